This design comes from an exercise in tuning for small area, a short achievable clock period and few clock cycles on the open sky130 flow, not from production work. The RTL was checked by simulation tests, not by an equivalence proof against the original design. The runs stand in the order in which they began. Some may have run side by side, so a run need not build on the results above it, and the first need not be the original design. The series may have gaps, and a smaller design here may also do less where the tests do not look. Power is estimated from default activity; no workload was simulated.

File: flow/run.sh
#!/bin/bash
# synth_recipe.tcl (not shown) runs the flow's synth.tcl, then flattens the netlist and writes it again
# the make line also repeats each setting of config.mk as NAME=value (left out here)
make -C /OpenROAD-flow-scripts/flow DESIGN_CONFIG=/design/flow/config.mk WORK_HOME=/design/flow/orfs CLKGATE_MAP_FILE= SYNTH_SCRIPT=/design/flow/synth_recipe.tcl finish
File: flow/config.mk
export PLATFORM = sky130hd
export DESIGN_NAME = centered_pixel_doubler
export DESIGN_NICKNAME = centered_pixel_doubler
export VERILOG_FILES = /design/flow/design.v
export SDC_FILE = /design/flow/constraint.sdc
export NUM_CORES = 4
export LEC_CHECK = 0
export CAP_MARGIN = 20
export CORE_MARGIN = 2
export CORE_UTILIZATION = 40
export SLEW_MARGIN = 20
File: flow/constraint.sdc
create_clock -name core_clock -period 6.0 [get_ports {clk}]
set_input_delay 1.2000 -clock core_clock [delete_from_list [all_inputs] [get_ports {clk}]]
set_output_delay 1.2000 -clock core_clock [all_outputs]
set_load 0.01 [all_outputs]
File: flow/design.v
`timescale 1ns / 1ps
`default_nettype none
module cpd_fifo #(
  parameter int WIDTH = 8,
  parameter int DEPTH = 2
) (
  input  wire logic                       clk,
  input  wire logic                       rst_n,
  input  wire logic                       push,
  input  wire logic [WIDTH-1:0]           wdata,
  input  wire logic                       pop,
  output logic      [WIDTH-1:0]           rdata,
  output logic      [$clog2(DEPTH+1)-1:0] count,
  output logic                            full,
  output logic                            empty
);
  localparam int PTR_W = $clog2(DEPTH);
  localparam int CNT_W = $clog2(DEPTH + 1);
  logic [WIDTH-1:0] mem_r [0:DEPTH-1];
  logic [PTR_W-1:0] wr_ptr_r, wr_ptr_nxt;
  logic [PTR_W-1:0] rd_ptr_r, rd_ptr_nxt;
  logic [CNT_W-1:0] count_r, count_nxt;
  always_comb begin
    wr_ptr_nxt = push ? wr_ptr_r + 1'b1 : wr_ptr_r;
    rd_ptr_nxt = pop ? rd_ptr_r + 1'b1 : rd_ptr_r;
    count_nxt  = count_r;
    if (push && !pop) begin
      count_nxt = count_r + 1'b1;
    end else if (pop && !push) begin
      count_nxt = count_r - 1'b1;
    end
  end
  always_ff @(posedge clk) begin
    if (!rst_n) begin
      wr_ptr_r <= '0;
      rd_ptr_r <= '0;
      count_r  <= '0;
    end else begin
      wr_ptr_r <= wr_ptr_nxt;
      rd_ptr_r <= rd_ptr_nxt;
      count_r  <= count_nxt;
    end
  end
  always_ff @(posedge clk) begin
    if (push) begin
      mem_r[wr_ptr_r] <= wdata;
    end
  end
  assign rdata = mem_r[rd_ptr_r];
  assign count = count_r;
  assign full  = (count_r == CNT_W'(DEPTH));
  assign empty = (count_r == '0);
endmodule
`default_nettype wire
`timescale 1ns / 1ps
`default_nettype none
module cpd_cfg #(
  parameter int SRC_COLS   = 256,
  parameter int SRC_ROWS   = 261,
  parameter int FB_DIM_MAX = 4096
) (
  input  wire logic               clk,
  input  wire logic               rst_n,
  input  wire logic               cfg_we,
  input  wire logic [0:0]         cfg_index,
  input  wire logic [12:0]        cfg_wdata,
  output logic                    g_scale2,
  output logic [12:0]             g_w,
  output logic [12:0]             g_h,
  output logic signed [15:0]      g_off_x,
  output logic signed [15:0]      g_off_y,
  output logic [12:0]             g_lim_w,
  output logic [12:0]             g_lim_h
);
  localparam int DIM_W   = 13;
  localparam int COORD_W = 16;
  localparam int BIG_W   = 512;
  localparam int BIG_H   = 480;
  localparam int SMALL_W = 256;
  localparam int SMALL_H = 240;
  localparam logic [DIM_W-1:0] LIM_COLS = DIM_W'(SRC_COLS);
  localparam logic [DIM_W-1:0] LIM_ROWS = DIM_W'(SRC_ROWS);
  localparam logic [DIM_W-1:0] DIM_SAT  = DIM_W'(FB_DIM_MAX);
  logic             scale2_r, scale2_nxt;
  logic [DIM_W-1:0] w_r, h_r, w_nxt, h_nxt, wd_sat;
  logic signed [COORD_W-1:0] off_x_r, off_y_r, off_x_nxt, off_y_nxt;
  logic signed [COORD_W-1:0] dx, dy;
  logic [DIM_W-1:0] lim_w_r, lim_h_r, lim_w_nxt, lim_h_nxt, lw, lh;
  always_comb begin
    wd_sat = (cfg_wdata > DIM_SAT) ? DIM_SAT : cfg_wdata;
    w_nxt = w_r;
    h_nxt = h_r;
    if (cfg_we) begin
      if (cfg_index == 1'b0) w_nxt = wd_sat;
      else                   h_nxt = wd_sat;
    end
    scale2_nxt = (w_nxt >= DIM_W'(BIG_W)) && (h_nxt >= DIM_W'(BIG_H));
    if (scale2_nxt) begin
      dx = $signed({3'b000, w_nxt}) - $signed(COORD_W'(BIG_W));
      dy = $signed({3'b000, h_nxt}) - $signed(COORD_W'(BIG_H));
      lw = w_nxt >> 1;
      lh = h_nxt >> 1;
    end else begin
      dx = $signed({3'b000, w_nxt}) - $signed(COORD_W'(SMALL_W));
      dy = $signed({3'b000, h_nxt}) - $signed(COORD_W'(SMALL_H));
      lw = w_nxt;
      lh = h_nxt;
    end
    off_x_nxt = (dx + $signed({15'd0, dx[COORD_W-1]})) >>> 1;
    off_y_nxt = (dy + $signed({15'd0, dy[COORD_W-1]})) >>> 1;
    lim_w_nxt = (lw < LIM_COLS) ? lw : LIM_COLS;
    lim_h_nxt = (lh < LIM_ROWS) ? lh : LIM_ROWS;
  end
  always_ff @(posedge clk) begin
    if (!rst_n) begin
      scale2_r <= 1'b1;
      w_r      <= DIM_W'(BIG_W);
      h_r      <= DIM_W'(BIG_H);
      off_x_r  <= '0;
      off_y_r  <= '0;
      lim_w_r  <= DIM_W'(BIG_W / 2);
      lim_h_r  <= DIM_W'(BIG_H / 2);
    end else begin
      scale2_r <= scale2_nxt;
      w_r      <= w_nxt;
      h_r      <= h_nxt;
      off_x_r  <= off_x_nxt;
      off_y_r  <= off_y_nxt;
      lim_w_r  <= lim_w_nxt;
      lim_h_r  <= lim_h_nxt;
    end
  end
  assign g_scale2 = scale2_r;
  assign g_w      = w_r;
  assign g_h      = h_r;
  assign g_off_x  = off_x_r;
  assign g_off_y  = off_y_r;
  assign g_lim_w  = lim_w_r;
  assign g_lim_h  = lim_h_r;
endmodule
`default_nettype wire
`timescale 1ns / 1ps
`default_nettype none
module cpd_front (
  input  wire logic               in_push,
  input  wire logic [7:0]         src_col,
  input  wire logic [8:0]         src_row,
  input  wire logic [31:0]        pixel_color,
  output logic                    in_full,
  input  wire logic               g_scale2,
  input  wire logic [12:0]        g_w,
  input  wire logic [12:0]        g_h,
  input  wire logic signed [15:0] g_off_x,
  input  wire logic signed [15:0] g_off_y,
  input  wire logic [12:0]        g_lim_w,
  input  wire logic [12:0]        g_lim_h,
  input  wire logic               q_full,
  output logic                    q_push,
  output logic [61:0]             q_cmd
);
  localparam int DIM_W   = 13;
  localparam int COORD_W = 16;
  localparam int COL_W   = 8;
  localparam int ROW_W   = 9;
  logic                      in_pic;
  logic [COORD_W-1:0]        col_pos, row_pos;
  logic signed [COORD_W-1:0] bx, by, bx1, by1;
  logic signed [COORD_W-1:0] w_s, h_s;
  logic                      x0_ok, x1_ok, y0_ok, y1_ok;
  logic [3:0]                mask;
  always_comb begin
    w_s = $signed({3'b000, g_w});
    h_s = $signed({3'b000, g_h});
    in_pic = ({5'd0, src_col} < g_lim_w) && ({4'd0, src_row} < g_lim_h);
    if (g_scale2) begin
      col_pos = {7'd0, src_col, 1'b0};
      row_pos = {6'd0, src_row, 1'b0};
    end else begin
      col_pos = {8'd0, src_col};
      row_pos = {7'd0, src_row};
    end
    bx  = $signed(col_pos) + g_off_x;
    by  = $signed(row_pos) + g_off_y;
    bx1 = bx + 16'sd1;
    by1 = by + 16'sd1;
    x0_ok = !bx[COORD_W-1]  && (bx  < w_s);
    x1_ok = !bx1[COORD_W-1] && (bx1 < w_s);
    y0_ok = !by[COORD_W-1]  && (by  < h_s);
    y1_ok = !by1[COORD_W-1] && (by1 < h_s);
    if (!in_pic) begin
      mask = 4'b0000;
    end else if (g_scale2) begin
      mask = {x0_ok & y1_ok, x1_ok & y1_ok, x1_ok & y0_ok, x0_ok & y0_ok};
    end else begin
      mask = {3'b000, x0_ok & y0_ok};
    end
  end
  assign in_full = q_full;
  assign q_push  = in_push && !q_full && (mask != 4'b0000);
  assign q_cmd   = {bx[DIM_W-1:0], by[DIM_W-1:0], mask, pixel_color};
endmodule
`default_nettype wire
`timescale 1ns / 1ps
`default_nettype none
module cpd_back #(
  parameter int OUT_DEPTH = 4
) (
  input  wire logic                             clk,
  input  wire logic                             rst_n,
  input  wire logic                             q_empty,
  input  wire logic [61:0]                      q_cmd,
  output logic                                  q_pop,
  input  wire logic [12:0]                      fb_w,
  input  wire logic [$clog2(OUT_DEPTH+1)-1:0]   of_count,
  output logic                                  of_push,
  output logic [56:0]                           of_word
);
  localparam int DIM_W   = 13;
  localparam int COLOR_W = 32;
  localparam int IDX_W   = 24;
  localparam int CNT_W   = $clog2(OUT_DEPTH + 1);
  logic               cur_valid_r, cur_valid_nxt;
  logic [3:0]         cur_mask_r, cur_mask_nxt;
  logic [DIM_W-1:0]   cur_bx_r, cur_by_r;
  logic [COLOR_W-1:0] cur_color_r;
  logic               s1_valid_r;
  logic [DIM_W-1:0]   s1_x_r, s1_y_r;
  logic [COLOR_W-1:0] s1_color_r;
  logic               s1_last_r;
  logic [DIM_W-1:0]   q_bx, q_by;
  logic [3:0]         q_mask;
  logic [COLOR_W-1:0] q_color;
  logic [3:0]         sel, rem_after;
  logic               issue, last, load, space_ok;
  logic [DIM_W-1:0]   wx, wy;
  logic [2*DIM_W-1:0] prod;
  logic [2*DIM_W:0]   idx_sum;
  assign {q_bx, q_by, q_mask, q_color} = q_cmd;
  assign space_ok = ({1'b0, of_count} + {{CNT_W{1'b0}}, s1_valid_r}) <
                    (CNT_W + 1)'(OUT_DEPTH);
  always_comb begin
    sel       = cur_mask_r & (~cur_mask_r + 4'd1);
    rem_after = cur_mask_r & ~sel;
    last      = (rem_after == 4'b0000);
    issue     = cur_valid_r && space_ok;
    wx        = cur_bx_r + {{(DIM_W-1){1'b0}}, sel[1] | sel[2]};
    wy        = cur_by_r + {{(DIM_W-1){1'b0}}, sel[2] | sel[3]};
    load      = !q_empty && (!cur_valid_r || (issue && last));
    cur_mask_nxt  = issue ? rem_after : cur_mask_r;
    cur_valid_nxt = cur_valid_r && !(issue && last);
    if (load) begin
      cur_mask_nxt  = q_mask;
      cur_valid_nxt = 1'b1;
    end
  end
  always_ff @(posedge clk) begin
    if (!rst_n) begin
      cur_valid_r <= 1'b0;
      s1_valid_r  <= 1'b0;
    end else begin
      cur_valid_r <= cur_valid_nxt;
      s1_valid_r  <= issue;
    end
  end
  always_ff @(posedge clk) begin
    cur_mask_r <= cur_mask_nxt;
    if (load) begin
      cur_bx_r    <= q_bx;
      cur_by_r    <= q_by;
      cur_color_r <= q_color;
    end
    if (issue) begin
      s1_x_r     <= wx;
      s1_y_r     <= wy;
      s1_color_r <= cur_color_r;
      s1_last_r  <= last;
    end
  end
  assign prod    = s1_y_r * fb_w;
  assign idx_sum = {1'b0, prod} + {{(DIM_W+1){1'b0}}, s1_x_r};
  assign q_pop   = load;
  assign of_push = s1_valid_r;
  assign of_word = {idx_sum[IDX_W-1:0], s1_color_r, s1_last_r};
endmodule
`default_nettype wire
`timescale 1ns / 1ps
`default_nettype none
module centered_pixel_doubler (
  input  wire logic        clk,
  input  wire logic        rst_n,
  input  wire logic        in_push,
  output logic             in_full,
  input  wire logic [48:0] in_word,
  output logic             out_empty,
  input  wire logic        out_pop,
  output logic [56:0]      out_word,
  input  wire logic        cfg_we,
  input  wire logic [0:0]  cfg_index,
  input  wire logic [12:0] cfg_wdata
);
  localparam int SRC_COLS   = 256;
  localparam int SRC_ROWS   = 261;
  localparam int FB_DIM_MAX = 4096;
  localparam int CMD_DEPTH  = 2;
  localparam int OUT_DEPTH  = 4;
  localparam int CMD_BITS   = 62;
  localparam int OUT_BITS   = 57;
  logic                             g_scale2;
  logic [12:0]                      g_w, g_h, g_lim_w, g_lim_h;
  logic signed [15:0]               g_off_x, g_off_y;
  logic                             q_push, q_pop, q_full, q_empty;
  logic [CMD_BITS-1:0]              q_cmd_in, q_cmd_out;
  logic [$clog2(CMD_DEPTH+1)-1:0]   q_count;
  logic                             of_push, of_full;
  logic [OUT_BITS-1:0]              of_word;
  logic [$clog2(OUT_DEPTH+1)-1:0]   of_count;
  cpd_cfg #(
    .SRC_COLS   (SRC_COLS),
    .SRC_ROWS   (SRC_ROWS),
    .FB_DIM_MAX (FB_DIM_MAX)
  ) u_cfg (
    .clk       (clk),
    .rst_n     (rst_n),
    .cfg_we    (cfg_we),
    .cfg_index (cfg_index),
    .cfg_wdata (cfg_wdata),
    .g_scale2  (g_scale2),
    .g_w       (g_w),
    .g_h       (g_h),
    .g_off_x   (g_off_x),
    .g_off_y   (g_off_y),
    .g_lim_w   (g_lim_w),
    .g_lim_h   (g_lim_h)
  );
  cpd_front u_front (
    .in_push     (in_push),
    .src_col     (in_word[48:41]),
    .src_row     (in_word[40:32]),
    .pixel_color (in_word[31:0]),
    .in_full     (in_full),
    .g_scale2    (g_scale2),
    .g_w         (g_w),
    .g_h         (g_h),
    .g_off_x     (g_off_x),
    .g_off_y     (g_off_y),
    .g_lim_w     (g_lim_w),
    .g_lim_h     (g_lim_h),
    .q_full      (q_full),
    .q_push      (q_push),
    .q_cmd       (q_cmd_in)
  );
  cpd_fifo #(
    .WIDTH (CMD_BITS),
    .DEPTH (CMD_DEPTH)
  ) u_cmd_q (
    .clk   (clk),
    .rst_n (rst_n),
    .push  (q_push),
    .wdata (q_cmd_in),
    .pop   (q_pop),
    .rdata (q_cmd_out),
    .count (q_count),
    .full  (q_full),
    .empty (q_empty)
  );
  cpd_back #(
    .OUT_DEPTH (OUT_DEPTH)
  ) u_back (
    .clk      (clk),
    .rst_n    (rst_n),
    .q_empty  (q_empty),
    .q_cmd    (q_cmd_out),
    .q_pop    (q_pop),
    .fb_w     (g_w),
    .of_count (of_count),
    .of_push  (of_push),
    .of_word  (of_word)
  );
  cpd_fifo #(
    .WIDTH (OUT_BITS),
    .DEPTH (OUT_DEPTH)
  ) u_out_q (
    .clk   (clk),
    .rst_n (rst_n),
    .push  (of_push && !of_full),
    .wdata (of_word),
    .pop   (out_pop && !out_empty),
    .rdata (out_word),
    .count (of_count),
    .full  (of_full),
    .empty (out_empty)
  );
  logic unused_q_count;
  assign unused_q_count = ^q_count;
endmodule
`default_nettype wire
==> reports/metrics.cfg, run 1 <==
[sta]
fmax_mhz = 171
finalMaxSlewViolations = 0
whs_ns = 0.415
worstMarginPinSlew_ns = 0.972
finClkSkew_ns = 0.0405
setup_violations = 0
rsz0062_at_grt = yes
slew_headroom_pct = 34.8
period_needed_ns = 5.84
setup_slack_ns = 0.156
finalSetupTns_ns = 0
finalHoldViolations = 0
period_share_pct = 97.4

[pwr]
ir_drop_mv = 0.262
power.total_mw = 15.0
p_leak_nw = 14.2
powerDensity_nw_per_um2 = 406

[logic_synthesis]
yosysTopAreaCellShare_pct = 46.5
yosysMostFrequentCell = edfxtp_1
synth_top_cells_by_area = edfxtp_1 (47%), fa_1 (8.7%), ha_1 (7.5%), dfxtp_1 (6.5%), mux4_2 (4.2%)
synth_edf_count = 473
synthDistinctLibCells = 95
synthFlopType = edfxtp_1
synthTopCellsByCount = edfxtp_1 (473), inv_1 (213), ha_1 (182)
syn_area_per_cell_sq_um = 13.2
synthArstFlopShare_pct = 0
yosysWarnings = 5
ys_seq_area_share_pct = 53.0
syn_area_sq_um = 30500
synth_cells = 2315
synth_top_area_cell = edfxtp_1
ys_seq_elements = 572

[detailed_routing]
vias = 18700
wl_microns = 68400
dr.pass1.iters = 5
routedWlPerCell_microns = 18.6
drt-initial-drc-count = 1073
ant_nets = 0
drc = 0
routed_via_density = 5.08

[critical_path]
crit_path_start_kind = flop
required_ns = 6.36
critPathMaxFanout = 7
arrival_ns = 6.20
end_kind = flop
crit_type = flop to flop

[die]
design.die.area_sq_um = 78600
fp.dieH_microns = 280
ioPinCount = 127
start_util_pct = 40.3
std_cell_rows = 101
core_area_sq_um = 75800
fp.dieW_microns = 280

[grt]
overflow = 0
grt_pass1_vias = 19700
antenna_found_initial = 1
grt_pass1_wl_microns = 108000
grtUsageTotal_pct = 17.6
grt_start_max_net_pins = 62

[cts]
numCtsBuffers = 58
clk_latency_ns = 0.63
htree_levels = 2
cts_root_buf = clkbuf_16
cts_tree = built
cts_hold_buf = 0
clk_pin_slew_ns = 0.06
cts.sink_count = 572
cts_buffer_depth = 3

[placed_design]
place_inst = 3550
pre_cts_ws_ns = -0.813
dp_hpwl_microns = 50300
port_buffers = 126
gp_congestion = 0.894
placed_cell_area_sq_um = 34400

[finish]
drive_gt1_share_pct = 20.6
fin_nets = 3038
post-route-util_pct = 48.6
areaGrowthSynthToFinish_pct = 20.6
instances_no_fill = 3681
fin_area_sq_um = 36800

[job]
max-cap-violations = 0

[status]
status = complete, no violations

[worst_hold_path]
worstHoldPathType = flop to flop

-- repair_timing --
action,4_1_cts,5_1_grt
pin swaps,18,46
resized for setup,23,72
setup buffers,5,18
gates cloned,0,0
endpoints found under the setup margin,145,150
endpoints found under the hold margin,0,0
-- worst max-delay path, cell delays in order (launching register included) --
cell	delay, ns
edfxtp_1	0.52
nand2_1	0.13
fa_1	0.57
inv_2	0.05
fa_1	0.50
inv_1	0.05
fa_1	0.47
inv_1	0.05
fa_1	0.46
fa_1	0.53
fa_1	0.45
ha_4	0.29
o21ai_0	0.07
nand2b_1	0.11
and2_4	0.16
o21ai_2	0.06
o31a_1	0.30
a211o_1	0.37
buf_6	0.15
nand3_1	0.07
o211ai_1	0.09
buf_4	0.17
-- area by class of cell --
class                   count  area [sq um]
flip-flops and latches    572         16200
multi-input cells        1465         13700
repair buffers            343          2990
fillers                  6614         39000
well taps                 978          1220
clock buffers              64          1470
diodes                      1          2.50
inverters                 216           816
clock inverters            42           409
-- routing by layer --
layer  vias up  track usage (%)  wire length, microns
met5         -                0                    10
met2       336             30.2                 33700
met4         2             4.76                  1520
met1      9304             23.3                 30600
li1       8976                -                     -
met3        94             2.51                  2510
-- sequential cells by signal (all words and copies together) (netlist names), 2 cells and up, named ones only --
name	flops
u_cmd_q.mem_r	124
u_back.s1_x_r	13
u_back.s1_y_r	13
u_cfg.lim_w_r	13
u_back.s1_color_r	32
u_back.cur_bx_r	13
u_out_q.wr_ptr_r	2
u_out_q.mem_r	228
u_out_q.rd_ptr_r	2
u_out_q.count_r	3
u_cfg.off_x_r	15
u_cfg.off_y_r	15
u_cmd_q.count_r	2
u_cfg.h_r	13
u_back.cur_color_r	32
u_back.cur_by_r	13
u_back.cur_mask_r	4
u_cfg.lim_h_r	13
u_cfg.w_r	13
-- cells in the final DEF, fill, tap and decap left out, types with 91 or more instances in the layout --
| master | instances |
|---|---|
| inv_1 | 209 |
| clkdlybuf4s50_1 | 121 |
| nor2_1 | 123 |
| dfxtp_1 | 91 |
| fa_1 | 129 |
| and2_1 | 94 |
| nand2_1 | 161 |
| edfxtp_1 | 473 |
| ha_1 | 170 |
| buf_4 | 206 |
-- path summary, 6_finish.rpt --
path / start / endpoint / slack, ns / cells past startpoint
max: u_back.s1_y_r[7] / u_out_q.mem_r[1][53] / 0.16 / 21
max reg2reg: u_back.s1_y_r[7] / u_out_q.mem_r[1][53] / 0.16 / 21
min reg2reg: u_back.cur_color_r[11] / u_back.s1_color_r[11] / 0.41 / 0
min: u_back.cur_color_r[11] / u_back.s1_color_r[11] / 0.41 / 0
-- cells by family (layout without fill, tap and decap cells) --
group,Yosys count,after routing,share of synthesized area [%]
AO/OA/AOI/OAI,278,278,6.17
XOR/XNOR,120,120,3.44
adder cells (fa/ha/maj),314,314,16.1
buffers and inverters,285,665,3.55
flip-flops,572,572,53.0
multiplexers,157,157,7.88
other,1,9,0.0123
AND/OR/NAND/NOR,588,588,9.83
-- power breakdown --
group / internal, mW / switching, mW
sequential: 5.59 / 0.420
clock: 2.00 / 1.52
combinational: 2.55 / 2.86
total: 10.1 / 4.81
Testbench counts, summed over its fixed seeds: cycles 20,728.
==> run 2: changes to the inputs <==
==> flow/design.v (replaced) <==
`timescale 1ns / 1ps
`default_nettype none
module centered_pixel_doubler (
  input  wire logic        clk,
  input  wire logic        rst_n,
  input  wire logic        in_push,
  output logic             in_full,
  input  wire logic [48:0] in_word,
  output logic             out_empty,
  input  wire logic        out_pop,
  output logic [56:0]      out_word,
  input  wire logic        cfg_we,
  input  wire logic [0:0]  cfg_index,
  input  wire logic [12:0] cfg_wdata
);
  logic [12:0] w_r, h_r;
  logic [12:0] wd_sat;
  assign wd_sat = (cfg_wdata[12] && (cfg_wdata[11:0] != 12'd0)) ? 13'd4096 : cfg_wdata;
  always_ff @(posedge clk) begin
    if (!rst_n) begin
      w_r <= 13'd512;
      h_r <= 13'd480;
    end else if (cfg_we) begin
      if (cfg_index == 1'b0) w_r <= wd_sat;
      else                   h_r <= wd_sat;
    end
  end
  logic               s_c;           
  logic               s_r;           
  logic        [13:0] dh, dw;        
  logic               neg_c;         
  logic        [11:0] a_c;           
  logic signed [13:0] oxs;           
  logic        [23:0] x0_c;          
  assign s_c = (w_r[12:9] != 4'd0) && (h_r >= 13'd480);
  always_comb begin
    dh    = {1'b0, h_r} - (s_c ? 14'd480 : 14'd240);
    dw    = {1'b0, w_r} - (s_c ? 14'd512 : 14'd256);
    neg_c = dh[13];
    a_c   = neg_c ? 12'(((s_c ? 14'd480 : 14'd240) - {1'b0, h_r}) >> 1) : 12'(dh >> 1);
    oxs   = ($signed(dw) + $signed({13'd0, dw[13]})) >>> 1;
    x0_c  = {{10{oxs[13]}}, oxs} ^ {24{neg_c}};
  end
  logic [8:0] rb0_r;    
  logic [8:0] q1_r;     
  logic [7:0] cl_r;     
  logic [12:0] lh, rowlim0;
  logic [12:0] rb0_c, rb1_c;
  logic [14:0] hp483, hp481, hp241;
  always_comb begin
    lh      = s_r ? {1'b0, h_r[12:1]} : h_r;
    if (lh > 13'd261) lh = 13'd261;
    hp483   = {2'b0, h_r} + 15'd483;
    hp481   = {2'b0, h_r} + 15'd481;
    hp241   = {2'b0, h_r} + 15'd241;
    rowlim0 = s_r ? 13'(hp483 >> 2) : 13'(hp241 >> 1);
    rb0_c   = (rowlim0 < lh) ? rowlim0 : lh;
    rb1_c   = (13'(hp481 >> 2) < lh) ? 13'(hp481 >> 2) : lh;
  end
  always_ff @(posedge clk) begin
    s_r   <= s_c;
    rb0_r <= rb0_c[8:0];
    if (s_r)                    q1_r <= rb1_c[8:0];
    else if (h_r < 13'd240)     q1_r <= 9'((14'd240 - {1'b0, h_r}) >> 1);
    else                        q1_r <= 9'd0;
    if (!s_r && w_r < 13'd256)  cl_r <= 8'((14'd256 - {1'b0, w_r}) >> 1);
    else                        cl_r <= 8'd0;
  end
  logic        busy_r;       
  logic        kseq_r;       
  logic        in_full_r;
  logic        p_valid_r;    
  logic [7:0]  p_c_r;
  logic [11:0] p_m_r;        
  logic [31:0] p_col_r;
  logic        p_r1_r;       
  logic [1:0]  k_r;          
  logic        done_r;       
  logic [23:0] acc_r;
  logic [23:0] k_reg_r;      
  logic        neg_r;
  logic        o_valid_r, o_empty_r, o_last_r, o_r1_r;
  logic [1:0]  o_ph_r;
  logic [23:0] o_idx_r;
  logic [31:0] o_col_r;
  logic [7:0]  in_c;
  logic [8:0]  in_r;
  logic        row0_ok, row1_ok, col_ok, nonempty, accept;
  assign in_c = in_word[48:41];
  assign in_r = in_word[40:32];
  always_comb begin
    row0_ok  = (in_r < rb0_r) && (s_r || !(in_r < q1_r));
    row1_ok  = (in_r < q1_r);
    col_ok   = s_r || (((w_r[12:8] != 5'd0) || (in_c < w_r[7:0])) && !(in_c < cl_r));
    nonempty = row0_ok && col_ok;
    accept   = in_push && !in_full_r;
  end
  logic        kmode;
  logic [13:0] wm;
  logic [23:0] wsh;
  logic [3:0]  digit;
  logic [23:0] ex, ey, r0, r1, r2, r3, sum;
  logic        cin, eng_act, eng_last;
  assign kmode = busy_r;
  always_comb begin
    wm = (s_r && !kmode) ? {w_r, 1'b0} : {1'b0, w_r};
    case (k_r)
      2'd0:    begin wsh = {10'd0, wm};       digit = p_m_r[3:0];  end
      2'd1:    begin wsh = {6'd0, wm, 4'd0};  digit = p_m_r[7:4];  end
      default: begin wsh = {2'd0, wm, 8'd0};  digit = p_m_r[11:8]; end
    endcase
    r0  = digit[0] ? wsh          : 24'd0;
    r1  = digit[1] ? (wsh << 1)   : 24'd0;
    r2  = digit[2] ? (wsh << 2)   : 24'd0;
    r3  = digit[3] ? (wsh << 3)   : 24'd0;
    ex  = (k_r == 2'd0) ? k_reg_r : acc_r;
    ey  = (k_r == 2'd0 && !kmode) ? (s_r ? {15'd0, p_c_r, 1'b0} : {16'd0, p_c_r}) : 24'd0;
    cin = (k_r == 2'd0) && neg_r;
    sum = ex + ey + r0 + r1 + r2 + r3 + {23'd0, cin};
    eng_act  = !done_r && (p_valid_r || (busy_r && kseq_r));
    eng_last = (k_r == 2'd2) || (k_r == 2'd1 && p_m_r[11:8] == 4'd0);
  end
  logic        pop, o_free, p2o, o_adv, kdone;
  logic [23:0] delta;
  always_comb begin
    pop    = out_pop && o_valid_r;
    o_free = !o_valid_r || (out_pop && o_last_r);
    p2o    = p_valid_r && done_r && o_free;
    o_adv  = pop && !o_last_r;
    case (o_ph_r)
      2'd0:    delta = 24'd1;
      2'd1:    delta = {11'd0, w_r};
      default: delta = 24'hFFFFFF;
    endcase
    kdone  = busy_r && kseq_r && done_r;
  end
  logic p_valid_nxt, busy_nxt;
  always_comb begin
    if (!in_full_r) p_valid_nxt = in_push && nonempty;
    else            p_valid_nxt = p_valid_r && !p2o;
    busy_nxt = cfg_we || (busy_r && !kdone);
  end
  always_ff @(posedge clk) begin
    if (!rst_n) begin
      busy_r    <= 1'b1;
      kseq_r    <= 1'b0;
      in_full_r <= 1'b1;
      p_valid_r <= 1'b0;
      o_valid_r <= 1'b0;
      o_empty_r <= 1'b1;
    end else begin
      busy_r    <= busy_nxt;
      kseq_r    <= busy_r && !cfg_we;
      in_full_r <= busy_nxt || p_valid_nxt;
      p_valid_r <= p_valid_nxt;
      if (p2o) begin
        o_valid_r <= 1'b1;
        o_empty_r <= 1'b0;
      end else if (pop && o_last_r) begin
        o_valid_r <= 1'b0;
        o_empty_r <= 1'b1;
      end
    end
  end
  always_ff @(posedge clk) begin
    if (!in_full_r) begin
      p_c_r   <= in_c;
      p_m_r   <= {3'd0, in_r};
      p_col_r <= in_word[31:0];
      p_r1_r  <= row1_ok;
    end else if (busy_r && !kseq_r) begin
      p_m_r   <= a_c;
    end
    if (!in_full_r || (busy_r && !kseq_r)) begin
      k_r    <= 2'd0;
      done_r <= 1'b0;
    end else if (eng_act) begin
      acc_r  <= sum;
      k_r    <= k_r + 2'd1;
      done_r <= eng_last;
    end
    if (busy_r && !kseq_r) begin
      k_reg_r <= x0_c;
      neg_r   <= neg_c;
    end else if (kdone) begin
      k_reg_r <= acc_r ^ {24{neg_r}};
    end
    if (p2o) begin
      o_idx_r  <= acc_r;
      o_col_r  <= p_col_r;
      o_ph_r   <= 2'd0;
      o_last_r <= !s_r;
      o_r1_r   <= p_r1_r;
    end else if (o_adv) begin
      o_idx_r  <= o_idx_r + delta;
      o_ph_r   <= o_ph_r + 2'd1;
      o_last_r <= (o_ph_r == 2'd0) ? !o_r1_r : (o_ph_r == 2'd2);
    end
  end
  assign in_full   = in_full_r;
  assign out_empty = o_empty_r;
  assign out_word  = {o_idx_r, o_col_r, o_last_r};
endmodule
`default_nettype wire
==> reports/metrics.cfg, run 2 <==
[logic_synthesis]
synthDistinctLibCells = 80  ; -16%
synth_top_cells_by_area = edfxtp_1 (28%), ha_1 (9.8%), fa_1 (8.8%), dfxtp_1 (7.9%), xnor2_1 (4.5%)
yosys.area_share.simple_pct = 14.2  ; +4.4 points
syn_area_sq_um = 16900  ; -45%
synth_cells = 1795  ; -22%
synth_comb_area_leader = adder cells
syn_area_per_cell_sq_um = 9.42  ; -29%
synthTopCellsByCount = nand2_1 (174), inv_1 (159), edfxtp_1 (157)
ys_seq_area_share_pct = 35.8  ; -17 points
synthFlopType = edfxtp_1
synth_top_area_cell = edfxtp_1
synthMuxAreaShare_pct = 3.04  ; -4.8 points
synth_edf_count = 157  ; -67%
yosysTopAreaCellShare_pct = 27.9  ; -19 points
ys_seq_elements = 224  ; -61%
yosysMostFrequentCell = nand2_1
yosysWarnings = 1  ; -4
synthArstFlopShare_pct = 0  ; unchanged
synthXorXnorAreaFrac_pct = 6.47  ; +3.0 points
yosys.area_share.adder_pct = 18.6  ; +2.5 points
synth_compound_area_share_pct = 15.9  ; +9.7 points

[finish]
final_cell_mix = nand2_1 (174), inv_1 (158), edfxtp_1 (157), nor2_1 (156), ha_1 (132)
final_common_cell = nand2_1
areaGrowthSynthToFinish_pct = 16.1
fillCellCount = 3962  ; -40%
drive_gt1_share_pct = 6.91  ; -14 points
top_regs = o_col_r (32), p_col_r (32)
fin_nets = 2168  ; -29%
num_antenna_cells = 0  ; -1
instances_no_fill = 2450  ; -33%

[die]
start_util_pct = 40.4  ; +0.13 points
core_area_sq_um = 41900  ; -45%
fp.dieH_microns = 210  ; -25%
std_cell_rows = 75  ; -26%
ioPinCount = 127  ; unchanged
design.die.area_sq_um = 43900  ; -44%
fp.dieW_microns = 210  ; -25%

[sta]
setup_slack_ns = 0.396  ; +0.240 ns
period_share_pct = 93.4  ; -4.0 points
rsz0062_at_grt = no
fmax_mhz = 178  ; +4.3%
worstMarginPinSlew_ns = 1.05  ; +0.0746 ns
finalMaxSlewViolations = 0  ; unchanged
finalSetupTns_ns = 0  ; unchanged
finClkSkew_ns = 0.0366  ; -0.00391 ns
period_needed_ns = 5.60  ; -0.240 ns
slew_headroom_pct = 30.0  ; -4.8 points
finalHoldViolations = 0  ; unchanged
setup_violations = 0  ; unchanged

[placed_design]
dp_hpwl_microns = 34800  ; -31%
gp_congestion = 0.895  ; about the same
port_buffers = 126  ; unchanged
place_inst = 2404  ; -32%
pre_cts_ws_ns = 0.270  ; +1.08 ns

[pwr]
ir_drop_mv = 0.286  ; +8.8%
p_leak_nw = 7.86  ; -45%
powerDensity_nw_per_um2 = 260  ; -36%
power.total_mw = 5.10  ; -66%

[critical_path]
end_kind = flop
required_ns = 6.29  ; -0.07 ns
crit_path_start_kind = flop
r2r_slack_ns = 0.40  ; +0.24 ns
crit_type = flop to flop
critPathMaxFanout = 8  ; +1
arrival_ns = 5.90  ; -0.30 ns

[grt]
grtUsageTotal_pct = 20.7  ; +3.1 points
grt_pass1_vias = 13100  ; -34%
grt_busiest_layer = met2
overflow = 0  ; unchanged
antenna_found_initial = 1  ; unchanged
use_met2_pct = 35.1  ; +4.9 points
grt_util_met1_pct = 28.2  ; +4.9 points
grt_pass1_wl_microns = 72300  ; -33%
grt_start_max_net_pins = 67  ; +8.1%
grt_util_met3_pct = 2.29  ; -0.23 points

[detailed_routing]
drc = 0  ; unchanged
drt-initial-drc-count = 1197  ; +12%
routed_via_density = 5.42  ; +6.6%
dr.pass1.iters = 5  ; unchanged
routedWlPerCell_microns = 18.5  ; -0.69%
vias = 13300  ; -29%
wl_microns = 45200  ; -34%
ant_nets = 0  ; unchanged

[cts]
numCtsBuffers = 26  ; -55%
cts_setup_buffers = 0  ; -5
htree_levels = 1  ; -1
clk_pin_slew_ns = 0.06  ; about the same
cts.sink_count = 224  ; -61%
cts_buffer_depth = 3  ; unchanged
clk_latency_ns = 0.57  ; -0.06 ns
cts_root_buf = clkbuf_16
cts_tree = built

[job]
max-cap-violations = 0  ; unchanged

[worst_hold_path]
worstHoldPathType = flop to flop

[status]
status = complete, no violations

run 2: cell types whose count changed in the layout (fill, tap and decap cells not counted), moves of 55 or more:
cell	previous run	this run
edfxtp_1	473	157
buf_4	206	28
and2_1	94	10
o21ai_0	44	102
mux4_2	57	0
fa_1	129	74
run 2: path summary, 6_finish.rpt:
check / depth (start not counted) / from / endpoint
max: 20 / k_r[1] / acc_r[21]
max reg2reg: 20 / k_r[1] / acc_r[21]
min reg2reg: 0 / p_col_r[4] / o_col_r[4]
min: 0 / p_col_r[4] / o_col_r[4]
run 2: cell type report:
class,instances,area (sq um),share of cell area [%]
clock inverter,13,141,0.721
clock buffer,33,697,3.55
timing repair buffer,156,1500,7.66
inverter,164,616,3.14
sequential,224,6060,30.9
multi-input combinational,1321,9930,50.6
tap,539,674,3.44
run 2: critical path, cell delays in order, from the launching register on:
cell	delay, ns
dfxtp_1	0.35
inv_1	0.09
ha_1	0.28
or2_2	0.37
and2_0	0.29
a22oi_1	0.28
buf_4	0.18
nor2_1	0.05
fa_1	0.50
fa_1	0.54
inv_1	0.05
fa_1	0.52
inv_1	0.04
ha_1	0.34
a21o_1	0.23
a211o_1	0.33
a311oi_1	0.28
a21oi_1	0.16
a21o_1	0.21
a21oi_1	0.18
xnor2_1	0.08
run 2: cells by family after synthesis:
| group | Yosys count |
|---|---|
| adder cells (fa/ha/maj) | 207 |
| XOR/XNOR | 125 |
| other | 1 |
| AO/OA/AOI/OAI | 417 |
| AND/OR/NAND/NOR | 517 |
| multiplexers | 48 |
| flip-flops | 224 |
| buffers and inverters | 256 |
run 2: what timing repair did:
item | 4_1_cts | 5_1_grt
gates resized for setup | 0 | 9
hold buffers | 0 | 0
setup endpoints to repair | 0 | 5
run 2: power breakdown:
group / leakage (nW) / switching, mW / internal (mW) / total (mW)
combinational: 5.44 / 0.951 / 0.673 / 1.62
sequential: 2.01 / 0.0756 / 1.83 / 1.91
clock: 0.407 / 0.660 / 0.908 / 1.57
run 2: stage by stage:
step / hold slack (ns) / instance area, sq um / utilization (%)
6_report: 0.416 / 19600 / 46.9
5_1_grt: 0.425 / 19600 / 46.9
4_1_cts: 0.418 / 19600 / 46.8
3_5_place_dp: 0.405 / 18700 / 44.8
3_3_place_gp: 0.400 / 18700 / 44.8
2_1_floorplan: 0.400 / 16900 / -
run 2: per-layer routing:
layer | vias to the layer above | routed length [microns]
li1 | 6471 | -
met1 | 6353 | 20600
met2 | 361 | 21400
met3 | 86 | 2110
met4 | 0 | 1090
met5 | - | 0
Testbench counts for the RTL of run 2, summed over its fixed seeds: cycles 21,177.
==> run 3: changes to the inputs <==
==> flow/design.v (replaced) <==
`timescale 1ns / 1ps
`default_nettype none
module centered_pixel_doubler (
  input  wire logic        clk,
  input  wire logic        rst_n,
  input  wire logic        in_push,
  output logic             in_full,
  input  wire logic [48:0] in_word,
  output logic             out_empty,
  input  wire logic        out_pop,
  output logic [56:0]      out_word,
  input  wire logic        cfg_we,
  input  wire logic [0:0]  cfg_index,
  input  wire logic [12:0] cfg_wdata
);
  logic [12:0] w_r, h_r;
  logic [12:0] wd_sat;
  assign wd_sat = (cfg_wdata[12] && (cfg_wdata[11:0] != 12'd0)) ? 13'd4096 : cfg_wdata;
  always_ff @(posedge clk) begin
    if (!rst_n) begin
      w_r <= 13'd512;
      h_r <= 13'd480;
    end else if (cfg_we) begin
      if (cfg_index == 1'b0) w_r <= wd_sat;
      else                   h_r <= wd_sat;
    end
  end
  logic        s_c;
  logic        s_r;           
  logic        w_lo;          
  logic        h_lo;          
  logic        neg_c;         
  logic [11:0] hh, ww;
  logic [11:0] b_c;           
  logic [12:0] kx_c;          
  logic        kci_c;         
  logic [13:0] w3_r;          
  always_comb begin
    hh    = h_r[12:1];
    ww    = w_r[12:1];
    s_c   = (w_r[12:9] != 4'd0) && ((h_r[12:9] != 4'd0) || (h_r[8:5] == 4'b1111));
    w_lo  = (w_r[12:8] == 5'd0);
    h_lo  = (h_r[12:8] == 5'd0) && (h_r[7:4] != 4'b1111);
    neg_c = !s_c && h_lo && (h_r[7:0] != 8'd239);
    if (s_c)        b_c = hh - 12'd240;
    else if (neg_c) b_c = hh + 12'd8 + {11'd0, h_r[0]};
    else            b_c = hh - 12'd120 + {11'd0, h_r[0] && h_lo};
    if (s_c)        kx_c = {1'b0, ww} - 13'd256;
    else if (neg_c) kx_c = {1'b0, ww};
    else            kx_c = {1'b0, ww} - 13'd128;
    kci_c = !s_c && w_lo && w_r[0];
  end
  logic [8:0]  rb0_r;    
  logic [8:0]  q1_r;     
  logic [7:0]  cl_r;     
  logic [8:0]  hh9;
  logic [6:0]  u;
  logic        hbig;
  always_comb begin
    hh9  = hh[8:0];
    u    = 7'(hh9 - 9'd240);
    hbig = (hh[11:9] != 3'd0) || (hh9 >= 9'd282);
  end
  always_ff @(posedge clk) begin
    s_r  <= s_c;
    w3_r <= {1'b0, w_r} + {w_r, 1'b0};
    if (s_r) begin
      if (hbig) begin
        rb0_r <= 9'd261;
        q1_r  <= 9'd261;
      end else begin
        rb0_r <= 9'd240 + ((u == 7'd0) ? 9'd0 : 9'((u + 7'd1 + {6'd0, h_r[0]}) >> 1));
        q1_r  <= 9'd240 + 9'((u + {6'd0, h_r[0]}) >> 1);
      end
    end else begin
      if (hbig || hh9 >= 9'd141) rb0_r <= 9'd261;
      else if (!h_lo)            rb0_r <= hh9 + 9'd120 + {8'd0, h_r[0]};
      else                       rb0_r <= h_r[8:0];
      q1_r <= h_lo ? 9'(9'd120 - hh9 - {8'd0, h_r[0]}) : 9'd0;
    end
    cl_r <= (!s_r && w_lo) ? 8'(9'd128 - {1'b0, ww[7:0]} - {8'd0, w_r[0]}) : 8'd0;
  end
  localparam logic [1:0] KS_LOAD = 2'd0, KS_INIT = 2'd1, KS_RUN = 2'd2, KS_IDLE = 2'd3;
  logic        busy_r;       
  logic [1:0]  ks_r;
  logic [2:0]  ahi_r;        
  logic        first_r;      
  logic        neg_r;
  logic        kci_r;        
  logic [23:0] k_reg_r;
  logic        in_full_r;
  logic        p_valid_r;    
  logic [3:0]  p_rh_r;       
  logic [31:0] p_col_r;
  logic        p_r1_r;       
  logic [1:0]  j_r;          
  logic [1:0]  da_r, db_r;   
  logic [23:0] acc_s_r, acc_c_r;
  logic        o_valid_r, o_empty_r, o_last_r, o_r1_r;
  logic [1:0]  o_ph_r;
  logic [23:0] o_idx_r;
  logic [31:0] o_col_r;
  logic [7:0]  in_c;
  logic [8:0]  in_r;
  logic        row0_ok, row1_ok, col_ok, nonempty;
  assign in_c = in_word[48:41];
  assign in_r = in_word[40:32];
  always_comb begin
    row1_ok  = (in_r < q1_r);
    row0_ok  = (in_r < rb0_r) && (s_r || !row1_ok);
    col_ok   = s_r || ((!w_lo || (in_c < w_r[7:0])) && !(in_c < cl_r));
    nonempty = row0_ok && col_ok;
  end
  logic        sm;
  logic [14:0] m1, m2, m3;
  logic [23:0] row_a, row_b, t_s, t_c, n_s, n_c;
  logic [23:0] init_c;
  logic [3:0]  init_d, next_d;
  logic        k_init, p_init;
  function automatic logic [14:0] pick(input logic [1:0] d, input logic [14:0] a,
                                       input logic [14:0] b, input logic [14:0] c);
    case (d)
      2'd0:    pick = 15'd0;
      2'd1:    pick = a;
      2'd2:    pick = b;
      default: pick = c;
    endcase
  endfunction
  always_comb begin
    sm = s_r && !busy_r;
    m1 = sm ? {1'b0, w_r, 1'b0} : {2'b0, w_r};
    m2 = {m1[13:0], 1'b0};
    m3 = sm ? {w3_r, 1'b0} : {1'b0, w3_r};
    if (j_r == 2'd2) begin
      row_a = {5'd0, pick(da_r, m1, m2, m3), 4'd0};
      row_b = {3'd0, pick(db_r, m1, m2, m3), 6'd0};
    end else begin
      row_a = {9'd0, pick(da_r, m1, m2, m3)};
      row_b = {7'd0, pick(db_r, m1, m2, m3), 2'd0};
    end
    t_s = acc_s_r ^ acc_c_r ^ row_a;
    t_c = {((acc_s_r[22:0] & acc_c_r[22:0]) | (acc_s_r[22:0] & row_a[22:0]) |
            (acc_c_r[22:0] & row_a[22:0])), 1'b0};
    n_s = t_s ^ t_c ^ row_b;
    n_c = {((t_s[22:0] & t_c[22:0]) | (t_s[22:0] & row_b[22:0]) |
            (t_c[22:0] & row_b[22:0])), 1'b0};
    if (busy_r) begin
      if (!first_r)    init_c = {2'b0, m1[13:0], 8'd0};
      else if (neg_r)  init_c = {4'hF, ~w_r, 7'd0};
      else             init_c = 24'd0;
      init_d = first_r ? b_c[3:0] : 4'd0;
      next_d = first_r ? b_c[7:4] : 4'd0;
    end else begin
      init_c = (in_r[8] ? {2'b0, m1[13:0], 8'd0} : 24'd0) |
               (s_r ? {15'd0, in_c, 1'b0} : {16'd0, in_c});
      init_d = in_r[3:0];
      next_d = p_rh_r;
    end
    k_init = busy_r && (ks_r == KS_INIT);
    p_init = !in_full_r;
  end
  logic        pop, o_free, p2o, o_adv, kstore;
  logic [23:0] delta, add_a, add_b, add_y;
  logic [24:0] add_full;
  logic        add_ci;
  always_comb begin
    pop    = out_pop && o_valid_r;
    o_free = !o_valid_r || (out_pop && o_last_r);
    p2o    = p_valid_r && (j_r == 2'd3) && o_free;
    o_adv  = pop && !o_last_r;
    case (o_ph_r)
      2'd0:    delta = 24'd1;
      2'd1:    delta = {11'd0, w_r};
      default: delta = 24'hFFFFFF;
    endcase
    add_a    = o_last_r ? acc_s_r : o_idx_r;
    add_b    = o_last_r ? acc_c_r : delta;
    add_ci   = busy_r && first_r && kci_r;
    add_full = {add_a, add_ci} + {add_b, 1'b1};
    add_y    = add_full[24:1];
    kstore   = busy_r && (ks_r == KS_RUN) && (j_r == 2'd3);
  end
  logic p_valid_nxt, busy_nxt;
  always_comb begin
    if (!in_full_r) p_valid_nxt = in_push && nonempty;
    else            p_valid_nxt = p_valid_r && !p2o;
    busy_nxt = cfg_we || (busy_r && !(kstore && ahi_r == 3'd0));
  end
  always_ff @(posedge clk) begin
    if (!rst_n) begin
      busy_r    <= 1'b1;
      ks_r      <= KS_LOAD;
      in_full_r <= 1'b1;
      p_valid_r <= 1'b0;
      o_valid_r <= 1'b0;
      o_empty_r <= 1'b1;
      o_last_r  <= 1'b1;
    end else begin
      busy_r    <= busy_nxt;
      in_full_r <= busy_nxt || p_valid_nxt;
      p_valid_r <= p_valid_nxt;
      if (cfg_we)                 ks_r <= KS_LOAD;
      else if (ks_r == KS_LOAD)   ks_r <= KS_INIT;
      else if (ks_r == KS_INIT)   ks_r <= KS_RUN;
      else if (kstore)            ks_r <= (ahi_r == 3'd0) ? KS_IDLE : KS_INIT;
      if (p2o) begin
        o_valid_r <= 1'b1;
        o_empty_r <= 1'b0;
        o_last_r  <= !s_r;
      end else if (o_adv) begin
        o_last_r  <= (o_ph_r == 2'd0) ? !o_r1_r : (o_ph_r == 2'd2);
      end else if (pop) begin
        o_valid_r <= 1'b0;
        o_empty_r <= 1'b1;
      end
    end
  end
  always_ff @(posedge clk) begin
    if (p_init) begin
      p_rh_r  <= in_r[7:4];
      p_col_r <= in_word[31:0];
      p_r1_r  <= row1_ok;
    end
    if (p_init || k_init) begin
      acc_s_r <= k_reg_r;
      acc_c_r <= init_c;
      da_r    <= init_d[1:0];
      db_r    <= init_d[3:2];
      j_r     <= 2'd1;
    end else if (j_r == 2'd1 || j_r == 2'd2) begin
      acc_s_r <= n_s;
      acc_c_r <= n_c;
      da_r    <= next_d[1:0];
      db_r    <= next_d[3:2];
      j_r     <= j_r + 2'd1;
    end
    if (busy_r && ks_r == KS_LOAD) begin
      k_reg_r <= {{11{kx_c[12]}}, kx_c};
      kci_r   <= kci_c;
      neg_r   <= neg_c;
      ahi_r   <= b_c[10:8];
      first_r <= 1'b1;
    end else if (kstore) begin
      k_reg_r <= add_y;
      ahi_r   <= ahi_r - 3'd1;
      first_r <= 1'b0;
    end
    if (p2o) begin
      o_idx_r <= add_y;
      o_col_r <= p_col_r;
      o_ph_r  <= 2'd0;
      o_r1_r  <= p_r1_r;
    end else if (o_adv) begin
      o_idx_r <= add_y;
      o_ph_r  <= o_ph_r + 2'd1;
    end
  end
  assign in_full   = in_full_r;
  assign out_empty = o_empty_r;
  assign out_word  = {o_idx_r, o_col_r, o_last_r};
endmodule
`default_nettype wire
==> reports/metrics.cfg, run 3 <==
[detailed_routing]
routedWlPerCell_microns = 20.1  ; +9.0%
drc = 0  ; unchanged
vias = 13000  ; -2.0%
routed_via_density = 5.52  ; +1.8%
drt-initial-drc-count = 1208  ; +0.92%
route.met3.wl_microns = 3370  ; +60%
ant_nets = 0  ; unchanged
wl_microns = 47500  ; +5.0%
met2_length_microns = 21200  ; -0.99%
wirelength_met1_microns = 22000  ; +6.7%
dr.pass1.iters = 5  ; unchanged
dr.max_layer_used = met4

[die]
design.die.area_sq_um = 42600  ; -3.0%
ioPinCount = 127  ; unchanged
start_util_pct = 40.3  ; -0.076 points
fp.dieH_microns = 206  ; -1.5%
std_cell_rows = 74  ; -1.3%
core_area_sq_um = 40600  ; -2.9%
fp.dieW_microns = 206  ; -1.5%

[cts]
clk_latency_ns = 0.59  ; +0.02 ns
cts_buffer_depth = 3  ; unchanged
cts_root_buf = clkbuf_16
cts_resized = 0  ; unchanged
numCtsBuffers = 30  ; +15%
cts.sink_count = 255  ; +14%
cts_tree = built
cts_setup_buffers = 0  ; unchanged
cts_hold_buf = 0  ; unchanged
clk_pin_slew_ns = 0.06  ; about the same
htree_levels = 1  ; unchanged

[logic_synthesis]
synthDistinctLibCells = 73  ; -8.8%
synth_edf_count = 175  ; +11%
synth_cells = 1714  ; -4.5%
syn_area_sq_um = 16400  ; -3.1%
synthArstFlopShare_pct = 0  ; unchanged
yosysMostFrequentCell = nand2_1
synthFlopType = edfxtp_1
yosysTopAreaCellShare_pct = 32.1  ; +4.2 points
synth_top_cells_by_area = edfxtp_1 (32%), dfxtp_1 (9.8%), ha_1 (9.2%), nand2_1 (5.7%), fa_1 (4.9%)
yosysWarnings = 1  ; unchanged
syn_area_per_cell_sq_um = 9.56  ; +1.5%
synthTopCellsByCount = nand2_1 (248), edfxtp_1 (175), inv_1 (124)
ys_seq_elements = 255  ; +14%
ys_seq_area_share_pct = 41.8  ; +6.0 points
synth_top_area_cell = edfxtp_1

[sta]
period_share_pct = 67.8  ; -26 points
fmax_mhz = 246  ; +38%
finClkSkew_ns = 0.0114  ; -0.0252 ns
setup_violations = 0  ; unchanged
rsz0062_at_grt = no
period_needed_ns = 4.07  ; -1.53 ns
finalMaxSlewViolations = 0  ; unchanged
worstMarginPinSlew_ns = 1.07  ; +0.0276 ns
finalHoldViolations = 0  ; unchanged
finalSetupTns_ns = 0  ; unchanged
slew_headroom_pct = 28.2  ; -1.7 points

[grt]
antenna_found_initial = 0  ; -1
grt_start_max_net_pins = 53  ; -21%
grtUsageTotal_pct = 22.2  ; +1.5 points
grt_pass1_wl_microns = 73200  ; +1.3%
overflow = 0  ; unchanged
grt_pass1_vias = 12500  ; -4.2%

[critical_path]
required_ns = 6.32  ; +0.03 ns
slowest_stage = nor2b_4
end_kind = flop
cp_cell_sequence = nor2b_4, o21ai_0, nor2_1, a21oi_1, a22oi_1, mux2i_1, fa_1, fa_1, a21oi_1, o21ai_0
critPathMaxFanout = 45  ; +37
arrival_ns = 4.39  ; -1.51 ns
max_stage_delay_ns = 0.87  ; +0.33 ns
crit_type = flop to flop
crit_path_start_kind = flop

[finish]
drive_gt1_share_pct = 6.95  ; +0.044 points
top_regs = o_col_r (32), p_col_r (32)
num_antenna_cells = 0  ; unchanged
fin_area_sq_um = 19000  ; -2.9%
multi_input_area_sq_um = 8710  ; -12%
final_cell_mix = nand2_1 (247), edfxtp_1 (175), clkdlybuf4s50_1 (125), inv_1 (124), ha_1 (121)
fillCellCount = 3825  ; -3.5%
final_common_cell = nand2_1
areaGrowthSynthToFinish_pct = 16.2
fin_nets = 2032  ; -6.3%
seqCellArea_sq_um = 6860  ; +13%

[pwr]
pwr-share-seq_pct = 33.7  ; -3.7 points
switching_share_pct = 40.4  ; +7.4 points
pwr-share-clk_pct = 20.7  ; -10 points
p_comb_share_pct = 45.6  ; +14 points
p_int_mw = 5.04  ; +48%
ir_drop_mv = 0.266  ; -6.9%
p_sw_mw = 3.42  ; +100%
p_leak_nw = 7.57  ; -3.7%
power.total_mw = 8.47  ; +66%
powerDensity_nw_per_um2 = 445  ; +71%

[job]
max-cap-violations = 0  ; unchanged

[placed_design]
port_buffers = 126  ; unchanged
placed_cell_area_sq_um = 18100  ; -3.4%
dp_hpwl_microns = 34800  ; about the same
gp_congestion = 0.918  ; +2.6%

[status]
status = complete, no violations

[worst_hold_path]
worstHoldPathType = flop to flop

## run 3: cell types whose count changed in the layout (fill, tap and decap cells not counted), sizes merged, moves of 25 or more
| cell | change |
|---|---|
| xnor2 | -33 |
| xor2 | -25 |
| fa | -34 |
| nor2 | -46 |
| mux2i | +29 |
| inv | -31 |
| nand2 | +75 |
## run 3: worst paths after layout
check	start	end	slack, ns	depth (start not counted)
max	s_r	acc_c_r[7]	1.93	10
max reg2reg	s_r	acc_c_r[7]	1.93	10
min	p_col_r[20]	o_col_r[20]	0.41	0
min reg2reg	p_col_r[20]	o_col_r[20]	0.41	0
## run 3: cell type report
type / count / area share [%]
Clock buffer: 42 / 4.23
Clock inverter: 14 / 0.664
Inverter: 130 / 2.58
Multi-Input combinational cell: 1243 / 45.8
Sequential cell: 255 / 36.0
Tap cell: 532 / 3.50
Timing Repair Buffer: 143 / 7.27
## run 3: critical path: cells and delay by family (launching register included)
family	cells	cell delay, ns
compound gates	5	1.18
simple gates	2	1.07
fa+ha+maj	2	0.98
flops	1	0.35
mux	1	0.21
## run 3: kinds of logic (layout without fill, tap and decap cells)
group,after synthesis,in the layout,synth area share [%]
adders and majority gates,161,161,14.1
xor gates and xnor gates,67,67,3.58
and+or+nand+nor,511,511,14.0
AOI/OAI and AO/OA,427,427,16.4
muxes,77,77,4.91
buffers and inverters,216,329,5.16
DFF,255,255,41.8
## run 3: power by group through the flow
stage | clock network, mW | logic, mW | registers (mW)
3_3_place_gp | 0 | 3.72 | 2.87
3_5_place_dp | 0 | 3.80 | 2.88
6_report | 1.75 | 3.86 | 2.85
5_1_grt | 1.85 | 4.37 | 2.90
4_1_cts | 1.79 | 3.84 | 2.85
2_1_floorplan | 0 | 2.95 | 2.69
## run 3: metrics by stage
step / instances / util [%] / worst slack [ns] / hold slack (ns)
after floorplan: 1714 / - / 2.34 / 0.354
after global placement: 2302 / 44.6 / 2.06 / 0.401
after detailed placement: 2302 / 44.6 / 2.06 / 0.405
after CTS: 2358 / 46.8 / 2.02 / 0.418
after global routing: 2359 / 46.9 / 1.69 / 0.424
final: 2359 / 46.9 / 1.93 / 0.414
## run 3: per-layer routing
layer  track usage (%)  vias to the layer above
li1                  -                     6242
met4              5.00                        0
met1              32.3                     6223
met2              34.9                      474
met5                 0                        -
met3              3.22                       71
Testbench counts for the RTL of run 3, summed over its fixed seeds: cycles 21,185.
==> run 4: changes to the inputs <==
--- a/flow/config.mk
+++ b/flow/config.mk
@@ -7,2 +7,3 @@
 export LEC_CHECK = 0
+export ABC_CLOCK_PERIOD_IN_PS = 2400
 export CAP_MARGIN = 20
@@ -10,2 +11,3 @@
 export CORE_UTILIZATION = 40
+export SETUP_SLACK_MARGIN = 3.6
 export SLEW_MARGIN = 20
==> reports/metrics.cfg, run 4 <==
[status]
status = complete, no violations

[grt]
grtUsageTotal_pct = 24.9  ; +2.7 points
grt_pass1_vias = 13900  ; +11%
antenna_found_initial = 1  ; +1
grt_pass1_wl_microns = 81500  ; +11%
overflow = 0  ; unchanged
grt_start_max_net_pins = 53  ; unchanged

[critical_path]
max_stage_delay_ns = 0.60  ; -0.27 ns
r2r_slack_ns = 2.90  ; +0.97 ns
required_ns = 6.34  ; +0.02 ns
end_kind = flop
timing.rr.start = busy_r
cp_cell_sequence = buf_12, nor2b_4, buf_12, buf_16, buf_6, o21ai_4, nor2_1, a21oi_1, a22oi_2, mux2i_2, fa_2, fa_2, nand2_1, nand2_1
critPathMaxFanout = 6  ; -87%
rr_worst_depth = 14  ; +4
critical-path-top-delay-family = adder cells
slowest_stage = fa_2
r2r_end = acc_s_r[12]
crit_path_start_kind = flop
cp.buffers_inverters = 4  ; +4
crit_type = flop to flop
arrival_ns = 3.43  ; -0.96 ns

[sta]
period_share_pct = 51.6  ; -16 points
setup_violations = 0  ; unchanged
worstMarginPinSlew_ns = 0.877  ; -0.197 ns
finalMaxSlewViolations = 0  ; unchanged
finalSetupTns_ns = 0  ; unchanged
finalHoldViolations = 0  ; unchanged
fmax_mhz = 323  ; +31%
finClkSkew_ns = 0.0371  ; +0.0257 ns
period_needed_ns = 3.10  ; -0.973 ns
setup_slack_ns = 2.90  ; +0.973 ns
rsz0062_at_grt = yes
slew_headroom_pct = 41.2  ; +13 points

[logic_synthesis]
synth_top_area_cell = edfxtp_1
synthMuxAreaShare_pct = 4.91  ; unchanged
yosysWarnings = 1  ; unchanged
syn_area_per_cell_sq_um = 9.56  ; unchanged
ys_seq_elements = 255  ; unchanged
synth_edf_count = 175  ; unchanged
synth_cells = 1714  ; unchanged
ys_seq_area_share_pct = 41.8  ; unchanged
synth_comb_area_leader = compound AO/OA/AOI/OAI gates
synthXorXnorAreaFrac_pct = 3.58  ; unchanged
yosysMostFrequentCell = nand2_1
syn_area_sq_um = 16400  ; unchanged
synthFlopType = edfxtp_1
yosys.area_share.adder_pct = 14.1  ; unchanged
yosysTopAreaCellShare_pct = 32.1  ; unchanged
synthTopCellsByCount = nand2_1 (248), edfxtp_1 (175), inv_1 (124)
synthArstFlopShare_pct = 0  ; unchanged
synth_top_cells_by_area = edfxtp_1 (32%), dfxtp_1 (9.8%), ha_1 (9.2%), nand2_1 (5.7%), fa_1 (4.9%)
yosys.area_share.simple_pct = 14.0  ; unchanged
synth_compound_area_share_pct = 16.4  ; unchanged
synthDistinctLibCells = 73  ; unchanged

[detailed_routing]
drt-initial-drc-count = 1625  ; +35%
dr.pass1.iters = 6  ; +1
route.met3.wl_microns = 4380  ; +30%
dr.max_layer_used = met5
wirelength_met1_microns = 24000  ; +9.2%
ant_nets = 0  ; unchanged
wl_microns = 55300  ; +16%
routedWlPerCell_microns = 21.6  ; +7.1%
vias = 14500  ; +11%
met2_length_microns = 25200  ; +19%
routed_via_density = 5.64  ; +2.3%
drc = 0  ; unchanged

[pwr]
ir_drop_mv = 0.225  ; -16%
power.total_mw = 10.4  ; +23%
p_leak_nw = 9.21  ; +22%
powerDensity_nw_per_um2 = 456  ; +2.7%

[worst_hold_path]
hold_depth = 0  ; unchanged
hold_path_end = o_col_r[15]
worstHoldPathType = flop to flop
hold_start = p_col_r[15]

[cts]
cts_hold_buf = 0  ; unchanged
numCtsBuffers = 30  ; unchanged
clk_latency_ns = 0.61  ; +0.02 ns
cts_buffer_depth = 3  ; unchanged
htree_levels = 1  ; unchanged
cts_root_buf = clkbuf_16
cts_tree = built
cts.sink_count = 255  ; unchanged
clk_pin_slew_ns = 0.06  ; about the same

[finish]
final_common_cell = nand2_1
final_cell_mix = nand2_1 (220), edfxtp_1 (175), buf_4 (146), inv_1 (100), ha_1 (94)
fin_area_sq_um = 22800  ; +20%
fin_nets = 2237  ; +10%
drive_gt1_share_pct = 35.2  ; +28 points
top_regs = o_col_r (32), p_col_r (32)
areaGrowthSynthToFinish_pct = 39.0

[placed_design]
port_buffers = 126  ; unchanged
placed_cell_area_sq_um = 18500  ; +2.2%
dp_hpwl_microns = 35200  ; +1.3%
gp_congestion = 0.926  ; +0.86%
pre_cts_ws_ns = 1.74  ; -0.328 ns

[die]
std_cell_rows = 74  ; unchanged
core_area_sq_um = 40600  ; unchanged
fp.dieH_microns = 206  ; unchanged
start_util_pct = 40.3  ; unchanged
ioPinCount = 127  ; unchanged
design.die.area_sq_um = 42600  ; unchanged
fp.dieW_microns = 206  ; unchanged

[job]
max-cap-violations = 0  ; unchanged

[run 4: cell type report]
cell class | count | area, sq um
diodes | 1 | 2.50
clock buffers | 38 | 876
clock inverters | 18 | 234
fillers | 3437 | 17900
inverters | 130 | 559
multi-input cells | 1247 | 10400
flip-flops and latches | 255 | 6950
well taps | 532 | 666
repair buffers | 342 | 3080
repair inverters | 2 | 12.5
[run 4: kinds of logic after synthesis]
| family | count (synthesis) |
|---|---|
| flops | 255 |
| buf+inv | 216 |
| mux | 77 |
| xor+xnor | 67 |
| fa+ha+maj | 161 |
| simple gates | 511 |
| compound gates | 427 |
[run 4: stage by stage]
step	cells	utilization [%]	hold WS (ns)
floorplan	1714	-	0.354
global placement	2300	45.5	0.401
detailed placement	2300	45.5	0.405
CTS	2501	53.4	0.418
global route	2564	56.1	0.422
finish	2565	56.1	0.416
[run 4: how the worst max path moves through the flow]
stage	startpoint	to	slack, ns	depth (start not counted)
2_1_floorplan	o_ph_r[1]	k_reg_r[22]	3.18	15
5_1_grt	o_ph_r[1]	k_reg_r[20]	2.80	14
3_3_place_gp	s_r	acc_c_r[15]	1.85	10
6_report	busy_r	acc_s_r[12]	2.90	14
3_5_place_dp	s_r	acc_c_r[7]	1.74	10
4_1_cts	o_ph_r[0]	k_reg_r[20]	2.97	12
[run 4: timing repair]
| action | 4_1_cts | 5_1_grt |
|---|---|---|
| setup buffers | 136 | 63 |
| setup endpoints to repair | 271 | 158 |
| resized for setup | 550 | 160 |
| cloned | 9 | 0 |
| pin swaps | 115 | 95 |
[run 4: metal layers]
metal | GRT usage, % | vias to the layer above
li1 | - | 6669
met1 | 34.6 | 6971
met2 | 39.1 | 662
met3 | 4.92 | 166
met4 | 7.12 | 2
met5 | 0 | -
[run 4: power by group]
part	internal, mW	leakage, nW	switching [mW]	total, mW
clock	1.22	0.539	0.808	2.02
sequential	2.52	2.36	0.259	2.78
combinational	2.47	6.31	3.13	5.60
total	6.20	9.21	4.20	10.4
==> run 5: changes to the inputs <==
--- a/flow/design.v
+++ b/flow/design.v
@@ -96,3 +96,5 @@
   logic [1:0]  j_r;          
-  logic [1:0]  da_r, db_r;   
+  logic [2:0]  da_r, db_r;   
+  logic        st2_r;        
+  logic        sm_r;         
   logic [23:0] acc_s_r, acc_c_r;
@@ -100,2 +102,4 @@
   logic [1:0]  o_ph_r;
+  logic        o_dw_r, o_dm_r;   
+  logic        o_lastq_r;    
   logic [23:0] o_idx_r;
@@ -119,13 +123,11 @@
   logic        k_init, p_init;
-  function automatic logic [14:0] pick(input logic [1:0] d, input logic [14:0] a,
+  function automatic logic [14:0] pick(input logic [2:0] d, input logic [14:0] a,
                                        input logic [14:0] b, input logic [14:0] c);
-    case (d)
-      2'd0:    pick = 15'd0;
-      2'd1:    pick = a;
-      2'd2:    pick = b;
-      default: pick = c;
-    endcase
+    pick = ({15{d[0]}} & a) | ({15{d[1]}} & b) | ({15{d[2]}} & c);
   endfunction
-  always_comb begin
-    sm = s_r && !busy_r;
+  function automatic logic [2:0] onehot(input logic [1:0] d);
+    onehot = {d == 2'd3, d == 2'd2, d == 2'd1};
+  endfunction
+  always_comb begin
+    sm = sm_r;
     m1 = sm ? {1'b0, w_r, 1'b0} : {2'b0, w_r};
@@ -133,3 +135,3 @@
     m3 = sm ? {w3_r, 1'b0} : {1'b0, w3_r};
-    if (j_r == 2'd2) begin
+    if (st2_r) begin
       row_a = {5'd0, pick(da_r, m1, m2, m3), 4'd0};
@@ -170,7 +172,3 @@
     o_adv  = pop && !o_last_r;
-    case (o_ph_r)
-      2'd0:    delta = 24'd1;
-      2'd1:    delta = {11'd0, w_r};
-      default: delta = 24'hFFFFFF;
-    endcase
+    delta = o_dm_r ? 24'hFFFFFF : (o_dw_r ? {11'd0, w_r} : 24'd1);
     add_a    = o_last_r ? acc_s_r : o_idx_r;
@@ -197,4 +195,7 @@
       o_last_r  <= 1'b1;
+      o_lastq_r <= 1'b1;
+      sm_r      <= 1'b0;
     end else begin
       busy_r    <= busy_nxt;
+      sm_r      <= s_c && !busy_nxt;
       in_full_r <= busy_nxt || p_valid_nxt;
@@ -209,4 +210,6 @@
         o_last_r  <= !s_r;
+        o_lastq_r <= !s_r;
       end else if (o_adv) begin
         o_last_r  <= (o_ph_r == 2'd0) ? !o_r1_r : (o_ph_r == 2'd2);
+        o_lastq_r <= (o_ph_r == 2'd0) ? !o_r1_r : (o_ph_r == 2'd2);
       end else if (pop) begin
@@ -226,5 +229,6 @@
       acc_c_r <= init_c;
-      da_r    <= init_d[1:0];
-      db_r    <= init_d[3:2];
+      da_r    <= onehot(init_d[1:0]);
+      db_r    <= onehot(init_d[3:2]);
       j_r     <= 2'd1;
+      st2_r   <= 1'b0;
     end else if (j_r == 2'd1 || j_r == 2'd2) begin
@@ -232,5 +236,6 @@
       acc_c_r <= n_c;
-      da_r    <= next_d[1:0];
-      db_r    <= next_d[3:2];
+      da_r    <= onehot(next_d[1:0]);
+      db_r    <= onehot(next_d[3:2]);
       j_r     <= j_r + 2'd1;
+      st2_r   <= (j_r == 2'd1);
     end
@@ -251,2 +256,4 @@
       o_ph_r  <= 2'd0;
+      o_dw_r  <= 1'b0;
+      o_dm_r  <= 1'b0;
       o_r1_r  <= p_r1_r;
@@ -255,2 +262,4 @@
       o_ph_r  <= o_ph_r + 2'd1;
+      o_dw_r  <= (o_ph_r == 2'd0);
+      o_dm_r  <= (o_ph_r == 2'd1);
     end
@@ -259,3 +268,3 @@
   assign out_empty = o_empty_r;
-  assign out_word  = {o_idx_r, o_col_r, o_last_r};
+  assign out_word  = {o_idx_r, o_col_r, o_lastq_r};
 endmodule
--- a/flow/config.mk
+++ b/flow/config.mk
@@ -7,3 +7,3 @@
 export LEC_CHECK = 0
-export ABC_CLOCK_PERIOD_IN_PS = 2400
+export ABC_CLOCK_PERIOD_IN_PS = 2300
 export CAP_MARGIN = 20
@@ -11,3 +11,3 @@
 export CORE_UTILIZATION = 40
-export SETUP_SLACK_MARGIN = 3.6
+export SETUP_SLACK_MARGIN = 3.7
 export SLEW_MARGIN = 20
==> reports/metrics.cfg, run 5 <==
[status]
status = complete, no violations

[logic_synthesis]
synthXorXnorAreaFrac_pct = 3.60  ; +0.016 points
synth_edf_count = 177  ; +1.1%
ys_seq_elements = 261  ; +2.4%
synth_top_area_cell = edfxtp_1
synth_compound_area_share_pct = 16.8  ; +0.41 points
yosys.area_share.simple_pct = 13.3  ; -0.64 points
synthArstFlopShare_pct = 0  ; unchanged
yosysWarnings = 1  ; unchanged
synthDistinctLibCells = 82  ; +12%
synthMuxAreaShare_pct = 4.89  ; -0.020 points
syn_area_per_cell_sq_um = 9.87  ; +3.2%
yosys.area_share.adder_pct = 14.0  ; -0.15 points
ys_seq_area_share_pct = 42.2  ; +0.42 points
synth_cells = 1678  ; -2.1%
yosysTopAreaCellShare_pct = 32.1  ; +0.033 points
synth_comb_area_leader = compound AO/OA/AOI/OAI gates
synthFlopType = edfxtp_1
syn_area_sq_um = 16600  ; +1.0%
yosysMostFrequentCell = nand2_1
synthTopCellsByCount = nand2_1 (260), edfxtp_1 (177), ha_1 (121)
synth_top_cells_by_area = edfxtp_1 (32%), dfxtp_1 (10%), ha_1 (9.1%), nand2_1 (5.9%), fa_1 (4.8%)

[critical_path]
critical-path-top-delay-family = compound AO/OA/AOI/OAI gates
required_ns = 6.35  ; about the same
critPathMaxFanout = 6  ; unchanged
crit_path_start_kind = flop
arrival_ns = 3.33  ; -0.10 ns
slowest_stage = or4_4
crit_type = flop to flop
cp.buffers_inverters = 1  ; -3
max_stage_delay_ns = 0.48  ; -0.12 ns
cp_cell_sequence = buf_6, mux2_2, ha_4, o21ai_4, a211oi_4, or4_4, a21oi_4, nand2_2, xor2_2, a21bo_2
end_kind = flop

[detailed_routing]
routed_via_density = 5.71  ; +1.2%
dr.pass1.iters = 14  ; +8
wirelength_met1_microns = 24100  ; +0.25%
drc = 0  ; unchanged
drt-initial-drc-count = 1676  ; +3.1%
dr.max_layer_used = met4
route.met3.wl_microns = 4610  ; +5.2%
routedWlPerCell_microns = 22.0  ; +2.3%
vias = 14400  ; -0.22%
wl_microns = 55700  ; +0.82%
ant_nets = 0  ; unchanged
met2_length_microns = 25400  ; +0.73%

[sta]
finalSetupTns_ns = 0  ; unchanged
finalMaxSlewViolations = 0  ; unchanged
setup_violations = 0  ; unchanged
period_share_pct = 49.8  ; -1.8 points
slew_headroom_pct = 37.3  ; -3.8 points
fmax_mhz = 335  ; +3.7%
finalHoldViolations = 0  ; unchanged
whs_ns = 0.418  ; +0.00163 ns
period_needed_ns = 2.99  ; -0.110 ns
worstMarginPinSlew_ns = 0.935  ; +0.0574 ns
rsz0062_at_grt = yes
setup_slack_ns = 3.01  ; +0.110 ns
finClkSkew_ns = 0.0156  ; -0.0215 ns

[cts]
numCtsBuffers = 30  ; unchanged
cts.sink_count = 261  ; +2.4%
cts_buffer_depth = 3  ; unchanged
htree_levels = 1  ; unchanged
cts_root_buf = clkbuf_16
clk_pin_slew_ns = 0.06  ; about the same
clk_latency_ns = 0.60  ; about the same
cts_tree = built
cts_hold_buf = 0  ; unchanged

[grt]
grt_pass1_wl_microns = 83800  ; +2.8%
antenna_found_initial = 0  ; -1
grtUsageTotal_pct = 24.8  ; -0.10 points
overflow = 0  ; unchanged
grt_start_max_net_pins = 60  ; +13%
grt_pass1_vias = 14000  ; +0.96%

[die]
design.die.area_sq_um = 43000  ; +1.0%
start_util_pct = 40.6  ; +0.23 points
core_area_sq_um = 40800  ; +0.46%
fp.dieH_microns = 207  ; +0.51%
ioPinCount = 127  ; unchanged
std_cell_rows = 74  ; unchanged
fp.dieW_microns = 207  ; +0.51%

[pwr]
powerDensity_nw_per_um2 = 446  ; -2.3%
power.total_mw = 10.3  ; -0.85%
p_leak_nw = 9.25  ; +0.46%
ir_drop_mv = 0.271  ; +21%

[placed_design]
port_buffers = 126  ; unchanged
pre_cts_ws_ns = 2.06  ; +0.323 ns
gp_congestion = 0.931  ; +0.54%
dp_hpwl_microns = 35800  ; +1.7%

[finish]
num_antenna_cells = 0  ; -1
final_common_cell = nand2_1
fin_nets = 2202  ; -1.6%
drive_gt1_share_pct = 35.5  ; +0.27 points
post-route-util_pct = 56.6  ; +0.55 points
final_cell_mix = nand2_1 (231), edfxtp_1 (177), buf_4 (154), nor2_1 (95), ha_1 (84)
top_regs = o_col_r (32), p_col_r (32)
areaGrowthSynthToFinish_pct = 39.6

[worst_hold_path]
worstHoldPathType = flop to flop

[job]
max-cap-violations = 0  ; unchanged

run 5: report_power, final:
part | internal (mW) | switching (mW)
clock network | 1.22 | 0.791
logic | 2.53 | 2.91
registers | 2.55 | 0.312
total | 6.30 | 4.01
run 5: timing repair:
item	in CTS	in global routing
gates resized for setup	533	151
setup buffers	150	59
pin swaps	107	98
endpoints found under the hold margin	0	0
gates cloned	6	4
endpoints found under the setup margin	257	247
run 5: path summary, 6_finish.rpt:
| check | start | to | slack (ns) | cells after the start |
|---|---|---|---|---|
| setup reg to reg | o_last_r | k_reg_r[15] | 3.01 | 10 |
| setup / recovery | o_last_r | k_reg_r[15] | 3.01 | 10 |
| hold / removal | p_col_r[8] | o_col_r[8] | 0.42 | 0 |
| hold reg to reg | p_col_r[8] | o_col_r[8] | 0.42 | 0 |
run 5: stage by stage:
step           std cells  instance area [sq um]
4_1_cts             2466                  21900
3_3_place_gp        2254                  18600
5_1_grt             2529                  23100
3_5_place_dp        2254                  18600
2_1_floorplan       1678                  17200
6_report            2529                  23100
run 5: area by class of cell:
type	instances	area [sq um]
sequential	261	7100
tap	532	666
fill	3443	17700
timing repair inverter	2	10.0
inverter	111	482
timing repair buffer	350	3210
clock inverter	20	280
multi-input combinational	1217	10600
clock buffer	36	803
run 5: layer usage:
| layer | track usage, % | up-vias |
|---|---|---|
| met3 | 4.60 | 140 |
| met4 | 7.24 | 0 |
| li1 | - | 6606 |
| met1 | 34.6 | 6994 |
| met2 | 39.2 | 698 |
| met5 | 0 | - |
run 5: cell families after synthesis:
family / count (synthesis)
XOR/XNOR: 68
AO/OA/AOI/OAI: 411
flip-flops: 261
buffers and inverters: 202
adder cells (fa/ha/maj): 161
AND/OR/NAND/NOR: 499
multiplexers: 76
Testbench counts for the RTL of run 5, summed over its fixed seeds: cycles 21,185.
==> run 6: changes to the inputs <==
--- a/flow/design.v
+++ b/flow/design.v
@@ -36,3 +36,6 @@
   logic        kci_c;         
-  logic [13:0] w3_r;          
+  logic [13:0] wm_r;          
+  logic [14:0] wm3_r;         
+  logic [13:0] w3_c;
+  logic        kc0_c;         
   always_comb begin
@@ -44,3 +47,3 @@
     neg_c = !s_c && h_lo && (h_r[7:0] != 8'd239);
-    if (s_c)        b_c = hh - 12'd240;
+    if (s_c)        b_c = 12'((hh - 12'd240) >> 1);
     else if (neg_c) b_c = hh + 12'd8 + {11'd0, h_r[0]};
@@ -51,2 +54,4 @@
     kci_c = !s_c && w_lo && w_r[0];
+    kc0_c = s_c && h_r[1];
+    w3_c  = {1'b0, w_r} + {w_r, 1'b0};
   end
@@ -65,3 +70,4 @@
     s_r  <= s_c;
-    w3_r <= {1'b0, w_r} + {w_r, 1'b0};
+    wm_r  <= s_c ? {w_r, 1'b0} : {1'b0, w_r};
+    wm3_r <= s_c ? {w3_c, 1'b0} : {1'b0, w3_c};
     if (s_r) begin
@@ -82,5 +88,6 @@
   end
-  localparam logic [1:0] KS_LOAD = 2'd0, KS_INIT = 2'd1, KS_RUN = 2'd2, KS_IDLE = 2'd3;
+  localparam logic [2:0] KS_LOAD = 3'd0, KS_INIT = 3'd1, KS_RUN = 3'd2, KS_STORE = 3'd3,
+                         KS_IDLE = 3'd4;
   logic        busy_r;       
-  logic [1:0]  ks_r;
+  logic [2:0]  ks_r;
   logic [2:0]  ahi_r;        
@@ -90,3 +97,4 @@
   logic [23:0] k_reg_r;
-  logic        in_full_r;
+  logic        in_full_r;    
+  logic        acc_ok_r;     
   logic        p_valid_r;    
@@ -97,9 +105,10 @@
   logic [2:0]  da_r, db_r;   
-  logic        st2_r;        
-  logic        sm_r;         
+  logic [2:0]  dc_r, dd_r;   
+  logic        kc0_r;
   logic [23:0] acc_s_r, acc_c_r;
-  logic        o_valid_r, o_empty_r, o_last_r, o_r1_r;
+  logic        o_valid_r, o_empty_r, o_lastq_r, o_r1_r;
   logic [1:0]  o_ph_r;
   logic        o_dw_r, o_dm_r;   
-  logic        o_lastq_r;    
+  logic        o_nlast_r;    
+  logic        o_last_r;
   logic [23:0] o_idx_r;
@@ -117,3 +126,2 @@
   end
-  logic        sm;
   logic [14:0] m1, m2, m3;
@@ -131,13 +139,7 @@
   always_comb begin
-    sm = sm_r;
-    m1 = sm ? {1'b0, w_r, 1'b0} : {2'b0, w_r};
-    m2 = {m1[13:0], 1'b0};
-    m3 = sm ? {w3_r, 1'b0} : {1'b0, w3_r};
-    if (st2_r) begin
-      row_a = {5'd0, pick(da_r, m1, m2, m3), 4'd0};
-      row_b = {3'd0, pick(db_r, m1, m2, m3), 6'd0};
-    end else begin
-      row_a = {9'd0, pick(da_r, m1, m2, m3)};
-      row_b = {7'd0, pick(db_r, m1, m2, m3), 2'd0};
-    end
+    m1 = {1'b0, wm_r};
+    m2 = {wm_r, 1'b0};
+    m3 = wm3_r;
+    row_a = {9'd0, pick(da_r, m1, m2, m3)} | {5'd0, pick(dc_r, m1, m2, m3), 4'd0};
+    row_b = {7'd0, pick(db_r, m1, m2, m3), 2'd0} | {3'd0, pick(dd_r, m1, m2, m3), 6'd0};
     t_s = acc_s_r ^ acc_c_r ^ row_a;
@@ -151,2 +153,3 @@
       else if (neg_r)  init_c = {4'hF, ~w_r, 7'd0};
+      else if (kc0_r)  init_c = {11'd0, w_r};
       else             init_c = 24'd0;
@@ -161,8 +164,9 @@
     k_init = busy_r && (ks_r == KS_INIT);
-    p_init = !in_full_r;
+    p_init = acc_ok_r;
   end
   logic        pop, o_free, p2o, o_adv, kstore;
-  logic [23:0] delta, add_a, add_b, add_y;
-  logic [24:0] add_full;
-  logic        add_ci;
+  logic [23:0] delta, adv, cpa;
+  logic [24:0] cpa_full;
+  logic        cpa_ci, kdone;
+  assign o_last_r = !o_nlast_r;
   always_comb begin
@@ -173,8 +177,8 @@
     delta = o_dm_r ? 24'hFFFFFF : (o_dw_r ? {11'd0, w_r} : 24'd1);
-    add_a    = o_last_r ? acc_s_r : o_idx_r;
-    add_b    = o_last_r ? acc_c_r : delta;
-    add_ci   = busy_r && first_r && kci_r;
-    add_full = {add_a, add_ci} + {add_b, 1'b1};
-    add_y    = add_full[24:1];
+    cpa_ci   = busy_r && first_r && kci_r;
+    cpa_full = {acc_s_r, cpa_ci} + {acc_c_r, 1'b1};
+    cpa      = cpa_full[24:1];
+    adv      = o_idx_r + delta;
     kstore   = busy_r && (ks_r == KS_RUN) && (j_r == 2'd3);
+    kdone    = busy_r && (ks_r == KS_STORE);
   end
@@ -182,5 +186,5 @@
   always_comb begin
-    if (!in_full_r) p_valid_nxt = in_push && nonempty;
+    if (acc_ok_r)   p_valid_nxt = in_push && nonempty;
     else            p_valid_nxt = p_valid_r && !p2o;
-    busy_nxt = cfg_we || (busy_r && !(kstore && ahi_r == 3'd0));
+    busy_nxt = cfg_we || (busy_r && !(kdone && ahi_r == 3'd0));
   end
@@ -191,2 +195,3 @@
       in_full_r <= 1'b1;
+      acc_ok_r  <= 1'b0;
       p_valid_r <= 1'b0;
@@ -194,9 +199,8 @@
       o_empty_r <= 1'b1;
-      o_last_r  <= 1'b1;
+      o_nlast_r <= 1'b0;
       o_lastq_r <= 1'b1;
-      sm_r      <= 1'b0;
     end else begin
       busy_r    <= busy_nxt;
-      sm_r      <= s_c && !busy_nxt;
       in_full_r <= busy_nxt || p_valid_nxt;
+      acc_ok_r  <= !(busy_nxt || p_valid_nxt);
       p_valid_r <= p_valid_nxt;
@@ -205,3 +209,4 @@
       else if (ks_r == KS_INIT)   ks_r <= KS_RUN;
-      else if (kstore)            ks_r <= (ahi_r == 3'd0) ? KS_IDLE : KS_INIT;
+      else if (kstore)            ks_r <= KS_STORE;
+      else if (kdone)             ks_r <= (ahi_r == 3'd0) ? KS_IDLE : KS_INIT;
       if (p2o) begin
@@ -209,6 +214,6 @@
         o_empty_r <= 1'b0;
-        o_last_r  <= !s_r;
+        o_nlast_r <= s_r;
         o_lastq_r <= !s_r;
       end else if (o_adv) begin
-        o_last_r  <= (o_ph_r == 2'd0) ? !o_r1_r : (o_ph_r == 2'd2);
+        o_nlast_r <= (o_ph_r == 2'd0) ? o_r1_r : (o_ph_r != 2'd2);
         o_lastq_r <= (o_ph_r == 2'd0) ? !o_r1_r : (o_ph_r == 2'd2);
@@ -231,4 +236,5 @@
       db_r    <= onehot(init_d[3:2]);
+      dc_r    <= 3'd0;
+      dd_r    <= 3'd0;
       j_r     <= 2'd1;
-      st2_r   <= 1'b0;
     end else if (j_r == 2'd1 || j_r == 2'd2) begin
@@ -236,6 +242,7 @@
       acc_c_r <= n_c;
-      da_r    <= onehot(next_d[1:0]);
-      db_r    <= onehot(next_d[3:2]);
+      da_r    <= 3'd0;
+      db_r    <= 3'd0;
+      dc_r    <= onehot(next_d[1:0]);
+      dd_r    <= onehot(next_d[3:2]);
       j_r     <= j_r + 2'd1;
-      st2_r   <= (j_r == 2'd1);
     end
@@ -244,2 +251,3 @@
       kci_r   <= kci_c;
+      kc0_r   <= kc0_c;
       neg_r   <= neg_c;
@@ -247,4 +255,4 @@
       first_r <= 1'b1;
-    end else if (kstore) begin
-      k_reg_r <= add_y;
+    end else if (kdone) begin
+      k_reg_r <= o_idx_r;
       ahi_r   <= ahi_r - 3'd1;
@@ -252,4 +260,4 @@
     end
+    if (p2o || o_adv || kstore) o_idx_r <= o_last_r ? cpa : adv;
     if (p2o) begin
-      o_idx_r <= add_y;
       o_col_r <= p_col_r;
@@ -260,3 +268,2 @@
     end else if (o_adv) begin
-      o_idx_r <= add_y;
       o_ph_r  <= o_ph_r + 2'd1;
--- a/flow/config.mk
+++ b/flow/config.mk
@@ -7,3 +7,3 @@
 export LEC_CHECK = 0
-export ABC_CLOCK_PERIOD_IN_PS = 2300
+export ABC_CLOCK_PERIOD_IN_PS = 2200
 export CAP_MARGIN = 20
@@ -11,3 +11,3 @@
 export CORE_UTILIZATION = 40
-export SETUP_SLACK_MARGIN = 3.7
+export SETUP_SLACK_MARGIN = 3.8
 export SLEW_MARGIN = 20
==> reports/metrics.cfg, run 6 <==
[grt]
grt_pass1_vias = 15800  ; +13%
use_met2_pct = 42.3  ; +3.1 points
grt_pass1_wl_microns = 92600  ; +10%
grt_util_met1_pct = 34.1  ; -0.55 points
grtUsageTotal_pct = 25.6  ; +0.85 points
grt_start_max_net_pins = 55  ; -8.3%
grt_busiest_layer = met2
antenna_found_initial = 0  ; unchanged
overflow = 0  ; unchanged
grt_util_met3_pct = 4.26  ; -0.34 points

[logic_synthesis]
synthTopCellsByCount = nand2_1 (267), edfxtp_1 (178), ha_1 (138)
yosysWarnings = 1  ; unchanged
synth_top_area_cell = edfxtp_1
synth_edf_count = 178  ; +0.56%
synthArstFlopShare_pct = 0  ; unchanged
syn_area_sq_um = 17900  ; +8.0%
yosysTopAreaCellShare_pct = 29.9  ; -2.2 points
ys_seq_area_share_pct = 41.6  ; -0.62 points
synth_top_cells_by_area = edfxtp_1 (30%), dfxtp_1 (12%), ha_1 (9.7%), nand2_1 (5.6%), fa_1 (4.9%)
synthFlopType = edfxtp_1
ys_seq_elements = 283  ; +8.4%
synth_cells = 1872  ; +12%
syn_area_per_cell_sq_um = 9.56  ; -3.2%
yosysMostFrequentCell = nand2_1
synthDistinctLibCells = 75  ; -8.5%

[pwr]
power.total_mw = 9.69  ; -6.1%
p_leak_nw = 9.68  ; +4.7%
powerDensity_nw_per_um2 = 395  ; -11%
ir_drop_mv = 0.265  ; -2.3%

[cts]
htree_levels = 2  ; +1
clk_pin_slew_ns = 0.06  ; about the same
cts_hold_buf = 0  ; unchanged
clk_latency_ns = 0.57  ; -0.03 ns
cts_root_buf = clkbuf_16
cts_tree = built
numCtsBuffers = 34  ; +13%
cts.sink_count = 283  ; +8.4%
cts_buffer_depth = 3  ; unchanged

[critical_path]
r2r_end = o_idx_r[23]
crit_type = flop to flop
timing.rr.start = acc_s_r[6]
rr_worst_depth = 9  ; -1
end_kind = flop
required_ns = 6.28  ; -0.07 ns
arrival_ns = 3.07  ; -0.26 ns
crit_path_start_kind = flop
r2r_slack_ns = 3.21  ; +0.20 ns
critPathMaxFanout = 5  ; -1
cp-startpoint = acc_s_r[6]

[die]
fp.dieW_microns = 215  ; +3.9%
ioPinCount = 127  ; unchanged
start_util_pct = 40.5  ; -0.10 points
core_area_sq_um = 44200  ; +8.3%
std_cell_rows = 77  ; +4.1%
design.die.area_sq_um = 46400  ; +7.9%
fp.dieH_microns = 215  ; +3.9%

[detailed_routing]
vias = 16100  ; +12%
ant_nets = 0  ; unchanged
dr.pass1.iters = 6  ; -8
drt-initial-drc-count = 1579  ; -5.8%
drc = 0  ; unchanged
routedWlPerCell_microns = 22.1  ; +0.13%
routed_via_density = 5.81  ; +1.7%
wl_microns = 61300  ; +10%

[finish]
fillCellCount = 3786  ; +10%
final_cell_mix = nand2_1 (244), edfxtp_1 (178), buf_4 (162), ha_1 (90), a21oi_1 (85)
num_antenna_cells = 0  ; unchanged
areaGrowthSynthToFinish_pct = 37.0
final_common_cell = nand2_1
post-route-util_pct = 55.4  ; -1.2 points
fin_area_sq_um = 24500  ; +6.0%
fin_nets = 2414  ; +9.6%
top_regs = o_col_r (32), p_col_r (32)
drive_gt1_share_pct = 31.7  ; -3.8 points

[sta]
slew_headroom_pct = 42.0  ; +4.6 points
rsz0062_at_grt = yes
worstMarginPinSlew_ns = 0.868  ; -0.0670 ns
finalHoldViolations = 0  ; unchanged
finClkSkew_ns = 0.0259  ; +0.0103 ns
period_share_pct = 46.5  ; -3.3 points
finalMaxSlewViolations = 0  ; unchanged
period_needed_ns = 2.79  ; -0.199 ns
setup_slack_ns = 3.21  ; +0.199 ns
setup_violations = 0  ; unchanged
finalSetupTns_ns = 0  ; unchanged
fmax_mhz = 359  ; +7.1%

[placed_design]
gp_congestion = 0.893  ; -4.0%
port_buffers = 126  ; unchanged
dp_hpwl_microns = 40300  ; +13%
pre_cts_ws_ns = 2.39  ; +0.331 ns
placed_cell_area_sq_um = 20100  ; +7.9%

[worst_hold_path]
hold_path_end = o_col_r[8]
hold_start = p_col_r[8]
hold_depth = 0  ; unchanged
worstHoldPathType = flop to flop

[status]
status = complete, no violations

[job]
max-cap-violations = 0  ; unchanged

## run 6: how the worst max path moves through the flow
stage / endpoint / slack, ns
after global placement: acc_ok_r / 2.39
after CTS: o_idx_r[23] / 3.16
after floorplan: o_idx_r[23] / 3.22
final: o_idx_r[23] / 3.21
after detailed placement: acc_ok_r / 2.39
after global routing: o_idx_r[23] / 3.11
## run 6: kinds of logic after synthesis
logic type / after synthesis / synth area share (%)
buf+inv: 207 / 4.42
flops: 283 / 41.6
xor+xnor: 86 / 4.21
mux: 25 / 1.44
simple gates: 553 / 14.2
fa+ha+maj: 182 / 14.6
compound gates: 536 / 19.5
## run 6: metrics by stage
stage / cells / hold WS, ns
after floorplan: 1872 / 0.400
after global placement: 2506 / 0.401
after detailed placement: 2506 / 0.405
after CTS: 2729 / 0.417
after global routing: 2780 / 0.419
final: 2780 / 0.416
## run 6: report_power, final
part	leakage [nW]	total, mW	internal, mW	switching, mW
combinational	6.53	4.48	2.04	2.44
sequential	2.60	3.10	2.69	0.407
clock	0.546	2.11	1.22	0.882
## run 6: worst max-delay path, stage by stage, from the launching register on
cell	delay, ns
edfxtp_1	0.43
ha_1	0.38
a211o_1	0.37
a311oi_4	0.39
o311ai_4	0.15
and3_4	0.21
a21oi_4	0.15
o211ai_1	0.11
xor2_1	0.22
a211oi_2	0.10
## run 6: layout make-up
| type | count | area, sq um | share of cell area, % |
|---|---|---|---|
| clock inverter | 14 | 159 | 0.648 |
| multi-input combinational | 1385 | 11500 | 46.8 |
| timing repair buffer | 354 | 3130 | 12.8 |
| timing repair inverter | 2 | 15.0 | 0.0613 |
| inverter | 104 | 470 | 1.92 |
| clock buffer | 46 | 958 | 3.91 |
| tap | 592 | 741 | 3.02 |
| sequential | 283 | 7550 | 30.8 |
## run 6: layer usage
layer	up-vias	wire length, microns
met1	7891	25900
met5	-	0
met4	0	2440
met3	178	4360
li1	7381	-
met2	690	28700
## run 6: timing repair
item,4_1_cts,5_1_grt
pin swaps,142,113
hold endpoints to repair,0,0
gates resized for setup,630,131
gates cloned,8,1
endpoints found under the setup margin,325,234
setup buffers,155,50
Testbench counts for the RTL of run 6, summed over its fixed seeds: cycles 21,193.
==> run 7: changes to the inputs <==
--- a/flow/design.v
+++ b/flow/design.v
@@ -42,2 +42,3 @@
     hh    = h_r[12:1];
+    kci_c = !s_c && (w_r[12:8] == 5'd0) && w_r[0];
     ww    = w_r[12:1];
@@ -51,5 +52,4 @@
     if (s_c)        kx_c = {1'b0, ww} - 13'd256;
-    else if (neg_c) kx_c = {1'b0, ww};
-    else            kx_c = {1'b0, ww} - 13'd128;
-    kci_c = !s_c && w_lo && w_r[0];
+    else if (neg_c) kx_c = {1'b0, ww} + {12'd0, kci_c};
+    else            kx_c = {1'b0, ww} - 13'd128 + {12'd0, kci_c};
     kc0_c = s_c && h_r[1];
@@ -95,3 +95,2 @@
   logic        neg_r;
-  logic        kci_r;        
   logic [23:0] k_reg_r;
@@ -168,4 +167,3 @@
   logic [23:0] delta, adv, cpa;
-  logic [24:0] cpa_full;
-  logic        cpa_ci, kdone;
+  logic        kdone;
   assign o_last_r = !o_nlast_r;
@@ -177,5 +175,3 @@
     delta = o_dm_r ? 24'hFFFFFF : (o_dw_r ? {11'd0, w_r} : 24'd1);
-    cpa_ci   = busy_r && first_r && kci_r;
-    cpa_full = {acc_s_r, cpa_ci} + {acc_c_r, 1'b1};
-    cpa      = cpa_full[24:1];
+    cpa      = acc_s_r + acc_c_r;
     adv      = o_idx_r + delta;
@@ -250,3 +246,2 @@
       k_reg_r <= {{11{kx_c[12]}}, kx_c};
-      kci_r   <= kci_c;
       kc0_r   <= kc0_c;
--- a/flow/config.mk
+++ b/flow/config.mk
@@ -7,3 +7,2 @@
 export LEC_CHECK = 0
-export ABC_CLOCK_PERIOD_IN_PS = 2200
 export CAP_MARGIN = 20
==> reports/metrics.cfg, run 7 <==
[detailed_routing]
drc = 0  ; unchanged
dr.pass1.iters = 6  ; unchanged
wl_microns = 63000  ; +2.7%
routed_via_density = 5.77  ; -0.59%
drt-initial-drc-count = 1535  ; -2.8%
ant_nets = 0  ; unchanged
vias = 16100  ; -0.34%
routedWlPerCell_microns = 22.6  ; +2.5%

[grt]
grt_pass1_vias = 15900  ; +0.54%
overflow = 0  ; unchanged
grt_pass1_wl_microns = 94700  ; +2.3%
grtUsageTotal_pct = 26.3  ; +0.74 points
antenna_found_initial = 0  ; unchanged
grt_start_max_net_pins = 55  ; unchanged

[logic_synthesis]
yosysTopAreaCellShare_pct = 29.6  ; -0.27 points
synth_edf_count = 177  ; -0.56%
synthDistinctLibCells = 71  ; -5.3%
yosysWarnings = 1  ; unchanged
syn_area_per_cell_sq_um = 9.51  ; -0.49%
synth_top_area_cell = edfxtp_1
synthFlopType = edfxtp_1
yosysMostFrequentCell = nand2_1
synth_top_cells_by_area = edfxtp_1 (30%), dfxtp_1 (12%), ha_1 (10%), nand2_1 (5.5%), fa_1 (4.9%)
ys_seq_area_share_pct = 41.3  ; -0.32 points
synth_cells = 1888  ; +0.85%
ys_seq_elements = 282  ; -0.35%
synthTopCellsByCount = nand2_1 (263), edfxtp_1 (177), ha_1 (144)
syn_area_sq_um = 18000  ; +0.36%
synthArstFlopShare_pct = 0  ; unchanged

[finish]
fin_nets = 2427  ; +0.54%
num_antenna_cells = 0  ; unchanged
top_regs = o_col_r (32), p_col_r (32)
drive_gt1_share_pct = 32.2  ; +0.54 points
seqCellArea_sq_um = 7520  ; -0.40%
final_common_cell = nand2_1
fillCellCount = 3753  ; -0.87%
areaGrowthSynthToFinish_pct = 37.1  ; about the same
multi_input_area_sq_um = 11600  ; +1.5%
final_cell_mix = nand2_1 (240), edfxtp_1 (177), buf_4 (157), nor2_1 (115), ha_1 (98)

[critical_path]
timing.rr.start = h_r[6]
crit_type = flop to flop
required_ns = 6.29  ; about the same
critPathMaxFanout = 6  ; +1
end_kind = flop
crit_path_start_kind = flop
arrival_ns = 3.26  ; +0.19 ns
cp-startpoint = h_r[6]

[die]
ioPinCount = 127  ; unchanged
start_util_pct = 40.6  ; +0.14 points
core_area_sq_um = 44200  ; unchanged
design.die.area_sq_um = 46600  ; +0.35%
fp.dieW_microns = 216  ; +0.17%
fp.dieH_microns = 216  ; +0.17%
std_cell_rows = 77  ; unchanged

[placed_design]
gp_congestion = 0.944  ; +5.7%
port_buffers = 126  ; unchanged
dp_hpwl_microns = 42900  ; +6.3%

[sta]
slew_headroom_pct = 46.5  ; +4.5 points
finalHoldViolations = 0  ; unchanged
rsz0062_at_grt = yes
setup_violations = 0  ; unchanged
whs_ns = 0.416  ; +0.000535 ns
period_needed_ns = 2.97  ; +0.183 ns
finalSetupTns_ns = 0  ; unchanged
period_share_pct = 49.5  ; +3.0 points
fmax_mhz = 337  ; -6.1%
worstMarginPinSlew_ns = 0.799  ; -0.0683 ns
finalMaxSlewViolations = 0  ; unchanged
finClkSkew_ns = 0.0276  ; +0.00175 ns

[cts]
htree_levels = 2  ; unchanged
clk_latency_ns = 0.55  ; -0.02 ns
cts_buffer_depth = 3  ; unchanged
numCtsBuffers = 34  ; unchanged
clk_pin_slew_ns = 0.06  ; about the same
cts_root_buf = clkbuf_16
cts.sink_count = 282  ; -0.35%
cts_tree = built

[pwr]
p_leak_nw = 9.81  ; +1.3%
power.total_mw = 9.81  ; +1.3%
ir_drop_mv = 0.227  ; -14%
powerDensity_nw_per_um2 = 399  ; +0.84%

[worst_hold_path]
worstHoldPathType = flop to flop
hold_start = p_col_r[24]

[job]
max-cap-violations = 0  ; unchanged

[status]
status = complete, no violations

-- run 7: logic make-up after synthesis --
logic type,after synthesis,share of synthesized area (%)
AO/OA/AOI/OAI,516,18.8
multiplexers,34,1.94
XOR/XNOR,93,4.54
flip-flops,282,41.3
buffers and inverters,215,4.66
AND/OR/NAND/NOR,560,13.8
adder cells (fa/ha/maj),188,14.9
-- run 7: stage by stage --
stage          setup slack, ns  cells  utilization [%]  area [sq um]
6_report                  3.03   2787             55.7         24600
3_5_place_dp              2.26   2514             45.7         20200
5_1_grt                   2.97   2787             55.7         24600
2_1_floorplan             2.79   1888                -         18600
4_1_cts                   3.12   2728             53.0         23500
3_3_place_gp              2.36   2514             45.7         20200
-- run 7: final timing paths --
path / endpoint / slack (ns) / depth (start not counted)
max: k_reg_r[15] / 3.03 / 17
min reg2reg: o_col_r[24] / 0.42 / 0
min: o_col_r[24] / 0.42 / 0
max reg2reg: k_reg_r[15] / 3.03 / 17
-- run 7: layout make-up --
cell class | count | area share, %
Timing Repair inverter | 5 | 0.142
Inverter | 106 | 1.95
Clock inverter | 20 | 0.768
Tap cell | 592 | 3.01
Sequential cell | 282 | 30.5
Multi-Input combinational cell | 1393 | 47.3
Clock buffer | 40 | 3.63
Timing Repair Buffer | 349 | 12.6
-- run 7: timing repair --
action / 4_1_cts / 5_1_grt
resized for setup: 595 / 160
pin swaps: 162 / 125
gates cloned: 8 / 1
hold buffers: 0 / 0
setup endpoints to repair: 349 / 264
setup buffers: 146 / 58
-- run 7: worst max-delay path: stages, from the launching register on --
cell	delay, ns
dfxtp_4	0.36
ha_4	0.17
nand3_4	0.09
nand2_4	0.06
o31ai_4	0.29
buf_12	0.15
inv_6	0.03
nor3_4	0.14
ha_4	0.19
ha_4	0.15
and3_4	0.22
a21oi_4	0.06
o21ai_1	0.14
nand2_1	0.11
a31oi_4	0.17
buf_12	0.15
nor2_4	0.05
a21o_1	0.18
-- run 7: power breakdown --
part	switching [mW]	internal, mW	total, mW
Clock	0.834	1.20	2.03
Sequential	0.417	2.68	3.10
Combinational	2.60	2.08	4.68
Total	3.85	5.96	9.81
-- run 7: routing by layer --
layer	routed length, microns	vias to the layer above	share of wire [%]	GRT usage [%]
li1	-	7393	-	-
met1	25500	7783	40	34.4
met2	29400	741	47	42.7
met3	5190	168	8.2	4.90
met4	2950	0	4.7	11.4
met5	0	-	0	0
Testbench counts for the RTL of run 7, summed over its fixed seeds: cycles 21,193.
==> run 8: changes to the inputs <==
--- a/flow/config.mk
+++ b/flow/config.mk
@@ -10,3 +10,3 @@
 export CORE_UTILIZATION = 40
-export SETUP_SLACK_MARGIN = 3.8
+export SETUP_SLACK_MARGIN = 3.2
 export SLEW_MARGIN = 20
==> reports/metrics.cfg, run 8 <==
[sta]
slew_headroom_pct = 26.3  ; -20 points
setup_slack_ns = 3.08  ; +0.0528 ns
fmax_mhz = 343  ; +1.8%
finalSetupTns_ns = 0  ; unchanged
worstMarginPinSlew_ns = 1.10  ; +0.306 ns
period_share_pct = 48.6  ; -0.88 points
finClkSkew_ns = 0.0148  ; -0.0128 ns
finalHoldViolations = 0  ; unchanged
period_needed_ns = 2.92  ; -0.0528 ns
setup_violations = 0  ; unchanged
rsz0062_at_grt = yes
finalMaxSlewViolations = 0  ; unchanged

[logic_synthesis]
synthDistinctLibCells = 71  ; unchanged
synthArstFlopShare_pct = 0  ; unchanged
synth_top_area_cell = edfxtp_1
synth_edf_count = 177  ; unchanged
syn_area_sq_um = 18000  ; unchanged
yosysTopAreaCellShare_pct = 29.6  ; unchanged
synth_top_cells_by_area = edfxtp_1 (30%), dfxtp_1 (12%), ha_1 (10%), nand2_1 (5.5%), fa_1 (4.9%)
ys_seq_area_share_pct = 41.3  ; unchanged
ys_seq_elements = 282  ; unchanged
yosysMostFrequentCell = nand2_1
synthFlopType = edfxtp_1
synthTopCellsByCount = nand2_1 (263), edfxtp_1 (177), ha_1 (144)
yosysWarnings = 1  ; unchanged
syn_area_per_cell_sq_um = 9.51  ; unchanged
synth_cells = 1888  ; unchanged

[placed_design]
dp_hpwl_microns = 39000  ; -9.1%
gp_congestion = 0.969  ; +2.7%
port_buffers = 126  ; unchanged
pre_cts_ws_ns = 2.39  ; +0.124 ns

[grt]
grt_start_max_net_pins = 64  ; +16%
overflow = 0  ; unchanged
grt_pass1_wl_microns = 85400  ; -9.8%
grt_pass1_vias = 15000  ; -5.6%
antenna_found_initial = 0  ; unchanged
grtUsageTotal_pct = 23.1  ; -3.2 points

[pwr]
switching_share_pct = 37.3  ; -1.9 points
p_int_mw = 5.40  ; -9.4%
pwr-share-seq_pct = 36.4  ; +4.8 points
ir_drop_mv = 0.186  ; -18%
p_leak_nw = 8.86  ; -9.7%
p_sw_mw = 3.21  ; -17%
powerDensity_nw_per_um2 = 384  ; -3.7%
p_comb_share_pct = 40.0  ; -7.7 points
pwr-share-clk_pct = 23.6  ; +2.9 points

[die]
core_area_sq_um = 44200  ; unchanged
ioPinCount = 127  ; unchanged
std_cell_rows = 77  ; unchanged
fp.dieH_microns = 216  ; unchanged
design.die.area_sq_um = 46600  ; unchanged
start_util_pct = 40.6  ; unchanged
fp.dieW_microns = 216  ; unchanged

[finish]
areaGrowthSynthToFinish_pct = 25.1
fillCellCount = 3952  ; +5.3%
num_antenna_cells = 0  ; unchanged
top_regs = o_col_r (32), p_col_r (32)
drive_gt1_share_pct = 15.8  ; -16 points
fin_nets = 2296  ; -5.4%
final_common_cell = nand2_1
final_cell_mix = nand2_1 (253), edfxtp_1 (177), nor2_1 (120), clkdlybuf4s50_1 (120), ha_1 (116)

[critical_path]
crit_path_start_kind = flop
end_kind = flop
crit_type = flop to flop
rr_worst_depth = 17  ; unchanged
critPathMaxFanout = 6  ; unchanged
timing.rr.start = h_r[6]
r2r_slack_ns = 3.08  ; +0.05 ns
arrival_ns = 3.19  ; -0.07 ns
required_ns = 6.27  ; -0.02 ns
r2r_end = k_reg_r[15]
cp-startpoint = h_r[6]

[detailed_routing]
drt-initial-drc-count = 1228  ; -20%
vias = 15000  ; -6.9%
dr.pass1.iters = 7  ; +1
routed_via_density = 5.64  ; -2.3%
ant_nets = 0  ; unchanged
wl_microns = 54600  ; -13%
drc = 0  ; unchanged
routedWlPerCell_microns = 20.6  ; -9.1%

[job]
max-cap-violations = 0  ; unchanged

[cts]
cts_hold_buf = 0  ; unchanged
cts.sink_count = 282  ; unchanged
clk_latency_ns = 0.53  ; -0.02 ns
numCtsBuffers = 34  ; unchanged
cts_tree = built
cts_root_buf = clkbuf_16
htree_levels = 2  ; unchanged
clk_pin_slew_ns = 0.06  ; about the same
cts_buffer_depth = 3  ; unchanged

[worst_hold_path]
hold_depth = 0  ; unchanged
hold_start = p_col_r[20]
worstHoldPathType = flop to flop
hold_path_end = o_col_r[20]

[status]
status = complete, no violations

-- run 8: final cells by class --
class	count	area (sq um)	share of cell area [%]
multi-input cells	1392	10600	47.4
repair buffers	223	2060	9.17
inverters	106	437	1.94
flip-flops and latches	282	7480	33.3
clock buffers	49	968	4.31
clock inverters	12	123	0.546
well taps	592	741	3.30
repair inverters	1	7.51	0.0334
-- run 8: cells by family after synthesis --
kind of cell	after synthesis	synth area share, %
and+or+nand+nor	560	13.8
AOI/OAI and AO/OA	516	18.8
DFF	282	41.3
buffers and inverters	215	4.66
adders and majority gates	188	14.9
xor gates and xnor gates	93	4.54
muxes	34	1.94
-- run 8: how the worst max path moves through the flow --
stage          slack (ns)           to
6_report             3.08  k_reg_r[15]
5_1_grt              2.94  k_reg_r[14]
4_1_cts              3.07  o_idx_r[20]
3_5_place_dp         2.39     ahi_r[0]
3_3_place_gp         2.42     acc_ok_r
2_1_floorplan        2.78  k_reg_r[13]
-- run 8: per-stage QoR --
stage	hold slack, ns	util, %	total power [mW]	area (sq um)	instances
after floorplan	0.400	-	5.45	18100	1888
after global placement	0.400	44.7	6.24	19800	2512
after detailed placement	0.405	44.7	6.29	19800	2512
after CTS	0.417	49.0	8.44	21600	2621
after global routing	0.424	50.8	9.29	22500	2657
final	0.416	50.8	8.61	22500	2657
-- run 8: worst max-delay path, stage by stage, from the launching register on --
cell     delay (ns)
dfxtp_4        0.36
ha_4           0.17
nand3_4        0.09
nand2_4        0.06
o31ai_4        0.22
inv_2          0.07
nor3_2         0.14
ha_2           0.24
buf_12         0.11
ha_4           0.11
and3_4         0.19
a21oi_2        0.06
o21ai_1        0.15
nand2_1        0.12
a31oi_4        0.18
buf_12         0.15
nor2_4         0.06
a21o_1         0.17
-- run 8: repair_timing --
action / 4_1_cts / 5_1_grt
pin swaps: 28 / 76
gates cloned: 2 / 0
setup endpoints to repair: 103 / 99
setup buffers: 46 / 36
gates resized for setup: 113 / 121
-- run 8: per-layer routing --
metal / vias up / global-route usage [%] / part of all wire [%]
li1: 7125 / - / -
met1: 7194 / 31.9 / 44
met2: 545 / 37.1 / 46
met3: 114 / 3.44 / 6.1
met4: 0 / 7.89 / 3.2
met5: - / 0 / 0
-- run 8: power groups by stage --
stage	sequential [mW]	clock, mW	combinational [mW]
after floorplan	2.91	0	2.54
after global placement	3.15	0	3.09
after detailed placement	3.15	0	3.14
after CTS	3.10	2.08	3.26
after global routing	3.18	2.15	3.96
final	3.13	2.03	3.45
==> run 9: changes to the inputs <==
--- a/flow/config.mk
+++ b/flow/config.mk
@@ -10,3 +10,3 @@
 export CORE_UTILIZATION = 40
-export SETUP_SLACK_MARGIN = 3.2
+export SETUP_SLACK_MARGIN = 3.0
 export SLEW_MARGIN = 20
==> reports/metrics.cfg, run 9 <==
[sta]
finalMaxSlewViolations = 0  ; unchanged
finClkSkew_ns = 0.0252  ; +0.0104 ns
finalHoldViolations = 0  ; unchanged
fmax_mhz = 329  ; -4.0%
setup_violations = 0  ; unchanged
period_needed_ns = 3.04  ; +0.122 ns
whs_ns = 0.413  ; -0.00336 ns
worstMarginPinSlew_ns = 1.02  ; -0.0890 ns
rsz0062_at_grt = yes
slew_headroom_pct = 32.3  ; +5.9 points
finalSetupTns_ns = 0  ; unchanged
period_share_pct = 50.7  ; +2.0 points

[critical_path]
required_ns = 6.27  ; about the same
critPathMaxFanout = 8  ; +2
max_stage_delay_ns = 0.39  ; +0.03 ns
slowest_stage = fa_2
cp_cell_sequence = clkinvlp_4, nand3_1, ha_2, fa_2, a21oi_4, o22ai_2, a221o_1, a21o_1, a221o_1, a21oi_2, xor2_1, mux2i_1
end_kind = flop
crit_top_cell = a221o_1
arrival_ns = 3.31  ; +0.12 ns
crit_type = flop to flop
crit_path_start_kind = flop

[grt]
grtUsageTotal_pct = 22.9  ; -0.18 points
grt_pass1_wl_microns = 84400  ; -1.2%
grt_pass1_vias = 14800  ; -1.8%
overflow = 0  ; unchanged
grt_start_max_net_pins = 55  ; -14%
antenna_found_initial = 0  ; unchanged

[die]
start_util_pct = 40.6  ; unchanged
core_area_sq_um = 44200  ; unchanged
fp.dieH_microns = 216  ; unchanged
std_cell_rows = 77  ; unchanged
ioPinCount = 127  ; unchanged
design.die.area_sq_um = 46600  ; unchanged
fp.dieW_microns = 216  ; unchanged

[placed_design]
placed_cell_area_sq_um = 19800  ; about the same
gp_congestion = 0.976  ; +0.70%
port_buffers = 126  ; unchanged
dp_hpwl_microns = 39700  ; +1.9%

[finish]
areaGrowthSynthToFinish_pct = 20.7
final_cell_mix = nand2_1 (260), edfxtp_1 (177), ha_1 (134), clkdlybuf4s50_1 (126), nor2_1 (123)
final_common_cell = nand2_1
fin_nets = 2255  ; -1.8%
drive_gt1_share_pct = 11.5  ; -4.3 points
top_regs = o_col_r (32), p_col_r (32)
num_antenna_cells = 0  ; unchanged
post-route-util_pct = 49.0  ; -1.8 points
fin_area_sq_um = 21700  ; -3.5%

[logic_synthesis]
synthDistinctLibCells = 71  ; unchanged
ys_seq_area_share_pct = 41.3  ; unchanged
yosysTopAreaCellShare_pct = 29.6  ; unchanged
synth_cells = 1888  ; unchanged
synthTopCellsByCount = nand2_1 (263), edfxtp_1 (177), ha_1 (144)
syn_area_per_cell_sq_um = 9.51  ; unchanged
synthXorXnorAreaFrac_pct = 4.54  ; unchanged
synth_edf_count = 177  ; unchanged
synth_compound_area_share_pct = 18.8  ; unchanged
synthArstFlopShare_pct = 0  ; unchanged
syn_area_sq_um = 18000  ; unchanged
synth_top_area_cell = edfxtp_1
ys_seq_elements = 282  ; unchanged
yosys.area_share.adder_pct = 14.9  ; unchanged
yosysMostFrequentCell = nand2_1
yosys.area_share.simple_pct = 13.8  ; unchanged
synthMuxAreaShare_pct = 1.94  ; unchanged
synth_comb_area_leader = compound AO/OA/AOI/OAI gates
yosysWarnings = 1  ; unchanged
synth_top_cells_by_area = edfxtp_1 (30%), dfxtp_1 (12%), ha_1 (10%), nand2_1 (5.5%), fa_1 (4.9%)
synthFlopType = edfxtp_1

[cts]
cts_hold_buf = 0  ; unchanged
cts_root_buf = clkbuf_16
clk_latency_ns = 0.55  ; +0.02 ns
htree_levels = 2  ; unchanged
cts_tree = built
clk_pin_slew_ns = 0.06  ; about the same
cts_buffer_depth = 3  ; unchanged
numCtsBuffers = 34  ; unchanged
cts.sink_count = 282  ; unchanged

[pwr]
powerDensity_nw_per_um2 = 398  ; +3.9%
power.total_mw = 8.64  ; +0.28%
p_leak_nw = 8.61  ; -2.8%
ir_drop_mv = 0.198  ; +6.6%

[detailed_routing]
ant_nets = 0  ; unchanged
drt-initial-drc-count = 1376  ; +12%
routedWlPerCell_microns = 20.7  ; +0.56%
wl_microns = 54100  ; -1.0%
vias = 14900  ; -0.85%
dr.pass1.iters = 8  ; +1
drc = 0  ; unchanged
routed_via_density = 5.68  ; +0.74%

[job]
max-cap-violations = 0  ; unchanged

[worst_hold_path]
worstHoldPathType = flop to flop

[status]
status = complete, no violations

[run 9: per-layer routing]
metal / GRT usage [%] / part of all wire (%)
met1: 31.3 / 44
met3: 4.06 / 7.0
met2: 37.3 / 46
met4: 6.62 / 2.4
met5: 0 / 0
[run 9: worst max-delay path, delay by kind of cell (launching register included)]
kind / cells / cell delay [ns]
AND/OR/NAND/NOR: 1 / 0.12
buffers and inverters: 1 / 0.14
AO/OA/AOI/OAI: 6 / 1.25
multiplexers: 1 / 0.08
adder cells (fa/ha/maj): 2 / 0.60
flip-flops: 1 / 0.38
XOR/XNOR: 1 / 0.16
[run 9: area by class of cell]
| cell class | count | area, sq um |
|---|---|---|
| Clock buffer | 39 | 870 |
| Clock inverter | 21 | 300 |
| Fill cell | 4106 | 22500 |
| Inverter | 106 | 408 |
| Multi-Input combinational cell | 1392 | 10200 |
| Sequential cell | 282 | 7470 |
| Tap cell | 592 | 741 |
| Timing Repair Buffer | 183 | 1710 |
[run 9: path summary, 6_finish.rpt]
check,cells past startpoint,slack [ns],startpoint,to
min reg2reg,0,0.41,p_col_r[2],o_col_r[2]
min,0,0.41,p_col_r[2],o_col_r[2]
max reg2reg,12,2.96,o_dm_r,o_idx_r[20]
max,12,2.96,o_dm_r,o_idx_r[20]
[run 9: metrics by stage]
| stage | cells | setup WS, ns |
|---|---|---|
| 3_3_place_gp | 2514 | 2.32 |
| 3_5_place_dp | 2514 | 2.35 |
| 4_1_cts | 2584 | 2.89 |
| 5_1_grt | 2615 | 2.88 |
| 2_1_floorplan | 1888 | 2.75 |
| 6_report | 2615 | 2.96 |
[run 9: cell families after synthesis]
family          Yosys count
compound gates          516
xor+xnor                 93
buf+inv                 215
mux                      34
fa+ha+maj               188
simple gates            560
flops                   282
[run 9: report_power, final]
part / internal, mW / switching [mW]
sequential: 2.68 / 0.438
clock: 1.32 / 0.862
combinational: 1.43 / 1.91
total: 5.43 / 3.21
[run 9: what timing repair did]
| action | 4_1_cts | 5_1_grt |
|---|---|---|
| resized for setup | 54 | 62 |
| gates cloned | 0 | 1 |
| pin swaps | 7 | 31 |
| setup buffers | 10 | 30 |
| setup endpoints to repair | 56 | 44 |
==> run 10: changes to the inputs <==
--- a/flow/config.mk
+++ b/flow/config.mk
@@ -7,2 +7,3 @@
 export LEC_CHECK = 0
+export ABC_CLOCK_PERIOD_IN_PS = 2200
 export CAP_MARGIN = 20
@@ -10,3 +11,3 @@
 export CORE_UTILIZATION = 40
-export SETUP_SLACK_MARGIN = 3.0
+export SETUP_SLACK_MARGIN = 3.2
 export SLEW_MARGIN = 20
==> reports/metrics.cfg, run 10 <==
[logic_synthesis]
synthTopCellsByCount = nand2_1 (263), edfxtp_1 (177), ha_1 (144)
synth_top_area_cell = edfxtp_1
synthArstFlopShare_pct = 0  ; unchanged
syn_area_per_cell_sq_um = 9.51  ; unchanged
synthDistinctLibCells = 71  ; unchanged
synth_edf_count = 177  ; unchanged
ys_seq_area_share_pct = 41.3  ; unchanged
yosysTopAreaCellShare_pct = 29.6  ; unchanged
synth_cells = 1888  ; unchanged
syn_area_sq_um = 18000  ; unchanged
yosysMostFrequentCell = nand2_1
synthFlopType = edfxtp_1
ys_seq_elements = 282  ; unchanged
synth_top_cells_by_area = edfxtp_1 (30%), dfxtp_1 (12%), ha_1 (10%), nand2_1 (5.5%), fa_1 (4.9%)
yosysWarnings = 1  ; unchanged

[critical_path]
end_kind = flop
crit_type = flop to flop
timing.rr.start = h_r[6]
cp_cell_sequence = ha_4, nand3_4, nand2_4, o31ai_4, inv_2, nor3_2, ha_2, buf_12, ha_4, and3_4, a21oi_2, o21ai_1, nand2_1, a31oi_4, buf_12, nor2_4, a21o_1
rr_worst_depth = 17  ; +5
crit_path_start_kind = flop
max_stage_delay_ns = 0.36  ; -0.03 ns
critPathMaxFanout = 6  ; -2
r2r_end = k_reg_r[15]
arrival_ns = 3.19  ; -0.12 ns
r2r_slack_ns = 3.08  ; +0.12 ns
required_ns = 6.27  ; about the same
slowest_stage = dfxtp_4

[finish]
fin_nets = 2296  ; +1.8%
fin_area_sq_um = 22500  ; +3.6%
final_cell_mix = nand2_1 (253), edfxtp_1 (177), nor2_1 (120), clkdlybuf4s50_1 (120), ha_1 (116)
final_common_cell = nand2_1
num_antenna_cells = 0  ; unchanged
post-route-util_pct = 50.8  ; +1.8 points
drive_gt1_share_pct = 15.8  ; +4.3 points
top_regs = o_col_r (32), p_col_r (32)
areaGrowthSynthToFinish_pct = 25.1
instances_no_fill = 2657  ; +1.6%

[sta]
fmax_mhz = 343  ; +4.2%
slew_headroom_pct = 26.3  ; -5.9 points
finalMaxSlewViolations = 0  ; unchanged
worstMarginPinSlew_ns = 1.10  ; +0.0890 ns
finalSetupTns_ns = 0  ; unchanged
setup_violations = 0  ; unchanged
period_share_pct = 48.6  ; -2.0 points
finalHoldViolations = 0  ; unchanged
period_needed_ns = 2.92  ; -0.122 ns
whs_ns = 0.416  ; +0.00336 ns
rsz0062_at_grt = yes
finClkSkew_ns = 0.0148  ; -0.0104 ns

[detailed_routing]
routed_via_density = 5.64  ; -0.74%
dr.pass1.iters = 7  ; -1
wl_microns = 54600  ; +1.0%
drt-initial-drc-count = 1228  ; -11%
drc = 0  ; unchanged
ant_nets = 0  ; unchanged
vias = 15000  ; +0.86%
routedWlPerCell_microns = 20.6  ; -0.55%

[cts]
numCtsBuffers = 34  ; unchanged
clk_latency_ns = 0.53  ; -0.02 ns
cts_tree = built
htree_levels = 2  ; unchanged
cts_root_buf = clkbuf_16
cts_buffer_depth = 3  ; unchanged
cts.sink_count = 282  ; unchanged
clk_pin_slew_ns = 0.06  ; about the same

[pwr]
p_int_mw = 5.40  ; -0.50%
powerDensity_nw_per_um2 = 384  ; -3.7%
p_leak_nw = 8.86  ; +2.9%
pwr-share-seq_pct = 36.4  ; +0.3 points
ir_drop_mv = 0.186  ; -6.2%
pwr-share-clk_pct = 23.6  ; -1.6 points
p_comb_share_pct = 40.0  ; +1.3 points
p_sw_mw = 3.21  ; about the same
switching_share_pct = 37.3  ; +0.14 points

[grt]
antenna_found_initial = 0  ; unchanged
grt_start_max_net_pins = 64  ; +16%
grt_pass1_wl_microns = 85400  ; +1.2%
grtUsageTotal_pct = 23.1  ; +0.18 points
grt_pass1_vias = 15000  ; +1.9%
overflow = 0  ; unchanged

[placed_design]
place_inst = 2512  ; -0.080%
gp_congestion = 0.969  ; -0.70%
placed_cell_area_sq_um = 19800  ; about the same
dp_hpwl_microns = 39000  ; -1.8%
port_buffers = 126  ; unchanged

[job]
max-cap-violations = 0  ; unchanged

[die]
fp.dieH_microns = 216  ; unchanged
start_util_pct = 40.6  ; unchanged
fp.dieW_microns = 216  ; unchanged
ioPinCount = 127  ; unchanged
design.die.area_sq_um = 46600  ; unchanged
core_area_sq_um = 44200  ; unchanged
std_cell_rows = 77  ; unchanged

[status]
status = complete, no violations

[worst_hold_path]
hold_depth = 0  ; unchanged
hold_start = p_col_r[20]
worstHoldPathType = flop to flop
hold_path_end = o_col_r[20]

==> run 10: cell types whose count changed in the layout (fill, tap and decap cells not counted), sizes merged <==
cell	delta
buf	+41
bufinv	-4
clkbuf	+9
clkdlybuf4s50	-6
clkinv	-6
clkinvlp	-1
dlygate4sd2	+3
dlymetal6s2s	+3
inv	+3
==> run 10: how the worst max path moves through the flow <==
stage               cells past startpoint         from  slack (ns)          end
detailed placement                     14       h_r[9]        2.39     ahi_r[0]
floorplan                              19       h_r[5]        2.78  k_reg_r[13]
global route                           17       h_r[6]        2.94  k_reg_r[14]
global placement                        9  in_word[42]        2.42     acc_ok_r
CTS                                    12       o_dw_r        3.07  o_idx_r[20]
finish                                 17       h_r[6]        3.08  k_reg_r[15]
==> run 10: final cells by class <==
cell class                      instances  area (sq um)
Clock buffer                           49           968
Clock inverter                         12           123
Fill cell                            3952         21800
Inverter                              106           437
Multi-Input combinational cell       1392         10600
Sequential cell                       282          7480
Tap cell                              592           741
Timing Repair Buffer                  223          2060
Timing Repair inverter                  1          7.51
==> run 10: worst max-delay path: cells and delay by family (launching register included) <==
kind	cells	cell delay, ns
compound gates	5	0.78
simple gates	6	0.66
buf+inv	3	0.33
flops	1	0.36
fa+ha+maj	3	0.52
==> run 10: kinds of logic (layout without fill, tap and decap cells) <==
group | after synthesis | after routing | synth area share (%)
compound gates | 516 | 516 | 18.8
xor+xnor | 93 | 93 | 4.54
fa+ha+maj | 188 | 188 | 14.9
buf+inv | 215 | 391 | 4.66
flops | 282 | 282 | 41.3
mux | 34 | 34 | 1.94
simple gates | 560 | 561 | 13.8
==> run 10: routing by layer <==
layer / track usage, % / vias up / share of wire, %
met2: 37.1 / 545 / 46
met4: 7.89 / 0 / 3.2
met5: 0 / - / 0
li1: - / 7125 / -
met1: 31.9 / 7194 / 44
met3: 3.44 / 114 / 6.1
==> run 10: stage by stage <==
| step | power (mW) | setup WS, ns |
|---|---|---|
| final | 8.61 | 3.08 |
| after global routing | 9.29 | 2.94 |
| after CTS | 8.44 | 3.07 |
| after detailed placement | 6.29 | 2.39 |
| after global placement | 6.24 | 2.42 |
| after floorplan | 5.45 | 2.78 |
==> run 10: power by group through the flow <==
stage	sequential (mW)	combinational, mW	clock, mW
after global routing	3.18	3.96	2.15
after CTS	3.10	3.26	2.08
final	3.13	3.45	2.03
after global placement	3.15	3.09	0
after detailed placement	3.15	3.14	0
after floorplan	2.91	2.54	0
==> run 10: timing repair <==
| action | in CTS | in global routing |
|---|---|---|
| resized for setup | 113 | 121 |
| hold buffers | 0 | 0 |
| setup buffers | 46 | 36 |
| cloned | 2 | 0 |
| pin swaps | 28 | 76 |
| endpoints found under the setup margin | 103 | 99 |
==> run 11: changes to the inputs <==
--- a/flow/design.v
+++ b/flow/design.v
@@ -40,17 +40,17 @@
   logic        kc0_c;         
+  assign s_c = (w_r[12:9] != 4'd0) && ((h_r[12:9] != 4'd0) || (h_r[8:5] == 4'b1111));
   always_comb begin
     hh    = h_r[12:1];
-    kci_c = !s_c && (w_r[12:8] == 5'd0) && w_r[0];
+    kci_c = !s_r && (w_r[12:8] == 5'd0) && w_r[0];
     ww    = w_r[12:1];
-    s_c   = (w_r[12:9] != 4'd0) && ((h_r[12:9] != 4'd0) || (h_r[8:5] == 4'b1111));
     w_lo  = (w_r[12:8] == 5'd0);
     h_lo  = (h_r[12:8] == 5'd0) && (h_r[7:4] != 4'b1111);
-    neg_c = !s_c && h_lo && (h_r[7:0] != 8'd239);
-    if (s_c)        b_c = 12'((hh - 12'd240) >> 1);
+    neg_c = !s_r && h_lo && (h_r[7:0] != 8'd239);
+    if (s_r)        b_c = 12'((hh - 12'd240) >> 1);
     else if (neg_c) b_c = hh + 12'd8 + {11'd0, h_r[0]};
     else            b_c = hh - 12'd120 + {11'd0, h_r[0] && h_lo};
-    if (s_c)        kx_c = {1'b0, ww} - 13'd256;
+    if (s_r)        kx_c = {1'b0, ww} - 13'd256;
     else if (neg_c) kx_c = {1'b0, ww} + {12'd0, kci_c};
     else            kx_c = {1'b0, ww} - 13'd128 + {12'd0, kci_c};
-    kc0_c = s_c && h_r[1];
+    kc0_c = s_r && h_r[1];
     w3_c  = {1'b0, w_r} + {w_r, 1'b0};
@@ -89,3 +89,3 @@
   localparam logic [2:0] KS_LOAD = 3'd0, KS_INIT = 3'd1, KS_RUN = 3'd2, KS_STORE = 3'd3,
-                         KS_IDLE = 3'd4;
+                         KS_IDLE = 3'd4, KS_WAIT = 3'd5;
   logic        busy_r;       
@@ -189,3 +189,3 @@
       busy_r    <= 1'b1;
-      ks_r      <= KS_LOAD;
+      ks_r      <= KS_WAIT;
       in_full_r <= 1'b1;
@@ -202,3 +202,4 @@
       p_valid_r <= p_valid_nxt;
-      if (cfg_we)                 ks_r <= KS_LOAD;
+      if (cfg_we)                 ks_r <= KS_WAIT;
+      else if (ks_r == KS_WAIT)   ks_r <= KS_LOAD;
       else if (ks_r == KS_LOAD)   ks_r <= KS_INIT;
--- a/flow/config.mk
+++ b/flow/config.mk
@@ -7,3 +7,2 @@
 export LEC_CHECK = 0
-export ABC_CLOCK_PERIOD_IN_PS = 2200
 export CAP_MARGIN = 20
==> reports/metrics.cfg, run 11 <==
[finish]
top_regs = o_col_r (32), p_col_r (32)
drive_gt1_share_pct = 13.1  ; -2.7 points
final_cell_mix = nand2_1 (245), edfxtp_1 (177), ha_1 (128), nor2_1 (125), clkdlybuf4s50_1 (109)
fillCellCount = 4039  ; +2.2%
areaGrowthSynthToFinish_pct = 21.8
post-route-util_pct = 49.4  ; -1.4 points
seqCellArea_sq_um = 7470  ; -0.13%
final_common_cell = nand2_1
fin_area_sq_um = 21900  ; -2.5%
fin_nets = 2259  ; -1.6%
multi_input_area_sq_um = 10300  ; -3.3%

[detailed_routing]
drc = 0  ; unchanged
drt-initial-drc-count = 1376  ; +12%
vias = 14900  ; -0.37%
dr.pass1.iters = 8  ; +1
routed_via_density = 5.69  ; +0.92%
routedWlPerCell_microns = 21.1  ; +2.6%
wl_microns = 55300  ; +1.3%
ant_nets = 0  ; unchanged

[logic_synthesis]
synthFlopType = edfxtp_1
synth_edf_count = 177  ; unchanged
yosysWarnings = 1  ; unchanged
synth_cells = 1870  ; -0.95%
ys_seq_elements = 282  ; unchanged
synth_top_area_cell = edfxtp_1
syn_area_per_cell_sq_um = 9.62  ; +1.1%
yosysTopAreaCellShare_pct = 29.6  ; -0.045 points
syn_area_sq_um = 18000  ; +0.15%
ys_seq_area_share_pct = 41.2  ; -0.063 points
synthArstFlopShare_pct = 0  ; unchanged
synthTopCellsByCount = nand2_1 (250), edfxtp_1 (177), ha_1 (142)
yosysMostFrequentCell = nand2_1
synthDistinctLibCells = 76  ; +7.0%
synth_top_cells_by_area = edfxtp_1 (30%), dfxtp_1 (12%), ha_1 (9.9%), nand2_1 (5.2%), fa_1 (4.9%)

[critical_path]
required_ns = 6.33  ; +0.06 ns
max_stage_delay_ns = 0.35  ; about the same
crit_type = flop to flop
crit_path_start_kind = flop
arrival_ns = 3.38  ; +0.19 ns
critical-path-top-delay-family = compound AO/OA/AOI/OAI gates
end_kind = flop
critPathMaxFanout = 4  ; -2
cp_cell_sequence = clkinvlp_4, nand3_4, ha_4, fa_2, a21o_1, a221oi_4, a31o_4, a211oi_4, a41o_1, a31oi_1, xor2_1, mux2i_1
slowest_stage = dfxtp_4
cp.buffers_inverters = 1  ; -2

[sta]
finClkSkew_ns = 0.0115  ; -0.00335 ns
finalHoldViolations = 0  ; unchanged
finalSetupTns_ns = 0  ; unchanged
period_share_pct = 50.8  ; +2.2 points
fmax_mhz = 328  ; -4.3%
slew_headroom_pct = 31.7  ; +5.4 points
finalMaxSlewViolations = 0  ; unchanged
period_needed_ns = 3.05  ; +0.130 ns
setup_violations = 0  ; unchanged
rsz0062_at_grt = yes
worstMarginPinSlew_ns = 1.02  ; -0.0806 ns

[cts]
cts_root_buf = clkbuf_16
cts.sink_count = 282  ; unchanged
cts_tree = built
clk_latency_ns = 0.60  ; +0.07 ns
cts_buffer_depth = 3  ; unchanged
clk_pin_slew_ns = 0.06  ; about the same
htree_levels = 1  ; -1
numCtsBuffers = 31  ; -8.8%

[die]
fp.dieW_microns = 216  ; about the same
core_area_sq_um = 44300  ; +0.22%
fp.dieH_microns = 216  ; about the same
start_util_pct = 40.6  ; about the same
std_cell_rows = 77  ; unchanged
ioPinCount = 127  ; unchanged
design.die.area_sq_um = 46700  ; +0.15%

[placed_design]
placed_cell_area_sq_um = 19800  ; +0.25%
gp_congestion = 0.943  ; -2.7%
port_buffers = 126  ; unchanged
dp_hpwl_microns = 40400  ; +3.8%

[grt]
grt_start_max_net_pins = 62  ; -3.1%
grt_pass1_vias = 14400  ; -4.0%
grtUsageTotal_pct = 23.1  ; about the same
antenna_found_initial = 1  ; +1
overflow = 0  ; unchanged
grt_pass1_wl_microns = 85300  ; -0.14%

[pwr]
p_leak_nw = 8.78  ; -0.91%
ir_drop_mv = 0.254  ; +37%
powerDensity_nw_per_um2 = 389  ; +1.5%

[status]
status = complete, no violations

[job]
max-cap-violations = 0  ; unchanged

[worst_hold_path]
worstHoldPathType = flop to flop

run 11: changes by cell type after synthesis, sizes merged, moves of 9 or more:
cell | previous run | this run
a21oi | 122 | 113
xnor2 | 63 | 53
nand2 | 263 | 250
a31oi | 27 | 13
a21boi | 2 | 24
run 11: cell families after synthesis:
family,Yosys count,synth area share [%]
muxes,36,2.05
AOI/OAI and AO/OA,517,19.3
and+or+nand+nor,549,13.7
buffers and inverters,210,4.53
xor gates and xnor gates,90,4.38
adders and majority gates,186,14.8
DFF,282,41.2
run 11: area by class of cell:
cell class,count,area share [%]
clock buffer,41,3.99
timing repair buffer,202,8.54
multi-input combinational,1379,47.0
timing repair inverter,2,0.0572
antenna,1,0.0114
inverter,107,2.01
sequential,282,34.1
clock inverter,17,0.886
tap,592,3.38
run 11: metrics by stage:
stage / cells / total power [mW] / setup WS (ns) / hold slack [ns]
floorplan: 1870 / 5.39 / 3.14 / 0.400
global placement: 2501 / 6.24 / 2.10 / 0.402
detailed placement: 2501 / 6.31 / 2.09 / 0.405
CTS: 2608 / 8.42 / 2.97 / 0.419
global route: 2622 / 9.11 / 2.85 / 0.419
finish: 2623 / 8.52 / 2.95 / 0.418
run 11: path summary, 6_finish.rpt:
path                    from           to  slack, ns  cells past startpoint
setup / recovery      w_r[0]  o_idx_r[20]       2.95                     12
hold / removal    p_col_r[4]   o_col_r[4]       0.42                      0
setup reg to reg      w_r[0]  o_idx_r[20]       2.95                     12
hold reg to reg   p_col_r[4]   o_col_r[4]       0.42                      0
run 11: layer usage:
metal | up-vias | share of wire [%] | GRT usage, %
li1 | 7020 | - | -
met1 | 7249 | 45 | 32.6
met2 | 550 | 45 | 37.1
met3 | 104 | 6.6 | 3.97
met4 | 0 | 2.7 | 5.62
met5 | - | 0 | 0
run 11: timing repair:
item,in CTS,in global routing
setup buffers,48,12
pin swaps,44,44
hold buffers,0,0
gates cloned,1,2
setup endpoints to repair,131,119
gates resized for setup,91,75
hold endpoints to repair,0,0
run 11: where the power goes:
group / total, mW / switching (mW) / leakage [nW] / internal (mW)
clock: 1.98 / 0.824 / 0.513 / 1.16
combinational: 3.48 / 2.00 / 5.74 / 1.48
sequential: 3.06 / 0.422 / 2.53 / 2.64
Testbench counts for the RTL of run 11, summed over its fixed seeds: cycles 21,201.
==> run 12: changes to the inputs <==
--- a/flow/design.v
+++ b/flow/design.v
@@ -134,2 +134,10 @@
   endfunction
+  function automatic logic [23:0] csel_add(input logic [23:0] a, input logic [23:0] b);
+    logic [12:0] lo;
+    logic [11:0] hi0, hi1;
+    lo  = {1'b0, a[11:0]} + {1'b0, b[11:0]};
+    hi0 = a[23:12] + b[23:12];
+    hi1 = a[23:12] + b[23:12] + 12'd1;
+    csel_add = {lo[12] ? hi1 : hi0, lo[11:0]};
+  endfunction
   function automatic logic [2:0] onehot(input logic [1:0] d);
@@ -175,4 +183,4 @@
     delta = o_dm_r ? 24'hFFFFFF : (o_dw_r ? {11'd0, w_r} : 24'd1);
-    cpa      = acc_s_r + acc_c_r;
-    adv      = o_idx_r + delta;
+    cpa      = csel_add(acc_s_r, acc_c_r);
+    adv      = csel_add(o_idx_r, delta);
     kstore   = busy_r && (ks_r == KS_RUN) && (j_r == 2'd3);
==> reports/metrics.cfg, run 12 <==
[cts]
htree_levels = 2  ; +1
clk_latency_ns = 0.57  ; -0.03 ns
numCtsBuffers = 35  ; +13%
cts_tree = built
cts_buffer_depth = 3  ; unchanged
clk_pin_slew_ns = 0.06  ; about the same
cts.sink_count = 282  ; unchanged
cts_root_buf = clkbuf_16

[finish]
fin_area_sq_um = 22500  ; +2.9%
fillCellCount = 4171  ; +3.3%
seqCellArea_sq_um = 7490  ; +0.30%
top_regs = o_col_r (32), p_col_r (32)
num_antenna_cells = 0  ; -1
multi_input_area_sq_um = 10600  ; +2.8%
fin_nets = 2303  ; +1.9%
post-route-util_pct = 50.0  ; +0.59 points
final_cell_mix = nand2_1 (238), edfxtp_1 (177), ha_1 (128), clkdlybuf4s50_1 (116), nor2_1 (102)
drive_gt1_share_pct = 15.5  ; +2.4 points
areaGrowthSynthToFinish_pct = 24.0
final_common_cell = nand2_1

[sta]
finalHoldViolations = 0  ; unchanged
period_share_pct = 50.3  ; -0.52 points
rsz0062_at_grt = yes
worstMarginPinSlew_ns = 0.814  ; -0.211 ns
period_needed_ns = 3.02  ; -0.0315 ns
fmax_mhz = 332  ; +1.0%
slew_headroom_pct = 45.6  ; +14 points
whs_ns = 0.409  ; -0.00892 ns
finalMaxSlewViolations = 0  ; unchanged
finalSetupTns_ns = 0  ; unchanged
setup_violations = 0  ; unchanged
finClkSkew_ns = 0.0209  ; +0.00943 ns

[detailed_routing]
drc = 0  ; unchanged
routed_via_density = 5.67  ; -0.34%
dr.pass1.iters = 7  ; -1
ant_nets = 0  ; unchanged
wl_microns = 56800  ; +2.7%
drt-initial-drc-count = 1327  ; -3.6%
vias = 15100  ; +1.5%
routedWlPerCell_microns = 21.3  ; +0.84%

[pwr]
p_leak_nw = 8.97  ; +2.2%
powerDensity_nw_per_um2 = 402  ; +3.3%
ir_drop_mv = 0.247  ; -2.9%

[worst_hold_path]
hold_path_end = o_col_r[11]
hold_depth = 0  ; unchanged
worstHoldPathType = flop to flop
hold_start = p_col_r[11]

[logic_synthesis]
yosysTopAreaCellShare_pct = 29.3  ; -0.31 points
ys_seq_area_share_pct = 40.8  ; -0.43 points
synthDistinctLibCells = 76  ; unchanged
synthTopCellsByCount = nand2_1 (245), edfxtp_1 (177), ha_1 (145)
synth_cells = 1880  ; +0.53%
synth_edf_count = 177  ; unchanged
yosysMostFrequentCell = nand2_1
syn_area_sq_um = 18200  ; +1.0%
synthFlopType = edfxtp_1
synthArstFlopShare_pct = 0  ; unchanged
ys_seq_elements = 282  ; unchanged
synth_top_cells_by_area = edfxtp_1 (29%), dfxtp_1 (12%), ha_1 (10%), fa_1 (5.1%), nand2_1 (5.1%)
yosysWarnings = 1  ; unchanged
synth_top_area_cell = edfxtp_1
syn_area_per_cell_sq_um = 9.66  ; +0.51%

[grt]
grt_start_max_net_pins = 55  ; -11%
antenna_found_initial = 0  ; -1
overflow = 0  ; unchanged
grt_pass1_vias = 14900  ; +3.0%
grt_pass1_wl_microns = 86400  ; +1.4%
grtUsageTotal_pct = 23.8  ; +0.67 points

[critical_path]
arrival_ns = 3.30  ; -0.08 ns
end_kind = flop
required_ns = 6.29  ; -0.04 ns
slowest_stage = dfxtp_4
crit_type = flop to flop
max_stage_delay_ns = 0.39  ; +0.04 ns
critPathMaxFanout = 4  ; unchanged
r2r_end = o_idx_r[13]
rr_worst_depth = 15  ; +3
r2r_slack_ns = 2.98  ; +0.03 ns
timing.rr.start = o_dm_r
crit_path_start_kind = flop
cp_cell_sequence = inv_8, buf_4, buf_6, nand3_4, ha_4, fa_2, a211oi_2, o211ai_1, a41oi_2, o21ai_2, buf_4, buf_6, mux2_2, nand2_1, o21ai_1

[placed_design]
gp_congestion = 0.928  ; -1.6%
dp_hpwl_microns = 41500  ; +2.7%
placed_cell_area_sq_um = 20000  ; +0.93%
port_buffers = 126  ; unchanged

[die]
design.die.area_sq_um = 47100  ; +1.0%
core_area_sq_um = 45100  ; +1.7%
std_cell_rows = 78  ; +1.3%
start_util_pct = 40.3  ; -0.28 points
ioPinCount = 127  ; unchanged
fp.dieH_microns = 217  ; +0.51%
fp.dieW_microns = 217  ; +0.51%

[status]
status = complete, no violations

[job]
max-cap-violations = 0  ; unchanged

==> run 12: changes by cell type after synthesis, moves of 6 or more <==
cell / before / now
nor2_1: 128 / 107
xnor2_1: 53 / 74
clkbuf_1: 89 / 77
nor3_1: 20 / 32
o21ai_0: 106 / 94
o22ai_1: 21 / 12
nand3_1: 52 / 60
a31oi_1: 13 / 20
and2_1: 8 / 14
buf_4: 1 / 7
buf_6: 1 / 7
o21a_1: 15 / 9
==> run 12: layout make-up <==
| cell class | instances | share of cell area (%) |
|---|---|---|
| Clock buffer | 40 | 4.06 |
| Clock inverter | 24 | 1.23 |
| Inverter | 111 | 2.07 |
| Multi-Input combinational cell | 1387 | 46.9 |
| Sequential cell | 282 | 33.2 |
| Tap cell | 600 | 3.33 |
| Timing Repair Buffer | 226 | 9.10 |
| Timing Repair inverter | 1 | 0.0333 |
==> run 12: worst max-delay path, delay by kind of cell (launching register included) <==
family,cells,cell delay [ns]
adder cells (fa/ha/maj),2,0.55
AO/OA/AOI/OAI,5,0.86
buffers and inverters,5,0.53
AND/OR/NAND/NOR,2,0.13
multiplexers,1,0.26
flip-flops,1,0.39
==> run 12: how the worst max path moves through the flow <==
stage / slack [ns] / depth (start not counted) / from / to
after CTS: 3.03 / 12 / o_dm_r / o_idx_r[23]
after global placement: 2.33 / 13 / w_r[8] / k_reg_r[21]
after detailed placement: 2.17 / 13 / w_r[8] / k_reg_r[22]
after floorplan: 2.96 / 17 / h_r[9] / dd_r[0]
after global routing: 2.84 / 12 / o_dm_r / o_idx_r[23]
final: 2.98 / 15 / o_dm_r / o_idx_r[13]
==> run 12: power by group <==
group          internal [mW]  switching [mW]
sequential              2.63           0.423
clock                   1.29           0.900
combinational           1.66            2.16
total                   5.58            3.48
==> run 12: cell families (layout without fill, tap and decap cells) <==
group / Yosys count / in the layout / synth area share (%)
multiplexers: 36 / 36 / 2.04
AND/OR/NAND/NOR: 563 / 564 / 14.1
XOR/XNOR: 110 / 110 / 5.38
buffers and inverters: 212 / 402 / 4.85
flip-flops: 282 / 282 / 40.8
adder cells (fa/ha/maj): 191 / 191 / 15.1
AO/OA/AOI/OAI: 486 / 486 / 17.7
==> run 12: timing repair <==
item	CTS	global route
setup buffers	50	37
gates resized for setup	88	101
setup endpoints to repair	229	165
hold buffers	0	0
pin swaps	37	36
gates cloned	2	0
==> run 12: per-stage QoR <==
step | power (mW) | setup slack [ns] | cells
2_1_floorplan | 5.53 | 2.96 | 1880
5_1_grt | 9.69 | 2.84 | 2671
6_report | 9.06 | 2.98 | 2671
3_5_place_dp | 6.58 | 2.17 | 2518
3_3_place_gp | 6.52 | 2.33 | 2518
4_1_cts | 9.03 | 3.03 | 2634
==> run 12: routing by layer <==
metal / vias up / wire (microns) / GRT usage (%)
li1: 7092 / - / -
met2: 595 / 28100 / 41.0
met4: 0 / 2380 / 9.32
met1: 7325 / 22900 / 30.2
met5: - / 0 / 0
met3: 132 / 3470 / 3.37
Testbench counts for the RTL of run 12, summed over its fixed seeds: cycles 21,201.
==> run 13: changes to the inputs <==
--- a/flow/design.v
+++ b/flow/design.v
@@ -244,3 +244,3 @@
       j_r     <= 2'd1;
-    end else if (j_r == 2'd1 || j_r == 2'd2) begin
+    end else begin
       acc_s_r <= n_s;
@@ -249,5 +249,5 @@
       db_r    <= 3'd0;
-      dc_r    <= onehot(next_d[1:0]);
-      dd_r    <= onehot(next_d[3:2]);
-      j_r     <= j_r + 2'd1;
+      dc_r    <= (j_r == 2'd1) ? onehot(next_d[1:0]) : 3'd0;
+      dd_r    <= (j_r == 2'd1) ? onehot(next_d[3:2]) : 3'd0;
+      if (j_r != 2'd3) j_r <= j_r + 2'd1;
     end
==> reports/metrics.cfg, run 13 <==
[status]
status = complete, no violations

[pwr]
power.total_mw = 6.34  ; -30%
p_sw_mw = 2.10  ; -40%
pwr-share-seq_pct = 38.9  ; +5.2 points
ir_drop_mv = 0.161  ; -35%
p_comb_share_pct = 29.0  ; -13 points
pwr-share-clk_pct = 32.1  ; +7.9 points
p_int_mw = 4.24  ; -24%
switching_share_pct = 33.2  ; -5.3 points
p_leak_nw = 8.71  ; -2.9%
powerDensity_nw_per_um2 = 296  ; -26%

[finish]
areaGrowthSynthToFinish_pct = 20.9
final_cell_mix = nand2_1 (232), dfxtp_1 (136), ha_1 (135), edfxtp_1 (123), clkdlybuf4s50_1 (120)
fin_nets = 2258  ; -2.0%
seqCellArea_sq_um = 6940  ; -7.4%
drive_gt1_share_pct = 12.3  ; -3.3 points
num_antenna_cells = 0  ; unchanged
post-route-util_pct = 48.7  ; -1.3 points
fillCellCount = 4141  ; -0.72%
multi_input_area_sq_um = 10400  ; -1.7%
top_regs = o_col_r (32), p_col_r (32)
final_common_cell = nand2_1

[cts]
cts_root_buf = clkbuf_16
cts_tree = built
cts.sink_count = 282  ; unchanged
clk_latency_ns = 0.55  ; -0.02 ns
cts_hold_buf = 0  ; unchanged
clk_pin_slew_ns = 0.06  ; about the same
numCtsBuffers = 34  ; -2.9%
cts_buffer_depth = 3  ; unchanged
htree_levels = 2  ; unchanged

[die]
design.die.area_sq_um = 46000  ; -2.5%
fp.dieW_microns = 214  ; -1.3%
ioPinCount = 127  ; unchanged
core_area_sq_um = 43900  ; -2.6%
std_cell_rows = 77  ; -1.3%
fp.dieH_microns = 214  ; -1.3%
start_util_pct = 40.3  ; about the same

[critical_path]
required_ns = 6.28  ; about the same
cp_cell_sequence = buf_8, a21o_1, fa_2, a211o_1, a21oi_4, a221oi_4, a221oi_4, nor4_4, and4b_1, buf_4, nand4_1, o2111ai_1
crit_top_cell = a221oi_4
cp.buffers_inverters = 2  ; -3
crit_type = flop to flop
arrival_ns = 3.37  ; +0.07 ns
crit_path_start_kind = flop
critical-path-top-delay-family = compound AO/OA/AOI/OAI gates
max_stage_delay_ns = 0.41  ; +0.02 ns
critPathMaxFanout = 7  ; +3
end_kind = flop
slowest_stage = dfxtp_4

[sta]
finClkSkew_ns = 0.0236  ; +0.00268 ns
rsz0062_at_grt = yes
finalMaxSlewViolations = 0  ; unchanged
worstMarginPinSlew_ns = 1.08  ; +0.266 ns
setup_slack_ns = 2.91  ; -0.0723 ns
whs_ns = 0.411  ; +0.00206 ns
finalHoldViolations = 0  ; unchanged
fmax_mhz = 324  ; -2.3%
period_share_pct = 51.5  ; +1.2 points
period_needed_ns = 3.09  ; +0.0723 ns
finalSetupTns_ns = 0  ; unchanged
slew_headroom_pct = 27.9  ; -18 points
setup_violations = 0  ; unchanged

[grt]
overflow = 0  ; unchanged
antenna_found_initial = 0  ; unchanged
grtUsageTotal_pct = 22.4  ; -1.4 points
grt_pass1_vias = 14400  ; -3.3%
grt_pass1_wl_microns = 81900  ; -5.3%
grt_start_max_net_pins = 56  ; +1.8%

[logic_synthesis]
synth_top_area_cell = edfxtp_1
yosysMostFrequentCell = nand2_1
synth_cells = 1870  ; -0.53%
ys_seq_area_share_pct = 38.8  ; -2.0 points
synthXorXnorAreaFrac_pct = 5.44  ; +0.064 points
syn_area_per_cell_sq_um = 9.47  ; -2.1%
synthFlopType = dfxtp_1
yosys.area_share.adder_pct = 15.5  ; +0.47 points
yosysTopAreaCellShare_pct = 20.9  ; -8.4 points
synthArstFlopShare_pct = 0  ; unchanged
synth_comb_area_leader = compound AO/OA/AOI/OAI gates
synthDistinctLibCells = 87  ; +14%
synthTopCellsByCount = nand2_1 (233), dfxtp_1 (159), ha_1 (146)
synthMuxAreaShare_pct = 1.88  ; -0.16 points
synth_top_cells_by_area = edfxtp_1 (21%), dfxtp_1 (18%), ha_1 (10%), fa_1 (5.2%), nand2_1 (4.9%)
synth_edf_count = 123  ; -31%
syn_area_sq_um = 17700  ; -2.6%
synth_compound_area_share_pct = 19.2  ; +1.5 points
yosys.area_share.simple_pct = 14.4  ; +0.29 points
ys_seq_elements = 282  ; unchanged
yosysWarnings = 1  ; unchanged

[detailed_routing]
routed_via_density = 5.54  ; -2.3%
drc = 0  ; unchanged
dr.pass1.iters = 7  ; unchanged
wl_microns = 52200  ; -8.2%
vias = 14500  ; -4.4%
routedWlPerCell_microns = 19.9  ; -6.2%
ant_nets = 0  ; unchanged
drt-initial-drc-count = 1158  ; -13%

[placed_design]
pre_cts_ws_ns = 2.35  ; +0.178 ns
port_buffers = 126  ; unchanged
gp_congestion = 0.893  ; -3.8%
dp_hpwl_microns = 37400  ; -9.9%

[worst_hold_path]
worstHoldPathType = flop to flop

[job]
max-cap-violations = 0  ; unchanged

==> run 13: cell families after synthesis <==
family	after synthesis
compound gates	495
buf+inv	211
xor+xnor	110
fa+ha+maj	192
mux	33
simple gates	547
flops	282
==> run 13: stage by stage <==
stage / cells / instance area (sq um)
3_5_place_dp: 2503 / 19500
5_1_grt: 2616 / 21400
4_1_cts: 2595 / 21000
3_3_place_gp: 2503 / 19500
6_report: 2616 / 21400
2_1_floorplan: 1870 / 17800
==> run 13: final cells by class <==
type	count	share of cell area, %
Tap cell	592	3.46
Timing Repair Buffer	194	8.39
Clock inverter	18	0.795
Clock buffer	44	4.34
Inverter	108	2.04
Sequential cell	282	32.4
Multi-Input combinational cell	1378	48.6
==> run 13: path summary, 6_finish.rpt <==
kind | startpoint | endpoint | slack, ns | cells after the start
worst min register to register | p_col_r[21] | o_col_r[21] | 0.41 | 0
worst min-delay path | p_col_r[21] | o_col_r[21] | 0.41 | 0
worst max-delay path | o_dm_r | o_idx_r[23] | 2.91 | 12
worst max register to register | o_dm_r | o_idx_r[23] | 2.91 | 12
==> run 13: timing repair <==
action                                  CTS  global route
setup buffers                            29            21
pin swaps                                19            23
gates cloned                              1             0
endpoints found under the setup margin   91            74
gates resized for setup                  61            67
==> run 13: routing by layer <==
metal | GRT usage, % | part of all wire, %
met2 | 36.5 | 46
met5 | 0 | 0
met1 | 31.2 | 46
met4 | 7.06 | 2.5
met3 | 2.72 | 5.4
==> run 13: power by group through the flow <==
stage | logic (mW) | clock network, mW | registers (mW)
after floorplan | 1.41 | 0 | 2.40
after global placement | 1.72 | 0 | 2.50
after detailed placement | 1.76 | 0 | 2.50
after CTS | 1.80 | 2.09 | 2.46
after global routing | 2.11 | 2.16 | 2.49
final | 1.84 | 2.04 | 2.47
Testbench counts for the RTL of run 13, summed over its fixed seeds: cycles 21,201.
==> run 14: changes to the inputs <==
--- a/flow/config.mk
+++ b/flow/config.mk
@@ -10,3 +10,3 @@
 export CORE_UTILIZATION = 40
-export SETUP_SLACK_MARGIN = 3.2
+export SETUP_SLACK_MARGIN = 3.5
 export SLEW_MARGIN = 20
==> reports/metrics.cfg, run 14 <==
[status]
status = complete, no violations

[detailed_routing]
route.met3.wl_microns = 3480  ; +24%
drc = 0  ; unchanged
routedWlPerCell_microns = 19.9  ; -0.15%
dr.max_layer_used = met4
ant_nets = 0  ; unchanged
wirelength_met1_microns = 23800  ; -0.56%
wl_microns = 53800  ; +3.2%
dr.pass1.iters = 7  ; unchanged
routed_via_density = 5.51  ; -0.45%
met2_length_microns = 25000  ; +3.4%
drt-initial-drc-count = 1137  ; -1.8%
vias = 14900  ; +2.9%

[placed_design]
gp_congestion = 0.938  ; +5.0%
port_buffers = 126  ; unchanged
dp_hpwl_microns = 36700  ; -1.8%
place_inst = 2498  ; -0.20%

[sta]
rsz0062_at_grt = yes
fmax_mhz = 318  ; -1.8%
finalSetupTns_ns = 0  ; unchanged
period_share_pct = 52.4  ; +0.93 points
period_needed_ns = 3.14  ; +0.0560 ns
finalHoldViolations = 0  ; unchanged
finClkSkew_ns = 0.0186  ; -0.00502 ns
worstMarginPinSlew_ns = 1.03  ; -0.0496 ns
setup_violations = 0  ; unchanged
finalMaxSlewViolations = 0  ; unchanged
slew_headroom_pct = 31.3  ; +3.5 points

[cts]
clk_latency_ns = 0.55  ; about the same
htree_levels = 2  ; unchanged
cts.sink_count = 282  ; unchanged
cts_tree = built
cts_root_buf = clkbuf_16
clk_pin_slew_ns = 0.06  ; about the same
numCtsBuffers = 35  ; +2.9%
cts_buffer_depth = 3  ; unchanged
cts_hold_buf = 0  ; unchanged

[logic_synthesis]
synthXorXnorAreaFrac_pct = 5.44  ; unchanged
yosysMostFrequentCell = nand2_1
syn_area_sq_um = 17700  ; unchanged
synthFlopType = dfxtp_1
synthDistinctLibCells = 87  ; unchanged
yosys.area_share.adder_pct = 15.5  ; unchanged
synth_edf_count = 123  ; unchanged
yosysWarnings = 1  ; unchanged
yosysTopAreaCellShare_pct = 20.9  ; unchanged
synth_top_cells_by_area = edfxtp_1 (21%), dfxtp_1 (18%), ha_1 (10%), fa_1 (5.2%), nand2_1 (4.9%)
synthArstFlopShare_pct = 0  ; unchanged
ys_seq_area_share_pct = 38.8  ; unchanged
synth_top_area_cell = edfxtp_1
synthMuxAreaShare_pct = 1.88  ; unchanged
synth_compound_area_share_pct = 19.2  ; unchanged
ys_seq_elements = 282  ; unchanged
yosys.area_share.simple_pct = 14.4  ; unchanged
synth_cells = 1870  ; unchanged
synth_comb_area_leader = compound AO/OA/AOI/OAI gates
syn_area_per_cell_sq_um = 9.47  ; unchanged
synthTopCellsByCount = nand2_1 (233), dfxtp_1 (159), ha_1 (146)

[job]
max-cap-violations = 0  ; unchanged

[finish]
final_common_cell = nand2_1
final_cell_mix = nand2_1 (230), dfxtp_1 (132), edfxtp_1 (123), buf_4 (119), ha_1 (118)
fillCellCount = 4031  ; -2.7%
drive_gt1_share_pct = 19.5  ; +7.2 points
top_regs = o_col_r (32), p_col_r (32)
post-route-util_pct = 51.7  ; +2.9 points
num_antenna_cells = 0  ; unchanged
instances_no_fill = 2703  ; +3.3%
areaGrowthSynthToFinish_pct = 28.2
fin_nets = 2344  ; +3.8%

[worst_hold_path]
hold_start = p_col_r[8]
hold_path_end = o_col_r[8]
worstHoldPathType = flop to flop
hold_depth = 0  ; unchanged

[grt]
grtUsageTotal_pct = 23.0  ; +0.61 points
grt_pass1_wl_microns = 84400  ; +3.1%
antenna_found_initial = 0  ; unchanged
grt_start_max_net_pins = 56  ; unchanged
grt_pass1_vias = 14800  ; +3.0%
overflow = 0  ; unchanged

[die]
ioPinCount = 127  ; unchanged
fp.dieW_microns = 214  ; unchanged
fp.dieH_microns = 214  ; unchanged
std_cell_rows = 77  ; unchanged
start_util_pct = 40.3  ; unchanged
design.die.area_sq_um = 46000  ; unchanged
core_area_sq_um = 43900  ; unchanged

[critical_path]
required_ns = 6.28  ; about the same
crit_path_start_kind = flop
critPathMaxFanout = 10  ; +3
slowest_stage = dfxtp_4
arrival_ns = 3.43  ; +0.06 ns
r2r_end = o_idx_r[23]
critical-path-top-delay-family = compound AO/OA/AOI/OAI gates
max_stage_delay_ns = 0.41  ; about the same
cp.buffers_inverters = 0  ; -2
crit_type = flop to flop
r2r_slack_ns = 2.86  ; -0.06 ns
timing.rr.start = w_r[12]
crit_top_cell = a21o_1
end_kind = flop
rr_worst_depth = 11  ; -1
cp_cell_sequence = a21o_1, ha_4, fa_2, a21o_1, a221o_1, a22oi_2, nand2_2, nor4_4, and4b_2, mux2i_1, o2111ai_1

[pwr]
ir_drop_mv = 0.192  ; +19%
powerDensity_nw_per_um2 = 287  ; -3.0%
p_leak_nw = 9.41  ; +8.0%

[run 14: cell count changes in the layout (fill, tap and decap cells not counted), moves of 15 or more]
cell,previous run,this run
clkdlybuf4s50_1,120,51
ha_1,135,118
buf_6,3,26
dlygate4sd2_1,4,51
ha_4,6,21
buf_4,62,119
[run 14: metrics by stage]
| step | area (sq um) | hold slack, ns | power (mW) | worst slack, ns |
|---|---|---|---|---|
| CTS | 22000 | 0.413 | 6.50 | 2.89 |
| detailed placement | 19600 | 0.405 | 4.27 | 2.28 |
| floorplan | 18000 | 0.400 | 3.82 | 2.86 |
| finish | 22700 | 0.416 | 6.52 | 2.86 |
| global route | 22700 | 0.423 | 6.93 | 2.70 |
| global placement | 19600 | 0.401 | 4.23 | 2.27 |
[run 14: cells by family after synthesis]
logic type                 after synthesis
and+or+nand+nor                        547
AOI/OAI and AO/OA                      495
DFF                                    282
buffers and inverters                  211
adders and majority gates              192
xor gates and xnor gates               110
muxes                                   33
[run 14: how the worst max path moves through the flow]
stage,endpoint,cells after the start,from
floorplan,o_idx_r[23],12,o_dm_r
global placement,acc_ok_r,9,in_word[33]
detailed placement,in_full_r,9,in_word[33]
CTS,o_idx_r[23],11,o_dw_r
global route,o_idx_r[23],12,o_dm_r
finish,o_idx_r[23],11,w_r[12]
[run 14: metal layers]
metal | global-route usage [%] | vias up
met5 | 0 | -
met4 | 7.45 | 0
met3 | 3.42 | 111
met2 | 37.6 | 471
met1 | 31.5 | 7184
li1 | - | 7134
[run 14: final cells by class]
cell class	instances	area, sq um	share of cell area [%]
Multi-Input combinational cell	1380	10900	47.9
Sequential cell	282	6960	30.7
Inverter	108	470	2.07
Timing Repair inverter	2	15.0	0.0662
Timing Repair Buffer	275	2440	10.7
Tap cell	592	741	3.26
Clock buffer	53	1100	4.84
Clock inverter	11	100	0.441
[run 14: repair_timing]
action	in CTS	in global routing
gates resized for setup	231	104
setup endpoints to repair	222	95
pin swaps	62	56
cloned	4	1
setup buffers	98	38
endpoints found under the hold margin	0	0
[run 14: power by group]
group	internal, mW	switching (mW)	total [mW]
clock	1.31	0.848	2.16
sequential	2.24	0.223	2.46
combinational	0.843	1.06	1.90
total	4.39	2.13	6.52
==> run 15: changes to the inputs <==
--- a/flow/config.mk
+++ b/flow/config.mk
@@ -10,3 +10,3 @@
 export CORE_UTILIZATION = 40
-export SETUP_SLACK_MARGIN = 3.5
+export SETUP_SLACK_MARGIN = 2.7
 export SLEW_MARGIN = 20
==> reports/metrics.cfg, run 15 <==
[status]
status = complete, no violations

[sta]
finalMaxSlewViolations = 0  ; unchanged
fmax_mhz = 316  ; -0.77%
finalSetupTns_ns = 0  ; unchanged
finClkSkew_ns = 0.00952  ; -0.00904 ns
rsz0062_at_grt = no
finalHoldViolations = 0  ; unchanged
setup_slack_ns = 2.83  ; -0.0245 ns
period_needed_ns = 3.17  ; +0.0245 ns
period_share_pct = 52.8  ; +0.41 points
setup_violations = 0  ; unchanged
slew_headroom_pct = 32.6  ; +1.3 points
worstMarginPinSlew_ns = 1.01  ; -0.0215 ns

[logic_synthesis]
synth_cells = 1870  ; unchanged
yosysMostFrequentCell = nand2_1
synthMuxAreaShare_pct = 1.88  ; unchanged
synthXorXnorAreaFrac_pct = 5.44  ; unchanged
yosysTopAreaCellShare_pct = 20.9  ; unchanged
synthDistinctLibCells = 87  ; unchanged
yosysWarnings = 1  ; unchanged
ys_seq_area_share_pct = 38.8  ; unchanged
ys_seq_elements = 282  ; unchanged
synthTopCellsByCount = nand2_1 (233), dfxtp_1 (159), ha_1 (146)
yosys.area_share.adder_pct = 15.5  ; unchanged
syn_area_sq_um = 17700  ; unchanged
synth_top_cells_by_area = edfxtp_1 (21%), dfxtp_1 (18%), ha_1 (10%), fa_1 (5.2%), nand2_1 (4.9%)
synth_compound_area_share_pct = 19.2  ; unchanged
synthFlopType = dfxtp_1
synth_comb_area_leader = compound AO/OA/AOI/OAI gates
synth_edf_count = 123  ; unchanged
yosys.area_share.simple_pct = 14.4  ; unchanged
syn_area_per_cell_sq_um = 9.47  ; unchanged
synth_top_area_cell = edfxtp_1
synthArstFlopShare_pct = 0  ; unchanged

[critical_path]
arrival_ns = 3.49  ; +0.06 ns
cp.buffers_inverters = 0  ; unchanged
cp-startpoint = w_r[0]
crit_type = flop to flop
critPathMaxFanout = 8  ; -2
critical-path-top-delay-family = compound AO/OA/AOI/OAI gates
r2r_slack_ns = 2.83  ; -0.02 ns
slowest_stage = dfxtp_4
required_ns = 6.32  ; +0.04 ns
cp_cell_sequence = nor2_1, nand2_1, ha_1, fa_2, a211o_1, a21oi_2, a221oi_2, a221oi_4, nor4_4, and4b_2, mux2i_1, o2111ai_1
timing.rr.start = w_r[0]
crit_path_start_kind = flop
rr_worst_depth = 12  ; +1
max_stage_delay_ns = 0.41  ; about the same
end_kind = flop
r2r_end = o_idx_r[23]

[cts]
cts.sink_count = 282  ; unchanged
cts_root_buf = clkbuf_16
numCtsBuffers = 30  ; -14%
cts_buffer_depth = 3  ; unchanged
clk_latency_ns = 0.59  ; +0.04 ns
cts_hold_buf = 0  ; unchanged
htree_levels = 1  ; -1
cts_tree = built
clk_pin_slew_ns = 0.06  ; about the same

[die]
fp.dieH_microns = 214  ; unchanged
ioPinCount = 127  ; unchanged
std_cell_rows = 77  ; unchanged
core_area_sq_um = 43900  ; unchanged
start_util_pct = 40.3  ; unchanged
design.die.area_sq_um = 46000  ; unchanged
fp.dieW_microns = 214  ; unchanged

[pwr]
powerDensity_nw_per_um2 = 304  ; +5.7%
ir_drop_mv = 0.224  ; +17%
switching_share_pct = 33.0  ; +0.35 points
pwr-share-clk_pct = 32.0  ; -1.2 points
p_comb_share_pct = 28.8  ; -0.3 points
p_sw_mw = 2.08  ; -2.3%
p_int_mw = 4.22  ; -3.8%
pwr-share-seq_pct = 39.2  ; +1.5 points
p_leak_nw = 8.43  ; -10%

[job]
max-cap-violations = 0  ; unchanged

[finish]
final_cell_mix = nand2_1 (233), ha_1 (145), dfxtp_1 (140), clkdlybuf4s50_1 (126), edfxtp_1 (123)
top_regs = o_col_r (32), p_col_r (32)
areaGrowthSynthToFinish_pct = 17.2
fillCellCount = 4212  ; +4.5%
final_common_cell = nand2_1
drive_gt1_share_pct = 7.84  ; -12 points
fin_nets = 2213  ; -5.6%

[grt]
grt_start_max_net_pins = 55  ; -1.8%
grt_pass1_vias = 14000  ; -5.4%
grt_pass1_wl_microns = 82600  ; -2.2%
antenna_found_initial = 1  ; +1
grtUsageTotal_pct = 22.6  ; -0.42 points
overflow = 0  ; unchanged

[worst_hold_path]
hold_depth = 0  ; unchanged
hold_path_end = o_col_r[15]
hold_start = p_col_r[15]
worstHoldPathType = flop to flop

[detailed_routing]
wl_microns = 52500  ; -2.4%
drc = 0  ; unchanged
routedWlPerCell_microns = 20.4  ; +2.7%
ant_nets = 0  ; unchanged
routed_via_density = 5.60  ; +1.6%
drt-initial-drc-count = 1292  ; +14%
vias = 14400  ; -3.4%
dr.pass1.iters = 9  ; +2

[placed_design]
pre_cts_ws_ns = 2.28  ; -0.00576 ns
gp_congestion = 0.931  ; -0.75%
dp_hpwl_microns = 39400  ; +7.3%
port_buffers = 126  ; unchanged

run 15: metal layers:
metal | track usage [%] | routed length, microns
met5 | 0 | 0
met2 | 35.2 | 23400
met1 | 32.7 | 24500
met4 | 5.58 | 1150
met3 | 3.74 | 3490
run 15: logic make-up (layout without fill, tap and decap cells):
logic type,Yosys count,in the layout
buffers and inverters,211,318
muxes,33,33
xor gates and xnor gates,110,110
DFF,282,282
adders and majority gates,192,192
and+or+nand+nor,547,547
other,0,1
AOI/OAI and AO/OA,495,495
run 15: power by group through the flow:
stage                     logic [mW]  clock network (mW)  registers, mW
after global placement          1.77                   0           2.50
final                           1.82                2.02           2.47
after CTS                       1.81                2.06           2.47
after detailed placement        1.80                   0           2.51
after global routing            2.07                2.14           2.50
after floorplan                 1.41                   0           2.40
run 15: through the flow:
| stage | total power [mW] | hold slack (ns) | cell area, sq um | std cells | util [%] |
|---|---|---|---|---|---|
| 2_1_floorplan | 3.81 | 0.400 | 17700 | 1870 | - |
| 3_3_place_gp | 4.27 | 0.402 | 19400 | 2503 | 44.2 |
| 3_5_place_dp | 4.30 | 0.405 | 19400 | 2503 | 44.2 |
| 4_1_cts | 6.34 | 0.416 | 20600 | 2561 | 46.9 |
| 5_1_grt | 6.70 | 0.425 | 20700 | 2569 | 47.2 |
| 6_report | 6.30 | 0.418 | 20800 | 2570 | 47.2 |
run 15: timing repair:
item	CTS	global route
pin swaps	2	10
gates resized for setup	16	32
setup buffers	2	8
setup endpoints to repair	24	32
run 15: final cells by class:
class	instances	area [sq um]	share of cell area (%)
Multi-Input combinational cell	1377	10100	48.8
Sequential cell	282	6910	33.3
Timing Repair Buffer	154	1480	7.11
Clock buffer	37	828	3.99
Tap cell	592	741	3.57
Inverter	108	413	1.99
Clock inverter	19	254	1.22
Antenna cell	1	2.50	0.0121
run 15: how the worst max path moves through the flow:
stage                  end  slack (ns)  cells past startpoint
2_1_floorplan  o_idx_r[23]        2.70                     14
3_3_place_gp      acc_ok_r        2.26                      9
4_1_cts        k_reg_r[10]        2.70                     13
3_5_place_dp    o_col_r[5]        2.28                      6
6_report       o_idx_r[23]        2.83                     12
5_1_grt        acc_c_r[21]        2.70                      6
==> run 16: changes to the inputs <==
--- a/flow/config.mk
+++ b/flow/config.mk
@@ -9,4 +9,4 @@
 export CORE_MARGIN = 2
-export CORE_UTILIZATION = 40
-export SETUP_SLACK_MARGIN = 2.7
+export CORE_UTILIZATION = 50
+export SETUP_SLACK_MARGIN = 3.1
 export SLEW_MARGIN = 20
==> reports/metrics.cfg, run 16 <==
[logic_synthesis]
yosysMostFrequentCell = nand2_1
synthDistinctLibCells = 87  ; unchanged
synth_edf_count = 123  ; unchanged
synth_cells = 1870  ; unchanged
yosysWarnings = 1  ; unchanged
syn_area_per_cell_sq_um = 9.47  ; unchanged
synth_top_area_cell = edfxtp_1
yosysTopAreaCellShare_pct = 20.9  ; unchanged
syn_area_sq_um = 17700  ; unchanged
synthFlopType = dfxtp_1
synthTopCellsByCount = nand2_1 (233), dfxtp_1 (159), ha_1 (146)
ys_seq_elements = 282  ; unchanged
synthArstFlopShare_pct = 0  ; unchanged
synth_top_cells_by_area = edfxtp_1 (21%), dfxtp_1 (18%), ha_1 (10%), fa_1 (5.2%), nand2_1 (4.9%)
ys_seq_area_share_pct = 38.8  ; unchanged

[die]
start_util_pct = 51.0  ; +11 points
ioPinCount = 127  ; unchanged
design.die.area_sq_um = 36900  ; -20%
std_cell_rows = 68  ; -12%
fp.dieW_microns = 192  ; -10%
fp.dieH_microns = 192  ; -10%
core_area_sq_um = 34700  ; -21%

[finish]
fillCellCount = 2996  ; -29%
final_common_cell = nand2_1
fin_nets = 2253  ; +1.8%
final_cell_mix = nand2_1 (231), dfxtp_1 (139), ha_1 (136), edfxtp_1 (123), clkdlybuf4s50_1 (121)
seqCellArea_sq_um = 6930  ; +0.31%
areaGrowthSynthToFinish_pct = 19.7
drive_gt1_share_pct = 11.4  ; +3.6 points
fin_area_sq_um = 21200  ; +2.1%
top_regs = o_col_r (32), p_col_r (32)
instances_no_fill = 2475  ; -3.7%
multi_input_area_sq_um = 10400  ; +2.9%
post-route-util_pct = 61.0  ; +14 points

[placed_design]
placed_cell_area_sq_um = 19300  ; -0.69%
place_inst = 2365  ; -5.5%
pre_cts_ws_ns = 2.08  ; -0.202 ns
gp_congestion = 0.913  ; -1.9%
port_buffers = 126  ; unchanged
dp_hpwl_microns = 37700  ; -4.5%

[sta]
finalMaxSlewViolations = 0  ; unchanged
fmax_mhz = 316  ; +0.13%
slew_headroom_pct = 31.7  ; -0.97 points
finalHoldViolations = 0  ; unchanged
worstMarginPinSlew_ns = 1.03  ; +0.0168 ns
finalSetupTns_ns = 0  ; unchanged
setup_slack_ns = 2.84  ; +0.00417 ns
period_share_pct = 52.7  ; -0.070 points
finClkSkew_ns = 0.0211  ; +0.0116 ns
setup_violations = 0  ; unchanged
rsz0062_at_grt = yes
period_needed_ns = 3.16  ; -0.00417 ns

[cts]
clk_latency_ns = 0.52  ; -0.07 ns
cts.sink_count = 282  ; unchanged
cts_buffer_depth = 3  ; unchanged
htree_levels = 2  ; +1
cts_tree = built
cts_root_buf = clkbuf_16
numCtsBuffers = 34  ; +13%
clk_pin_slew_ns = 0.06  ; about the same

[critical_path]
critPathMaxFanout = 6  ; -2
crit_path_start_kind = flop
end_kind = flop
slowest_stage = dfxtp_4
arrival_ns = 3.41  ; -0.08 ns
max_stage_delay_ns = 0.39  ; -0.02 ns
crit_type = flop to flop
cp_cell_sequence = buf_8, nor2_4, nand2_2, ha_4, fa_2, a211o_1, a21oi_4, a221oi_4, a221oi_4, buf_6, buf_6, nor4_4, buf_4, xor2_1, nand2_1, o21ai_0
required_ns = 6.25  ; -0.07 ns

[grt]
grt_pass1_vias = 13900  ; -0.69%
antenna_found_initial = 1  ; unchanged
grt_pass1_wl_microns = 80200  ; -3.0%
grt_start_max_net_pins = 55  ; unchanged
overflow = 0  ; unchanged
grtUsageTotal_pct = 28.1  ; +5.5 points

[detailed_routing]
routed_via_density = 5.86  ; +4.6%
wl_microns = 52100  ; -0.85%
met2_length_microns = 22900  ; -2.3%
route.met3.wl_microns = 3870  ; +11%
dr.pass1.iters = 8  ; -1
vias = 14500  ; +0.71%
drc = 0  ; unchanged
ant_nets = 0  ; unchanged
wirelength_met1_microns = 24200  ; -1.3%
dr.max_layer_used = met4
routedWlPerCell_microns = 21.0  ; +3.0%
drt-initial-drc-count = 1348  ; +4.3%

[pwr]
p_comb_share_pct = 29.5  ; +0.7 points
ir_drop_mv = 0.201  ; -10%
p_sw_mw = 2.09  ; +0.42%
pwr-share-seq_pct = 39.7  ; +0.5 points
p_int_mw = 4.14  ; -2.1%
switching_share_pct = 33.5  ; +0.56 points
powerDensity_nw_per_um2 = 294  ; -3.3%
pwr-share-clk_pct = 30.8  ; -1.2 points
p_leak_nw = 8.69  ; +3.1%

[worst_hold_path]
worstHoldPathType = flop to flop

[status]
status = complete, no violations

[job]
max-cap-violations = 0  ; unchanged

-- run 16: cell counts after synthesis --
No cell type changed its count.
-- run 16: timing repair --
item	in CTS	in global routing
gates cloned	0	1
hold buffers	0	0
setup buffers	23	23
resized for setup	60	64
pin swaps	18	31
endpoints found under the setup margin	91	99
-- run 16: kinds of logic (layout without fill, tap and decap cells) --
kind of cell,after synthesis,after routing,share of synthesized area [%]
AND/OR/NAND/NOR,547,548,14.4
multiplexers,33,33,1.88
AO/OA/AOI/OAI,495,495,19.2
flip-flops,282,282,38.8
XOR/XNOR,110,110,5.44
other,0,1,0
adder cells (fa/ha/maj),192,192,15.5
buffers and inverters,211,359,4.68
-- run 16: final cells by class --
| cell class | instances | share of cell area [%] |
|---|---|---|
| clock buffers | 44 | 4.19 |
| repair buffers | 189 | 8.58 |
| multi-input cells | 1378 | 49.2 |
| inverters | 108 | 2.02 |
| well taps | 455 | 2.69 |
| clock inverters | 18 | 0.632 |
| diodes | 1 | 0.0118 |
| flip-flops and latches | 282 | 32.7 |
-- run 16: path summary, 6_finish.rpt --
check	startpoint	to	slack (ns)	cells after the start
worst max register to register	o_dm_r	o_idx_r[18]	2.84	16
worst max-delay path	o_dm_r	o_idx_r[18]	2.84	16
worst min register to register	p_col_r[16]	o_col_r[16]	0.42	0
worst min-delay path	p_col_r[16]	o_col_r[16]	0.42	0
-- run 16: power groups by stage --
| stage | Combinational, mW | Sequential, mW | Clock [mW] |
|---|---|---|---|
| floorplan | 1.41 | 2.40 | 0 |
| global placement | 1.75 | 2.50 | 0 |
| detailed placement | 1.76 | 2.50 | 0 |
| CTS | 1.80 | 2.47 | 1.95 |
| global route | 2.11 | 2.50 | 2.03 |
| finish | 1.83 | 2.47 | 1.92 |
-- run 16: worst max-delay path, delay by kind of cell (launching register included) --
| family | cells | cell delay [ns] |
|---|---|---|
| adder cells (fa/ha/maj) | 2 | 0.51 |
| AO/OA/AOI/OAI | 5 | 0.97 |
| flip-flops | 1 | 0.39 |
| AND/OR/NAND/NOR | 4 | 0.26 |
| buffers and inverters | 4 | 0.60 |
| XOR/XNOR | 1 | 0.15 |
-- run 16: stage by stage --
stage / hold WS (ns) / power (mW)
3_3_place_gp: 0.401 / 4.25
5_1_grt: 0.423 / 6.64
4_1_cts: 0.415 / 6.22
6_report: 0.415 / 6.22
3_5_place_dp: 0.405 / 4.27
2_1_floorplan: 0.400 / 3.81
-- run 16: layer usage --
layer | vias to the layer above | global-route usage [%]
li1 | 6955 | -
met2 | 531 | 43.3
met1 | 6922 | 39.9
met3 | 85 | 6.27
met4 | 0 | 7.16
met5 | - | 0

separate check: timing with driven ports:
The flow's constraints put no driver on any port. The routed layouts listed below were extracted and timed again, unchanged, in two steps.
Step 1 sets driving cells, clkbuf_16 on the clock port and buf_2 on the other inputs (assumed; they add their load-dependent delay and slew).
Step 2 adds t to the input delays and takes it off the output delays; t is the mean of the earliest and latest rising clock arrival at the registers after step 1. Input paths then give back, and output paths get back, about the clock's delay inside the block.
a / b / c = no drivers / after step 1 / after step 2; a / b = the first two.
run | t (ns) | setup WS [ns] | pins driven straight from the clock port
run 1 | 0.672 | 0.156 / 0.156 / -0.404 | 1
run 2 | 0.613 | 0.396 / 0.396 / 0.396 | 1
run 3 | 0.637 | 1.931 / 1.931 / 1.931 | 1
run 4 | 0.641 | 2.904 / 2.904 / 2.904 | 1
run 5 | 0.645 | 3.014 / 3.014 / 3.014 | 1
run 6 | 0.618 | 3.213 / 3.213 / 3.058 | 1
run 7 | 0.589 | 3.030 / 3.030 / 2.994 | 1
run 8 | 0.577 | 3.083 / 3.083 / 2.709 | 1
run 9 | 0.599 | 2.961 / 2.961 / 2.583 | 1
run 10 | 0.577 | 3.083 / 3.083 / 2.709 | 1
run 11 | 0.645 | 2.953 / 2.953 / 2.689 | 1
run 12 | 0.613 | 2.984 / 2.984 / 2.690 | 1
run 13 | 0.596 | 2.912 / 2.912 / 2.717 | 1
run 14 | 0.600 | 2.856 / 2.856 / 2.856 | 1
run 15 | 0.639 | 2.832 / 2.832 / 2.275 | 1
run 16 | 0.571 | 2.836 / 2.836 / 2.699 | 1
With both steps, setup timing fails in run 1, where it was met with ideal ports. The setup slack of run 1, which loses most, moves by 0.000 ns with the drivers and by -0.560 ns with both steps.
